From an optimization exercise on the open Yosys and OpenROAD flow, aimed at small area; shortcuts taken in it are not production practice. RTL that was checked went through simulation tests only; none was proved equivalent to the original. Runs are listed by start time; runs that overlapped did not see each other's results, and the first one shown may already differ from the original design. The series may have gaps, and a smaller design here may also do less where the tests do not look. Only the layout flow was run in runs 2 to 4 and 14; the RTL was not checked for function there.

<file path="run.sh">
#!/bin/bash
# synth_recipe.tcl (not shown) runs the flow's synth.tcl, then flattens the netlist and writes it again
# the make line also repeats each setting of config.mk as NAME=value (left out here)
make -C /OpenROAD-flow-scripts/flow DESIGN_CONFIG=/design/flow/config.mk WORK_HOME=/design/flow/orfs CLKGATE_MAP_FILE= SYNTH_SCRIPT=/design/flow/synth_recipe.tcl finish
</file>
<file path="config.mk">
export PLATFORM = sky130hd
export DESIGN_NAME = rename_unit
export DESIGN_NICKNAME = rename_unit
export VERILOG_FILES = /design/flow/design.v
export SDC_FILE = /design/flow/constraint.sdc
export NUM_CORES = 4
export LEC_CHECK = 0
export CAP_MARGIN = 20
export CORE_MARGIN = 2
export CORE_UTILIZATION = 40
export SLEW_MARGIN = 20
</file>
<file path="constraint.sdc">
create_clock -name core_clock -period 4.5 [get_ports {clk}]
set_input_delay 0.9000 -clock core_clock [delete_from_list [all_inputs] [get_ports {clk}]]
set_output_delay 0.9000 -clock core_clock [all_outputs]
set_load 0.01 [all_outputs]
</file>
<file path="design.v">
package rename_pkg;
	typedef enum logic [3:0] {
		ALU_ADD      = 4'h0,
		ALU_SUB      = 4'h1,
		ALU_AND      = 4'h2,
		ALU_OR       = 4'h3,
		ALU_XOR      = 4'h4,
		ALU_SLT      = 4'h5,
		ALU_SLL      = 4'h6,
		ALU_SRL      = 4'h7,
		ALU_PASS_IMM = 4'h8   
	} alu_op_e;
	typedef enum logic [1:0] {
		MEM_NONE  = 2'b00,
		MEM_READ  = 2'b01,
		MEM_WRITE = 2'b10
	} mem_action_e;
	localparam int IMM_WIDTH = 32;
endpackage
`timescale 1ns/1ps
module free_list #(
	parameter int NUM_ARCH_REGS = 32,
	parameter int NUM_PHYS_REGS = 64
) (
	input  logic                             clk,
	input  logic                             rst_n,
	input  logic                             alloc,
	output logic [$clog2(NUM_PHYS_REGS)-1:0] alloc_tag,
	input  logic                             release_en,
	input  logic [$clog2(NUM_PHYS_REGS)-1:0] release_tag,
	output logic                             empty
);
	localparam int TAG_W = $clog2(NUM_PHYS_REGS);
	localparam int DEPTH = NUM_PHYS_REGS - NUM_ARCH_REGS;
	localparam int PTR_W = (DEPTH > 1) ? $clog2(DEPTH) : 1;
	localparam int CNT_W = $clog2(DEPTH + 1);
	logic [TAG_W-1:0] tags [DEPTH];
	logic [PTR_W-1:0] head;
	logic [PTR_W-1:0] tail;
	logic [CNT_W-1:0] count;
	logic do_alloc;
	logic do_release;
	assign do_alloc   = alloc && (count != '0);
	assign do_release = release_en && ((count != CNT_W'(DEPTH)) || do_alloc);
	assign alloc_tag = tags[head];
	assign empty     = (count == '0);
	always_ff @(posedge clk or negedge rst_n) begin
		if (!rst_n) begin
			head  <= '0;
			tail  <= '0;    
			count <= CNT_W'(DEPTH);
			for (int i = 0; i < DEPTH; i++) begin
				tags[i] <= TAG_W'(NUM_ARCH_REGS + i);
			end
		end else begin
			if (do_alloc) begin
				head <= (head == PTR_W'(DEPTH - 1)) ? '0 : head + 1'b1;
			end
			if (do_release) begin
				tags[tail] <= release_tag;
				tail       <= (tail == PTR_W'(DEPTH - 1)) ? '0 : tail + 1'b1;
			end
			case ({do_alloc, do_release})
				2'b10:   count <= count - 1'b1;
				2'b01:   count <= count + 1'b1;
				default: count <= count;   
			endcase
		end
	end
endmodule
`timescale 1ns/1ps
module rename_map #(
	parameter int NUM_ARCH_REGS = 32,
	parameter int NUM_PHYS_REGS = 64
) (
	input  logic                             clk,
	input  logic                             rst_n,
	input  logic [$clog2(NUM_ARCH_REGS)-1:0] rs_addr,
	input  logic [$clog2(NUM_ARCH_REGS)-1:0] rt_addr,
	input  logic [$clog2(NUM_ARCH_REGS)-1:0] rw_addr,
	output logic [$clog2(NUM_PHYS_REGS)-1:0] rs_tag,
	output logic [$clog2(NUM_PHYS_REGS)-1:0] rt_tag,
	output logic [$clog2(NUM_PHYS_REGS)-1:0] old_tag,
	input  logic                             map_we,
	input  logic [$clog2(NUM_ARCH_REGS)-1:0] map_waddr,
	input  logic [$clog2(NUM_PHYS_REGS)-1:0] map_wtag
);
	localparam int ARCH_W = $clog2(NUM_ARCH_REGS);
	localparam int TAG_W  = $clog2(NUM_PHYS_REGS);
	logic [TAG_W-1:0] map [NUM_ARCH_REGS];
	assign rs_tag  = map[rs_addr];
	assign rt_tag  = map[rt_addr];
	assign old_tag = map[rw_addr];
	always_ff @(posedge clk or negedge rst_n) begin
		if (!rst_n) begin
			for (int i = 0; i < NUM_ARCH_REGS; i++) begin
				map[i] <= TAG_W'(i);   
			end
		end else if (map_we && (map_waddr != ARCH_W'(0))) begin
			map[map_waddr] <= map_wtag;
		end
	end
endmodule
`timescale 1ns/1ps
module instr_queue #(
	parameter int NUM_PHYS_REGS    = 64,
	parameter int INSTR_QUEUE_SIZE = 16
) (
	input  logic                             clk,
	input  logic                             rst_n,
	input  logic                             push,
	input  rename_pkg::alu_op_e                          ent_alu_op,
	input  rename_pkg::mem_action_e                      ent_mem_action,
	input  logic [rename_pkg::IMM_WIDTH-1:0]             ent_immediate,
	input  logic [$clog2(NUM_PHYS_REGS)-1:0] ent_rs_phys,
	input  logic [$clog2(NUM_PHYS_REGS)-1:0] ent_rt_phys,
	input  logic [$clog2(NUM_PHYS_REGS)-1:0] ent_rd_phys,
	input  logic [$clog2(NUM_PHYS_REGS)-1:0] ent_old_rd_phys,
	input  logic                             ent_has_rd,
	output logic                             full,
	output logic                             iq_valid,
	input  logic                             iq_ready,
	output rename_pkg::alu_op_e                          iq_alu_op,
	output rename_pkg::mem_action_e                      iq_mem_action,
	output logic [rename_pkg::IMM_WIDTH-1:0]             iq_immediate,
	output logic [$clog2(NUM_PHYS_REGS)-1:0] iq_rs_phys,
	output logic [$clog2(NUM_PHYS_REGS)-1:0] iq_rt_phys,
	output logic [$clog2(NUM_PHYS_REGS)-1:0] iq_rd_phys,
	output logic [$clog2(NUM_PHYS_REGS)-1:0] iq_old_rd_phys,
	output logic                             iq_has_rd,
	output logic                             release_en,
	output logic [$clog2(NUM_PHYS_REGS)-1:0] release_tag
);
	localparam int TAG_W = $clog2(NUM_PHYS_REGS);
	localparam int PTR_W = (INSTR_QUEUE_SIZE > 1) ? $clog2(INSTR_QUEUE_SIZE) : 1;
	localparam int CNT_W = $clog2(INSTR_QUEUE_SIZE + 1);
	rename_pkg::alu_op_e              q_alu_op      [INSTR_QUEUE_SIZE];
	rename_pkg::mem_action_e          q_mem_action  [INSTR_QUEUE_SIZE];
	logic [rename_pkg::IMM_WIDTH-1:0] q_immediate   [INSTR_QUEUE_SIZE];
	logic [TAG_W-1:0]     q_rs_phys     [INSTR_QUEUE_SIZE];
	logic [TAG_W-1:0]     q_rt_phys     [INSTR_QUEUE_SIZE];
	logic [TAG_W-1:0]     q_rd_phys     [INSTR_QUEUE_SIZE];
	logic [TAG_W-1:0]     q_old_rd_phys [INSTR_QUEUE_SIZE];
	logic                 q_has_rd      [INSTR_QUEUE_SIZE];
	logic [PTR_W-1:0] head;
	logic [PTR_W-1:0] tail;
	logic [CNT_W-1:0] count;
	logic             do_push;
	logic             do_pop;
	assign full     = (count == CNT_W'(INSTR_QUEUE_SIZE));
	assign iq_valid = (count != '0);
	assign do_push  = push && !full;
	assign do_pop   = iq_valid && iq_ready;
	assign iq_alu_op      = q_alu_op[head];
	assign iq_mem_action  = q_mem_action[head];
	assign iq_immediate   = q_immediate[head];
	assign iq_rs_phys     = q_rs_phys[head];
	assign iq_rt_phys     = q_rt_phys[head];
	assign iq_rd_phys     = q_rd_phys[head];
	assign iq_old_rd_phys = q_old_rd_phys[head];
	assign iq_has_rd      = q_has_rd[head];
	assign release_en  = do_pop && q_has_rd[head];
	assign release_tag = q_old_rd_phys[head];
	always_ff @(posedge clk) begin
		if (do_push) begin
			q_alu_op[tail]      <= ent_alu_op;
			q_mem_action[tail]  <= ent_mem_action;
			q_immediate[tail]   <= ent_immediate;
			q_rs_phys[tail]     <= ent_rs_phys;
			q_rt_phys[tail]     <= ent_rt_phys;
			q_rd_phys[tail]     <= ent_rd_phys;
			q_old_rd_phys[tail] <= ent_old_rd_phys;
			q_has_rd[tail]      <= ent_has_rd;
		end
	end
	always_ff @(posedge clk or negedge rst_n) begin
		if (!rst_n) begin
			head  <= '0;
			tail  <= '0;
			count <= '0;
		end else begin
			if (do_push)
				tail <= (tail == PTR_W'(INSTR_QUEUE_SIZE - 1)) ? '0 : tail + 1'b1;
			if (do_pop)
				head <= (head == PTR_W'(INSTR_QUEUE_SIZE - 1)) ? '0 : head + 1'b1;
			case ({do_push, do_pop})
				2'b10:   count <= count + 1'b1;
				2'b01:   count <= count - 1'b1;
				default: count <= count;
			endcase
		end
	end
endmodule
`timescale 1ns/1ps
module rename_stage #(
	parameter int NUM_ARCH_REGS = 32,
	parameter int NUM_PHYS_REGS = 64
) (
	input  logic                             dec_valid,
	output logic                             dec_ready,
	input  rename_pkg::alu_op_e                          dec_alu_op,
	input  rename_pkg::mem_action_e                      dec_mem_action,
	input  logic [rename_pkg::IMM_WIDTH-1:0]             dec_immediate,
	input  logic                             uses_rs,
	input  logic                             uses_rt,
	input  logic                             uses_rw,
	input  logic [$clog2(NUM_ARCH_REGS)-1:0] rw_addr,
	input  logic [$clog2(NUM_PHYS_REGS)-1:0] rs_tag,
	input  logic [$clog2(NUM_PHYS_REGS)-1:0] rt_tag,
	input  logic [$clog2(NUM_PHYS_REGS)-1:0] old_tag,
	output logic                             map_we,
	output logic [$clog2(NUM_ARCH_REGS)-1:0] map_waddr,
	output logic [$clog2(NUM_PHYS_REGS)-1:0] map_wtag,
	input  logic                             empty,
	output logic                             alloc,
	input  logic [$clog2(NUM_PHYS_REGS)-1:0] alloc_tag,
	input  logic                             full,
	output logic                             push,
	output rename_pkg::alu_op_e                          ent_alu_op,
	output rename_pkg::mem_action_e                      ent_mem_action,
	output logic [rename_pkg::IMM_WIDTH-1:0]             ent_immediate,
	output logic [$clog2(NUM_PHYS_REGS)-1:0] ent_rs_phys,
	output logic [$clog2(NUM_PHYS_REGS)-1:0] ent_rt_phys,
	output logic [$clog2(NUM_PHYS_REGS)-1:0] ent_rd_phys,
	output logic [$clog2(NUM_PHYS_REGS)-1:0] ent_old_rd_phys,
	output logic                             ent_has_rd
);
	logic needs_alloc;
	logic accept;
	assign needs_alloc = uses_rw && (rw_addr != '0);
	assign dec_ready = !full && (!needs_alloc || !empty);
	assign accept    = dec_valid && dec_ready;
	assign alloc     = accept && needs_alloc;
	assign map_we    = alloc;
	assign map_waddr = rw_addr;
	assign map_wtag  = alloc_tag;
	assign push            = accept;
	assign ent_alu_op      = dec_alu_op;
	assign ent_mem_action  = dec_mem_action;
	assign ent_immediate   = dec_immediate;
	assign ent_rs_phys     = uses_rs ? rs_tag : '0;      
	assign ent_rt_phys     = uses_rt ? rt_tag : '0;
	assign ent_rd_phys     = needs_alloc ? alloc_tag : '0;
	assign ent_old_rd_phys = needs_alloc ? old_tag : '0;   
	assign ent_has_rd      = needs_alloc;
endmodule
`timescale 1ns/1ps
module rename_unit #(
	parameter int NUM_ARCH_REGS    = 32,
	parameter int NUM_PHYS_REGS    = 64,
	parameter int INSTR_QUEUE_SIZE = 16
) (
	input  logic                             clk,
	input  logic                             rst_n,
	input  logic                             dec_valid,
	output logic                             dec_ready,
	input  rename_pkg::alu_op_e                          dec_alu_op,
	input  rename_pkg::mem_action_e                      dec_mem_action,
	input  logic [rename_pkg::IMM_WIDTH-1:0]             dec_immediate,
	input  logic                             uses_rs,
	input  logic [$clog2(NUM_ARCH_REGS)-1:0] rs_addr,
	input  logic                             uses_rt,
	input  logic [$clog2(NUM_ARCH_REGS)-1:0] rt_addr,
	input  logic                             uses_rw,
	input  logic [$clog2(NUM_ARCH_REGS)-1:0] rw_addr,
	output logic                             iq_valid,
	input  logic                             iq_ready,
	output rename_pkg::alu_op_e                          iq_alu_op,
	output rename_pkg::mem_action_e                      iq_mem_action,
	output logic [rename_pkg::IMM_WIDTH-1:0]             iq_immediate,
	output logic [$clog2(NUM_PHYS_REGS)-1:0] iq_rs_phys,
	output logic [$clog2(NUM_PHYS_REGS)-1:0] iq_rt_phys,
	output logic [$clog2(NUM_PHYS_REGS)-1:0] iq_rd_phys,
	output logic [$clog2(NUM_PHYS_REGS)-1:0] iq_old_rd_phys,
	output logic                             iq_has_rd
);
	localparam int ARCH_W = $clog2(NUM_ARCH_REGS);
	localparam int TAG_W  = $clog2(NUM_PHYS_REGS);
	logic [TAG_W-1:0]  rs_tag, rt_tag, old_tag;
	logic              map_we;
	logic [ARCH_W-1:0] map_waddr;
	logic [TAG_W-1:0]  map_wtag;
	logic              alloc, empty, release_en;
	logic [TAG_W-1:0]  alloc_tag, release_tag;
	logic              full, push, ent_has_rd;
	rename_pkg::alu_op_e           ent_alu_op;
	rename_pkg::mem_action_e       ent_mem_action;
	logic [rename_pkg::IMM_WIDTH-1:0] ent_immediate;
	logic [TAG_W-1:0]  ent_rs_phys, ent_rt_phys, ent_rd_phys, ent_old_rd_phys;
	rename_stage #(.NUM_ARCH_REGS(NUM_ARCH_REGS), .NUM_PHYS_REGS(NUM_PHYS_REGS)) u_stage (
		.dec_valid, .dec_ready, .dec_alu_op, .dec_mem_action, .dec_immediate,
		.uses_rs, .uses_rt, .uses_rw, .rw_addr,
		.rs_tag, .rt_tag, .old_tag, .map_we, .map_waddr, .map_wtag,
		.empty, .alloc, .alloc_tag,
		.full, .push, .ent_alu_op, .ent_mem_action, .ent_immediate,
		.ent_rs_phys, .ent_rt_phys, .ent_rd_phys, .ent_old_rd_phys, .ent_has_rd
	);
	rename_map #(.NUM_ARCH_REGS(NUM_ARCH_REGS), .NUM_PHYS_REGS(NUM_PHYS_REGS)) u_map (
		.clk, .rst_n, .rs_addr, .rt_addr, .rw_addr,
		.rs_tag, .rt_tag, .old_tag, .map_we, .map_waddr, .map_wtag
	);
	free_list #(.NUM_ARCH_REGS(NUM_ARCH_REGS), .NUM_PHYS_REGS(NUM_PHYS_REGS)) u_free (
		.clk, .rst_n, .alloc, .alloc_tag, .release_en, .release_tag, .empty
	);
	instr_queue #(.NUM_PHYS_REGS(NUM_PHYS_REGS), .INSTR_QUEUE_SIZE(INSTR_QUEUE_SIZE)) u_iq (
		.clk, .rst_n, .push, .ent_alu_op, .ent_mem_action, .ent_immediate,
		.ent_rs_phys, .ent_rt_phys, .ent_rd_phys, .ent_old_rd_phys, .ent_has_rd,
		.full, .iq_valid, .iq_ready, .iq_alu_op, .iq_mem_action, .iq_immediate,
		.iq_rs_phys, .iq_rt_phys, .iq_rd_phys, .iq_old_rd_phys, .iq_has_rd,
		.release_en, .release_tag
	);
endmodule
</file>
==> flow_metrics.py, run 1 <==
metrics = {
    "detailed_routing": {
        "drt_wl_total_mm": 217,
        "wire_length_per_cell_microns": 32.2,
        "dr_total_vias": 41100,
        "detailed_route_iter0_violations": 4380,
        "drt_drc": 0,
        "vias_per_cell": 6.10,
        "met3_wirelength_mm": 16.1,
        "wirelength_met1_mm": 91.3,
        "detailroute.wirelength.met2_mm": 99.1,
        "dr.pass1.iters": 6,
        "route.antenna.remaining_nets": 0,
        "highest-signal-layer": "met5",
    },
    "synth": {
        "yosys.area_share.xor_xnor_pct": 0.167,
        "synth-compound-area-share_pct": 9.73,
        "synth_adder_area_share_pct": 0.582,
        "postSynth.asyncResetShare_pct": 29.1,
        "simple_gate_share_of_the_synthesized_area_pct": 6.65,
        "cell_area_after_synthesis_sq_um": 62800,
        "share_of_synthesized_area_spent_on_multiplexers_pct": 15.5,
        "number_of_synthesized_flops_with_an_enable_pin": 1008,
        "ys_ff_latch": 1421,
        "yosys_most_used_dff": "edfxtp_1",
        "portion_of_the_post_synthesis_area_used_by_sequential_elements_pct": 65.1,
        "avgSynthCellArea_sq_um": 14.7,
        "yosys.cell_types.count": 93,
        "postSynthCellCount": 4264,
        "synth_fp_nets": 4352,
        "synth_comb_area_leader": "multiplexers",
        "synth.yosys.warnings": 5,
    },
    "critical_path": {
        "r2r_cells": 7,
        "cp-startpoint": "u_iq.head[0]",
        "timing.critical_path.cells": "buf_4, mux4_2, mux2i_1, o22ai_2, buf_4, clkdlybuf4s50_1",
        "cp.buffers_inverters": 3,
        "cpMaxStageDelayCell": "clkdlybuf4s50_1",
        "r2r_slack_ns": 0.70,
        "critPathArrivalTime_ns": 3.53,
        "timing.critical_path.mode_cell": "buf_4",
        "crit_path_max_fanout": 8,
        "category_of_the_most_critical_setup_path": "flop to primary output",
        "critical_path.top_delay_family": "buffers and inverters",
        "regToRegStartpoint": "u_free.head[0]",
        "critical_path.endpoint": "iq_has_rd",
        "reg2reg_to": "u_iq.q_rd_phys[11][3]",
        "critical_path.startpoint_type": "flop",
        "critical-path-max-stage-delay_ns": 0.67,
        "crit_cells": 6,
        "setup.worst_path.end_class": "primary output",
        "worstPathRequired_ns": 3.60,
    },
    "cts": {
        "clock_tree.buffer_depth": 3,
        "cts_bufs_inserted": 152,
        "tritoncts_num_sinks": 1421,
        "ctsHoldBuffers": 0,
        "clock_tree_root_driver_cell": "clkbuf_16",
        "h_tree_levels": 4,
        "clk_pin_slew_ns": 0.06,
        "tritoncts": "built",
        "worst_skew_late_latency_ns": 0.80,
    },
    "timing": {
        "finalHoldViolCount": 0,
        "fmaxAchievable_ghz": 0.226,
        "fin_crit_sh_pct": 98.5,
        "finalMaxSlewViolations": 0,
        "finalCriticalPeriod_ns": 4.43,
        "setup_viol": 0,
        "grt_setup_unrepaired": "yes",
        "worst_pin_slew_ns": 0.951,
        "final.setup.tns_ns": 0,
        "worst_clock_skew_ns": 0.0326,
        "max-slew-margin-rel_pct": 35.0,
    },
    "placement": {
        "io_buf_count": 124,
        "globalplace.congestion": 1.10,
        "place_hpwl_mm": 146,
    },
    "final_layout": {
        "areaGrowthSynthToFinish_pct": 17.0,
        "total_area_of_multi_input_combinational_cells_sq_um": 20600,
        "most-common-layout-cells": "edfxtp_1 (1008), mux2_2 (375), o21ai_0 (288), nand2_1 (280), mux2i_1 (231)",
        "nNetsFinal": 4632,
        "layout.area.seq_sq_um": 40900,
        "layout_commonest_cell": "edfxtp_1",
        "post_route_cells_drive_above_1_share_pct": 27.5,
        "fillers": 13600,
    },
    "floorplan": {
        "num_io_pins": 125,
        "die_area_sq_um": 160000,
        "core.rowCount": 145,
        "core_area_sq_um": 156000,
        "dieWidth_microns": 400,
        "initial_core_util_pct": 40.2,
        "die_h_microns": 400,
    },
    "job": {
        "maxCapViolCount": 0,
    },
    "global_route": {
        "grt_start_max_net_pins": 107,
        "number_of_global_route_vias_before_repair": 40600,
        "track_usage_pct": 26.9,
        "grt_overflow": 0,
        "grt_antenna_before_repair": 14,
        "grt_first_pass_wirelength_mm": 308,
    },
    "run_status": {
        "run_status": "complete, no violations",
    },
    "hold_path": {
        "hp-class": "primary input to async pin",
    },
}
## stage by stage
step / cell area (sq um) / worst slack, ns / util (%) / std cells / hold WS [ns]
6_report: 73500 / 0.0665 / 47.1 / 6741 / 0.151
5_1_grt: 73400 / -0.0195 / 47.1 / 6732 / 0.204
4_1_cts: 73300 / -0.0139 / 47.0 / 6724 / 0.194
3_5_place_dp: 68100 / 0.118 / 43.6 / 6437 / 0.387
3_3_place_gp: 68100 / 0.123 / 43.6 / 6437 / 0.392
2_1_floorplan: 62800 / -0.00299 / - / 4264 / 0.440
## flip-flops by register name (all words and copies together), names as in the netlist
register,flops
u_iq.q_immediate,512
u_free.tags,192
u_map.map,192
u_iq.q_old_rd_phys,96
u_iq.q_rd_phys,96
u_iq.q_rs_phys,96
u_iq.q_rt_phys,96
u_iq.q_alu_op,64
u_iq.q_mem_action,32
u_iq.q_has_rd,16
u_free.count,6
u_free.head,5
u_free.tail,5
u_iq.count,5
u_iq.head,4
u_iq.tail,4
## worst min path at each step
stage	from	endpoint	slack [ns]	cells after the start
floorplan	u_map.map[0][0]	u_map.map[0][0]	0.44	1
global placement	u_map.map[0][0]	u_map.map[0][0]	0.39	0
detailed placement	u_map.map[0][0]	u_map.map[0][0]	0.39	0
CTS	rst_n	u_free.tags[2][0]	0.19	1
global route	rst_n	u_free.tags[2][0]	0.20	1
finish	rst_n	u_free.tags[2][0]	0.15	1
## cell usage after synthesis (10+ instances only)
master	instances	share of area [%]
dfstp_2	193	8.1
dfrtp_1	220	8.8
a32oi_1	31	0.43
mux2_1	18	0.32
nor4_1	12	0.12
a22oi_1	143	1.7
a2111oi_0	10	0.14
a221oi_1	75	1.0
nor3b_1	18	0.22
a22o_1	37	0.52
or3_1	11	0.11
o32ai_1	11	0.15
o22ai_1	11	0.11
a211oi_1	17	0.20
nand2b_1	23	0.23
edfxtp_1	1008	48
mux2_2	375	6.7
buf_1	28	0.17
mux4_2	130	4.7
mux2i_1	231	3.7
nor3_1	36	0.29
and2_1	29	0.29
nand3b_1	17	0.20
a32o_1	16	0.26
inv_1	34	0.20
o21ai_0	288	2.3
a21oi_1	126	1.0
nand4_1	40	0.40
ha_1	26	0.52
nor2b_1	44	0.44
nand3_1	113	0.90
buf_6	25	0.45
nor2_1	99	0.59
a31oi_1	42	0.42
clkbuf_1	178	1.1
buf_2	46	0.37
nand2_1	282	1.7
and3_1	43	0.43
## worst reg2reg max path, delay by kind of cell (launching register included)
kind                     cells  cell delay [ns]
multiplexers                 1             0.33
AO/OA/AOI/OAI                1             0.51
flip-flops                   1             0.42
adder cells (fa/ha/maj)      2             0.64
AND/OR/NAND/NOR              3             1.55
## area by class of cell
type | instances | share of cell area [%]
clock inverters | 85 | 1.37
inverters | 38 | 0.194
well taps | 2058 | 3.50
multi-input cells | 2525 | 28.0
repair buffers | 406 | 5.61
flip-flops and latches | 1421 | 55.6
diodes | 9 | 0.0307
clock buffers | 199 | 5.62
## layer usage
metal	GRT usage, %	vias to the layer above
met2	41.3	1877
met5	0	-
met3	5.03	501
met4	12.2	4
met1	37.2	21400
li1	-	17400
## cell families (layout without fill, tap and decap cells)
family | Yosys count | after routing
mux | 756 | 756
compound gates | 905 | 905
buf+inv | 320 | 728
other cells | 0 | 9
flops | 1421 | 1421
fa+ha+maj | 28 | 28
simple gates | 822 | 824
xor+xnor | 12 | 12
## repair_timing
action,CTS,global route
gates resized for setup,5,16
setup buffers,3,4
gates cloned,0,4
setup endpoints to repair,34,29
Power of run 1 is not shown: the default activity estimate is doubtful for this run.
==> inputs of run 2 (changes only) <==
--- a/design.v
+++ b/design.v
@@ -28,45 +28,52 @@
 	output logic [$clog2(NUM_PHYS_REGS)-1:0] alloc_tag,
 	input  logic                             release_en,
 	input  logic [$clog2(NUM_PHYS_REGS)-1:0] release_tag,
-	output logic                             empty
+	output logic [$clog2(NUM_PHYS_REGS)-1:0] tail_tag
 );
 	localparam int TAG_W = $clog2(NUM_PHYS_REGS);
 	localparam int DEPTH = NUM_PHYS_REGS - NUM_ARCH_REGS;
-	localparam int PTR_W = (DEPTH > 1) ? $clog2(DEPTH) : 1;
-	localparam int CNT_W = $clog2(DEPTH + 1);
+	localparam int PTR_W = $clog2(DEPTH);
 	logic [TAG_W-1:0] tags [DEPTH];
 	logic [PTR_W-1:0] head;
 	logic [PTR_W-1:0] tail;
-	logic [CNT_W-1:0] count;
-	logic do_alloc;
-	logic do_release;
-	assign do_alloc   = alloc && (count != '0);
-	assign do_release = release_en && ((count != CNT_W'(DEPTH)) || do_alloc);
-	assign alloc_tag = tags[head];
-	assign empty     = (count == '0);
+	logic             head_wrapped;
+	logic             tail_wrapped;
+	logic [DEPTH-1:0] head_sel, tail_sel;
+	logic [TAG_W-1:0] head_slot, tail_slot;
+	always_comb begin
+		head_sel  = '0;
+		tail_sel  = '0;
+		head_slot = '0;
+		tail_slot = '0;
+		head_sel[head] = 1'b1;
+		tail_sel[tail] = 1'b1;
+		for (int i = 0; i < DEPTH; i++) begin
+			head_slot |= {TAG_W{head_sel[i]}} & tags[i];
+			tail_slot |= {TAG_W{tail_sel[i]}} & tags[i];
+		end
+	end
+	assign alloc_tag = head_wrapped ? head_slot : TAG_W'(NUM_ARCH_REGS) + TAG_W'(head);
+	assign tail_tag  = tail_wrapped ? tail_slot : TAG_W'(NUM_ARCH_REGS) + TAG_W'(tail);
 	always_ff @(posedge clk or negedge rst_n) begin
 		if (!rst_n) begin
-			head  <= '0;
-			tail  <= '0;    
-			count <= CNT_W'(DEPTH);
-			for (int i = 0; i < DEPTH; i++) begin
-				tags[i] <= TAG_W'(NUM_ARCH_REGS + i);
-			end
+			head         <= '0;
+			tail         <= '0;
+			head_wrapped <= 1'b0;
+			tail_wrapped <= 1'b0;
 		end else begin
-			if (do_alloc) begin
-				head <= (head == PTR_W'(DEPTH - 1)) ? '0 : head + 1'b1;
+			if (alloc) begin
+				head <= head + 1'b1;
+				if (head == PTR_W'(DEPTH - 1)) head_wrapped <= 1'b1;
 			end
-			if (do_release) begin
-				tags[tail] <= release_tag;
-				tail       <= (tail == PTR_W'(DEPTH - 1)) ? '0 : tail + 1'b1;
+			if (release_en) begin
+				tail <= tail + 1'b1;
+				if (tail == PTR_W'(DEPTH - 1)) tail_wrapped <= 1'b1;
 			end
-			case ({do_alloc, do_release})
-				2'b10:   count <= count - 1'b1;
-				2'b01:   count <= count + 1'b1;
-				default: count <= count;   
-			endcase
 		end
 	end
+	always_ff @(posedge clk) begin
+		if (release_en) tags[tail] <= release_tag;
+	end
 endmodule
 `timescale 1ns/1ps
 module rename_map #(
@@ -88,12 +95,26 @@
 	localparam int ARCH_W = $clog2(NUM_ARCH_REGS);
 	localparam int TAG_W  = $clog2(NUM_PHYS_REGS);
 	logic [TAG_W-1:0] map [NUM_ARCH_REGS];
-	assign rs_tag  = map[rs_addr];
-	assign rt_tag  = map[rt_addr];
-	assign old_tag = map[rw_addr];
+	logic [NUM_ARCH_REGS-1:0] rs_sel, rt_sel, rw_sel;
+	always_comb begin
+		rs_sel = '0;
+		rt_sel = '0;
+		rw_sel = '0;
+		rs_sel[rs_addr] = 1'b1;
+		rt_sel[rt_addr] = 1'b1;
+		rw_sel[rw_addr] = 1'b1;
+		rs_tag  = '0;
+		rt_tag  = '0;
+		old_tag = '0;
+		for (int i = 1; i < NUM_ARCH_REGS; i++) begin
+			rs_tag  |= {TAG_W{rs_sel[i]}} & map[i];
+			rt_tag  |= {TAG_W{rt_sel[i]}} & map[i];
+			old_tag |= {TAG_W{rw_sel[i]}} & map[i];
+		end
+	end
 	always_ff @(posedge clk or negedge rst_n) begin
 		if (!rst_n) begin
-			for (int i = 0; i < NUM_ARCH_REGS; i++) begin
+			for (int i = 1; i < NUM_ARCH_REGS; i++) begin
 				map[i] <= TAG_W'(i);   
 			end
 		end else if (map_we && (map_waddr != ARCH_W'(0))) begin
@@ -114,9 +135,9 @@
 	input  logic [rename_pkg::IMM_WIDTH-1:0]             ent_immediate,
 	input  logic [$clog2(NUM_PHYS_REGS)-1:0] ent_rs_phys,
 	input  logic [$clog2(NUM_PHYS_REGS)-1:0] ent_rt_phys,
-	input  logic [$clog2(NUM_PHYS_REGS)-1:0] ent_rd_phys,
 	input  logic [$clog2(NUM_PHYS_REGS)-1:0] ent_old_rd_phys,
 	input  logic                             ent_has_rd,
+	input  logic [$clog2(NUM_PHYS_REGS)-1:0] head_rd_tag,
 	output logic                             full,
 	output logic                             iq_valid,
 	input  logic                             iq_ready,
@@ -132,35 +153,46 @@
 	output logic [$clog2(NUM_PHYS_REGS)-1:0] release_tag
 );
 	localparam int TAG_W = $clog2(NUM_PHYS_REGS);
-	localparam int PTR_W = (INSTR_QUEUE_SIZE > 1) ? $clog2(INSTR_QUEUE_SIZE) : 1;
-	localparam int CNT_W = $clog2(INSTR_QUEUE_SIZE + 1);
+	localparam int PTR_W = $clog2(INSTR_QUEUE_SIZE);
 	rename_pkg::alu_op_e              q_alu_op      [INSTR_QUEUE_SIZE];
 	rename_pkg::mem_action_e          q_mem_action  [INSTR_QUEUE_SIZE];
 	logic [rename_pkg::IMM_WIDTH-1:0] q_immediate   [INSTR_QUEUE_SIZE];
 	logic [TAG_W-1:0]     q_rs_phys     [INSTR_QUEUE_SIZE];
 	logic [TAG_W-1:0]     q_rt_phys     [INSTR_QUEUE_SIZE];
-	logic [TAG_W-1:0]     q_rd_phys     [INSTR_QUEUE_SIZE];
 	logic [TAG_W-1:0]     q_old_rd_phys [INSTR_QUEUE_SIZE];
 	logic                 q_has_rd      [INSTR_QUEUE_SIZE];
 	logic [PTR_W-1:0] head;
 	logic [PTR_W-1:0] tail;
-	logic [CNT_W-1:0] count;
+	logic             empty;
 	logic             do_push;
 	logic             do_pop;
-	assign full     = (count == CNT_W'(INSTR_QUEUE_SIZE));
-	assign iq_valid = (count != '0);
+	assign iq_valid = !empty;
 	assign do_push  = push && !full;
 	assign do_pop   = iq_valid && iq_ready;
-	assign iq_alu_op      = q_alu_op[head];
-	assign iq_mem_action  = q_mem_action[head];
-	assign iq_immediate   = q_immediate[head];
-	assign iq_rs_phys     = q_rs_phys[head];
-	assign iq_rt_phys     = q_rt_phys[head];
-	assign iq_rd_phys     = q_rd_phys[head];
-	assign iq_old_rd_phys = q_old_rd_phys[head];
-	assign iq_has_rd      = q_has_rd[head];
-	assign release_en  = do_pop && q_has_rd[head];
-	assign release_tag = q_old_rd_phys[head];
+	logic [INSTR_QUEUE_SIZE-1:0] head_sel;
+	always_comb begin
+		head_sel       = '0;
+		head_sel[head] = 1'b1;
+		iq_alu_op      = rename_pkg::alu_op_e'('0);
+		iq_mem_action  = rename_pkg::mem_action_e'('0);
+		iq_immediate   = '0;
+		iq_rs_phys     = '0;
+		iq_rt_phys     = '0;
+		iq_old_rd_phys = '0;
+		iq_has_rd      = 1'b0;
+		for (int i = 0; i < INSTR_QUEUE_SIZE; i++) begin
+			iq_alu_op      = rename_pkg::alu_op_e'(iq_alu_op | ({4{head_sel[i]}} & q_alu_op[i]));
+			iq_mem_action  = rename_pkg::mem_action_e'(iq_mem_action | ({2{head_sel[i]}} & q_mem_action[i]));
+			iq_immediate   |= {rename_pkg::IMM_WIDTH{head_sel[i]}} & q_immediate[i];
+			iq_rs_phys     |= {TAG_W{head_sel[i]}} & q_rs_phys[i];
+			iq_rt_phys     |= {TAG_W{head_sel[i]}} & q_rt_phys[i];
+			iq_old_rd_phys |= {TAG_W{head_sel[i]}} & q_old_rd_phys[i];
+			iq_has_rd      |= head_sel[i] & q_has_rd[i];
+		end
+	end
+	assign iq_rd_phys = iq_has_rd ? head_rd_tag : '0;
+	assign release_en  = do_pop && iq_has_rd;
+	assign release_tag = iq_old_rd_phys;
 	always_ff @(posedge clk) begin
 		if (do_push) begin
 			q_alu_op[tail]      <= ent_alu_op;
@@ -168,7 +200,6 @@
 			q_immediate[tail]   <= ent_immediate;
 			q_rs_phys[tail]     <= ent_rs_phys;
 			q_rt_phys[tail]     <= ent_rt_phys;
-			q_rd_phys[tail]     <= ent_rd_phys;
 			q_old_rd_phys[tail] <= ent_old_rd_phys;
 			q_has_rd[tail]      <= ent_has_rd;
 		end
@@ -177,17 +208,20 @@
 		if (!rst_n) begin
 			head  <= '0;
 			tail  <= '0;
-			count <= '0;
+			empty <= 1'b1;
+			full  <= 1'b0;
 		end else begin
 			if (do_push)
-				tail <= (tail == PTR_W'(INSTR_QUEUE_SIZE - 1)) ? '0 : tail + 1'b1;
+				tail <= tail + 1'b1;
 			if (do_pop)
-				head <= (head == PTR_W'(INSTR_QUEUE_SIZE - 1)) ? '0 : head + 1'b1;
-			case ({do_push, do_pop})
-				2'b10:   count <= count + 1'b1;
-				2'b01:   count <= count - 1'b1;
-				default: count <= count;
-			endcase
+				head <= head + 1'b1;
+			if (do_push && !do_pop) begin
+				empty <= 1'b0;
+				full  <= (tail + 1'b1 == head);
+			end else if (do_pop && !do_push) begin
+				full  <= 1'b0;
+				empty <= (head + 1'b1 == tail);
+			end
 		end
 	end
 endmodule
@@ -211,7 +245,6 @@
 	output logic                             map_we,
 	output logic [$clog2(NUM_ARCH_REGS)-1:0] map_waddr,
 	output logic [$clog2(NUM_PHYS_REGS)-1:0] map_wtag,
-	input  logic                             empty,
 	output logic                             alloc,
 	input  logic [$clog2(NUM_PHYS_REGS)-1:0] alloc_tag,
 	input  logic                             full,
@@ -221,14 +254,13 @@
 	output logic [rename_pkg::IMM_WIDTH-1:0]             ent_immediate,
 	output logic [$clog2(NUM_PHYS_REGS)-1:0] ent_rs_phys,
 	output logic [$clog2(NUM_PHYS_REGS)-1:0] ent_rt_phys,
-	output logic [$clog2(NUM_PHYS_REGS)-1:0] ent_rd_phys,
 	output logic [$clog2(NUM_PHYS_REGS)-1:0] ent_old_rd_phys,
 	output logic                             ent_has_rd
 );
 	logic needs_alloc;
 	logic accept;
 	assign needs_alloc = uses_rw && (rw_addr != '0);
-	assign dec_ready = !full && (!needs_alloc || !empty);
+	assign dec_ready = !full;
 	assign accept    = dec_valid && dec_ready;
 	assign alloc     = accept && needs_alloc;
 	assign map_we    = alloc;
@@ -240,7 +272,6 @@
 	assign ent_immediate   = dec_immediate;
 	assign ent_rs_phys     = uses_rs ? rs_tag : '0;      
 	assign ent_rt_phys     = uses_rt ? rt_tag : '0;
-	assign ent_rd_phys     = needs_alloc ? alloc_tag : '0;
 	assign ent_old_rd_phys = needs_alloc ? old_tag : '0;   
 	assign ent_has_rd      = needs_alloc;
 endmodule
@@ -280,31 +311,32 @@
 	logic              map_we;
 	logic [ARCH_W-1:0] map_waddr;
 	logic [TAG_W-1:0]  map_wtag;
-	logic              alloc, empty, release_en;
-	logic [TAG_W-1:0]  alloc_tag, release_tag;
+	logic              alloc, release_en;
+	logic [TAG_W-1:0]  alloc_tag, release_tag, head_rd_tag;
 	logic              full, push, ent_has_rd;
 	rename_pkg::alu_op_e           ent_alu_op;
 	rename_pkg::mem_action_e       ent_mem_action;
 	logic [rename_pkg::IMM_WIDTH-1:0] ent_immediate;
-	logic [TAG_W-1:0]  ent_rs_phys, ent_rt_phys, ent_rd_phys, ent_old_rd_phys;
+	logic [TAG_W-1:0]  ent_rs_phys, ent_rt_phys, ent_old_rd_phys;
 	rename_stage #(.NUM_ARCH_REGS(NUM_ARCH_REGS), .NUM_PHYS_REGS(NUM_PHYS_REGS)) u_stage (
 		.dec_valid, .dec_ready, .dec_alu_op, .dec_mem_action, .dec_immediate,
 		.uses_rs, .uses_rt, .uses_rw, .rw_addr,
 		.rs_tag, .rt_tag, .old_tag, .map_we, .map_waddr, .map_wtag,
-		.empty, .alloc, .alloc_tag,
+		.alloc, .alloc_tag,
 		.full, .push, .ent_alu_op, .ent_mem_action, .ent_immediate,
-		.ent_rs_phys, .ent_rt_phys, .ent_rd_phys, .ent_old_rd_phys, .ent_has_rd
+		.ent_rs_phys, .ent_rt_phys, .ent_old_rd_phys, .ent_has_rd
 	);
 	rename_map #(.NUM_ARCH_REGS(NUM_ARCH_REGS), .NUM_PHYS_REGS(NUM_PHYS_REGS)) u_map (
 		.clk, .rst_n, .rs_addr, .rt_addr, .rw_addr,
 		.rs_tag, .rt_tag, .old_tag, .map_we, .map_waddr, .map_wtag
 	);
 	free_list #(.NUM_ARCH_REGS(NUM_ARCH_REGS), .NUM_PHYS_REGS(NUM_PHYS_REGS)) u_free (
-		.clk, .rst_n, .alloc, .alloc_tag, .release_en, .release_tag, .empty
+		.clk, .rst_n, .alloc, .alloc_tag, .release_en, .release_tag,
+		.tail_tag(head_rd_tag)
 	);
 	instr_queue #(.NUM_PHYS_REGS(NUM_PHYS_REGS), .INSTR_QUEUE_SIZE(INSTR_QUEUE_SIZE)) u_iq (
 		.clk, .rst_n, .push, .ent_alu_op, .ent_mem_action, .ent_immediate,
-		.ent_rs_phys, .ent_rt_phys, .ent_rd_phys, .ent_old_rd_phys, .ent_has_rd,
+		.ent_rs_phys, .ent_rt_phys, .ent_old_rd_phys, .ent_has_rd, .head_rd_tag,
 		.full, .iq_valid, .iq_ready, .iq_alu_op, .iq_mem_action, .iq_immediate,
 		.iq_rs_phys, .iq_rt_phys, .iq_rd_phys, .iq_old_rd_phys, .iq_has_rd,
 		.release_en, .release_tag
--- a/config.mk
+++ b/config.mk
@@ -7,5 +7,5 @@
 export LEC_CHECK = 0
 export CAP_MARGIN = 20
 export CORE_MARGIN = 2
-export CORE_UTILIZATION = 40
+export CORE_UTILIZATION = 70
 export SLEW_MARGIN = 20
==> run 2 against run 1 <==
  * The run now fails in global routing (5_1_grt)
  * Synthesized cell count shrank 4.7%
  * Area after synthesis fell by 11%
==> flow_metrics.py, run 2 <==
metrics = {
    "global_route": {
        "track_usage_pct": 83.8,
        "grt_start_max_net_pins": 102,
        "grt_antenna_before_repair": 26,
        "grt_overflow": 15,
    },
    "cts": {
        "clock_tree_root_driver_cell": "clkbuf_16",
        "cts_bufs_inserted": 118,
        "tritoncts_num_sinks": 1312,
        "h_tree_levels": 3,
        "ctsHoldBuffers": 0,
        "clock_tree.buffer_depth": 3,
    },
    "synth": {
        "avgSynthCellArea_sq_um": 13.8,
        "share_of_the_synthesized_area_in_the_top_cell_type_pct": 59.3,
        "synth.yosys.warnings": 4,
        "synth.most_common_cell": "edfxtp_1",
        "synth_top_area_cell": "edfxtp_1",
        "synth_fp_nets": 4155,
        "ys_ff_latch": 1312,
        "postSynth.asyncResetShare_pct": 15.9,
        "yosys.cell_types.count": 94,
        "portion_of_the_post_synthesis_area_used_by_sequential_elements_pct": 68.8,
        "cell_area_after_synthesis_sq_um": 55900,
        "post_synth_main_area_contributors": "edfxtp_1 (59%), dfrtp_1 (5.7%), dfstp_2 (3.8%)",
        "yosys_most_used_dff": "edfxtp_1",
        "synth_commonest_cells": "edfxtp_1 (1104), nand2_1 (435), a22oi_1 (203), clkbuf_1 (194), nor2_1 (177)",
        "postSynthCellCount": 4062,
        "number_of_synthesized_flops_with_an_enable_pin": 1104,
    },
    "floorplan": {
        "initial_core_util_pct": 70.8,
        "dieWidth_microns": 287,
        "core.rowCount": 103,
        "die_h_microns": 287,
        "num_io_pins": 125,
    },
    "placement": {
        "globalplace.congestion": 1.21,
        "place_hpwl_mm": 136,
        "io_buf_count": 124,
    },
    "run_status": {
        "flow.stopped_at": "global routing (5_1_grt)",
        "tool.error": "[ERROR GRT-0232] Routing congestion too high. Check the congestion heatmap in the GUI.",
        "run_status": "did not finish",
    },
    "timing": {
        "worst_endpoint_kind": "output port",
        "postGrtWorstEndpoint": "iq_immediate[29]",
    },
}
-- run 2: changes by cell type after synthesis, moves of 52 or more --
cell / before / now
edfxtp_1: 1008 / 1104
nand2_1: 282 / 435
mux4_2: 130 / 1
nand3_1: 113 / 175
dfrtp_1: 220 / 127
a222oi_1: 5 / 166
a22oi_1: 143 / 203
nor2_1: 99 / 177
mux2i_1: 231 / 28
dfstp_2: 193 / 81
o21ai_0: 288 / 85
a22o_1: 37 / 89
mux2_2: 375 / 94
-- run 2: logic make-up after synthesis --
logic type / after synthesis / synth area share (%)
adders and majority gates: 33 / 0.739
muxes: 124 / 2.46
and+or+nand+nor: 1141 / 9.86
xor gates and xnor gates: 39 / 0.624
AOI/OAI and AO/OA: 1103 / 15.2
buffers and inverters: 310 / 2.35
DFF: 1312 / 68.8
-- run 2: worst min path at each step --
stage	start	to	slack, ns	depth (start not counted)
2_1_floorplan	u_iq.full	u_iq.full	0.45	2
3_3_place_gp	u_iq.full	u_iq.full	0.48	2
3_5_place_dp	u_map.map[7][2]	u_map.map[7][2]	0.50	2
4_1_cts	rst_n	u_free.tail[3]	0.35	1
-- run 2: what timing repair did --
action,in CTS
resized for setup,284
setup endpoints to repair,63
pin swaps,93
setup buffers,57
gates cloned,4
-- run 2: through the flow --
stage	setup WS, ns	std cells	TNS, ns	hold slack, ns	instance area [sq um]
after global placement	0.0156	5247	0	0.481	60300
after floorplan	0.299	4062	0	0.450	55900
after CTS	-0.114	5532	-0.835	0.347	65500
after detailed placement	-0.0198	5247	-0.530	0.498	60300
-- run 2: layer usage --
metal | GRT usage [%] | overflow
met5 | 58.1 | 0
met3 | 77.6 | 4
met1 | 85.7 | 1
met2 | 92.7 | 5
met4 | 76.3 | 5
==> inputs of run 3 (changes only) <==
--- a/design.v
+++ b/design.v
@@ -136,7 +136,6 @@
 	input  logic [$clog2(NUM_PHYS_REGS)-1:0] ent_rs_phys,
 	input  logic [$clog2(NUM_PHYS_REGS)-1:0] ent_rt_phys,
 	input  logic [$clog2(NUM_PHYS_REGS)-1:0] ent_old_rd_phys,
-	input  logic                             ent_has_rd,
 	input  logic [$clog2(NUM_PHYS_REGS)-1:0] head_rd_tag,
 	output logic                             full,
 	output logic                             iq_valid,
@@ -160,7 +159,6 @@
 	logic [TAG_W-1:0]     q_rs_phys     [INSTR_QUEUE_SIZE];
 	logic [TAG_W-1:0]     q_rt_phys     [INSTR_QUEUE_SIZE];
 	logic [TAG_W-1:0]     q_old_rd_phys [INSTR_QUEUE_SIZE];
-	logic                 q_has_rd      [INSTR_QUEUE_SIZE];
 	logic [PTR_W-1:0] head;
 	logic [PTR_W-1:0] tail;
 	logic             empty;
@@ -179,7 +177,6 @@
 		iq_rs_phys     = '0;
 		iq_rt_phys     = '0;
 		iq_old_rd_phys = '0;
-		iq_has_rd      = 1'b0;
 		for (int i = 0; i < INSTR_QUEUE_SIZE; i++) begin
 			iq_alu_op      = rename_pkg::alu_op_e'(iq_alu_op | ({4{head_sel[i]}} & q_alu_op[i]));
 			iq_mem_action  = rename_pkg::mem_action_e'(iq_mem_action | ({2{head_sel[i]}} & q_mem_action[i]));
@@ -187,9 +184,9 @@
 			iq_rs_phys     |= {TAG_W{head_sel[i]}} & q_rs_phys[i];
 			iq_rt_phys     |= {TAG_W{head_sel[i]}} & q_rt_phys[i];
 			iq_old_rd_phys |= {TAG_W{head_sel[i]}} & q_old_rd_phys[i];
-			iq_has_rd      |= head_sel[i] & q_has_rd[i];
 		end
 	end
+	assign iq_has_rd  = |iq_old_rd_phys;
 	assign iq_rd_phys = iq_has_rd ? head_rd_tag : '0;
 	assign release_en  = do_pop && iq_has_rd;
 	assign release_tag = iq_old_rd_phys;
@@ -201,7 +198,6 @@
 			q_rs_phys[tail]     <= ent_rs_phys;
 			q_rt_phys[tail]     <= ent_rt_phys;
 			q_old_rd_phys[tail] <= ent_old_rd_phys;
-			q_has_rd[tail]      <= ent_has_rd;
 		end
 	end
 	always_ff @(posedge clk or negedge rst_n) begin
@@ -254,8 +250,7 @@
 	output logic [rename_pkg::IMM_WIDTH-1:0]             ent_immediate,
 	output logic [$clog2(NUM_PHYS_REGS)-1:0] ent_rs_phys,
 	output logic [$clog2(NUM_PHYS_REGS)-1:0] ent_rt_phys,
-	output logic [$clog2(NUM_PHYS_REGS)-1:0] ent_old_rd_phys,
-	output logic                             ent_has_rd
+	output logic [$clog2(NUM_PHYS_REGS)-1:0] ent_old_rd_phys
 );
 	logic needs_alloc;
 	logic accept;
@@ -273,7 +268,6 @@
 	assign ent_rs_phys     = uses_rs ? rs_tag : '0;      
 	assign ent_rt_phys     = uses_rt ? rt_tag : '0;
 	assign ent_old_rd_phys = needs_alloc ? old_tag : '0;   
-	assign ent_has_rd      = needs_alloc;
 endmodule
 `timescale 1ns/1ps
 module rename_unit #(
@@ -313,7 +307,7 @@
 	logic [TAG_W-1:0]  map_wtag;
 	logic              alloc, release_en;
 	logic [TAG_W-1:0]  alloc_tag, release_tag, head_rd_tag;
-	logic              full, push, ent_has_rd;
+	logic              full, push;
 	rename_pkg::alu_op_e           ent_alu_op;
 	rename_pkg::mem_action_e       ent_mem_action;
 	logic [rename_pkg::IMM_WIDTH-1:0] ent_immediate;
@@ -324,7 +318,7 @@
 		.rs_tag, .rt_tag, .old_tag, .map_we, .map_waddr, .map_wtag,
 		.alloc, .alloc_tag,
 		.full, .push, .ent_alu_op, .ent_mem_action, .ent_immediate,
-		.ent_rs_phys, .ent_rt_phys, .ent_old_rd_phys, .ent_has_rd
+		.ent_rs_phys, .ent_rt_phys, .ent_old_rd_phys
 	);
 	rename_map #(.NUM_ARCH_REGS(NUM_ARCH_REGS), .NUM_PHYS_REGS(NUM_PHYS_REGS)) u_map (
 		.clk, .rst_n, .rs_addr, .rt_addr, .rw_addr,
@@ -336,7 +330,7 @@
 	);
 	instr_queue #(.NUM_PHYS_REGS(NUM_PHYS_REGS), .INSTR_QUEUE_SIZE(INSTR_QUEUE_SIZE)) u_iq (
 		.clk, .rst_n, .push, .ent_alu_op, .ent_mem_action, .ent_immediate,
-		.ent_rs_phys, .ent_rt_phys, .ent_old_rd_phys, .ent_has_rd, .head_rd_tag,
+		.ent_rs_phys, .ent_rt_phys, .ent_old_rd_phys, .head_rd_tag,
 		.full, .iq_valid, .iq_ready, .iq_alu_op, .iq_mem_action, .iq_immediate,
 		.iq_rs_phys, .iq_rt_phys, .iq_rd_phys, .iq_old_rd_phys, .iq_has_rd,
 		.release_en, .release_tag
--- a/config.mk
+++ b/config.mk
@@ -7,5 +7,5 @@
 export LEC_CHECK = 0
 export CAP_MARGIN = 20
 export CORE_MARGIN = 2
-export CORE_UTILIZATION = 70
+export CORE_UTILIZATION = 55
 export SLEW_MARGIN = 20
==> run 3 against run 2 <==
  * The layout now fails its checks (setup timing)
  * Area after synthesis decreased by 0.68%
  * Synthesized cell count decreased by 0.17%
==> flow_metrics.py, run 3 <==
metrics = {
    "detailed_routing": {
        "vias_per_cell": 7.55,
        "wire_length_per_cell_microns": 38.8,
        "dr_total_vias": 44600,
        "dr.pass1.iters": 8,
        "route.antenna.remaining_nets": 0,
        "detailed_route_iter0_violations": 7648,
        "drt_wl_total_mm": 229,
        "drt_drc": 0,
    },
    "final_layout": {
        "finalCoreUtilization_pct": 67.2,
        "post_route_cells_drive_above_1_share_pct": 22.8,
        "largest_register": "u_iq.q_immediate",
        "largest_register_ffs": 512,
        "layout_commonest_cell": "edfxtp_1",
        "largest_registers": "u_iq.q_immediate x512, u_free.tags x192, u_map.map x186",
        "most-common-layout-cells": "edfxtp_1 (1088), nand2_1 (480), buf_4 (334), a22oi_1 (232), nand3_1 (159)",
        "fillers": 6702,
        "total_area_of_multi_input_combinational_cells_sq_um": 17200,
        "nNetsFinal": 4595,
        "post_layout_instance_area_sq_um": 67300,
        "areaGrowthSynthToFinish_pct": 21.2,
        "layout.area.seq_sq_um": 38000,
    },
    "cts": {
        "clock_tree_root_driver_cell": "clkbuf_16",
        "ctsHoldBuffers": 0,
        "tritoncts_num_sinks": 1296,
        "worst_skew_late_latency_ns": 0.77,
        "h_tree_levels": 4,
        "cts_bufs_inserted": 131,
        "clock_tree.buffer_depth": 3,
        "clk_pin_slew_ns": 0.06,
        "tritoncts": "built",
    },
    "synth": {
        "share_of_the_synthesized_area_in_the_top_cell_type_pct": 58.8,
        "yosys.cell_types.count": 92,
        "synth_commonest_cells": "edfxtp_1 (1088), nand2_1 (480), a22oi_1 (235), clkbuf_1 (205), nand3_1 (169)",
        "synth_top_area_cell": "edfxtp_1",
        "synth_fp_nets": 4148,
        "synth-compound-area-share_pct": 16.1,
        "synth_comb_area_leader": "compound AO/OA/AOI/OAI gates",
        "yosys_most_used_dff": "edfxtp_1",
        "postSynth.asyncResetShare_pct": 16.0,
        "yosys.area_share.xor_xnor_pct": 0.581,
        "share_of_synthesized_area_spent_on_multiplexers_pct": 2.48,
        "number_of_synthesized_flops_with_an_enable_pin": 1088,
        "post_synth_main_area_contributors": "edfxtp_1 (59%), dfrtp_1 (5.7%), dfstp_2 (3.8%)",
        "synth.yosys.warnings": 4,
        "synth.most_common_cell": "edfxtp_1",
        "portion_of_the_post_synthesis_area_used_by_sequential_elements_pct": 68.4,
        "simple_gate_share_of_the_synthesized_area_pct": 9.33,
        "synth_adder_area_share_pct": 0.744,
        "cell_area_after_synthesis_sq_um": 55500,
        "avgSynthCellArea_sq_um": 13.7,
        "ys_ff_latch": 1296,
        "postSynthCellCount": 4055,
    },
    "timing": {
        "worst_clock_skew_ns": 0.0376,
        "fin_crit_sh_pct": 105,
        "finalCriticalPeriod_ns": 4.72,
        "fmaxAchievable_ghz": 0.212,
        "timing.final.ws_setup_ns": -0.216,
        "setup_viol": 15,
        "grt_setup_unrepaired": "yes",
        "hold-worst-slack_ns": 0.286,
        "final.setup.tns_ns": -1.66,
        "finalHoldViolCount": 0,
        "finalMaxSlewViolations": 0,
        "max-slew-margin-rel_pct": 17.1,
        "worst_pin_slew_ns": 1.23,
    },
    "critical_path": {
        "timing.critical_path.cells": "inv_2, buf_4, ha_4, buf_4, a22oi_1, nor3_1, a211oi_1, o2111ai_2, a211oi_2, nor3b_4, and3_4, buf_6, a211oi_2, buf_2",
        "critical-path-max-stage-delay_ns": 0.39,
        "setup.worst_path.end_class": "primary output",
        "worstPathRequired_ns": 3.60,
        "cpMaxStageDelayCell": "dfrtp_1",
        "cp.buffers_inverters": 5,
        "critPathArrivalTime_ns": 3.82,
        "critical_path.top_delay_family": "compound AO/OA/AOI/OAI gates",
        "crit_path_max_fanout": 17,
        "critical_path.startpoint_type": "flop",
        "category_of_the_most_critical_setup_path": "flop to primary output",
    },
    "floorplan": {
        "initial_core_util_pct": 55.4,
        "die_area_sq_um": 104000,
        "num_io_pins": 125,
        "core_area_sq_um": 100000,
        "core.rowCount": 116,
        "die_h_microns": 322,
        "dieWidth_microns": 322,
    },
    "global_route": {
        "number_of_global_route_vias_before_repair": 43000,
        "track_usage_pct": 43.4,
        "grt_antenna_before_repair": 6,
        "grt_overflow": 0,
        "grt_first_pass_wirelength_mm": 318,
        "grt_start_max_net_pins": 101,
    },
    "placement": {
        "place_hpwl_mm": 141,
        "post_dp_cell_area_sq_um": 61200,
        "globalplace.congestion": 1.04,
        "io_buf_count": 124,
    },
    "run_status": {
        "layout.failed_checks": "setup timing",
        "run_status": "finished with violations",
    },
    "job": {
        "maxCapViolCount": 0,
    },
    "hold_path": {
        "hp-class": "primary input to async pin",
    },
}
-- run 3: cell count changes after synthesis, sizes merged, moves of 19 or more --
| cell | before | now |
|---|---|---|
| a22oi | 204 | 235 |
| a32oi | 45 | 26 |
| mux2 | 94 | 72 |
| mux2i | 29 | 50 |
| a22o | 89 | 123 |
| o31ai | 10 | 37 |
| a21oi | 119 | 96 |
| nor2 | 177 | 106 |
| nand4 | 87 | 41 |
| buf | 82 | 63 |
| a222oi | 166 | 138 |
| a221oi | 104 | 133 |
| nand2 | 437 | 481 |
-- run 3: what timing repair did --
| item | 4_1_cts | 5_1_grt |
|---|---|---|
| cloned | 15 | 3 |
| resized for setup | 318 | 113 |
| setup buffers | 60 | 20 |
| endpoints found under the hold margin | 0 | 0 |
| setup endpoints to repair | 63 | 59 |
| pin swaps | 75 | 55 |
-- run 3: cell type report --
| class | count | area share (%) |
|---|---|---|
| Sequential cell | 1296 | 56.5 |
| Multi-Input combinational cell | 2439 | 25.5 |
| Timing Repair Buffer | 587 | 8.85 |
| Clock buffer | 171 | 5.23 |
| Tap cell | 1298 | 2.41 |
| Clock inverter | 66 | 1.23 |
| Inverter | 47 | 0.272 |
| Antenna cell | 1 | 0.00372 |
-- run 3: cells by family after synthesis --
| kind of cell | count (synthesis) |
|---|---|
| XOR/XNOR | 36 |
| buffers and inverters | 321 |
| AO/OA/AOI/OAI | 1162 |
| AND/OR/NAND/NOR | 1082 |
| multiplexers | 125 |
| adder cells (fa/ha/maj) | 33 |
| flip-flops | 1296 |
-- run 3: final timing paths --
path,startpoint,to,slack [ns],cells after the start
max,u_iq.head[1],iq_rd_phys[4],-0.22,14
min,rst_n,u_map.map[26][2],0.29,1
max reg2reg,u_iq.head[1],u_free.tags[31][4],0.10,14
min reg2reg,u_iq.full,u_iq.full,0.50,2
max in group asynchronous,rst_n,u_map.map[17][4],3.18,2
min in group core_clock,u_iq.full,u_iq.full,0.50,2
-- run 3: per-stage QoR --
stage          std cells  setup slack [ns]
3_5_place_dp        5579            -0.241
6_report            5905            -0.216
4_1_cts             5887            -0.169
2_1_floorplan       4055            0.0192
3_3_place_gp        5578            -0.147
5_1_grt             5905            -0.279
-- run 3: per-layer routing --
| layer | vias to the layer above | part of all wire [%] | global-route usage, % |
|---|---|---|---|
| li1 | 17300 | - | - |
| met1 | 21900 | 34 | 54.8 |
| met2 | 4415 | 45 | 67.9 |
| met3 | 992 | 13 | 11.5 |
| met4 | 4 | 7.3 | 25.1 |
| met5 | - | 0.013 | 0 |
Power of run 3 is not shown: the default activity estimate is doubtful for this run.
==> inputs of run 4 (changes only) <==
--- a/design.v
+++ b/design.v
@@ -19,8 +19,9 @@
 endpackage
 `timescale 1ns/1ps
 module free_list #(
-	parameter int NUM_ARCH_REGS = 32,
-	parameter int NUM_PHYS_REGS = 64
+	parameter int NUM_ARCH_REGS    = 32,
+	parameter int NUM_PHYS_REGS    = 64,
+	parameter int INSTR_QUEUE_SIZE = 16
 ) (
 	input  logic                             clk,
 	input  logic                             rst_n,
@@ -30,49 +31,48 @@
 	input  logic [$clog2(NUM_PHYS_REGS)-1:0] release_tag,
 	output logic [$clog2(NUM_PHYS_REGS)-1:0] tail_tag
 );
-	localparam int TAG_W = $clog2(NUM_PHYS_REGS);
-	localparam int DEPTH = NUM_PHYS_REGS - NUM_ARCH_REGS;
-	localparam int PTR_W = $clog2(DEPTH);
-	logic [TAG_W-1:0] tags [DEPTH];
-	logic [PTR_W-1:0] head;
-	logic [PTR_W-1:0] tail;
-	logic             head_wrapped;
-	logic             tail_wrapped;
-	logic [DEPTH-1:0] head_sel, tail_sel;
-	logic [TAG_W-1:0] head_slot, tail_slot;
+	localparam int TAG_W  = $clog2(NUM_PHYS_REGS);
+	localparam int DEPTH  = NUM_PHYS_REGS - NUM_ARCH_REGS;
+	localparam int PTR_W  = $clog2(DEPTH);
+	localparam int INF_W  = $clog2(INSTR_QUEUE_SIZE + 1);
+	logic [TAG_W-1:0] ring [DEPTH];
+	logic [PTR_W-1:0] released;        
+	logic             released_wrap;   
+	logic [INF_W-1:0] in_flight;       
+	logic [INSTR_QUEUE_SIZE:0] alloc_sel;
+	logic [TAG_W-1:0]          alloc_slot;
+	logic [PTR_W:0]            alloc_index;
 	always_comb begin
-		head_sel  = '0;
-		tail_sel  = '0;
-		head_slot = '0;
-		tail_slot = '0;
-		head_sel[head] = 1'b1;
-		tail_sel[tail] = 1'b1;
-		for (int i = 0; i < DEPTH; i++) begin
-			head_slot |= {TAG_W{head_sel[i]}} & tags[i];
-			tail_slot |= {TAG_W{tail_sel[i]}} & tags[i];
+		alloc_sel            = '0;
+		alloc_sel[in_flight] = 1'b1;
+		alloc_slot           = '0;
+		for (int i = 0; i <= INSTR_QUEUE_SIZE; i++) begin
+			alloc_slot |= {TAG_W{alloc_sel[i]}} & ring[i];
 		end
 	end
-	assign alloc_tag = head_wrapped ? head_slot : TAG_W'(NUM_ARCH_REGS) + TAG_W'(head);
-	assign tail_tag  = tail_wrapped ? tail_slot : TAG_W'(NUM_ARCH_REGS) + TAG_W'(tail);
+	assign alloc_index = (PTR_W + 1)'(released) + (PTR_W + 1)'(in_flight);
+	assign alloc_tag   = (released_wrap || alloc_index[PTR_W]) ? alloc_slot
+	                   : TAG_W'(NUM_ARCH_REGS) + TAG_W'(alloc_index[PTR_W-1:0]);
+	assign tail_tag    = released_wrap ? ring[0] : TAG_W'(NUM_ARCH_REGS) + TAG_W'(released);
 	always_ff @(posedge clk or negedge rst_n) begin
 		if (!rst_n) begin
-			head         <= '0;
-			tail         <= '0;
-			head_wrapped <= 1'b0;
-			tail_wrapped <= 1'b0;
+			released      <= '0;
+			released_wrap <= 1'b0;
+			in_flight     <= '0;
 		end else begin
-			if (alloc) begin
-				head <= head + 1'b1;
-				if (head == PTR_W'(DEPTH - 1)) head_wrapped <= 1'b1;
-			end
 			if (release_en) begin
-				tail <= tail + 1'b1;
-				if (tail == PTR_W'(DEPTH - 1)) tail_wrapped <= 1'b1;
+				released <= released + 1'b1;
+				if (released == PTR_W'(DEPTH - 1)) released_wrap <= 1'b1;
 			end
+			if (alloc && !release_en) in_flight <= in_flight + 1'b1;
+			if (release_en && !alloc) in_flight <= in_flight - 1'b1;
 		end
 	end
 	always_ff @(posedge clk) begin
-		if (release_en) tags[tail] <= release_tag;
+		if (release_en) begin
+			for (int i = 0; i < DEPTH - 1; i++) ring[i] <= ring[i + 1];
+			ring[DEPTH - 1] <= release_tag;
+		end
 	end
 endmodule
 `timescale 1ns/1ps
@@ -324,7 +324,8 @@
 		.clk, .rst_n, .rs_addr, .rt_addr, .rw_addr,
 		.rs_tag, .rt_tag, .old_tag, .map_we, .map_waddr, .map_wtag
 	);
-	free_list #(.NUM_ARCH_REGS(NUM_ARCH_REGS), .NUM_PHYS_REGS(NUM_PHYS_REGS)) u_free (
+	free_list #(.NUM_ARCH_REGS(NUM_ARCH_REGS), .NUM_PHYS_REGS(NUM_PHYS_REGS),
+		.INSTR_QUEUE_SIZE(INSTR_QUEUE_SIZE)) u_free (
 		.clk, .rst_n, .alloc, .alloc_tag, .release_en, .release_tag,
 		.tail_tag(head_rd_tag)
 	);
==> run 4 against run 3 <==
  * Worst hold slack worse by 0.11 ns
  * Global-route usage is 3.1 points lower
  * Final area is 5.2% lower
  * Largest cell class unchanged
  * Sequential share of layout area is 3.1 points higher
  * Still fails the layout checks on setup timing
  * Utilization is 1.2 points higher
  * Synthesized cell count is 17% lower
  * Clock-buffer cell count is 13 higher
  * Setup slack worse by 0.049 ns
==> flow_metrics.py, run 4 <==
metrics = {
    "synth": {
        "share_of_the_synthesized_area_in_the_top_cell_type_pct": 63.3,
        "postSynth.asyncResetShare_pct": 16.0,
        "synth_top_area_cell": "edfxtp_1",
        "synth.most_common_cell": "edfxtp_1",
        "ys_ff_latch": 1295,
        "avgSynthCellArea_sq_um": 15.4,
        "yosys_most_used_dff": "edfxtp_1",
        "cell_area_after_synthesis_sq_um": 51600,
        "synth_fp_nets": 3448,
        "synth.yosys.warnings": 5,
        "number_of_synthesized_flops_with_an_enable_pin": 1088,
        "yosys.cell_types.count": 79,
        "postSynthCellCount": 3349,
        "post_synth_main_area_contributors": "edfxtp_1 (63%), dfrtp_1 (6.1%), a22oi_1 (5.1%)",
        "synth_commonest_cells": "edfxtp_1 (1088), a22oi_1 (351), nand2_1 (260), o21ai_0 (148), nor2_1 (133)",
        "portion_of_the_post_synthesis_area_used_by_sequential_elements_pct": 73.5,
    },
    "floorplan": {
        "initial_core_util_pct": 55.4,
        "die_area_sq_um": 96400,
        "dieWidth_microns": 310,
        "core_area_sq_um": 93200,
        "die_h_microns": 310,
        "core.rowCount": 112,
        "num_io_pins": 125,
    },
    "critical_path": {
        "category_of_the_most_critical_setup_path": "flop to primary output",
        "critical_path.startpoint_type": "flop",
        "cp-startpoint": "u_iq.head[1]",
        "crit_path_max_fanout": 8,
        "regToRegStartpoint": "u_iq.head[1]",
        "r2r_cells": 22,
        "worstPathRequired_ns": 3.60,
        "critPathArrivalTime_ns": 3.86,
        "setup.worst_path.end_class": "primary output",
    },
    "hold_path": {
        "hp-class": "primary input to async pin",
    },
    "global_route": {
        "track_usage_pct": 40.3,
        "grt_first_pass_wirelength_mm": 270,
        "number_of_global_route_vias_before_repair": 36100,
        "grt_overflow": 0,
        "grt_start_max_net_pins": 197,
        "grt_antenna_before_repair": 1,
    },
    "cts": {
        "h_tree_levels": 4,
        "cts_bufs_inserted": 131,
        "clock_tree.buffer_depth": 3,
        "worst_skew_late_latency_ns": 0.77,
        "tritoncts_num_sinks": 1295,
        "tritoncts": "built",
        "ctsHoldBuffers": 0,
        "clock_tree_root_driver_cell": "clkbuf_16",
        "clk_pin_slew_ns": 0.06,
    },
    "timing": {
        "worst_clock_skew_ns": 0.0437,
        "finalCriticalPeriod_ns": 4.76,
        "finalMaxSlewViolations": 0,
        "finalHoldViolCount": 0,
        "timing.final.ws_setup_ns": -0.264,
        "fin_crit_sh_pct": 106,
        "grt_setup_unrepaired": "yes",
        "setup_viol": 48,
        "max-slew-margin-rel_pct": 12.0,
        "worst_pin_slew_ns": 1.29,
        "fmaxAchievable_ghz": 0.210,
    },
    "final_layout": {
        "layout_commonest_cell": "edfxtp_1",
        "post_route_cells_drive_above_1_share_pct": 26.1,
        "nNetsFinal": 3977,
        "largest_register": "u_iq.q_immediate",
        "layoutNonFillerInstCount": 5233,
        "largest_register_ffs": 512,
        "most-common-layout-cells": "edfxtp_1 (1088), a22oi_1 (315), buf_4 (290), nand2_1 (259), o21ai_0 (146)",
        "largest_registers": "u_iq.q_immediate x512, u_free.ring x192, u_map.map x186",
        "areaGrowthSynthToFinish_pct": 23.5,
        "antenna_cells_inserted": 0,
    },
    "detailed_routing": {
        "dr_total_vias": 37900,
        "detailed_route_iter0_violations": 6967,
        "drt_wl_total_mm": 201,
        "dr.pass1.iters": 8,
        "wire_length_per_cell_microns": 38.4,
        "drt_drc": 0,
        "route.antenna.remaining_nets": 0,
        "vias_per_cell": 7.24,
    },
    "run_status": {
        "layout.failed_checks": "setup timing",
        "run_status": "finished with violations",
    },
    "placement": {
        "io_buf_count": 124,
        "globalplace.congestion": 1.10,
        "place_hpwl_mm": 114,
        "dp_cells": 4856,
    },
    "job": {
        "maxCapViolCount": 0,
    },
}
-- run 4: final timing paths --
check                                       to  slack (ns)
setup / recovery                 iq_rt_phys[4]       -0.26
hold / removal                u_map.map[24][0]        0.17
setup reg to reg           u_free.in_flight[4]        0.14
hold reg to reg             u_free.ring[17][5]        0.41
max in group asynchronous     u_map.map[23][5]        3.24
min in group core_clock     u_free.ring[17][5]        0.41
-- run 4: critical path: stages (launching register included) --
cell and delay [ns]:
dfrtp_2 0.45, inv_4 0.10, ha_4 0.20, buf_6 0.13
or2_4 0.12, o21ai_4 0.07, buf_6 0.13, buf_6 0.11
a21o_4 0.21, and2_4 0.22, buf_6 0.13, a22o_1 0.18
a221oi_2 0.15, and3_1 0.18, nand4_1 0.38, buf_2 0.30
-- run 4: repair_timing --
| item | CTS | global route |
|---|---|---|
| gates cloned | 17 | 4 |
| gates resized for setup | 362 | 182 |
| pin swaps | 66 | 125 |
| setup buffers | 88 | 48 |
| endpoints found under the setup margin | 64 | 61 |
-- run 4: layout make-up --
class	instances	area (sq um)
Clock inverter	50	564
Multi-Input combinational cell	1840	14000
Tap cell	1254	1570
Fill cell	5903	29400
Sequential cell	1295	38000
Inverter	47	181
Clock buffer	184	3710
Timing Repair Buffer	563	5830
-- run 4: metal layers --
metal  vias to the layer above  part of all wire, %  global-route usage, %
li1                      14800                    -                      -
met1                     18900                   35                   52.5
met2                      3364                   45                   61.7
met3                       799                   12                   9.95
met4                         2                  7.5                   23.9
met5                         -               0.0060                      0
-- run 4: logic make-up (layout without fill, tap and decap cells) --
group / Yosys count / after routing / synth area share, %
multiplexers: 91 / 91 / 1.96
flip-flops: 1295 / 1295 / 73.5
AND/OR/NAND/NOR: 698 / 698 / 6.64
adder cells (fa/ha/maj): 39 / 39 / 0.974
XOR/XNOR: 32 / 32 / 0.543
buffers and inverters: 214 / 844 / 1.74
AO/OA/AOI/OAI: 980 / 980 / 14.6
-- run 4: through the flow --
step,setup TNS [ns],hold slack (ns),cell area [sq um],setup slack (ns),utilization (%)
2_1_floorplan,-315.64,0.400,51800,-2.84,-
4_1_cts,-3.39,0.179,62700,-0.241,67.3
6_report,-4.99,0.173,63800,-0.264,68.4
3_5_place_dp,-8.96,0.405,56800,-0.207,61.0
3_3_place_gp,-11.35,0.402,56800,-0.259,61.0
5_1_grt,-9.14,0.213,63800,-0.371,68.4
Power of run 4 is not shown: the default activity estimate is doubtful for this run.
==> inputs of run 5 (changes only) <==
--- a/design.v
+++ b/design.v
@@ -159,18 +159,17 @@
 	logic [TAG_W-1:0]     q_rs_phys     [INSTR_QUEUE_SIZE];
 	logic [TAG_W-1:0]     q_rt_phys     [INSTR_QUEUE_SIZE];
 	logic [TAG_W-1:0]     q_old_rd_phys [INSTR_QUEUE_SIZE];
-	logic [PTR_W-1:0] head;
-	logic [PTR_W-1:0] tail;
-	logic             empty;
-	logic             do_push;
-	logic             do_pop;
-	assign iq_valid = !empty;
+	localparam int CNT_W = $clog2(INSTR_QUEUE_SIZE + 1);
+	logic [INSTR_QUEUE_SIZE-1:0] head_sel;   
+	logic [PTR_W-1:0]            tail;
+	logic [CNT_W-1:0]            count;
+	logic                        do_push;
+	logic                        do_pop;
+	assign full     = (count == CNT_W'(INSTR_QUEUE_SIZE));
+	assign iq_valid = (count != '0);
 	assign do_push  = push && !full;
 	assign do_pop   = iq_valid && iq_ready;
-	logic [INSTR_QUEUE_SIZE-1:0] head_sel;
 	always_comb begin
-		head_sel       = '0;
-		head_sel[head] = 1'b1;
 		iq_alu_op      = rename_pkg::alu_op_e'('0);
 		iq_mem_action  = rename_pkg::mem_action_e'('0);
 		iq_immediate   = '0;
@@ -202,22 +201,16 @@
 	end
 	always_ff @(posedge clk or negedge rst_n) begin
 		if (!rst_n) begin
-			head  <= '0;
-			tail  <= '0;
-			empty <= 1'b1;
-			full  <= 1'b0;
+			head_sel <= INSTR_QUEUE_SIZE'(1);
+			tail     <= '0;
+			count    <= '0;
 		end else begin
 			if (do_push)
 				tail <= tail + 1'b1;
 			if (do_pop)
-				head <= head + 1'b1;
-			if (do_push && !do_pop) begin
-				empty <= 1'b0;
-				full  <= (tail + 1'b1 == head);
-			end else if (do_pop && !do_push) begin
-				full  <= 1'b0;
-				empty <= (head + 1'b1 == tail);
-			end
+				head_sel <= {head_sel[INSTR_QUEUE_SIZE-2:0], head_sel[INSTR_QUEUE_SIZE-1]};
+			if (do_push && !do_pop) count <= count + 1'b1;
+			if (do_pop && !do_push) count <= count - 1'b1;
 		end
 	end
 endmodule
==> run 5 against run 4 <==
  * The run now finishes clean
  * Critical path type unchanged
  * Maximum frequency grew 7.4%
  * Sequential cell count grew 15
  * Sequential share of layout area grew 2.3 points
  * Die area increased by 3.3%
  * Clock skew is 0.014 ns lower
==> flow_metrics.py, run 5 <==
metrics = {
    "cts": {
        "clock_tree_root_driver_cell": "clkbuf_16",
        "tritoncts_num_sinks": 1310,
        "ctsHoldBuffers": 0,
        "worst_skew_late_latency_ns": 0.74,
        "clk_pin_slew_ns": 0.06,
        "tritoncts": "built",
        "clock_tree.buffer_depth": 3,
        "h_tree_levels": 4,
        "cts_bufs_inserted": 132,
    },
    "global_route": {
        "grt_antenna_before_repair": 3,
        "track_usage_pct": 38.1,
        "grt_first_pass_wirelength_mm": 268,
        "number_of_global_route_vias_before_repair": 36100,
        "grt_overflow": 0,
        "grt_start_max_net_pins": 197,
    },
    "synth": {
        "postSynthCellCount": 3684,
        "synth_fp_nets": 3783,
        "synth_top_area_cell": "edfxtp_1",
        "number_of_synthesized_flops_with_an_enable_pin": 1088,
        "post_synth_main_area_contributors": "edfxtp_1 (61%), dfrtp_1 (6.6%), a22o_1 (4.2%)",
        "synth.yosys.warnings": 5,
        "yosys_most_used_dff": "edfxtp_1",
        "share_of_the_synthesized_area_in_the_top_cell_type_pct": 61.2,
        "synth_commonest_cells": "edfxtp_1 (1088), nand2_1 (381), a22o_1 (254), a221oi_1 (245), o21ai_0 (195)",
        "avgSynthCellArea_sq_um": 14.5,
        "cell_area_after_synthesis_sq_um": 53400,
        "synth.most_common_cell": "edfxtp_1",
        "postSynth.asyncResetShare_pct": 16.9,
        "portion_of_the_post_synthesis_area_used_by_sequential_elements_pct": 71.8,
        "yosys.cell_types.count": 86,
        "ys_ff_latch": 1310,
    },
    "critical_path": {
        "r2r_slack_ns": 0.24,
        "critical_path.startpoint_type": "flop",
        "regToRegStartpoint": "u_free.in_flight[1]",
        "cp-startpoint": "u_iq.head_sel[0]",
        "r2r_cells": 8,
        "worstPathRequired_ns": 3.60,
        "setup.worst_path.end_class": "primary output",
        "category_of_the_most_critical_setup_path": "flop to primary output",
        "critPathArrivalTime_ns": 3.54,
        "reg2reg_to": "u_map.map[9][2]",
        "crit_path_max_fanout": 43,
    },
    "detailed_routing": {
        "drt_wl_total_mm": 191,
        "met3_wirelength_mm": 18.2,
        "drt_drc": 0,
        "wirelength_met1_mm": 72.3,
        "route.antenna.remaining_nets": 0,
        "dr.pass1.iters": 7,
        "highest-signal-layer": "met4",
        "wire_length_per_cell_microns": 35.9,
        "dr_total_vias": 37800,
        "vias_per_cell": 7.10,
        "detailroute.wirelength.met2_mm": 88.9,
        "detailed_route_iter0_violations": 5506,
    },
    "run_status": {
        "run_status": "complete, no violations",
    },
    "timing": {
        "finalCriticalPeriod_ns": 4.44,
        "final.setup.tns_ns": 0,
        "worst_clock_skew_ns": 0.0295,
        "finalMaxSlewViolations": 0,
        "finalHoldViolCount": 0,
        "grt_setup_unrepaired": "no",
        "max-slew-margin-rel_pct": 30.2,
        "fmaxAchievable_ghz": 0.225,
        "fin_crit_sh_pct": 98.6,
        "worst_pin_slew_ns": 1.05,
        "timing.final.ws_setup_ns": 0.0631,
        "setup_viol": 0,
    },
    "final_layout": {
        "layout_commonest_cell": "edfxtp_1",
        "nNetsFinal": 4048,
        "largest_registers": "u_iq.q_immediate x512, u_free.ring x192, u_map.map x186",
        "areaGrowthSynthToFinish_pct": 16.2,
        "largest_register_ffs": 512,
        "largest_register": "u_iq.q_immediate",
        "most-common-layout-cells": "edfxtp_1 (1088), nand2_1 (381), a22o_1 (253), a221oi_1 (243), buf_4 (221)",
        "post_route_cells_drive_above_1_share_pct": 16.1,
        "finalCoreUtilization_pct": 64.3,
        "layout.area.seq_sq_um": 38400,
        "fillers": 6753,
        "total_area_of_multi_input_combinational_cells_sq_um": 14000,
    },
    "hold_path": {
        "hp-class": "primary input to async pin",
    },
    "floorplan": {
        "initial_core_util_pct": 55.4,
        "die_area_sq_um": 99600,
        "dieWidth_microns": 316,
        "core_area_sq_um": 96400,
        "core.rowCount": 114,
        "die_h_microns": 316,
        "num_io_pins": 125,
    },
    "placement": {
        "io_buf_count": 124,
        "place_ws_ns": 0.0978,
        "globalplace.congestion": 1.04,
        "place_hpwl_mm": 121,
    },
    "job": {
        "maxCapViolCount": 0,
    },
}
-- run 5: per-stage QoR --
stage                     cells  area (sq um)  hold slack [ns]
after floorplan            3684         53400            0.400
after global placement     5069         57700            0.400
after detailed placement   5069         57700            0.405
after CTS                  5305         61900            0.209
after global routing       5322         62000            0.239
final                      5325         62000            0.183
-- run 5: layer usage --
metal	GRT usage (%)	vias up
met3	6.59	571
met2	59.6	2653
met5	0	-
li1	-	15300
met1	51.2	19200
met4	21.0	0
-- run 5: area by class of cell --
cell class / instances / area share (%)
antenna: 4 / 0.0161
clock buffer: 181 / 5.84
clock inverter: 49 / 0.817
inverter: 63 / 0.381
multi-input combinational: 2056 / 22.5
sequential: 1310 / 61.9
tap: 1276 / 2.57
timing repair buffer: 386 / 5.98
-- run 5: cells by family after synthesis --
| logic type | after synthesis | synth area share, % |
|---|---|---|
| adders and majority gates | 39 | 0.956 |
| DFF | 1310 | 71.8 |
| buffers and inverters | 318 | 2.37 |
| AOI/OAI and AO/OA | 1130 | 16.2 |
| xor gates and xnor gates | 30 | 0.492 |
| and+or+nand+nor | 798 | 7.00 |
| muxes | 59 | 1.18 |
-- run 5: what timing repair did --
| item | CTS | global route |
|---|---|---|
| setup endpoints to repair | 7 | 7 |
| pin swaps | 2 | 2 |
| resized for setup | 1 | 2 |
| setup buffers | 6 | 16 |
-- run 5: worst max path at each step --
stage                                endpoint
detailed placement       u_iq.q_rs_phys[0][1]
finish                          iq_rs_phys[2]
floorplan                 u_free.in_flight[4]
CTS                             iq_rd_phys[4]
global placement    u_iq.q_old_rd_phys[11][5]
global route                  u_map.map[9][2]
-- run 5: critical path, cell delays in order (launching register included) --
cell,delay [ns]
dfstp_4,0.79
buf_4,0.71
a22o_1,0.27
a221oi_1,0.05
nand4_1,0.32
clkdlybuf4s50_1,0.63
Power of run 5 is not shown: the default activity estimate is doubtful for this run.
==> inputs of run 6 (changes only) <==
--- a/config.mk
+++ b/config.mk
@@ -8,4 +8,6 @@
 export CAP_MARGIN = 20
 export CORE_MARGIN = 2
 export CORE_UTILIZATION = 55
+export CTS_CLUSTER_DIAMETER = 120
+export CTS_CLUSTER_SIZE = 30
 export SLEW_MARGIN = 20
==> run 6 against run 5 <==
  * Still clean on timing, DRC and antenna
  * Die area unchanged
  * First-iteration DRC count shrank 4.1%
  * Register-to-register slack improved by 0.02 ns
  * Maximum frequency is 0.56% higher
  * Clock skew rose by 0.020 ns
  * Non-clock buffer count rose by 2
  * Routed wire length is 1.6% lower
  * Sequential cell count unchanged
  * Critical path depth stayed put
  * Utilization decreased by 2.5 points
  * Synthesized cell count unchanged
==> flow_metrics.py, run 6 <==
metrics = {
    "run_status": {
        "run_status": "complete, no violations",
    },
    "cts": {
        "ctsHoldBuffers": 0,
        "tritoncts_num_sinks": 1310,
        "cts_bufs_inserted": 53,
        "clock_tree_root_driver_cell": "clkbuf_16",
        "worst_skew_late_latency_ns": 0.72,
        "clk_pin_slew_ns": 0.12,
        "tritoncts": "built",
        "h_tree_levels": 2,
        "clock_tree.buffer_depth": 3,
    },
    "timing": {
        "fin_crit_sh_pct": 98.1,
        "max-slew-margin-rel_pct": 29.0,
        "finalCriticalPeriod_ns": 4.41,
        "worst_pin_slew_ns": 1.07,
        "finalHoldViolCount": 0,
        "worst_clock_skew_ns": 0.0496,
        "fmaxAchievable_ghz": 0.227,
        "finalMaxSlewViolations": 0,
        "setup_viol": 0,
    },
    "placement": {
        "io_buf_count": 124,
        "dp_cells": 5069,
        "globalplace.congestion": 1.04,
        "place_hpwl_mm": 121,
    },
    "global_route": {
        "track_usage_pct": 37.3,
        "grt_first_pass_wirelength_mm": 263,
        "number_of_global_route_vias_before_repair": 35100,
        "grt_start_max_net_pins": 197,
        "grt_antenna_before_repair": 3,
        "grt_overflow": 0,
    },
    "synth": {
        "number_of_synthesized_flops_with_an_enable_pin": 1088,
        "post_synth_main_area_contributors": "edfxtp_1 (61%), dfrtp_1 (6.6%), a22o_1 (4.2%)",
        "synth.yosys.warnings": 5,
        "postSynthCellCount": 3684,
        "cell_area_after_synthesis_sq_um": 53400,
        "ys_ff_latch": 1310,
        "yosys.cell_types.count": 86,
        "avgSynthCellArea_sq_um": 14.5,
        "synth_commonest_cells": "edfxtp_1 (1088), nand2_1 (381), a22o_1 (254), a221oi_1 (245), o21ai_0 (195)",
        "synth_top_area_cell": "edfxtp_1",
        "portion_of_the_post_synthesis_area_used_by_sequential_elements_pct": 71.8,
        "synth_fp_nets": 3783,
        "share_of_the_synthesized_area_in_the_top_cell_type_pct": 61.2,
        "synth.most_common_cell": "edfxtp_1",
        "yosys_most_used_dff": "edfxtp_1",
        "postSynth.asyncResetShare_pct": 16.9,
    },
    "critical_path": {
        "category_of_the_most_critical_setup_path": "flop to primary output",
        "crit_path_max_fanout": 43,
        "r2r_cells": 10,
        "setup.worst_path.end_class": "primary output",
        "critPathArrivalTime_ns": 3.51,
        "critical_path.startpoint_type": "flop",
        "worstPathRequired_ns": 3.60,
    },
    "final_layout": {
        "layout_commonest_cell": "edfxtp_1",
        "areaGrowthSynthToFinish_pct": 11.7,
        "largest_register_ffs": 512,
        "nNetsFinal": 3971,
        "layoutNonFillerInstCount": 5195,
        "largest_registers": "u_iq.q_immediate x512, u_free.ring x192, u_map.map x186",
        "fillers": 7059,
        "post_route_cells_drive_above_1_share_pct": 13.9,
        "largest_register": "u_iq.q_immediate",
        "most-common-layout-cells": "edfxtp_1 (1088), nand2_1 (381), a22o_1 (253), a221oi_1 (244), buf_4 (222)",
    },
    "detailed_routing": {
        "route.antenna.remaining_nets": 0,
        "drt_wl_total_mm": 188,
        "vias_per_cell": 7.13,
        "drt_drc": 0,
        "dr_total_vias": 37100,
        "dr.pass1.iters": 7,
        "detailed_route_iter0_violations": 5283,
        "wire_length_per_cell_microns": 36.2,
    },
    "floorplan": {
        "die_area_sq_um": 99600,
        "core.rowCount": 114,
        "initial_core_util_pct": 55.4,
        "core_area_sq_um": 96400,
        "num_io_pins": 125,
        "dieWidth_microns": 316,
        "die_h_microns": 316,
    },
    "hold_path": {
        "hp-class": "primary input to async pin",
    },
    "job": {
        "maxCapViolCount": 0,
    },
}
-- run 6: cell counts after synthesis --
Identical to the previous run, type by type.
-- run 6: layout make-up --
class | count | area, sq um | area share, %
inverters | 63 | 236 | 0.397
clock inverters | 11 | 218 | 0.365
diodes | 2 | 5.00 | 0.00840
clock buffers | 89 | 1460 | 2.45
multi-input cells | 2056 | 14000 | 23.4
repair buffers | 388 | 3740 | 6.27
flip-flops and latches | 1310 | 38400 | 64.4
well taps | 1276 | 1600 | 2.68
-- run 6: path summary, 6_finish.rpt --
path,start,end,slack (ns)
setup / recovery,u_iq.head_sel[0],iq_rs_phys[2],0.09
hold / removal,rst_n,u_map.map[2][3],0.21
setup reg to reg,u_free.in_flight[1],u_map.map[2][0],0.26
hold reg to reg,u_free.ring[20][0],u_free.ring[19][0],0.43
max in group asynchronous,rst_n,u_map.map[12][3],3.26
min in group core_clock,u_free.ring[20][0],u_free.ring[19][0],0.43
-- run 6: what timing repair did --
item | CTS | global route
setup buffers | 7 | 17
pin swaps | 3 | 2
endpoints found under the setup margin | 7 | 7
resized for setup | 1 | 1
-- run 6: through the flow --
stage	util, %	setup WS, ns	area (sq um)	hold slack (ns)	setup TNS, ns
after global placement	59.8	0.0413	57700	0.400	0
after CTS	61.7	0.0171	59500	0.247	0
after detailed placement	59.8	0.0978	57700	0.405	0
final	61.8	0.0877	59600	0.215	0
after floorplan	-	-1.28	53400	0.400	-25.27
after global routing	61.8	-0.0155	59600	0.268	-0.0156
-- run 6: cell families (layout without fill, tap and decap cells) --
| logic type | count (synthesis) | count (layout) | share of synthesized area, % |
|---|---|---|---|
| AND/OR/NAND/NOR | 798 | 798 | 7.00 |
| AO/OA/AOI/OAI | 1130 | 1130 | 16.2 |
| other | 0 | 2 | 0 |
| XOR/XNOR | 30 | 30 | 0.492 |
| buffers and inverters | 318 | 551 | 2.37 |
| multiplexers | 59 | 59 | 1.18 |
| adder cells (fa/ha/maj) | 39 | 39 | 0.956 |
| flip-flops | 1310 | 1310 | 71.8 |
-- run 6: layer usage --
| layer | up-vias | GRT usage [%] | routed length, microns |
|---|---|---|---|
| met5 | - | 0 | 11 |
| met3 | 505 | 5.76 | 17300 |
| met4 | 2 | 18.5 | 10900 |
| li1 | 15100 | - | - |
| met2 | 2475 | 59.2 | 88100 |
| met1 | 19000 | 50.6 | 71800 |
-- run 6: critical path: stages (launching register included) --
cell and delay [ns]:
dfstp_4 0.79, buf_4 0.69, a22o_1 0.27, a221oi_1 0.05, nand4_1 0.31, clkdlybuf4s50_1 0.62
Power of run 6 is not shown: the default activity estimate is doubtful for this run.
==> inputs of run 7 (changes only) <==
--- a/config.mk
+++ b/config.mk
@@ -8,6 +8,6 @@
 export CAP_MARGIN = 20
 export CORE_MARGIN = 2
 export CORE_UTILIZATION = 55
-export CTS_CLUSTER_DIAMETER = 120
-export CTS_CLUSTER_SIZE = 30
+export CTS_CLUSTER_DIAMETER = 100
+export CTS_CLUSTER_SIZE = 24
 export SLEW_MARGIN = 20
==> run 7 against run 6 <==
  * Utilization up 0.30 points
  * First-iteration DRC count grew 1.6%
  * Global-route usage grew 0.16 points
  * Critical path type unchanged
  * Register-to-register slack better by 0.09 ns
  * Via count about the same
  * Maximum frequency is 0.18% lower
==> flow_metrics.py, run 7 <==
metrics = {
    "floorplan": {
        "num_io_pins": 125,
        "dieWidth_microns": 316,
        "initial_core_util_pct": 55.4,
        "die_h_microns": 316,
        "core.rowCount": 114,
        "core_area_sq_um": 96400,
        "die_area_sq_um": 99600,
    },
    "cts": {
        "tritoncts": "built",
        "cts_bufs_inserted": 67,
        "worst_skew_late_latency_ns": 0.69,
        "clk_pin_slew_ns": 0.10,
        "clock_tree_root_driver_cell": "clkbuf_16",
        "h_tree_levels": 3,
        "tritoncts_num_sinks": 1310,
        "clock_tree.buffer_depth": 3,
    },
    "synth": {
        "synth_commonest_cells": "edfxtp_1 (1088), nand2_1 (381), a22o_1 (254), a221oi_1 (245), o21ai_0 (195)",
        "postSynthCellCount": 3684,
        "share_of_the_synthesized_area_in_the_top_cell_type_pct": 61.2,
        "synth_fp_nets": 3783,
        "yosys_most_used_dff": "edfxtp_1",
        "portion_of_the_post_synthesis_area_used_by_sequential_elements_pct": 71.8,
        "yosys.cell_types.count": 86,
        "avgSynthCellArea_sq_um": 14.5,
        "number_of_synthesized_flops_with_an_enable_pin": 1088,
        "synth.yosys.warnings": 5,
        "postSynth.asyncResetShare_pct": 16.9,
        "synth.most_common_cell": "edfxtp_1",
        "ys_ff_latch": 1310,
        "synth_top_area_cell": "edfxtp_1",
        "post_synth_main_area_contributors": "edfxtp_1 (61%), dfrtp_1 (6.6%), a22o_1 (4.2%)",
        "cell_area_after_synthesis_sq_um": 53400,
    },
    "placement": {
        "place_hpwl_mm": 121,
        "place_ws_ns": 0.0978,
        "globalplace.congestion": 1.04,
        "io_buf_count": 124,
    },
    "timing": {
        "finalCriticalPeriod_ns": 4.42,
        "hold-worst-slack_ns": 0.237,
        "fin_crit_sh_pct": 98.2,
        "setup_viol": 0,
        "worst_pin_slew_ns": 1.06,
        "fmaxAchievable_ghz": 0.226,
        "finalMaxSlewViolations": 0,
        "timing.final.ws_setup_ns": 0.0798,
        "max-slew-margin-rel_pct": 29.3,
        "finalHoldViolCount": 0,
        "worst_clock_skew_ns": 0.0415,
    },
    "final_layout": {
        "areaGrowthSynthToFinish_pct": 12.2,
        "post_route_cells_drive_above_1_share_pct": 14.2,
        "nNetsFinal": 3981,
        "largest_registers": "u_iq.q_immediate x512, u_free.ring x192, u_map.map x186",
        "largest_register": "u_iq.q_immediate",
        "layout_commonest_cell": "edfxtp_1",
        "largest_register_ffs": 512,
        "most-common-layout-cells": "edfxtp_1 (1088), nand2_1 (381), a22o_1 (253), a221oi_1 (245), buf_4 (219)",
    },
    "detailed_routing": {
        "drt_wl_total_mm": 188,
        "wire_length_per_cell_microns": 36.1,
        "detailed_route_iter0_violations": 5366,
        "dr.pass1.iters": 9,
        "met3_wirelength_mm": 17.9,
        "detailroute.wirelength.met2_mm": 87.8,
        "vias_per_cell": 7.13,
        "route.antenna.remaining_nets": 0,
        "dr_total_vias": 37100,
        "highest-signal-layer": "met5",
        "wirelength_met1_mm": 71.3,
        "drt_drc": 0,
    },
    "critical_path": {
        "crit_path_max_fanout": 43,
        "critical_path.startpoint_type": "flop",
        "setup.worst_path.end_class": "primary output",
        "critPathArrivalTime_ns": 3.52,
        "cpMaxStageDelayCell": "dfstp_4",
        "critical_path.top_delay_family": "buffers and inverters",
        "r2r_slack_ns": 0.35,
        "regToRegStartpoint": "u_free.in_flight[1]",
        "r2r_cells": 8,
        "critical-path-max-stage-delay_ns": 0.79,
        "cp.buffers_inverters": 2,
        "worstPathRequired_ns": 3.60,
        "timing.critical_path.cells": "buf_4, a22o_1, a221oi_1, nand4_1, clkdlybuf4s50_1",
        "category_of_the_most_critical_setup_path": "flop to primary output",
        "reg2reg_to": "u_map.map[11][2]",
    },
    "global_route": {
        "grt_first_pass_wirelength_mm": 263,
        "grt_antenna_before_repair": 7,
        "number_of_global_route_vias_before_repair": 35300,
        "grt_overflow": 0,
        "track_usage_pct": 37.4,
        "grt_start_max_net_pins": 197,
    },
    "job": {
        "maxCapViolCount": 0,
    },
    "run_status": {
        "run_status": "complete, no violations",
    },
    "hold_path": {
        "hp-class": "primary input to async pin",
    },
}
==> run 7: cell counts after synthesis <==
No cell type changed its count.
==> run 7: worst register-to-register path, stage by stage, from the launching register on <==
cell	delay [ns]
dfrtp_1	0.60
inv_1	0.28
ha_1	0.56
o21ai_1	0.40
a22oi_1	0.58
o22ai_1	0.23
a211oi_1	0.25
a22o_2	0.84
o21ai_0	0.28
==> run 7: layout make-up <==
| cell class | instances | area, sq um |
|---|---|---|
| flip-flops and latches | 1310 | 38400 |
| fillers | 7035 | 36500 |
| multi-input cells | 2056 | 14000 |
| repair buffers | 384 | 3700 |
| clock buffers | 98 | 1870 |
| well taps | 1276 | 1600 |
| inverters | 63 | 236 |
| clock inverters | 11 | 156 |
| diodes | 3 | 7.51 |
==> run 7: kinds of logic (layout without fill, tap and decap cells) <==
logic type,after synthesis,after routing,share of synthesized area (%)
buf+inv,318,556,2.37
other cells,0,3,0
mux,59,59,1.18
simple gates,798,798,7.00
fa+ha+maj,39,39,0.956
compound gates,1130,1130,16.2
flops,1310,1310,71.8
xor+xnor,30,30,0.492
==> run 7: what timing repair did <==
item / CTS / global route
resized for setup: 0 / 1
pin swaps: 1 / 3
endpoints found under the setup margin: 7 / 7
hold buffers: 0 / 0
setup buffers: 5 / 15
==> run 7: metrics by stage <==
| step | std cells | TNS [ns] | area, sq um | utilization (%) |
|---|---|---|---|---|
| floorplan | 3684 | -25.27 | 53400 | - |
| global placement | 5069 | 0 | 57700 | 59.8 |
| detailed placement | 5069 | 0 | 57700 | 59.8 |
| CTS | 5183 | 0 | 59800 | 62.0 |
| global route | 5199 | -0.171 | 59900 | 62.1 |
| finish | 5201 | 0 | 59900 | 62.1 |
==> run 7: how the worst max path moves through the flow <==
stage	start	cells past startpoint	slack [ns]	endpoint
after global routing	u_iq.head_sel[1]	9	-0.06	iq_rd_phys[5]
final	u_iq.head_sel[0]	5	0.08	iq_rs_phys[2]
after CTS	u_iq.head_sel[2]	9	0.01	iq_rd_phys[5]
after floorplan	u_iq.head_sel[0]	16	-1.28	u_free.in_flight[4]
after global placement	rw_addr[0]	11	0.04	u_iq.q_old_rd_phys[11][5]
after detailed placement	rs_addr[2]	8	0.1	u_iq.q_rs_phys[0][1]
==> run 7: per-layer routing <==
layer | GRT usage, % | up-vias
li1 | - | 15100
met2 | 59.1 | 2489
met5 | 0 | -
met1 | 50.1 | 18900
met4 | 18.8 | 4
met3 | 7.25 | 530
Power of run 7 is not shown: the default activity estimate is doubtful for this run.
==> inputs of run 8 (changes only) <==
--- a/config.mk
+++ b/config.mk
@@ -5,9 +5,9 @@
 export SDC_FILE = /design/flow/constraint.sdc
 export NUM_CORES = 4
 export LEC_CHECK = 0
-export CAP_MARGIN = 20
+export CAP_MARGIN = 0
 export CORE_MARGIN = 2
 export CORE_UTILIZATION = 55
 export CTS_CLUSTER_DIAMETER = 100
 export CTS_CLUSTER_SIZE = 24
-export SLEW_MARGIN = 20
+export SLEW_MARGIN = 0
==> run 8 against run 7 <==
  * Still clean
  * Register-to-register slack about the same
  * Final area about the same
  * Clock-buffer cell count unchanged
  * Sequential cell count unchanged
  * Critical path type unchanged
  * Critical endpoint unchanged
==> flow_metrics.py, run 8 <==
metrics = {
    "global_route": {
        "grt_antenna_before_repair": 7,
        "grt_overflow": 0,
        "grt_start_max_net_pins": 197,
        "track_usage_pct": 37.4,
        "number_of_global_route_vias_before_repair": 35300,
        "grt_first_pass_wirelength_mm": 263,
    },
    "placement": {
        "globalplace.congestion": 1.04,
        "place_ws_ns": 0.0978,
        "io_buf_count": 124,
        "place_hpwl_mm": 121,
    },
    "detailed_routing": {
        "dr.pass1.iters": 6,
        "detailed_route_iter0_violations": 5369,
        "route.antenna.remaining_nets": 0,
        "drt_drc": 0,
        "wire_length_per_cell_microns": 36.1,
        "vias_per_cell": 7.12,
        "dr_total_vias": 37000,
        "drt_wl_total_mm": 188,
    },
    "final_layout": {
        "layout_commonest_cell": "edfxtp_1",
        "post_route_cells_drive_above_1_share_pct": 14.2,
        "largest_registers": "u_iq.q_immediate x512, u_free.ring x192, u_map.map x186",
        "nNetsFinal": 3981,
        "largest_register": "u_iq.q_immediate",
        "most-common-layout-cells": "edfxtp_1 (1088), nand2_1 (381), a22o_1 (253), a221oi_1 (245), buf_4 (219)",
        "largest_register_ffs": 512,
        "areaGrowthSynthToFinish_pct": 12.2,
    },
    "timing": {
        "worst_pin_slew_ns": 1.34,
        "timing.final.ws_setup_ns": 0.0741,
        "finalCriticalPeriod_ns": 4.43,
        "fin_crit_sh_pct": 98.4,
        "setup_viol": 0,
        "finalMaxSlewViolations": 0,
        "max-slew-margin-rel_pct": 9.84,
        "fmaxAchievable_ghz": 0.226,
        "finalHoldViolCount": 0,
        "worst_clock_skew_ns": 0.0394,
    },
    "synth": {
        "synth_top_area_cell": "edfxtp_1",
        "synth_fp_nets": 3783,
        "cell_area_after_synthesis_sq_um": 53400,
        "ys_ff_latch": 1310,
        "yosys.cell_types.count": 86,
        "synth_commonest_cells": "edfxtp_1 (1088), nand2_1 (381), a22o_1 (254), a221oi_1 (245), o21ai_0 (195)",
        "post_synth_main_area_contributors": "edfxtp_1 (61%), dfrtp_1 (6.6%), a22o_1 (4.2%)",
        "number_of_synthesized_flops_with_an_enable_pin": 1088,
        "yosys_most_used_dff": "edfxtp_1",
        "synth.yosys.warnings": 5,
        "postSynth.asyncResetShare_pct": 16.9,
        "synth.most_common_cell": "edfxtp_1",
        "postSynthCellCount": 3684,
        "portion_of_the_post_synthesis_area_used_by_sequential_elements_pct": 71.8,
        "avgSynthCellArea_sq_um": 14.5,
        "share_of_the_synthesized_area_in_the_top_cell_type_pct": 61.2,
    },
    "cts": {
        "tritoncts_num_sinks": 1310,
        "clock_tree.buffer_depth": 3,
        "worst_skew_late_latency_ns": 0.69,
        "h_tree_levels": 3,
        "clk_pin_slew_ns": 0.09,
        "cts_bufs_inserted": 67,
        "tritoncts": "built",
        "clock_tree_root_driver_cell": "clkbuf_16",
    },
    "floorplan": {
        "dieWidth_microns": 316,
        "initial_core_util_pct": 55.4,
        "die_h_microns": 316,
        "num_io_pins": 125,
        "die_area_sq_um": 99600,
        "core_area_sq_um": 96400,
        "core.rowCount": 114,
    },
    "critical_path": {
        "crit_path_max_fanout": 43,
        "category_of_the_most_critical_setup_path": "flop to primary output",
        "critical_path.startpoint_type": "flop",
        "critPathArrivalTime_ns": 3.53,
        "worstPathRequired_ns": 3.60,
        "setup.worst_path.end_class": "primary output",
    },
    "hold_path": {
        "hp-class": "primary input to async pin",
    },
    "job": {
        "maxCapViolCount": 0,
    },
    "run_status": {
        "run_status": "complete, no violations",
    },
}
run 8: cell counts after synthesis:
No cell type changed its count.
run 8: final cells by class:
type	count	area, sq um
well taps	1276	1600
flip-flops and latches	1310	38400
clock buffers	98	1870
fillers	7034	36500
clock inverters	11	156
repair buffers	384	3700
diodes	4	10.0
multi-input cells	2056	14000
inverters	63	236
run 8: cells by family (layout without fill, tap and decap cells):
family                   count (synthesis)  in the layout  synth area share [%]
AO/OA/AOI/OAI                         1130           1130                  16.2
XOR/XNOR                                30             30                 0.492
adder cells (fa/ha/maj)                 39             39                 0.956
buffers and inverters                  318            556                  2.37
flip-flops                            1310           1310                  71.8
multiplexers                            59             59                  1.18
other                                    0              4                     0
AND/OR/NAND/NOR                        798            798                  7.00
run 8: worst paths after layout:
kind | cells after the start | from | endpoint | slack, ns
min in group core_clock | 0 | u_free.ring[27][0] | u_free.ring[26][0] | 0.42
hold reg to reg | 0 | u_free.ring[27][0] | u_free.ring[26][0] | 0.42
max in group asynchronous | 2 | rst_n | u_map.map[30][3] | 3.22
hold / removal | 1 | rst_n | u_map.map[3][4] | 0.24
setup / recovery | 5 | u_iq.head_sel[0] | iq_rs_phys[2] | 0.07
setup reg to reg | 8 | u_free.in_flight[1] | u_map.map[11][2] | 0.35
run 8: worst max-delay path, cell delays in order, from the launching register on:
cell             delay [ns]
dfstp_4                0.79
buf_4                  0.70
a22o_1                 0.28
a221oi_1               0.05
nand4_1                0.35
clkdlybuf4s50_1        0.63
run 8: timing repair:
item | CTS | global route
endpoints found under the setup margin | 7 | 7
pin swaps | 1 | 3
hold buffers | 0 | 0
setup buffers | 5 | 15
resized for setup | 0 | 1
run 8: layer usage:
layer	global-route usage (%)	vias up	routed length, microns
met2	59.1	2469	88100
met4	18.8	4	10700
met5	0	-	23
met1	50.1	18900	71100
met3	7.25	503	17900
li1	-	15100	-
run 8: stage by stage:
step | setup TNS (ns) | cell area (sq um) | util (%) | hold WS (ns) | std cells
4_1_cts | 0 | 59800 | 62.0 | 0.257 | 5183
3_3_place_gp | 0 | 57700 | 59.8 | 0.400 | 5069
5_1_grt | -0.171 | 59900 | 62.1 | 0.265 | 5199
3_5_place_dp | 0 | 57700 | 59.8 | 0.405 | 5069
2_1_floorplan | -25.27 | 53400 | - | 0.400 | 3684
6_report | 0 | 59900 | 62.1 | 0.242 | 5202
Power of run 8 is not shown: the default activity estimate is doubtful for this run.
==> inputs of run 9 (changes only) <==
--- a/config.mk
+++ b/config.mk
@@ -5,9 +5,10 @@
 export SDC_FILE = /design/flow/constraint.sdc
 export NUM_CORES = 4
 export LEC_CHECK = 0
-export CAP_MARGIN = 0
+export CAP_MARGIN = 20
 export CORE_MARGIN = 2
 export CORE_UTILIZATION = 55
 export CTS_CLUSTER_DIAMETER = 100
 export CTS_CLUSTER_SIZE = 24
-export SLEW_MARGIN = 0
+export GPL_TIMING_DRIVEN = 0
+export SLEW_MARGIN = 20
==> run 9 against run 8 <==
  * Register-to-register slack worse by 0.10 ns
  * First-iteration DRC count up 27%
  * Now fails the layout checks on setup timing
  * Utilization down 0.099 points
  * Sequential share of layout area about the same
  * Routed wire length up 8.1%
  * Critical path type is now primary input to flop
  * Critical path depth up 5
  * Synthesized cell count unchanged
  * Setup slack worse by 0.15 ns
  * Clock-buffer cell count down 2
  * Sequential cell count unchanged
  * Clock skew up 0.0015 ns
==> flow_metrics.py, run 9 <==
metrics = {
    "final_layout": {
        "largest_register": "u_iq.q_immediate",
        "largest_registers": "u_iq.q_immediate x512, u_free.ring x192, u_map.map x186",
        "nNetsFinal": 4013,
        "most-common-layout-cells": "edfxtp_1 (1088), nand2_1 (381), a22o_1 (254), a221oi_1 (242), o21ai_0 (195)",
        "largest_register_ffs": 512,
        "fillers": 7066,
        "post_route_cells_drive_above_1_share_pct": 12.4,
        "areaGrowthSynthToFinish_pct": 12.1,
        "layout_commonest_cell": "edfxtp_1",
    },
    "placement": {
        "io_buf_count": 119,
        "globalplace.congestion": 1.12,
        "place_hpwl_mm": 137,
    },
    "cts": {
        "h_tree_levels": 3,
        "clk_pin_slew_ns": 0.10,
        "worst_skew_late_latency_ns": 0.70,
        "tritoncts_num_sinks": 1310,
        "cts_bufs_inserted": 67,
        "clock_tree.buffer_depth": 3,
        "clock_tree_root_driver_cell": "clkbuf_16",
        "tritoncts": "built",
    },
    "detailed_routing": {
        "wire_length_per_cell_microns": 38.8,
        "drt_wl_total_mm": 203,
        "dr.pass1.iters": 10,
        "vias_per_cell": 7.29,
        "detailed_route_iter0_violations": 6839,
        "drt_drc": 0,
        "route.antenna.remaining_nets": 0,
        "dr_total_vias": 38100,
    },
    "synth": {
        "share_of_synthesized_area_spent_on_multiplexers_pct": 1.18,
        "cell_area_after_synthesis_sq_um": 53400,
        "postSynth.asyncResetShare_pct": 16.9,
        "ys_ff_latch": 1310,
        "yosys_most_used_dff": "edfxtp_1",
        "yosys.cell_types.count": 86,
        "synth_comb_area_leader": "compound AO/OA/AOI/OAI gates",
        "avgSynthCellArea_sq_um": 14.5,
        "yosys.area_share.xor_xnor_pct": 0.492,
        "synth_adder_area_share_pct": 0.956,
        "synth_top_area_cell": "edfxtp_1",
        "portion_of_the_post_synthesis_area_used_by_sequential_elements_pct": 71.8,
        "synth_commonest_cells": "edfxtp_1 (1088), nand2_1 (381), a22o_1 (254), a221oi_1 (245), o21ai_0 (195)",
        "post_synth_main_area_contributors": "edfxtp_1 (61%), dfrtp_1 (6.6%), a22o_1 (4.2%)",
        "postSynthCellCount": 3684,
        "number_of_synthesized_flops_with_an_enable_pin": 1088,
        "share_of_the_synthesized_area_in_the_top_cell_type_pct": 61.2,
        "simple_gate_share_of_the_synthesized_area_pct": 7.00,
        "synth-compound-area-share_pct": 16.2,
        "synth.yosys.warnings": 5,
        "synth_fp_nets": 3783,
        "synth.most_common_cell": "edfxtp_1",
    },
    "timing": {
        "worst_pin_slew_ns": 1.21,
        "finalHoldViolCount": 0,
        "fmaxAchievable_ghz": 0.219,
        "max-slew-margin-rel_pct": 18.5,
        "setup_viol": 43,
        "fin_crit_sh_pct": 102,
        "finalMaxSlewViolations": 0,
        "finalCriticalPeriod_ns": 4.57,
        "worst_clock_skew_ns": 0.0409,
        "hold-worst-slack_ns": 0.0760,
        "timing.final.ws_setup_ns": -0.0749,
    },
    "floorplan": {
        "dieWidth_microns": 316,
        "core.rowCount": 114,
        "num_io_pins": 125,
        "initial_core_util_pct": 55.4,
        "die_area_sq_um": 99600,
        "core_area_sq_um": 96400,
        "die_h_microns": 316,
    },
    "global_route": {
        "grt_antenna_before_repair": 6,
        "number_of_global_route_vias_before_repair": 36300,
        "track_usage_pct": 40.5,
        "grt_overflow": 0,
        "grt_first_pass_wirelength_mm": 279,
        "grt_start_max_net_pins": 104,
    },
    "job": {
        "maxCapViolCount": 0,
    },
    "critical_path": {
        "cp.buffers_inverters": 5,
        "critPathArrivalTime_ns": 4.92,
        "setup.worst_path.end_class": "flop",
        "critical_path.top_delay_family": "buffers and inverters",
        "timing.critical_path.mode_cell": "buf_2",
        "critical-path-max-stage-delay_ns": 0.70,
        "regToRegStartpoint": "u_iq.count[1]",
        "cpMaxStageDelayCell": "clkdlybuf4s50_1",
        "critical_path.startpoint_type": "primary input",
        "crit_path_max_fanout": 16,
        "worstPathRequired_ns": 4.84,
        "timing.critical_path.cells": "clkdlybuf4s50_1, inv_1, ha_1, xor2_2, buf_2, buf_2, clkdlybuf4s18_2, nor2_1, o21ai_0, a31oi_4",
        "r2r_cells": 15,
        "reg2reg_to": "u_iq.count[4]",
        "r2r_slack_ns": 0.25,
        "category_of_the_most_critical_setup_path": "primary input to flop",
    },
    "run_status": {
        "layout.failed_checks": "setup timing",
        "run_status": "finished with violations",
    },
    "hold_path": {
        "hp-class": "primary input to async pin",
    },
}
## run 9: cell type report
cell class	count	area, sq um	area share [%]
Tap cell	1276	1600	2.67
Multi-Input combinational cell	2056	14300	23.9
Buffer	251	1270	2.13
Clock buffer	96	1830	3.06
Sequential cell	1310	38300	64.1
Timing Repair Buffer	165	2050	3.43
Inverter	63	236	0.395
Antenna cell	3	7.51	0.0126
Clock inverter	12	209	0.349
## run 9: worst max path at each step
stage / from / to / slack, ns / cells past startpoint
global route: u_iq.head_sel[1] / iq_rd_phys[5] / -0.01 / 10
CTS: u_iq.head_sel[4] / iq_immediate[14] / 0.003 / 6
finish: rt_addr[0] / u_iq.q_rt_phys[4][3] / -0.07 / 10
detailed placement: rs_addr[0] / u_iq.q_rs_phys[13][5] / -1.99 / 13
floorplan: u_iq.head_sel[0] / u_free.in_flight[4] / -1.28 / 16
global placement: rst_n / u_iq.head_sel[2] / -6.69 / 1
## run 9: logic make-up after synthesis
| logic type | Yosys count |
|---|---|
| adders and majority gates | 39 |
| and+or+nand+nor | 798 |
| AOI/OAI and AO/OA | 1130 |
| DFF | 1310 |
| xor gates and xnor gates | 30 |
| buffers and inverters | 318 |
| muxes | 59 |
## run 9: per-layer routing
layer / vias up / track usage [%] / wire length [microns]
li1: 15200 / - / -
met1: 19100 / 51.5 / 71200
met2: 3075 / 63.4 / 93000
met3: 728 / 7.46 / 20900
met4: 2 / 28.9 / 17900
met5: - / 0 / 8
## run 9: metrics by stage
| stage | cells | instance area (sq um) | TNS, ns | setup WS [ns] | util [%] |
|---|---|---|---|---|---|
| global placement | 5079 | 56200 | -3540.47 | -6.69 | 58.3 |
| global route | 5231 | 59800 | -0.0138 | -0.0138 | 62.0 |
| detailed placement | 5113 | 57200 | -646.51 | -1.99 | 59.3 |
| CTS | 5227 | 59600 | 0 | 0.00292 | 61.9 |
| finish | 5232 | 59800 | -1.99 | -0.0749 | 62.0 |
| floorplan | 3684 | 53400 | -25.27 | -1.28 | - |
## run 9: repair_timing
| action | CTS | global route |
|---|---|---|
| setup endpoints to repair | 520 | 341 |
| setup buffers | 7 | 4 |
| resized for setup | 122 | 55 |
| hold buffers | 0 | 0 |
| pin swaps | 5 | 5 |
Power of run 9 is not shown: the default activity estimate is doubtful for this run.
==> inputs of run 10 (changes only) <==
==> flow/run.sh (new file) <==
#!/bin/bash
# The standard layout, with two changes: clock tree synthesis inserts no dummy loads, and the
# port buffers are the smallest plain buffer. Each tool's output is logged by ORFS under
# orfs/logs; the make output goes to standard.log here.
set -uo pipefail
bash standard.sh \
  "CTS_ARGS=-sink_clustering_enable -repair_clock_nets -sink_clustering_size 24 -sink_clustering_max_diameter 100 -dont_use_dummy_load" \
  "BUFFER_PORTS_ARGS=-buffer_cell sky130_fd_sc_hd__buf_1" \
  finish > standard.log 2>&1
status=$?
mkdir -p tool_logs
cp -r orfs/logs/. tool_logs/ 2>/dev/null || true
exit $status
==> standard.sh (new file) <==
#!/bin/bash
# synth_recipe.tcl (not shown) runs the flow's synth.tcl, then flattens the netlist and writes it again
# the make line also repeats each setting of config.mk as NAME=value (left out here)
make -C /OpenROAD-flow-scripts/flow DESIGN_CONFIG=/design/flow/config.mk WORK_HOME=/design/flow/orfs CLKGATE_MAP_FILE= SYNTH_SCRIPT=/design/flow/synth_recipe.tcl "${@:-finish}"
--- a/config.mk
+++ b/config.mk
@@ -10,5 +10,4 @@
 export CORE_UTILIZATION = 55
 export CTS_CLUSTER_DIAMETER = 100
 export CTS_CLUSTER_SIZE = 24
-export GPL_TIMING_DRIVEN = 0
 export SLEW_MARGIN = 20
removed: run.sh
==> run 10 against run 9 <==
  * Now clean on timing, DRC and antenna
  * Setup slack better by 0.36 ns
  * Die area did not move
  * Final cell count fell by 2.4%
  * Synthesized cell count did not move
  * Largest cell class unchanged
==> flow_metrics.py, run 10 <==
metrics = {
    "run_status": {
        "run_status": "complete, no violations",
    },
    "cts": {
        "ctsResizeCount": 0,
        "worst_skew_late_latency_ns": 0.69,
        "clock_tree_root_driver_cell": "clkbuf_16",
        "tritoncts_num_sinks": 1310,
        "tritoncts": "built",
        "ctsHoldBuffers": 0,
        "h_tree_levels": 3,
        "clock_tree.buffer_depth": 3,
        "cts_bufs_inserted": 68,
        "clk_pin_slew_ns": 0.11,
        "buffer_count_from_post_cts_setup_fixing": 0,
    },
    "synth": {
        "yosys.cell_types.count": 86,
        "postSynth.asyncResetShare_pct": 16.9,
        "synth_top_area_cell": "edfxtp_1",
        "synth-compound-area-share_pct": 16.2,
        "synth_comb_area_leader": "compound AO/OA/AOI/OAI gates",
        "synth_commonest_cells": "edfxtp_1 (1088), nand2_1 (381), a22o_1 (254), a221oi_1 (245), o21ai_0 (195)",
        "post_synth_main_area_contributors": "edfxtp_1 (61%), dfrtp_1 (6.6%), a22o_1 (4.2%)",
        "simple_gate_share_of_the_synthesized_area_pct": 7.00,
        "synth_adder_area_share_pct": 0.956,
        "synth_fp_nets": 3783,
        "portion_of_the_post_synthesis_area_used_by_sequential_elements_pct": 71.8,
        "number_of_synthesized_flops_with_an_enable_pin": 1088,
        "synth.yosys.warnings": 5,
        "cell_area_after_synthesis_sq_um": 53400,
        "share_of_synthesized_area_spent_on_multiplexers_pct": 1.18,
        "postSynthCellCount": 3684,
        "yosys.area_share.xor_xnor_pct": 0.492,
        "yosys_most_used_dff": "edfxtp_1",
        "avgSynthCellArea_sq_um": 14.5,
        "share_of_the_synthesized_area_in_the_top_cell_type_pct": 61.2,
        "ys_ff_latch": 1310,
        "synth.most_common_cell": "edfxtp_1",
    },
    "timing": {
        "finalCriticalPeriod_ns": 4.21,
        "worst_clock_skew_ns": 0.0940,
        "max-slew-margin-rel_pct": 27.6,
        "finalMaxSlewViolations": 0,
        "setup_viol": 0,
        "grt_setup_unrepaired": "no",
        "fin_crit_sh_pct": 93.6,
        "fmaxAchievable_ghz": 0.237,
        "worst_pin_slew_ns": 1.09,
        "finalHoldViolCount": 0,
    },
    "floorplan": {
        "core.rowCount": 114,
        "core_area_sq_um": 96400,
        "die_h_microns": 316,
        "num_io_pins": 125,
        "dieWidth_microns": 316,
        "initial_core_util_pct": 55.4,
        "die_area_sq_um": 99600,
    },
    "placement": {
        "post_dp_cell_area_sq_um": 56600,
        "globalplace.congestion": 1.07,
        "dp_cells": 5036,
        "place_hpwl_mm": 120,
        "io_buf_count": 124,
    },
    "final_layout": {
        "layoutNonFillerInstCount": 5106,
        "largest_registers": "u_iq.q_immediate x512, u_free.ring x192, u_map.map x186",
        "post_layout_instance_area_sq_um": 58300,
        "fillers": 7336,
        "nNetsFinal": 3929,
        "post_route_cells_drive_above_1_share_pct": 12.8,
        "largest_register": "u_iq.q_immediate",
        "most-common-layout-cells": "edfxtp_1 (1088), nand2_1 (381), a22o_1 (253), a221oi_1 (245), o21ai_0 (195)",
        "largest_register_ffs": 512,
        "layout_commonest_cell": "edfxtp_1",
        "areaGrowthSynthToFinish_pct": 9.21,
    },
    "global_route": {
        "grt_antenna_before_repair": 3,
        "grt_first_pass_wirelength_mm": 263,
        "grt_start_max_net_pins": 197,
        "track_usage_pct": 37.5,
        "number_of_global_route_vias_before_repair": 35100,
        "grt_overflow": 0,
    },
    "critical_path": {
        "category_of_the_most_critical_setup_path": "flop to primary output",
        "critical_path.top_delay_family": "simple AND/OR/NAND/NOR gates",
        "timing.critical_path.cells": "a22o_1, a221oi_1, nand4_1, nor4_1, nor3b_4, buf_4, a21oi_1, buf_1",
        "crit_path_max_fanout": 21,
        "worstPathRequired_ns": 3.60,
        "critPathArrivalTime_ns": 3.31,
        "cp.buffers_inverters": 2,
        "setup.worst_path.end_class": "primary output",
        "cpMaxStageDelayCell": "dfrtp_4",
        "critical-path-max-stage-delay_ns": 0.66,
        "critical_path.startpoint_type": "flop",
    },
    "job": {
        "maxCapViolCount": 0,
    },
    "detailed_routing": {
        "vias_per_cell": 7.17,
        "drt_drc": 0,
        "dr_total_vias": 36600,
        "detailed_route_iter0_violations": 5335,
        "wire_length_per_cell_microns": 36.7,
        "drt_wl_total_mm": 188,
        "route.antenna.remaining_nets": 0,
        "dr.pass1.iters": 8,
    },
    "hold_path": {
        "hp-class": "primary input to async pin",
    },
}
==> run 10: cell types whose count changed in the layout (fill, tap and decap cells not counted), moves of 8 or more <==
cell             delta
buf_4             +159
clkbuf_1          -137
clkdlybuf4s50_1   -118
buf_1             +106
clkbuf_2           -58
buf_2              -30
buf_12             +19
buf_16             -17
clkdlybuf4s15_2    -16
dfrtp_4            +15
dfrtp_1            -14
buf_6               -9
a31oi_1             +8
a31oi_4             -8
==> run 10: layout make-up <==
cell class / count / area, sq um / area share [%]
Sequential cell: 1310 / 38400 / 65.9
Multi-Input combinational cell: 2056 / 14000 / 23.9
Timing Repair Buffer: 331 / 2410 / 4.14
Clock buffer: 68 / 1700 / 2.92
Tap cell: 1276 / 1600 / 2.74
Inverter: 63 / 236 / 0.406
Antenna cell: 2 / 5.00 / 0.00859
==> run 10: cells by family (layout without fill, tap and decap cells) <==
kind of cell             count (synthesis)  in the layout
AND/OR/NAND/NOR                        798            798
flip-flops                            1310           1310
adder cells (fa/ha/maj)                 39             39
multiplexers                            59             59
XOR/XNOR                                30             30
other                                    0              2
AO/OA/AOI/OAI                         1130           1130
buffers and inverters                  318            462
==> run 10: layer usage <==
metal	GRT usage, %	vias up	part of all wire [%]
li1	-	15000	-
met1	50.5	18600	38
met2	59.5	2428	47
met3	5.62	524	8.8
met4	20.2	2	6.3
met5	0	-	0.0059
==> run 10: stage by stage <==
step / util, % / setup TNS, ns / hold slack (ns) / worst slack, ns
after floorplan: - / -25.27 / 0.400 / -1.28
after global placement: 58.7 / 0 / 0.401 / 0.175
after detailed placement: 58.7 / 0 / 0.405 / 0.0325
after CTS: 60.4 / 0 / 0.228 / 0.229
after global routing: 60.4 / 0 / 0.255 / 0.153
final: 60.5 / 0 / 0.232 / 0.286
==> run 10: path summary, 6_finish.rpt <==
path                       depth (start not counted)                 from  slack, ns            endpoint
setup / recovery                                   8    u_iq.head_sel[11]       0.29       iq_rd_phys[5]
hold / removal                                     1                rst_n       0.23     u_map.map[2][3]
setup reg to reg                                   8  u_free.in_flight[1]       0.35     u_map.map[8][2]
hold reg to reg                                    0   u_free.ring[29][4]       0.41  u_free.ring[28][4]
max in group asynchronous                          2                rst_n       3.41    u_iq.head_sel[8]
min in group core_clock                            0   u_free.ring[29][4]       0.41  u_free.ring[28][4]
Power of run 10 is not shown: the default activity estimate is doubtful for this run.
==> inputs of run 11 (changes only) <==
--- a/flow/run.sh
+++ b/flow/run.sh
@@ -4,7 +4,7 @@
 # orfs/logs; the make output goes to standard.log here.
 set -uo pipefail
 bash standard.sh \
-  "CTS_ARGS=-sink_clustering_enable -repair_clock_nets -sink_clustering_size 24 -sink_clustering_max_diameter 100 -dont_use_dummy_load" \
+  "CTS_ARGS=-sink_clustering_enable -repair_clock_nets -sink_clustering_size 30 -sink_clustering_max_diameter 100  -dont_use_dummy_load" \
   "BUFFER_PORTS_ARGS=-buffer_cell sky130_fd_sc_hd__buf_1" \
   finish > standard.log 2>&1
 status=$?
--- a/config.mk
+++ b/config.mk
@@ -7,7 +7,7 @@
 export LEC_CHECK = 0
 export CAP_MARGIN = 20
 export CORE_MARGIN = 2
-export CORE_UTILIZATION = 55
+export CORE_UTILIZATION = 62
 export CTS_CLUSTER_DIAMETER = 100
-export CTS_CLUSTER_SIZE = 24
+export CTS_CLUSTER_SIZE = 30
 export SLEW_MARGIN = 20
==> run 11 against run 10 <==
  * Sequential cell count stayed put
  * Final area is 1.2% lower
  * Worst hold slack improved by 0.18 ns
  * Clock skew increased by 0.0030 ns
  * Maximum frequency shrank 0.41%
  * Register-to-register slack improved by 0.15 ns
  * Critical path depth unchanged
  * Critical path type unchanged
==> flow_metrics.py, run 11 <==
metrics = {
    "placement": {
        "io_buf_count": 124,
        "post_dp_cell_area_sq_um": 56200,
        "place_hpwl_mm": 113,
        "place_ws_ns": 0.00243,
        "globalplace.congestion": 1.10,
    },
    "critical_path": {
        "category_of_the_most_critical_setup_path": "flop to primary output",
        "critical_path.startpoint_type": "flop",
        "crit_path_max_fanout": 16,
        "r2r_cells": 13,
        "critical-path-max-stage-delay_ns": 0.63,
        "r2r_slack_ns": 0.50,
        "timing.critical_path.cells": "a22o_1, a221oi_1, nand4_1, nor4_1, nor3b_4, buf_4, a21oi_1, buf_1",
        "cpMaxStageDelayCell": "dfrtp_4",
        "regToRegStartpoint": "u_iq.count[0]",
        "worstPathRequired_ns": 3.60,
        "critPathArrivalTime_ns": 3.33,
        "reg2reg_to": "u_iq.count[4]",
        "setup.worst_path.end_class": "primary output",
    },
    "synth": {
        "yosys.cell_types.count": 86,
        "ys_ff_latch": 1310,
        "portion_of_the_post_synthesis_area_used_by_sequential_elements_pct": 71.8,
        "synth_fp_nets": 3783,
        "synth.most_common_cell": "edfxtp_1",
        "share_of_the_synthesized_area_in_the_top_cell_type_pct": 61.2,
        "postSynth.asyncResetShare_pct": 16.9,
        "synth.yosys.warnings": 5,
        "synth_top_area_cell": "edfxtp_1",
        "number_of_synthesized_flops_with_an_enable_pin": 1088,
        "cell_area_after_synthesis_sq_um": 53400,
        "postSynthCellCount": 3684,
        "yosys_most_used_dff": "edfxtp_1",
        "avgSynthCellArea_sq_um": 14.5,
        "post_synth_main_area_contributors": "edfxtp_1 (61%), dfrtp_1 (6.6%), a22o_1 (4.2%)",
        "synth_commonest_cells": "edfxtp_1 (1088), nand2_1 (381), a22o_1 (254), a221oi_1 (245), o21ai_0 (195)",
    },
    "cts": {
        "tritoncts": "built",
        "clock_tree.buffer_depth": 3,
        "ctsResizeCount": 0,
        "worst_skew_late_latency_ns": 0.69,
        "clock_tree_root_driver_cell": "clkbuf_16",
        "tritoncts_num_sinks": 1310,
        "h_tree_levels": 2,
        "cts_bufs_inserted": 53,
        "ctsHoldBuffers": 0,
        "buffer_count_from_post_cts_setup_fixing": 0,
        "clk_pin_slew_ns": 0.10,
    },
    "global_route": {
        "grt_antenna_before_repair": 3,
        "track_usage_pct": 39.9,
        "grt_start_max_net_pins": 197,
        "grt_first_pass_wirelength_mm": 254,
        "grt_overflow": 0,
        "number_of_global_route_vias_before_repair": 35500,
    },
    "final_layout": {
        "areaGrowthSynthToFinish_pct": 7.90,
        "fillers": 5641,
        "largest_register_ffs": 512,
        "nNetsFinal": 3894,
        "largest_registers": "u_iq.q_immediate x512, u_free.ring x192, u_map.map x186",
        "layout_commonest_cell": "edfxtp_1",
        "most-common-layout-cells": "edfxtp_1 (1088), nand2_1 (381), a22o_1 (254), a221oi_1 (245), o21ai_0 (195)",
        "post_layout_instance_area_sq_um": 57600,
        "post_route_cells_drive_above_1_share_pct": 12.0,
        "largest_register": "u_iq.q_immediate",
    },
    "detailed_routing": {
        "wire_length_per_cell_microns": 36.2,
        "dr.pass1.iters": 12,
        "drt_wl_total_mm": 179,
        "drt_drc": 0,
        "route.antenna.remaining_nets": 0,
        "detailed_route_iter0_violations": 5830,
        "dr_total_vias": 37100,
        "vias_per_cell": 7.52,
    },
    "hold_path": {
        "hp-class": "primary input to async pin",
    },
    "floorplan": {
        "die_area_sq_um": 88500,
        "core_area_sq_um": 85300,
        "die_h_microns": 297,
        "initial_core_util_pct": 62.6,
        "num_io_pins": 125,
        "dieWidth_microns": 297,
        "core.rowCount": 107,
    },
    "job": {
        "maxCapViolCount": 0,
    },
    "timing": {
        "worst_clock_skew_ns": 0.0970,
        "grt_setup_unrepaired": "no",
        "fin_crit_sh_pct": 94.0,
        "worst_pin_slew_ns": 1.05,
        "max-slew-margin-rel_pct": 29.2,
        "setup_viol": 0,
        "timing.final.ws_setup_ns": 0.269,
        "finalHoldViolCount": 0,
        "finalCriticalPeriod_ns": 4.23,
        "finalMaxSlewViolations": 0,
        "fmaxAchievable_ghz": 0.236,
    },
    "run_status": {
        "run_status": "complete, no violations",
    },
}
[run 11: metrics by stage]
step	utilization [%]	cells	setup TNS, ns	hold WS (ns)
finish	67.5	4941	0	0.408
global placement	66.0	4884	0	0.400
detailed placement	66.0	4884	0	0.405
global route	67.5	4938	0	0.434
floorplan	-	3684	-25.27	0.400
CTS	67.5	4937	0	0.406
[run 11: layer usage]
layer	track usage, %	wire length [microns]	vias to the layer above
met5	0	13	-
met4	20.9	11400	2
met3	7.55	21700	621
met2	62.6	82600	3065
met1	53.6	63300	18500
li1	-	-	14900
[run 11: area by class of cell]
cell class | count | area (sq um) | area share (%)
flip-flops and latches | 1310 | 38400 | 66.6
multi-input cells | 2056 | 14000 | 24.2
repair buffers | 311 | 2270 | 3.95
well taps | 1144 | 1430 | 2.49
clock buffers | 53 | 1330 | 2.30
inverters | 63 | 236 | 0.411
diodes | 4 | 10.0 | 0.0174
[run 11: worst max-delay path, delay by kind of cell (launching register included)]
family                 cells  cell delay [ns]
buffers and inverters      2             0.43
AO/OA/AOI/OAI              3             0.54
flip-flops                 1             0.63
AND/OR/NAND/NOR            3             1.04
[run 11: logic make-up (layout without fill, tap and decap cells)]
group	after synthesis	after routing	share of synthesized area (%)
XOR/XNOR	30	30	0.492
other	0	4	0
multiplexers	59	59	1.18
AO/OA/AOI/OAI	1130	1130	16.2
flip-flops	1310	1310	71.8
AND/OR/NAND/NOR	798	798	7.00
buffers and inverters	318	427	2.37
adder cells (fa/ha/maj)	39	39	0.956
[run 11: how the worst max path moves through the flow]
stage	end	slack (ns)	depth (start not counted)	startpoint
6_report	iq_rd_phys[5]	0.27	8	u_iq.head_sel[8]
4_1_cts	iq_rd_phys[5]	0.27	8	u_iq.head_sel[8]
3_5_place_dp	u_iq.q_rt_phys[13][0]	0.002	11	rt_addr[0]
3_3_place_gp	u_iq.q_rt_phys[4][0]	0.30	11	rt_addr[0]
5_1_grt	iq_rd_phys[3]	0.09	8	u_iq.head_sel[8]
2_1_floorplan	u_free.in_flight[4]	-1.28	16	u_iq.head_sel[0]
Power of run 11 is not shown: the default activity estimate is doubtful for this run.
==> inputs of run 12 (changes only) <==
--- a/design.v
+++ b/design.v
@@ -89,7 +89,6 @@
 	output logic [$clog2(NUM_PHYS_REGS)-1:0] rt_tag,
 	output logic [$clog2(NUM_PHYS_REGS)-1:0] old_tag,
 	input  logic                             map_we,
-	input  logic [$clog2(NUM_ARCH_REGS)-1:0] map_waddr,
 	input  logic [$clog2(NUM_PHYS_REGS)-1:0] map_wtag
 );
 	localparam int ARCH_W = $clog2(NUM_ARCH_REGS);
@@ -117,8 +116,10 @@
 			for (int i = 1; i < NUM_ARCH_REGS; i++) begin
 				map[i] <= TAG_W'(i);   
 			end
-		end else if (map_we && (map_waddr != ARCH_W'(0))) begin
-			map[map_waddr] <= map_wtag;
+		end else begin
+			for (int i = 1; i < NUM_ARCH_REGS; i++) begin
+				if (map_we && rw_sel[i]) map[i] <= map_wtag;   
+			end
 		end
 	end
 endmodule
@@ -232,7 +233,6 @@
 	input  logic [$clog2(NUM_PHYS_REGS)-1:0] rt_tag,
 	input  logic [$clog2(NUM_PHYS_REGS)-1:0] old_tag,
 	output logic                             map_we,
-	output logic [$clog2(NUM_ARCH_REGS)-1:0] map_waddr,
 	output logic [$clog2(NUM_PHYS_REGS)-1:0] map_wtag,
 	output logic                             alloc,
 	input  logic [$clog2(NUM_PHYS_REGS)-1:0] alloc_tag,
@@ -252,7 +252,6 @@
 	assign accept    = dec_valid && dec_ready;
 	assign alloc     = accept && needs_alloc;
 	assign map_we    = alloc;
-	assign map_waddr = rw_addr;
 	assign map_wtag  = alloc_tag;
 	assign push            = accept;
 	assign ent_alu_op      = dec_alu_op;
@@ -296,7 +295,6 @@
 	localparam int TAG_W  = $clog2(NUM_PHYS_REGS);
 	logic [TAG_W-1:0]  rs_tag, rt_tag, old_tag;
 	logic              map_we;
-	logic [ARCH_W-1:0] map_waddr;
 	logic [TAG_W-1:0]  map_wtag;
 	logic              alloc, release_en;
 	logic [TAG_W-1:0]  alloc_tag, release_tag, head_rd_tag;
@@ -308,14 +306,14 @@
 	rename_stage #(.NUM_ARCH_REGS(NUM_ARCH_REGS), .NUM_PHYS_REGS(NUM_PHYS_REGS)) u_stage (
 		.dec_valid, .dec_ready, .dec_alu_op, .dec_mem_action, .dec_immediate,
 		.uses_rs, .uses_rt, .uses_rw, .rw_addr,
-		.rs_tag, .rt_tag, .old_tag, .map_we, .map_waddr, .map_wtag,
+		.rs_tag, .rt_tag, .old_tag, .map_we, .map_wtag,
 		.alloc, .alloc_tag,
 		.full, .push, .ent_alu_op, .ent_mem_action, .ent_immediate,
 		.ent_rs_phys, .ent_rt_phys, .ent_old_rd_phys
 	);
 	rename_map #(.NUM_ARCH_REGS(NUM_ARCH_REGS), .NUM_PHYS_REGS(NUM_PHYS_REGS)) u_map (
 		.clk, .rst_n, .rs_addr, .rt_addr, .rw_addr,
-		.rs_tag, .rt_tag, .old_tag, .map_we, .map_waddr, .map_wtag
+		.rs_tag, .rt_tag, .old_tag, .map_we, .map_wtag
 	);
 	free_list #(.NUM_ARCH_REGS(NUM_ARCH_REGS), .NUM_PHYS_REGS(NUM_PHYS_REGS),
 		.INSTR_QUEUE_SIZE(INSTR_QUEUE_SIZE)) u_free (
--- a/flow/run.sh
+++ b/flow/run.sh
@@ -4,7 +4,7 @@
 # orfs/logs; the make output goes to standard.log here.
 set -uo pipefail
 bash standard.sh \
-  "CTS_ARGS=-sink_clustering_enable -repair_clock_nets -sink_clustering_size 30 -sink_clustering_max_diameter 100  -dont_use_dummy_load" \
+  "CTS_ARGS=-sink_clustering_enable -repair_clock_nets -sink_clustering_size 24 -sink_clustering_max_diameter 100 -dont_use_dummy_load" \
   "BUFFER_PORTS_ARGS=-buffer_cell sky130_fd_sc_hd__buf_1" \
   finish > standard.log 2>&1
 status=$?
--- a/config.mk
+++ b/config.mk
@@ -7,7 +7,7 @@
 export LEC_CHECK = 0
 export CAP_MARGIN = 20
 export CORE_MARGIN = 2
-export CORE_UTILIZATION = 62
+export CORE_UTILIZATION = 55
 export CTS_CLUSTER_DIAMETER = 100
-export CTS_CLUSTER_SIZE = 30
+export CTS_CLUSTER_SIZE = 24
 export SLEW_MARGIN = 20
==> run 12 against run 11 <==
  * Utilization is 6.8 points lower
  * Still clean
  * Clock skew fell by 0.0054 ns
  * Setup slack gained 0.13 ns
  * Synthesized cell count down 1.8%
  * Die area grew 11%
  * Worst hold slack worse by 0.073 ns
  * Sequential cell count did not move
  * Area after synthesis down 1.0%
  * Global-route usage fell by 3.1 points
  * Clock-buffer cell count grew 13
  * Maximum frequency rose by 3.2%
  * Final cell count increased by 1.6%
==> flow_metrics.py, run 12 <==
metrics = {
    "synth": {
        "yosys.cell_types.count": 90,
        "synth.most_common_cell": "edfxtp_1",
        "postSynth.asyncResetShare_pct": 16.9,
        "share_of_the_synthesized_area_in_the_top_cell_type_pct": 61.8,
        "cell_area_after_synthesis_sq_um": 52800,
        "number_of_synthesized_flops_with_an_enable_pin": 1088,
        "yosys_most_used_dff": "edfxtp_1",
        "synth.yosys.warnings": 5,
        "post_synth_main_area_contributors": "edfxtp_1 (62%), dfrtp_1 (6.7%), a221oi_1 (4.3%)",
        "ys_ff_latch": 1310,
        "avgSynthCellArea_sq_um": 14.6,
        "postSynthCellCount": 3619,
        "synth_fp_nets": 3717,
        "synth_top_area_cell": "edfxtp_1",
        "portion_of_the_post_synthesis_area_used_by_sequential_elements_pct": 72.6,
        "synth_commonest_cells": "edfxtp_1 (1088), nand2_1 (475), a221oi_1 (260), a22o_1 (249), clkbuf_1 (174)",
    },
    "final_layout": {
        "areaGrowthSynthToFinish_pct": 9.36,
        "nNetsFinal": 3851,
        "largest_registers": "u_iq.q_immediate x512, u_free.ring x192, u_map.map x186",
        "post_route_cells_drive_above_1_share_pct": 12.6,
        "largest_register_ffs": 512,
        "most-common-layout-cells": "edfxtp_1 (1088), nand2_1 (475), a221oi_1 (260), a22o_1 (249), buf_4 (170)",
        "layout_commonest_cell": "edfxtp_1",
        "largest_register": "u_iq.q_immediate",
        "fillers": 7045,
    },
    "detailed_routing": {
        "dr_total_vias": 36000,
        "dr.pass1.iters": 10,
        "wirelength_met1_mm": 69.6,
        "detailroute.wirelength.met2_mm": 84.8,
        "detailed_route_iter0_violations": 5152,
        "vias_per_cell": 7.16,
        "drt_drc": 0,
        "highest-signal-layer": "met5",
        "wire_length_per_cell_microns": 36.3,
        "drt_wl_total_mm": 182,
        "route.antenna.remaining_nets": 0,
        "met3_wirelength_mm": 17.0,
    },
    "floorplan": {
        "die_h_microns": 314,
        "dieWidth_microns": 314,
        "initial_core_util_pct": 55.5,
        "die_area_sq_um": 98500,
        "core_area_sq_um": 95200,
        "num_io_pins": 125,
        "core.rowCount": 113,
    },
    "critical_path": {
        "regToRegStartpoint": "u_free.in_flight[1]",
        "critical-path-max-stage-delay_ns": 0.80,
        "category_of_the_most_critical_setup_path": "flop to primary output",
        "critical_path.startpoint_type": "flop",
        "critical_path.top_delay_family": "buffers and inverters",
        "cp-startpoint": "u_iq.head_sel[0]",
        "cp.buffers_inverters": 2,
        "crit_path_max_fanout": 45,
        "timing.critical_path.cells": "buf_4, a22o_1, a221oi_1, nand4_1, buf_1",
        "worstPathRequired_ns": 3.60,
        "setup.worst_path.end_class": "primary output",
        "cpMaxStageDelayCell": "buf_4",
        "critPathArrivalTime_ns": 3.20,
    },
    "timing": {
        "finalMaxSlewViolations": 0,
        "grt_setup_unrepaired": "no",
        "setup_viol": 0,
        "timing.final.ws_setup_ns": 0.400,
        "max-slew-margin-rel_pct": 25.8,
        "worst_pin_slew_ns": 1.11,
        "finalCriticalPeriod_ns": 4.10,
        "worst_clock_skew_ns": 0.0916,
        "fmaxAchievable_ghz": 0.244,
        "fin_crit_sh_pct": 91.1,
        "finalHoldViolCount": 0,
    },
    "global_route": {
        "grt_antenna_before_repair": 5,
        "grt_first_pass_wirelength_mm": 257,
        "number_of_global_route_vias_before_repair": 34400,
        "track_usage_pct": 36.8,
        "grt_overflow": 0,
        "grt_start_max_net_pins": 197,
    },
    "placement": {
        "io_buf_count": 124,
        "globalplace.congestion": 1.08,
        "place_hpwl_mm": 114,
        "place_ws_ns": 0.313,
    },
    "cts": {
        "ctsHoldBuffers": 0,
        "buffer_count_from_post_cts_setup_fixing": 0,
        "tritoncts_num_sinks": 1310,
        "tritoncts": "built",
        "h_tree_levels": 3,
        "ctsResizeCount": 0,
        "clk_pin_slew_ns": 0.09,
        "cts_bufs_inserted": 66,
        "clock_tree.buffer_depth": 3,
        "worst_skew_late_latency_ns": 0.69,
        "clock_tree_root_driver_cell": "clkbuf_16",
    },
    "hold_path": {
        "hp-class": "primary input to async pin",
    },
    "job": {
        "maxCapViolCount": 0,
    },
    "run_status": {
        "run_status": "complete, no violations",
    },
}
==> run 12: changes by cell type after synthesis, sizes merged, moves of 12 or more <==
| cell | before | now |
|---|---|---|
| nand2 | 381 | 475 |
| a21oi | 98 | 76 |
| inv | 61 | 37 |
| mux2 | 30 | 13 |
| a221oi | 245 | 260 |
| nor2 | 82 | 61 |
| nand3 | 110 | 83 |
| and2 | 21 | 9 |
==> run 12: kinds of logic (layout without fill, tap and decap cells) <==
group / Yosys count / in the layout / synth area share [%]
AO/OA/AOI/OAI: 1093 / 1093 / 15.9
XOR/XNOR: 31 / 31 / 0.514
adder cells (fa/ha/maj): 38 / 38 / 0.943
buffers and inverters: 303 / 435 / 2.34
flip-flops: 1310 / 1310 / 72.6
multiplexers: 36 / 36 / 0.784
other: 0 / 4 / 0
AND/OR/NAND/NOR: 808 / 808 / 6.92
==> run 12: final timing paths <==
kind	end	slack (ns)	depth (start not counted)
worst max-delay path	iq_rt_phys[3]	0.40	5
worst min-delay path	u_map.map[3][4]	0.34	1
worst max register to register	u_map.map[5][2]	0.52	10
worst min register to register	u_free.ring[22][2]	0.41	0
max in group asynchronous	u_map.map[27][0]	3.17	2
min in group core_clock	u_free.ring[22][2]	0.41	0
==> run 12: final cells by class <==
cell class | instances | area, sq um | area share (%)
multi-input combinational | 2006 | 13500 | 23.4
sequential | 1310 | 38400 | 66.4
timing repair buffer | 331 | 2470 | 4.27
antenna | 4 | 10.0 | 0.0173
tap | 1265 | 1580 | 2.74
clock buffer | 66 | 1650 | 2.86
inverter | 38 | 143 | 0.247
==> run 12: per-stage QoR <==
stage	area (sq um)	utilization, %	setup TNS [ns]	std cells	hold slack (ns)
final	57800	60.7	0	5020	0.335
after global routing	57800	60.7	0	5017	0.371
after CTS	57800	60.7	0	5016	0.352
after detailed placement	56100	59.0	0	4950	0.405
after global placement	56100	58.9	0	4948	0.400
after floorplan	52900	-	-8.80	3619	0.400
==> run 12: layer usage <==
| layer | global-route usage [%] | vias up |
|---|---|---|
| li1 | - | 14700 |
| met1 | 49.6 | 18300 |
| met2 | 58.0 | 2392 |
| met3 | 6.39 | 534 |
| met4 | 19.2 | 6 |
| met5 | 0 | - |
Power of run 12 is not shown: the default activity estimate is doubtful for this run.
==> inputs of run 13 (changes only) <==
--- a/config.mk
+++ b/config.mk
@@ -7,7 +7,7 @@
 export LEC_CHECK = 0
 export CAP_MARGIN = 20
 export CORE_MARGIN = 2
-export CORE_UTILIZATION = 55
+export CORE_UTILIZATION = 62
 export CTS_CLUSTER_DIAMETER = 100
 export CTS_CLUSTER_SIZE = 24
 export SLEW_MARGIN = 20
==> run 13 against run 12 <==
  * Still clean
  * First-iteration DRC count up 2.7%
  * Utilization increased by 6.8 points
  * Final area down 0.95%
  * Worst hold slack worse by 0.11 ns
  * Area after synthesis unchanged
  * Routed wire length decreased by 2.6%
  * Global-route usage increased by 3.7 points
  * Sequential cell count stayed put
  * Non-clock buffer count fell by 33
  * Clock-buffer cell count decreased by 5
  * Synthesized cell count did not move
  * Via count increased by 1.3%
  * Highest routed layer is now met4
==> flow_metrics.py, run 13 <==
metrics = {
    "hold_path": {
        "hp-class": "primary input to async pin",
    },
    "detailed_routing": {
        "vias_per_cell": 7.49,
        "drt_wl_total_mm": 178,
        "dr_total_vias": 36400,
        "dr.pass1.iters": 8,
        "drt_drc": 0,
        "wire_length_per_cell_microns": 36.6,
        "route.antenna.remaining_nets": 0,
        "detailed_route_iter0_violations": 5292,
    },
    "global_route": {
        "global_route.usage.met2_pct": 63.1,
        "globalRouteMet1Util_pct": 53.5,
        "grt_antenna_before_repair": 8,
        "number_of_global_route_vias_before_repair": 35400,
        "grt_overflow": 0,
        "grt_start_max_net_pins": 197,
        "grt_first_pass_wirelength_mm": 251,
        "global_route.peak_usage_layer": "met2",
        "groute.layer.met3.usage_pct": 8.88,
        "track_usage_pct": 40.5,
    },
    "critical_path": {
        "setup.worst_path.end_class": "primary output",
        "critical-path-max-stage-delay_ns": 0.66,
        "critical_path.top_delay_family": "simple AND/OR/NAND/NOR gates",
        "critical_path.startpoint_type": "flop",
        "r2r_slack_ns": 0.43,
        "r2r_cells": 15,
        "crit_cells": 8,
        "critical_path.endpoint": "iq_rd_phys[1]",
        "cp.buffers_inverters": 2,
        "timing.critical_path.cells": "a22o_1, a221oi_1, nand4_1, nor4_1, nor3b_4, buf_4, nor2_1, buf_1",
        "category_of_the_most_critical_setup_path": "flop to primary output",
        "cpMaxStageDelayCell": "dfrtp_2",
        "worstPathRequired_ns": 3.60,
        "critPathArrivalTime_ns": 3.36,
        "cp-startpoint": "u_iq.head_sel[5]",
        "reg2reg_to": "u_iq.count[4]",
        "crit_path_max_fanout": 19,
        "regToRegStartpoint": "u_iq.count[0]",
    },
    "synth": {
        "synth.most_common_cell": "edfxtp_1",
        "ys_ff_latch": 1310,
        "yosys_most_used_dff": "edfxtp_1",
        "share_of_synthesized_area_spent_on_multiplexers_pct": 0.784,
        "synth.yosys.warnings": 5,
        "synth_commonest_cells": "edfxtp_1 (1088), nand2_1 (475), a221oi_1 (260), a22o_1 (249), clkbuf_1 (174)",
        "yosys.cell_types.count": 90,
        "synth_fp_nets": 3717,
        "post_synth_main_area_contributors": "edfxtp_1 (62%), dfrtp_1 (6.7%), a221oi_1 (4.3%)",
        "postSynthCellCount": 3619,
        "cell_area_after_synthesis_sq_um": 52800,
        "yosys.area_share.xor_xnor_pct": 0.514,
        "avgSynthCellArea_sq_um": 14.6,
        "share_of_the_synthesized_area_in_the_top_cell_type_pct": 61.8,
        "number_of_synthesized_flops_with_an_enable_pin": 1088,
        "portion_of_the_post_synthesis_area_used_by_sequential_elements_pct": 72.6,
        "postSynth.asyncResetShare_pct": 16.9,
        "simple_gate_share_of_the_synthesized_area_pct": 6.92,
        "synth-compound-area-share_pct": 15.9,
        "synth_top_area_cell": "edfxtp_1",
        "synth_adder_area_share_pct": 0.943,
        "synth_comb_area_leader": "compound AO/OA/AOI/OAI gates",
    },
    "final_layout": {
        "nNetsFinal": 3813,
        "areaGrowthSynthToFinish_pct": 8.33,
        "largest_registers": "u_iq.q_immediate x512, u_free.ring x192, u_map.map x186",
        "post_route_cells_drive_above_1_share_pct": 11.7,
        "most-common-layout-cells": "edfxtp_1 (1088), nand2_1 (475), a221oi_1 (260), a22o_1 (249), o21ai_0 (153)",
        "layout_commonest_cell": "edfxtp_1",
        "largest_register_ffs": 512,
        "largest_register": "u_iq.q_immediate",
    },
    "timing": {
        "fin_crit_sh_pct": 94.6,
        "setup_viol": 0,
        "finalMaxSlewViolations": 0,
        "grt_setup_unrepaired": "no",
        "final.setup.tns_ns": 0,
        "finalCriticalPeriod_ns": 4.26,
        "fmaxAchievable_ghz": 0.235,
        "max-slew-margin-rel_pct": 18.6,
        "finalHoldViolCount": 0,
        "worst_pin_slew_ns": 1.21,
        "worst_clock_skew_ns": 0.103,
    },
    "cts": {
        "tritoncts_num_sinks": 1310,
        "cts_bufs_inserted": 61,
        "worst_skew_late_latency_ns": 0.71,
        "ctsHoldBuffers": 0,
        "h_tree_levels": 2,
        "clock_tree.buffer_depth": 3,
        "clk_pin_slew_ns": 0.09,
        "tritoncts": "built",
        "ctsResizeCount": 0,
        "buffer_count_from_post_cts_setup_fixing": 0,
        "clock_tree_root_driver_cell": "clkbuf_16",
    },
    "floorplan": {
        "num_io_pins": 125,
        "core.rowCount": 107,
        "die_h_microns": 296,
        "core_area_sq_um": 84700,
        "die_area_sq_um": 87600,
        "initial_core_util_pct": 62.3,
        "dieWidth_microns": 296,
    },
    "placement": {
        "io_buf_count": 124,
        "globalplace.congestion": 1.10,
        "place_hpwl_mm": 110,
    },
    "job": {
        "maxCapViolCount": 0,
    },
    "run_status": {
        "run_status": "complete, no violations",
    },
}
## run 13: cell counts after synthesis
Identical to the previous run, type by type.
## run 13: cell families after synthesis
family	count (synthesis)
AND/OR/NAND/NOR	808
buffers and inverters	303
XOR/XNOR	31
adder cells (fa/ha/maj)	38
flip-flops	1310
AO/OA/AOI/OAI	1093
multiplexers	36
## run 13: layout make-up
type / instances / area [sq um]
Sequential cell: 1310 / 38400
Timing Repair Buffer: 298 / 2210
Inverter: 38 / 143
Tap cell: 1144 / 1430
Antenna cell: 4 / 10.0
Multi-Input combinational cell: 2006 / 13500
Fill cell: 5589 / 27500
Clock buffer: 61 / 1530
## run 13: worst min-delay path by stage
| stage | cells past startpoint | end | slack [ns] | from |
|---|---|---|---|---|
| global route | 1 | u_map.map[18][2] | 0.25 | rst_n |
| global placement | 0 | u_free.ring[18][3] | 0.40 | u_free.ring[19][3] |
| detailed placement | 0 | u_free.ring[16][4] | 0.40 | u_free.ring[17][4] |
| finish | 1 | u_map.map[18][2] | 0.23 | rst_n |
| floorplan | 0 | u_free.ring[16][0] | 0.40 | u_free.ring[17][0] |
| CTS | 1 | u_map.map[18][2] | 0.23 | rst_n |
## run 13: per-layer routing
layer,wire [microns],share of wire [%]
met1,62800,35
met2,82300,46
met3,21800,12
met4,10900,6.1
met5,0,0
## run 13: stage by stage
stage | setup slack [ns] | utilization (%) | hold WS [ns] | instance area [sq um] | cells
final | 0.243 | 67.5 | 0.226 | 57200 | 4861
after floorplan | -1.17 | - | 0.400 | 52900 | 3619
after global placement | 0.243 | 65.7 | 0.401 | 55700 | 4796
after detailed placement | 0.115 | 65.7 | 0.405 | 55700 | 4796
after CTS | 0.235 | 67.5 | 0.228 | 57200 | 4857
after global routing | 0.105 | 67.5 | 0.250 | 57200 | 4858
Power of run 13 is not shown: the default activity estimate is doubtful for this run.
==> inputs of run 14 (changes only) <==
--- a/design.v
+++ b/design.v
@@ -82,6 +82,9 @@
 ) (
 	input  logic                             clk,
 	input  logic                             rst_n,
+	input  logic                             uses_rs,
+	input  logic                             uses_rt,
+	input  logic                             uses_rw,
 	input  logic [$clog2(NUM_ARCH_REGS)-1:0] rs_addr,
 	input  logic [$clog2(NUM_ARCH_REGS)-1:0] rt_addr,
 	input  logic [$clog2(NUM_ARCH_REGS)-1:0] rw_addr,
@@ -99,9 +102,9 @@
 		rs_sel = '0;
 		rt_sel = '0;
 		rw_sel = '0;
-		rs_sel[rs_addr] = 1'b1;
-		rt_sel[rt_addr] = 1'b1;
-		rw_sel[rw_addr] = 1'b1;
+		rs_sel[rs_addr] = uses_rs;
+		rt_sel[rt_addr] = uses_rt;
+		rw_sel[rw_addr] = uses_rw;
 		rs_tag  = '0;
 		rt_tag  = '0;
 		old_tag = '0;
@@ -257,9 +260,9 @@
 	assign ent_alu_op      = dec_alu_op;
 	assign ent_mem_action  = dec_mem_action;
 	assign ent_immediate   = dec_immediate;
-	assign ent_rs_phys     = uses_rs ? rs_tag : '0;      
-	assign ent_rt_phys     = uses_rt ? rt_tag : '0;
-	assign ent_old_rd_phys = needs_alloc ? old_tag : '0;   
+	assign ent_rs_phys     = rs_tag;    
+	assign ent_rt_phys     = rt_tag;
+	assign ent_old_rd_phys = old_tag;   
 endmodule
 `timescale 1ns/1ps
 module rename_unit #(
@@ -312,7 +315,7 @@
 		.ent_rs_phys, .ent_rt_phys, .ent_old_rd_phys
 	);
 	rename_map #(.NUM_ARCH_REGS(NUM_ARCH_REGS), .NUM_PHYS_REGS(NUM_PHYS_REGS)) u_map (
-		.clk, .rst_n, .rs_addr, .rt_addr, .rw_addr,
+		.clk, .rst_n, .uses_rs, .uses_rt, .uses_rw, .rs_addr, .rt_addr, .rw_addr,
 		.rs_tag, .rt_tag, .old_tag, .map_we, .map_wtag
 	);
 	free_list #(.NUM_ARCH_REGS(NUM_ARCH_REGS), .NUM_PHYS_REGS(NUM_PHYS_REGS),
==> run 14 against run 13 <==
  * Still clean
  * Die area is 0.50% lower
  * Largest cell class unchanged
  * Utilization is 0.85 points higher
  * Final area is 0.15% higher
  * Sequential share of layout area is 0.080 points lower
  * Highest routed layer is now met5
  * Final cell count is 0.80% lower
  * Routed wire length is 3.2% higher
==> flow_metrics.py, run 14 <==
metrics = {
    "critical_path": {
        "crit_path_max_fanout": 31,
        "critPathArrivalTime_ns": 4.69,
        "setup.worst_path.end_class": "flop",
        "category_of_the_most_critical_setup_path": "flop to flop",
        "critical_path.startpoint_type": "flop",
        "worstPathRequired_ns": 4.95,
    },
    "final_layout": {
        "post_route_cells_drive_above_1_share_pct": 13.1,
        "fillers": 5338,
        "most-common-layout-cells": "edfxtp_1 (1088), nand2_1 (411), a22o_1 (252), a221oi_1 (242), o21ai_0 (205)",
        "largest_register": "u_iq.q_immediate",
        "layout_commonest_cell": "edfxtp_1",
        "areaGrowthSynthToFinish_pct": 9.05,
        "nNetsFinal": 3774,
        "largest_registers": "u_iq.q_immediate x512, u_free.ring x192, u_map.map x186",
        "largest_register_ffs": 512,
        "finalCoreUtilization_pct": 68.4,
    },
    "cts": {
        "tritoncts": "built",
        "ctsHoldBuffers": 0,
        "h_tree_levels": 3,
        "clock_tree.buffer_depth": 3,
        "buffer_count_from_post_cts_setup_fixing": 0,
        "clock_tree_root_driver_cell": "clkbuf_16",
        "clk_pin_slew_ns": 0.10,
        "tritoncts_num_sinks": 1310,
        "ctsResizeCount": 0,
        "cts_bufs_inserted": 66,
        "worst_skew_late_latency_ns": 0.68,
    },
    "synth": {
        "ys_ff_latch": 1310,
        "synth_fp_nets": 3615,
        "number_of_synthesized_flops_with_an_enable_pin": 1088,
        "synth_top_area_cell": "edfxtp_1",
        "postSynth.asyncResetShare_pct": 16.9,
        "synth_commonest_cells": "edfxtp_1 (1088), nand2_1 (411), a22o_1 (252), a221oi_1 (242), o21ai_0 (208)",
        "yosys.cell_types.count": 78,
        "post_synth_main_area_contributors": "edfxtp_1 (62%), dfrtp_1 (6.7%), a22o_1 (4.2%)",
        "portion_of_the_post_synthesis_area_used_by_sequential_elements_pct": 72.9,
        "share_of_the_synthesized_area_in_the_top_cell_type_pct": 62.2,
        "synth.most_common_cell": "edfxtp_1",
        "synth.yosys.warnings": 5,
        "avgSynthCellArea_sq_um": 14.9,
        "yosys_most_used_dff": "edfxtp_1",
        "postSynthCellCount": 3526,
        "cell_area_after_synthesis_sq_um": 52600,
    },
    "global_route": {
        "number_of_global_route_vias_before_repair": 34700,
        "track_usage_pct": 42.1,
        "grt_first_pass_wirelength_mm": 258,
        "grt_antenna_before_repair": 10,
        "grt_overflow": 0,
        "grt_start_max_net_pins": 197,
    },
    "detailed_routing": {
        "drt_wl_total_mm": 183,
        "wire_length_per_cell_microns": 38.0,
        "dr_total_vias": 36600,
        "detailed_route_iter0_violations": 6022,
        "vias_per_cell": 7.58,
        "dr.pass1.iters": 9,
        "drt_drc": 0,
        "route.antenna.remaining_nets": 0,
    },
    "placement": {
        "globalplace.congestion": 1.09,
        "place_ws_ns": 0.289,
        "io_buf_count": 124,
        "place_hpwl_mm": 116,
    },
    "run_status": {
        "run_status": "complete, no violations",
    },
    "hold_path": {
        "hp-class": "primary input to async pin",
    },
    "floorplan": {
        "die_area_sq_um": 87100,
        "core.rowCount": 106,
        "num_io_pins": 125,
        "die_h_microns": 295,
        "dieWidth_microns": 295,
        "initial_core_util_pct": 62.7,
        "core_area_sq_um": 83800,
    },
    "timing": {
        "grt_setup_unrepaired": "no",
        "worst_clock_skew_ns": 0.0851,
        "finalCriticalPeriod_ns": 4.23,
        "fin_crit_sh_pct": 94.1,
        "fmaxAchievable_ghz": 0.236,
        "worst_pin_slew_ns": 1.19,
        "finalMaxSlewViolations": 0,
        "setup_viol": 0,
        "max-slew-margin-rel_pct": 19.8,
        "timing.final.ws_setup_ns": 0.267,
        "final.setup.tns_ns": 0,
        "finalHoldViolCount": 0,
    },
    "job": {
        "maxCapViolCount": 0,
    },
}
[run 14: cells by family (layout without fill, tap and decap cells)]
kind of cell,after synthesis,after routing,share of synthesized area (%)
other,0,5,0
xor gates and xnor gates,28,28,0.481
and+or+nand+nor,762,762,6.57
adders and majority gates,29,29,0.733
DFF,1310,1310,72.9
buffers and inverters,271,428,2.07
muxes,116,116,2.58
AOI/OAI and AO/OA,1010,1010,14.6
[run 14: path summary, 6_finish.rpt]
path,from,end,slack (ns),cells past startpoint
worst max-delay path,u_free.in_flight[1],u_map.map[4][4],0.27,9
min in group core_clock,u_free.ring[28][1],u_free.ring[27][1],0.42,0
worst min register to register,u_free.ring[28][1],u_free.ring[27][1],0.42,0
max in group asynchronous,rst_n,u_map.map[21][2],3.12,2
worst max register to register,u_free.in_flight[1],u_map.map[4][4],0.27,9
worst min-delay path,rst_n,u_map.map[19][5],0.35,1
[run 14: worst max-delay path: stages, from the launching register on]
cell and delay [ns]:
dfrtp_1 0.69, inv_1 0.31, ha_1 0.42, nor2b_1 0.25, a21oi_1 0.29, o21ai_0 0.30
a311o_1 0.43, or4_1 0.63, o21ai_4 0.46, o21ai_0 0.24
[run 14: layout make-up]
type | count | area [sq um] | area share, %
Clock buffer | 66 | 1650 | 2.88
Tap cell | 1134 | 1420 | 2.48
Timing Repair Buffer | 331 | 2280 | 3.98
Antenna cell | 5 | 12.5 | 0.0218
Sequential cell | 1310 | 38400 | 67.0
Multi-Input combinational cell | 1945 | 13500 | 23.5
Inverter | 31 | 116 | 0.203
[run 14: stage by stage]
| step | cells | instance area (sq um) | hold slack, ns |
|---|---|---|---|
| 2_1_floorplan | 3526 | 52600 | 0.400 |
| 5_1_grt | 4817 | 57300 | 0.385 |
| 4_1_cts | 4817 | 57300 | 0.355 |
| 3_3_place_gp | 4750 | 55600 | 0.401 |
| 3_5_place_dp | 4751 | 55600 | 0.405 |
| 6_report | 4822 | 57300 | 0.355 |
[run 14: metal layers]
metal  global-route usage [%]  share of wire (%)  up-vias
li1                         -                  -    14400
met1                     55.5                 35    18100
met2                     66.8                 46     3447
met3                     8.86                 12      675
met4                     22.1                6.6        8
met5                    0.610              0.063        -
Power of run 14 is not shown: the default activity estimate is doubtful for this run.
==> inputs of run 15 (changes only) <==
--- a/design.v
+++ b/design.v
@@ -82,9 +82,6 @@
 ) (
 	input  logic                             clk,
 	input  logic                             rst_n,
-	input  logic                             uses_rs,
-	input  logic                             uses_rt,
-	input  logic                             uses_rw,
 	input  logic [$clog2(NUM_ARCH_REGS)-1:0] rs_addr,
 	input  logic [$clog2(NUM_ARCH_REGS)-1:0] rt_addr,
 	input  logic [$clog2(NUM_ARCH_REGS)-1:0] rw_addr,
@@ -102,9 +99,9 @@
 		rs_sel = '0;
 		rt_sel = '0;
 		rw_sel = '0;
-		rs_sel[rs_addr] = uses_rs;
-		rt_sel[rt_addr] = uses_rt;
-		rw_sel[rw_addr] = uses_rw;
+		rs_sel[rs_addr] = 1'b1;
+		rt_sel[rt_addr] = 1'b1;
+		rw_sel[rw_addr] = 1'b1;
 		rs_tag  = '0;
 		rt_tag  = '0;
 		old_tag = '0;
@@ -260,9 +257,9 @@
 	assign ent_alu_op      = dec_alu_op;
 	assign ent_mem_action  = dec_mem_action;
 	assign ent_immediate   = dec_immediate;
-	assign ent_rs_phys     = rs_tag;    
-	assign ent_rt_phys     = rt_tag;
-	assign ent_old_rd_phys = old_tag;   
+	assign ent_rs_phys     = uses_rs ? rs_tag : '0;      
+	assign ent_rt_phys     = uses_rt ? rt_tag : '0;
+	assign ent_old_rd_phys = needs_alloc ? old_tag : '0;   
 endmodule
 `timescale 1ns/1ps
 module rename_unit #(
@@ -315,7 +312,7 @@
 		.ent_rs_phys, .ent_rt_phys, .ent_old_rd_phys
 	);
 	rename_map #(.NUM_ARCH_REGS(NUM_ARCH_REGS), .NUM_PHYS_REGS(NUM_PHYS_REGS)) u_map (
-		.clk, .rst_n, .uses_rs, .uses_rt, .uses_rw, .rs_addr, .rt_addr, .rw_addr,
+		.clk, .rst_n, .rs_addr, .rt_addr, .rw_addr,
 		.rs_tag, .rt_tag, .old_tag, .map_we, .map_wtag
 	);
 	free_list #(.NUM_ARCH_REGS(NUM_ARCH_REGS), .NUM_PHYS_REGS(NUM_PHYS_REGS),
--- a/flow/run.sh
+++ b/flow/run.sh
@@ -6,6 +6,7 @@
 bash standard.sh \
   "CTS_ARGS=-sink_clustering_enable -repair_clock_nets -sink_clustering_size 24 -sink_clustering_max_diameter 100 -dont_use_dummy_load" \
   "BUFFER_PORTS_ARGS=-buffer_cell sky130_fd_sc_hd__buf_1" \
+  "RECOVER_POWER=100" \
   finish > standard.log 2>&1
 status=$?
 mkdir -p tool_logs
==> run 15 against run 14 <==
  * Now fails the layout checks on capacitance limit, slew limit
  * Via count about the same
  * Critical endpoint is now u_iq.q_old_rd_phys[8][3]
  * Routed wire length fell by 3.1%
  * Synthesized cell count rose by 2.6%
  * Non-clock buffer count decreased by 33
  * Clock skew increased by 0.019 ns
  * Sequential share of layout area up 0.71 points
  * Utilization fell by 1.5 points
==> flow_metrics.py, run 15 <==
metrics = {
    "cts": {
        "tritoncts": "built",
        "buffer_count_from_post_cts_setup_fixing": 0,
        "worst_skew_late_latency_ns": 0.71,
        "clock_tree_root_driver_cell": "clkbuf_16",
        "clock_tree.buffer_depth": 3,
        "h_tree_levels": 2,
        "cts_bufs_inserted": 61,
        "clk_pin_slew_ns": 0.09,
        "ctsHoldBuffers": 0,
        "tritoncts_num_sinks": 1310,
        "ctsResizeCount": 0,
    },
    "detailed_routing": {
        "route.antenna.remaining_nets": 0,
        "drt_wl_total_mm": 178,
        "drt_drc": 0,
        "vias_per_cell": 7.52,
        "detailed_route_iter0_violations": 5182,
        "dr.pass1.iters": 10,
        "wire_length_per_cell_microns": 36.6,
        "met3_wirelength_mm": 21.3,
        "wirelength_met1_mm": 63.2,
        "dr_total_vias": 36600,
        "highest-signal-layer": "met4",
        "detailroute.wirelength.met2_mm": 82.3,
    },
    "final_layout": {
        "layout_commonest_cell": "edfxtp_1",
        "fillers": 5700,
        "areaGrowthSynthToFinish_pct": 7.30,
        "largest_register_ffs": 512,
        "most-common-layout-cells": "edfxtp_1 (1088), nand2_1 (475), a221oi_1 (260), a22o_1 (249), o21ai_0 (225)",
        "nNetsFinal": 3813,
        "finalCoreUtilization_pct": 66.9,
        "largest_registers": "u_iq.q_immediate x512, u_free.ring x192, u_map.map x186",
        "post_route_cells_drive_above_1_share_pct": 10.3,
        "layoutNonFillerInstCount": 4862,
        "largest_register": "u_iq.q_immediate",
    },
    "synth": {
        "avgSynthCellArea_sq_um": 14.6,
        "synth_top_area_cell": "edfxtp_1",
        "share_of_the_synthesized_area_in_the_top_cell_type_pct": 61.8,
        "number_of_synthesized_flops_with_an_enable_pin": 1088,
        "ys_ff_latch": 1310,
        "cell_area_after_synthesis_sq_um": 52800,
        "post_synth_main_area_contributors": "edfxtp_1 (62%), dfrtp_1 (6.7%), a221oi_1 (4.3%)",
        "portion_of_the_post_synthesis_area_used_by_sequential_elements_pct": 72.6,
        "yosys.cell_types.count": 90,
        "synth_commonest_cells": "edfxtp_1 (1088), nand2_1 (475), a221oi_1 (260), a22o_1 (249), clkbuf_1 (174)",
        "synth_fp_nets": 3717,
        "synth.yosys.warnings": 5,
        "postSynthCellCount": 3619,
        "synth.most_common_cell": "edfxtp_1",
        "postSynth.asyncResetShare_pct": 16.9,
        "yosys_most_used_dff": "edfxtp_1",
    },
    "hold_path": {
        "hp-class": "flop to flop",
        "hold-path-cell-count": 0,
        "hp-start": "u_free.ring[23][4]",
        "hold-path-endpoint": "u_free.ring[22][4]",
    },
    "critical_path": {
        "r2r_cells": 8,
        "critPathArrivalTime_ns": 4.84,
        "r2r_slack_ns": 0.29,
        "worstPathRequired_ns": 4.99,
        "setup.worst_path.end_class": "flop",
        "crit_path_max_fanout": 17,
        "reg2reg_to": "u_map.map[8][1]",
        "regToRegStartpoint": "u_iq.count[0]",
        "category_of_the_most_critical_setup_path": "primary input to flop",
        "critical_path.startpoint_type": "primary input",
    },
    "floorplan": {
        "dieWidth_microns": 296,
        "core_area_sq_um": 84700,
        "die_h_microns": 296,
        "die_area_sq_um": 87600,
        "num_io_pins": 125,
        "initial_core_util_pct": 62.3,
        "core.rowCount": 107,
    },
    "global_route": {
        "track_usage_pct": 40.5,
        "grt_first_pass_wirelength_mm": 251,
        "number_of_global_route_vias_before_repair": 35400,
        "grt_start_max_net_pins": 197,
        "grt_antenna_before_repair": 8,
        "grt_overflow": 0,
    },
    "timing": {
        "fin_crit_sh_pct": 96.5,
        "fmaxAchievable_ghz": 0.230,
        "finalHoldViolCount": 0,
        "grt_setup_unrepaired": "no",
        "finalCriticalPeriod_ns": 4.34,
        "finalMaxSlewViolations": 355,
        "max-slew-margin-rel_pct": -29.1,
        "worst_pin_slew_ns": 1.94,
        "setup_viol": 0,
        "final.setup.tns_ns": 0,
        "worst_clock_skew_ns": 0.104,
    },
    "placement": {
        "io_buf_count": 124,
        "place_hpwl_mm": 110,
        "dp_cells": 4796,
        "globalplace.congestion": 1.10,
    },
    "job": {
        "maxCapViolCount": 6,
    },
    "run_status": {
        "run_status": "finished with violations",
        "layout.failed_checks": "capacitance limit, slew limit",
    },
}
[run 15: cell types whose count changed after synthesis, sizes merged, moves of 9 or more]
cell | before | now
a221oi | 243 | 260
a222oi | 35 | 44
a31oi | 21 | 33
a32oi | 11 | 31
clkbuf | 161 | 183
ha | 26 | 35
mux2 | 46 | 13
mux2i | 59 | 20
nand2 | 411 | 475
nor2 | 80 | 61
o21ai | 212 | 236
o22ai | 21 | 11
[run 15: how the worst max path moves through the flow]
stage                          start                   endpoint  slack [ns]  depth (start not counted)
floorplan           u_iq.head_sel[0]        u_free.in_flight[4]       -1.17                         15
global placement          rw_addr[0]  u_iq.q_old_rd_phys[10][3]        0.24                         13
detailed placement        rw_addr[0]  u_iq.q_old_rd_phys[13][3]        0.11                         13
CTS                 u_iq.head_sel[5]              iq_rd_phys[1]        0.24                          8
global route              rw_addr[0]   u_iq.q_old_rd_phys[0][3]        0.05                         13
finish                    rw_addr[0]   u_iq.q_old_rd_phys[8][3]        0.16                         13
[run 15: kinds of logic (layout without fill, tap and decap cells)]
group | Yosys count | in the layout | synth area share [%]
other | 0 | 5 | 0
muxes | 36 | 36 | 0.784
and+or+nand+nor | 808 | 808 | 6.92
buffers and inverters | 303 | 397 | 2.34
xor gates and xnor gates | 31 | 31 | 0.514
adders and majority gates | 38 | 38 | 0.943
DFF | 1310 | 1310 | 72.6
AOI/OAI and AO/OA | 1093 | 1093 | 15.9
[run 15: area by class of cell]
class,instances,area [sq um],share of cell area (%)
clock buffer,61,1530,2.69
multi-input combinational,2006,13300,23.5
timing repair buffer,298,1890,3.33
sequential,1310,38400,67.7
inverter,38,143,0.252
antenna,5,12.5,0.0221
tap,1144,1430,2.53
[run 15: metal layers]
metal | up-vias | global-route usage, %
li1 | 14600 | -
met1 | 18300 | 53.5
met2 | 3023 | 63.1
met3 | 658 | 8.88
met4 | 0 | 22.3
met5 | - | 0
[run 15: per-stage QoR]
stage / worst slack, ns / cell area, sq um / hold WS [ns]
final: 0.157 / 56700 / 0.419
after global placement: 0.243 / 55700 / 0.401
after CTS: 0.235 / 57200 / 0.228
after detailed placement: 0.115 / 55700 / 0.405
after floorplan: -1.17 / 52900 / 0.400
after global routing: 0.0543 / 56700 / 0.431
[run 15: worst max-delay path, stage by stage]
cell and delay (ns):
clkbuf_1 0.23, inv_1 0.13, ha_1 0.29, xnor2_1 1.17
buf_4 0.44, and2_0 0.42, buf_4 0.21, a22oi_1 0.06
a21boi_0 0.16, a211o_1 0.13, nor3_1 0.04, a31oi_1 0.37
buf_4 0.29
Power of run 15 is not shown: the default activity estimate is doubtful for this run.
==> inputs of run 16 (changes only) <==
--- a/flow/run.sh
+++ b/flow/run.sh
@@ -6,7 +6,6 @@
 bash standard.sh \
   "CTS_ARGS=-sink_clustering_enable -repair_clock_nets -sink_clustering_size 24 -sink_clustering_max_diameter 100 -dont_use_dummy_load" \
   "BUFFER_PORTS_ARGS=-buffer_cell sky130_fd_sc_hd__buf_1" \
-  "RECOVER_POWER=100" \
   finish > standard.log 2>&1
 status=$?
 mkdir -p tool_logs
--- a/config.mk
+++ b/config.mk
@@ -7,7 +7,7 @@
 export LEC_CHECK = 0
 export CAP_MARGIN = 20
 export CORE_MARGIN = 2
-export CORE_UTILIZATION = 62
+export CORE_UTILIZATION = 68
 export CTS_CLUSTER_DIAMETER = 100
 export CTS_CLUSTER_SIZE = 24
 export SLEW_MARGIN = 20
==> run 16 against run 15 <==
  * The run now finishes clean
  * Critical path depth fell by 5
  * Utilization is 7.7 points higher
  * Final cell count is 1.2% lower
  * Setup slack got worse by 0.062 ns
  * Sequential share of layout area fell by 1.1 points
  * Routed wire length grew 10%
  * Clock skew increased by 0.021 ns
  * Area after synthesis unchanged
  * First-iteration DRC count rose by 46%
  * Synthesized cell count unchanged
  * Maximum frequency down 1.4%
  * Die area fell by 8.7%
==> flow_metrics.py, run 16 <==
metrics = {
    "run_status": {
        "run_status": "complete, no violations",
    },
    "final_layout": {
        "post_route_cells_drive_above_1_share_pct": 12.9,
        "largest_registers": "u_iq.q_immediate x512, u_free.ring x192, u_map.map x186",
        "largest_register": "u_iq.q_immediate",
        "largest_register_ffs": 512,
        "fillers": 4185,
        "areaGrowthSynthToFinish_pct": 9.04,
        "most-common-layout-cells": "edfxtp_1 (1088), nand2_1 (475), a221oi_1 (260), a22o_1 (249), buf_4 (180)",
        "layout_commonest_cell": "edfxtp_1",
        "layoutNonFillerInstCount": 4805,
        "nNetsFinal": 3863,
    },
    "synth": {
        "yosys_most_used_dff": "edfxtp_1",
        "postSynthCellCount": 3619,
        "synth_top_area_cell": "edfxtp_1",
        "cell_area_after_synthesis_sq_um": 52800,
        "postSynth.asyncResetShare_pct": 16.9,
        "ys_ff_latch": 1310,
        "share_of_the_synthesized_area_in_the_top_cell_type_pct": 61.8,
        "number_of_synthesized_flops_with_an_enable_pin": 1088,
        "synth.most_common_cell": "edfxtp_1",
        "portion_of_the_post_synthesis_area_used_by_sequential_elements_pct": 72.6,
        "synth_commonest_cells": "edfxtp_1 (1088), nand2_1 (475), a221oi_1 (260), a22o_1 (249), clkbuf_1 (174)",
        "yosys.cell_types.count": 90,
        "post_synth_main_area_contributors": "edfxtp_1 (62%), dfrtp_1 (6.7%), a221oi_1 (4.3%)",
        "synth_fp_nets": 3717,
        "avgSynthCellArea_sq_um": 14.6,
        "synth.yosys.warnings": 5,
    },
    "critical_path": {
        "category_of_the_most_critical_setup_path": "flop to primary output",
        "setup.worst_path.end_class": "primary output",
        "cp.buffers_inverters": 2,
        "critical_path.startpoint_type": "flop",
        "critPathArrivalTime_ns": 3.50,
        "cpMaxStageDelayCell": "dfrtp_2",
        "crit_path_max_fanout": 17,
        "timing.critical_path.cells": "a22o_1, a221oi_1, nand4_1, nor4_1, nor3b_4, buf_4, nor2_1, buf_1",
        "r2r_cells": 9,
        "worstPathRequired_ns": 3.60,
        "cp-startpoint": "u_iq.head_sel[15]",
        "critical_path.top_delay_family": "simple AND/OR/NAND/NOR gates",
        "crit_cells": 8,
        "regToRegStartpoint": "u_free.in_flight[0]",
        "critical-path-max-stage-delay_ns": 0.63,
    },
    "cts": {
        "tritoncts_num_sinks": 1310,
        "clk_pin_slew_ns": 0.09,
        "cts_bufs_inserted": 68,
        "tritoncts": "built",
        "clock_tree.buffer_depth": 3,
        "worst_skew_late_latency_ns": 0.69,
        "h_tree_levels": 3,
        "clock_tree_root_driver_cell": "clkbuf_16",
    },
    "timing": {
        "final.setup.tns_ns": 0,
        "worst_pin_slew_ns": 1.11,
        "max-slew-margin-rel_pct": 25.8,
        "finalCriticalPeriod_ns": 4.40,
        "fin_crit_sh_pct": 97.9,
        "fmaxAchievable_ghz": 0.227,
        "hold-worst-slack_ns": 0.380,
        "setup_viol": 0,
        "finalMaxSlewViolations": 0,
        "finalHoldViolCount": 0,
        "worst_clock_skew_ns": 0.125,
    },
    "floorplan": {
        "die_h_microns": 283,
        "core_area_sq_um": 77200,
        "dieWidth_microns": 283,
        "die_area_sq_um": 79900,
        "core.rowCount": 102,
        "num_io_pins": 125,
        "initial_core_util_pct": 68.4,
    },
    "detailed_routing": {
        "dr_total_vias": 39200,
        "dr.pass1.iters": 8,
        "drt_wl_total_mm": 195,
        "route.antenna.remaining_nets": 0,
        "vias_per_cell": 8.15,
        "detailed_route_iter0_violations": 7588,
        "wire_length_per_cell_microns": 40.7,
        "drt_drc": 0,
    },
    "global_route": {
        "grt_antenna_before_repair": 5,
        "global_route.peak_usage_layer": "met2",
        "number_of_global_route_vias_before_repair": 37500,
        "global_route.usage.met2_pct": 75.7,
        "grt_first_pass_wirelength_mm": 274,
        "globalRouteMet1Util_pct": 61.2,
        "groute.layer.met3.usage_pct": 14.6,
        "track_usage_pct": 49.1,
        "grt_start_max_net_pins": 197,
        "grt_overflow": 0,
    },
    "hold_path": {
        "hp-class": "primary input to async pin",
    },
    "job": {
        "maxCapViolCount": 0,
    },
    "placement": {
        "place_hpwl_mm": 115,
        "io_buf_count": 124,
        "globalplace.congestion": 1.06,
        "dp_cells": 4734,
    },
}
[run 16: final timing paths]
check	to	slack, ns
worst max-delay path	iq_rd_phys[0]	0.1
worst min-delay path	u_map.map[1][1]	0.38
worst max register to register	u_map.map[24][5]	0.23
worst min register to register	u_free.ring[22][1]	0.41
max in group asynchronous	u_map.map[7][1]	3.02
min in group core_clock	u_free.ring[22][1]	0.41
[run 16: stage by stage]
| stage | setup WS [ns] | instance area [sq um] | utilization, % |
|---|---|---|---|
| floorplan | -1.17 | 52900 | - |
| finish | 0.0950 | 57600 | 74.6 |
| global placement | 0.273 | 55900 | 72.4 |
| detailed placement | 0.132 | 55900 | 72.4 |
| CTS | 0.0371 | 57600 | 74.6 |
| global route | -0.0104 | 57600 | 74.6 |
[run 16: cell type report]
class                   instances  area [sq um]  area share (%)
flip-flops and latches       1310         38300            66.6
well taps                    1040          1300            2.26
repair buffers                341          2560            4.45
clock buffers                  68          1700            2.95
multi-input cells            2006         13500            23.5
inverters                      38           143           0.248
diodes                          2          5.00         0.00869
[run 16: worst reg2reg max path, stage by stage (launching register included)]
cell and delay, ns:
dfrtp_1 0.73, inv_1 0.23, ha_1 0.40, xor2_1 0.73, mux2_2 0.43, a32oi_1 0.21, o311ai_0 0.28, nor4_4 0.35
buf_4 0.46, o21ai_0 0.27
[run 16: layer usage]
metal | share of wire, % | vias to the layer above
met1 | 31 | 18600
met5 | 0.017 | -
met2 | 45 | 4711
met3 | 15 | 1189
li1 | - | 14700
met4 | 9.1 | 4
[run 16: what timing repair did]
| item | in CTS | in global routing |
|---|---|---|
| endpoints found under the setup margin | 0 | 7 |
| resized for setup | 0 | 1 |
| hold buffers | 0 | 0 |
| setup buffers | 0 | 1 |
[run 16: kinds of logic (layout without fill, tap and decap cells)]
logic type	after synthesis	count (layout)	share of synthesized area, %
fa+ha+maj	38	38	0.943
buf+inv	303	447	2.34
simple gates	808	808	6.92
flops	1310	1310	72.6
compound gates	1093	1093	15.9
mux	36	36	0.784
other cells	0	2	0
xor+xnor	31	31	0.514
Power of run 16 is not shown: the default activity estimate is doubtful for this run.
==> inputs of run 17 (changes only) <==
--- a/flow/run.sh
+++ b/flow/run.sh
@@ -6,6 +6,8 @@
 bash standard.sh \
   "CTS_ARGS=-sink_clustering_enable -repair_clock_nets -sink_clustering_size 24 -sink_clustering_max_diameter 100 -dont_use_dummy_load" \
   "BUFFER_PORTS_ARGS=-buffer_cell sky130_fd_sc_hd__buf_1" \
+  "RECOVER_POWER=100" \
+  "POST_GLOBAL_ROUTE_TCL=$(pwd)/flow/post_grt.tcl" \
   finish > standard.log 2>&1
 status=$?
 mkdir -p tool_logs
==> flow/post_grt.tcl (new file) <==
# After power recovery has downsized gates, repair any max-slew and max-capacitance
# violations it left, then legalize and reroute the nets it touched.
global_route -start_incremental
repair_design -slew_margin 20 -cap_margin 20 -verbose
detailed_placement
global_route -end_incremental
estimate_parasitics -global_routing
--- a/config.mk
+++ b/config.mk
@@ -7,7 +7,7 @@
 export LEC_CHECK = 0
 export CAP_MARGIN = 20
 export CORE_MARGIN = 2
-export CORE_UTILIZATION = 68
+export CORE_UTILIZATION = 62
 export CTS_CLUSTER_DIAMETER = 100
 export CTS_CLUSTER_SIZE = 24
 export SLEW_MARGIN = 20
==> run 17 against run 16 <==
  * Final cell count rose by 1.3%
  * Global-route usage fell by 8.7 points
  * Clock-buffer cell count fell by 7
  * Clock skew fell by 0.021 ns
  * Utilization fell by 7.5 points
  * Synthesized cell count did not move
  * Register-to-register slack improved by 0.24 ns
  * First-iteration DRC count fell by 32%
  * Die area rose by 9.5%
  * Maximum frequency rose by 4.3%
  * Area after synthesis did not move
  * Sequential share of layout area rose by 0.84 points
  * Critical endpoint is now iq_rd_phys[1]
  * Highest routed layer unchanged
==> flow_metrics.py, run 17 <==
metrics = {
    "run_status": {
        "run_status": "complete, no violations",
    },
    "final_layout": {
        "post_route_cells_drive_above_1_share_pct": 10.6,
        "fillers": 5680,
        "nNetsFinal": 3821,
        "largest_registers": "u_iq.q_immediate x512, u_free.ring x192, u_map.map x186",
        "layout.area.seq_sq_um": 38400,
        "areaGrowthSynthToFinish_pct": 7.71,
        "total_area_of_multi_input_combinational_cells_sq_um": 13400,
        "largest_register": "u_iq.q_immediate",
        "layout_commonest_cell": "edfxtp_1",
        "most-common-layout-cells": "edfxtp_1 (1088), nand2_1 (475), a221oi_1 (260), a22o_1 (249), o21ai_0 (225)",
        "post_layout_instance_area_sq_um": 56900,
        "largest_register_ffs": 512,
    },
    "critical_path": {
        "timing.critical_path.cells": "a22o_1, a221oi_1, nand4_1, nor4_1, nor3b_1, buf_4, nor2_1, buf_1",
        "r2r_slack_ns": 0.47,
        "reg2reg_to": "u_map.map[27][5]",
        "setup.worst_path.end_class": "primary output",
        "crit_cells": 8,
        "cp.buffers_inverters": 2,
        "critical-path-max-stage-delay_ns": 0.66,
        "crit_path_max_fanout": 19,
        "worstPathRequired_ns": 3.60,
        "critPathArrivalTime_ns": 3.32,
        "category_of_the_most_critical_setup_path": "flop to primary output",
        "regToRegStartpoint": "u_free.in_flight[0]",
        "cpMaxStageDelayCell": "dfrtp_2",
        "r2r_cells": 9,
        "critical_path.top_delay_family": "simple AND/OR/NAND/NOR gates",
        "critical_path.startpoint_type": "flop",
    },
    "synth": {
        "synth-compound-area-share_pct": 15.9,
        "synth_fp_nets": 3717,
        "cell_area_after_synthesis_sq_um": 52800,
        "share_of_synthesized_area_spent_on_multiplexers_pct": 0.784,
        "number_of_synthesized_flops_with_an_enable_pin": 1088,
        "post_synth_main_area_contributors": "edfxtp_1 (62%), dfrtp_1 (6.7%), a221oi_1 (4.3%)",
        "synth.yosys.warnings": 5,
        "yosys_most_used_dff": "edfxtp_1",
        "portion_of_the_post_synthesis_area_used_by_sequential_elements_pct": 72.6,
        "simple_gate_share_of_the_synthesized_area_pct": 6.92,
        "synth.most_common_cell": "edfxtp_1",
        "synth_top_area_cell": "edfxtp_1",
        "avgSynthCellArea_sq_um": 14.6,
        "postSynth.asyncResetShare_pct": 16.9,
        "yosys.cell_types.count": 90,
        "synth_comb_area_leader": "compound AO/OA/AOI/OAI gates",
        "ys_ff_latch": 1310,
        "postSynthCellCount": 3619,
        "share_of_the_synthesized_area_in_the_top_cell_type_pct": 61.8,
        "synth_adder_area_share_pct": 0.943,
        "synth_commonest_cells": "edfxtp_1 (1088), nand2_1 (475), a221oi_1 (260), a22o_1 (249), clkbuf_1 (174)",
        "yosys.area_share.xor_xnor_pct": 0.514,
    },
    "floorplan": {
        "initial_core_util_pct": 62.3,
        "die_area_sq_um": 87600,
        "num_io_pins": 125,
        "core_area_sq_um": 84700,
        "die_h_microns": 296,
        "dieWidth_microns": 296,
        "core.rowCount": 107,
    },
    "hold_path": {
        "hp-class": "primary input to async pin",
    },
    "detailed_routing": {
        "detailed_route_iter0_violations": 5138,
        "dr_total_vias": 36300,
        "dr.pass1.iters": 9,
        "drt_wl_total_mm": 178,
        "wire_length_per_cell_microns": 36.5,
        "route.antenna.remaining_nets": 0,
        "detailroute.wirelength.met2_mm": 82.3,
        "highest-signal-layer": "met5",
        "vias_per_cell": 7.46,
        "wirelength_met1_mm": 63.4,
        "drt_drc": 0,
        "met3_wirelength_mm": 21.3,
    },
    "timing": {
        "fmaxAchievable_ghz": 0.237,
        "worst_clock_skew_ns": 0.104,
        "finalCriticalPeriod_ns": 4.22,
        "setup_viol": 0,
        "fin_crit_sh_pct": 93.8,
        "max-slew-margin-rel_pct": 20.2,
        "worst_pin_slew_ns": 1.20,
        "finalMaxSlewViolations": 0,
        "finalHoldViolCount": 0,
    },
    "global_route": {
        "grt_start_max_net_pins": 197,
        "number_of_global_route_vias_before_repair": 35400,
        "grt_antenna_before_repair": 8,
        "track_usage_pct": 40.5,
        "grt_overflow": 0,
        "grt_first_pass_wirelength_mm": 251,
    },
    "cts": {
        "clock_tree.buffer_depth": 3,
        "h_tree_levels": 2,
        "tritoncts": "built",
        "worst_skew_late_latency_ns": 0.71,
        "clk_pin_slew_ns": 0.09,
        "tritoncts_num_sinks": 1310,
        "ctsResizeCount": 0,
        "clock_tree_root_driver_cell": "clkbuf_16",
        "cts_bufs_inserted": 61,
        "buffer_count_from_post_cts_setup_fixing": 0,
        "ctsHoldBuffers": 0,
    },
    "placement": {
        "place_hpwl_mm": 110,
        "post_dp_cell_area_sq_um": 55700,
        "io_buf_count": 124,
        "globalplace.congestion": 1.10,
    },
    "job": {
        "maxCapViolCount": 0,
    },
}
==> run 17: layout make-up <==
cell class / count / share of cell area [%]
well taps: 1144 / 2.52
inverters: 38 / 0.251
clock buffers: 61 / 2.68
diodes: 4 / 0.0176
repair buffers: 306 / 3.64
flip-flops and latches: 1310 / 67.4
multi-input cells: 2006 / 23.5
==> run 17: worst max path at each step <==
stage | slack, ns | startpoint | to
after floorplan | -1.17 | u_iq.head_sel[0] | u_free.in_flight[4]
after global placement | 0.24 | rw_addr[0] | u_iq.q_old_rd_phys[10][3]
final | 0.28 | u_iq.head_sel[5] | iq_rd_phys[1]
after detailed placement | 0.11 | rw_addr[0] | u_iq.q_old_rd_phys[13][3]
after CTS | 0.24 | u_iq.head_sel[5] | iq_rd_phys[1]
==> run 17: logic make-up after synthesis <==
| family | Yosys count |
|---|---|
| compound gates | 1093 |
| xor+xnor | 31 |
| fa+ha+maj | 38 |
| buf+inv | 303 |
| flops | 1310 |
| mux | 36 |
| simple gates | 808 |
==> run 17: metal layers <==
layer  vias up  track usage, %
met1     18200            53.5
li1      14600               -
met5         -               0
met4         4            22.3
met3       639            8.88
met2      2866            63.1
==> run 17: through the flow <==
stage          util, %  hold WS (ns)  cells  setup TNS, ns  setup WS, ns
3_3_place_gp      65.7         0.401   4796              0         0.243
6_report          67.1        0.0833   4869              0         0.277
4_1_cts           67.5         0.228   4857              0         0.235
3_5_place_dp      65.7         0.405   4796              0         0.115
2_1_floorplan        -         0.400   3619          -8.80         -1.17
Power of run 17 is not shown: the default activity estimate is doubtful for this run.
==> inputs of run 18 (changes only) <==
--- a/flow/run.sh
+++ b/flow/run.sh
@@ -4,7 +4,7 @@
 # orfs/logs; the make output goes to standard.log here.
 set -uo pipefail
 bash standard.sh \
-  "CTS_ARGS=-sink_clustering_enable -repair_clock_nets -sink_clustering_size 24 -sink_clustering_max_diameter 100 -dont_use_dummy_load" \
+  "CTS_ARGS=-sink_clustering_enable -repair_clock_nets -sink_clustering_size 28 -sink_clustering_max_diameter 100 -dont_use_dummy_load" \
   "BUFFER_PORTS_ARGS=-buffer_cell sky130_fd_sc_hd__buf_1" \
   "RECOVER_POWER=100" \
   "POST_GLOBAL_ROUTE_TCL=$(pwd)/flow/post_grt.tcl" \
--- a/config.mk
+++ b/config.mk
@@ -9,5 +9,5 @@
 export CORE_MARGIN = 2
 export CORE_UTILIZATION = 62
 export CTS_CLUSTER_DIAMETER = 100
-export CTS_CLUSTER_SIZE = 24
+export CTS_CLUSTER_SIZE = 28
 export SLEW_MARGIN = 20
==> run 18 against run 17 <==
  * Critical path depth is the same
  * Synthesized cell count is the same
  * Global-route usage shrank 0.35 points
  * Setup slack gained 0.020 ns
  * Sequential cell count is the same
  * Area after synthesis is the same
  * Maximum frequency grew 0.49%
  * Routed wire length shrank 0.75%
  * Largest cell class unchanged
  * First-iteration DRC count is essentially flat
==> flow_metrics.py, run 18 <==
metrics = {
    "synth": {
        "yosys_most_used_dff": "edfxtp_1",
        "synth.most_common_cell": "edfxtp_1",
        "postSynth.asyncResetShare_pct": 16.9,
        "postSynthCellCount": 3619,
        "post_synth_main_area_contributors": "edfxtp_1 (62%), dfrtp_1 (6.7%), a221oi_1 (4.3%)",
        "portion_of_the_post_synthesis_area_used_by_sequential_elements_pct": 72.6,
        "synth_commonest_cells": "edfxtp_1 (1088), nand2_1 (475), a221oi_1 (260), a22o_1 (249), clkbuf_1 (174)",
        "cell_area_after_synthesis_sq_um": 52800,
        "synth.yosys.warnings": 5,
        "synth_top_area_cell": "edfxtp_1",
        "yosys.cell_types.count": 90,
        "synth_fp_nets": 3717,
        "share_of_the_synthesized_area_in_the_top_cell_type_pct": 61.8,
        "avgSynthCellArea_sq_um": 14.6,
        "number_of_synthesized_flops_with_an_enable_pin": 1088,
        "ys_ff_latch": 1310,
    },
    "critical_path": {
        "cpMaxStageDelayCell": "dfrtp_2",
        "timing.critical_path.cells": "a22o_1, a221oi_1, nand4_1, nor4_1, nor3b_1, buf_4, a21oi_1, buf_1",
        "worstPathRequired_ns": 3.60,
        "critPathArrivalTime_ns": 3.30,
        "critical-path-max-stage-delay_ns": 0.67,
        "category_of_the_most_critical_setup_path": "flop to primary output",
        "crit_path_max_fanout": 19,
        "critical_path.top_delay_family": "simple AND/OR/NAND/NOR gates",
        "critical_path.startpoint_type": "flop",
        "setup.worst_path.end_class": "primary output",
        "cp.buffers_inverters": 2,
    },
    "detailed_routing": {
        "vias_per_cell": 7.43,
        "route.antenna.remaining_nets": 0,
        "detailed_route_iter0_violations": 5135,
        "dr_total_vias": 36100,
        "drt_drc": 0,
        "dr.pass1.iters": 9,
        "drt_wl_total_mm": 177,
        "wire_length_per_cell_microns": 36.3,
    },
    "placement": {
        "globalplace.congestion": 1.10,
        "io_buf_count": 124,
        "dp_cells": 4796,
        "place_hpwl_mm": 110,
    },
    "final_layout": {
        "nNetsFinal": 3814,
        "largest_registers": "u_iq.q_immediate x512, u_free.ring x192, u_map.map x186",
        "finalCoreUtilization_pct": 66.9,
        "layoutNonFillerInstCount": 4865,
        "fillers": 5711,
        "largest_register_ffs": 512,
        "most-common-layout-cells": "edfxtp_1 (1088), nand2_1 (475), a221oi_1 (260), a22o_1 (249), o21ai_0 (226)",
        "post_route_cells_drive_above_1_share_pct": 10.4,
        "largest_register": "u_iq.q_immediate",
        "layout_commonest_cell": "edfxtp_1",
        "areaGrowthSynthToFinish_pct": 7.40,
    },
    "cts": {
        "tritoncts": "built",
        "ctsResizeCount": 0,
        "clk_pin_slew_ns": 0.10,
        "ctsHoldBuffers": 0,
        "buffer_count_from_post_cts_setup_fixing": 0,
        "clock_tree_root_driver_cell": "clkbuf_16",
        "tritoncts_num_sinks": 1310,
        "h_tree_levels": 2,
        "clock_tree.buffer_depth": 3,
        "cts_bufs_inserted": 53,
        "worst_skew_late_latency_ns": 0.69,
    },
    "floorplan": {
        "die_area_sq_um": 87600,
        "dieWidth_microns": 296,
        "core_area_sq_um": 84700,
        "initial_core_util_pct": 62.3,
        "core.rowCount": 107,
        "num_io_pins": 125,
        "die_h_microns": 296,
    },
    "global_route": {
        "track_usage_pct": 40.1,
        "grt_start_max_net_pins": 197,
        "grt_antenna_before_repair": 9,
        "grt_first_pass_wirelength_mm": 248,
        "number_of_global_route_vias_before_repair": 35200,
        "grt_overflow": 0,
    },
    "timing": {
        "worst_clock_skew_ns": 0.0669,
        "fin_crit_sh_pct": 93.4,
        "finalHoldViolCount": 0,
        "setup_viol": 0,
        "final.setup.tns_ns": 0,
        "finalMaxSlewViolations": 0,
        "worst_pin_slew_ns": 1.25,
        "max-slew-margin-rel_pct": 15.8,
        "hold-worst-slack_ns": 0.0881,
        "finalCriticalPeriod_ns": 4.20,
        "fmaxAchievable_ghz": 0.238,
    },
    "hold_path": {
        "hp-class": "primary input to async pin",
    },
    "run_status": {
        "run_status": "complete, no violations",
    },
    "job": {
        "maxCapViolCount": 0,
    },
}
-- run 18: path summary, 6_finish.rpt --
| check | start | endpoint | slack, ns | cells after the start |
|---|---|---|---|---|
| min reg2reg | u_free.ring[25][4] | u_free.ring[24][4] | 0.42 | 0 |
| min | rst_n | u_map.map[18][2] | 0.09 | 1 |
| max reg2reg | u_free.in_flight[0] | u_map.map[8][0] | 0.44 | 9 |
| min in group core_clock | u_free.ring[25][4] | u_free.ring[24][4] | 0.42 | 0 |
| max | u_iq.head_sel[5] | iq_rd_phys[5] | 0.30 | 8 |
| max in group asynchronous | rst_n | u_map.map[17][2] | 3.32 | 3 |
-- run 18: worst register-to-register path: cells and delay by family, from the launching register on --
kind | cells | cell delay (ns)
buf+inv | 2 | 0.60
xor+xnor | 1 | 0.73
flops | 1 | 0.68
fa+ha+maj | 1 | 0.38
simple gates | 2 | 0.47
compound gates | 3 | 1.06
-- run 18: cell families after synthesis --
| kind of cell | synth area share, % |
|---|---|
| flops | 72.6 |
| compound gates | 15.9 |
| simple gates | 6.92 |
| buf+inv | 2.34 |
| fa+ha+maj | 0.943 |
| mux | 0.784 |
| xor+xnor | 0.514 |
-- run 18: per-layer routing --
metal	GRT usage [%]	part of all wire [%]	wire [microns]	vias to the layer above
met5	0	0.020	36	-
met4	22.2	6.5	11500	6
met3	9.26	11	20300	678
met2	62.8	46	81900	2778
met1	52.4	36	62900	18100
li1	-	-	-	14600
-- run 18: cell type report --
class                   instances  area, sq um  area share [%]
diodes                          7         17.5          0.0309
clock buffers                  53         1330            2.34
inverters                      38          143           0.251
multi-input cells            2006        13400            23.5
flip-flops and latches       1310        38400            67.6
well taps                    1144         1430            2.52
repair buffers                307         2100            3.71
-- run 18: stage by stage --
stage | setup WS (ns) | area (sq um)
after floorplan | -1.17 | 52900
after global placement | 0.243 | 55700
after detailed placement | 0.115 | 55700
after CTS | 0.311 | 57000
final | 0.298 | 56700
Power of run 18 is not shown: the default activity estimate is doubtful for this run.
==> inputs of run 19 (changes only) <==
==> flow/run.sh (replaced) <==
#!/bin/bash
# The standard layout, with these changes:
# - synthesis maps the logic with a lighter ABC script (flow/abc_light.script: one delay-aware
#   mapping pass and one resynthesis pass, without the repeated SOP balancing of ORFS's speed
#   script); it runs ORFS's own synthesis scripts otherwise, so the registers are the same;
# - clock tree synthesis inserts no dummy loads;
# - the port buffers are the smallest plain buffer.
# Each tool's output is logged by ORFS under orfs/logs (copied to tool_logs/); the make output
# goes to standard.log here.
set -uo pipefail
here=$(pwd)
rm -rf "$here/orfs_scripts"
cp -r "$FLOW_HOME/scripts" "$here/orfs_scripts"
cp "$here/flow/abc_light.script" "$here/orfs_scripts/abc_speed.script"
bash standard.sh \
  "SCRIPTS_DIR=$here/orfs_scripts" \
  "CTS_ARGS=-sink_clustering_enable -repair_clock_nets -sink_clustering_size 28 -sink_clustering_max_diameter 100 -dont_use_dummy_load" \
  "BUFFER_PORTS_ARGS=-buffer_cell sky130_fd_sc_hd__buf_1" \
  finish > standard.log 2>&1
status=$?
mkdir -p tool_logs
cp -r orfs/logs/. tool_logs/ 2>/dev/null || true
exit $status
==> flow/abc_light.script (new file) <==
&get -n
&st
&dch
&nf
&st
&syn2
&dch
&nf
&put
--- a/config.mk
+++ b/config.mk
@@ -7,7 +7,7 @@
 export LEC_CHECK = 0
 export CAP_MARGIN = 20
 export CORE_MARGIN = 2
-export CORE_UTILIZATION = 62
+export CORE_UTILIZATION = 56
 export CTS_CLUSTER_DIAMETER = 100
 export CTS_CLUSTER_SIZE = 28
 export SLEW_MARGIN = 20
removed: flow/post_grt.tcl
==> run 19 against run 18 <==
  * Worst hold slack gained 0.24 ns
  * Final cell count decreased by 3.1%
  * Utilization decreased by 4.6 points
  * Clock skew grew 0.054 ns
  * Critical path type unchanged
==> flow_metrics.py, run 19 <==
metrics = {
    "run_status": {
        "run_status": "complete, no violations",
    },
    "floorplan": {
        "die_h_microns": 304,
        "core.rowCount": 110,
        "initial_core_util_pct": 56.3,
        "die_area_sq_um": 92400,
        "core_area_sq_um": 89600,
        "dieWidth_microns": 304,
        "num_io_pins": 125,
    },
    "detailed_routing": {
        "vias_per_cell": 7.45,
        "drt_wl_total_mm": 183,
        "detailed_route_iter0_violations": 6375,
        "met3_wirelength_mm": 21.4,
        "route.antenna.remaining_nets": 0,
        "highest-signal-layer": "met5",
        "drt_drc": 0,
        "dr_total_vias": 35100,
        "dr.pass1.iters": 9,
        "wire_length_per_cell_microns": 38.9,
        "detailroute.wirelength.met2_mm": 83.3,
        "wirelength_met1_mm": 66.7,
    },
    "job": {
        "maxCapViolCount": 0,
    },
    "synth": {
        "cell_area_after_synthesis_sq_um": 50400,
        "share_of_the_synthesized_area_in_the_top_cell_type_pct": 64.8,
        "postSynth.asyncResetShare_pct": 16.9,
        "avgSynthCellArea_sq_um": 15.9,
        "synth_top_area_cell": "edfxtp_1",
        "synth.most_common_cell": "edfxtp_1",
        "synth.yosys.warnings": 5,
        "portion_of_the_post_synthesis_area_used_by_sequential_elements_pct": 76.0,
        "ys_ff_latch": 1310,
        "yosys_most_used_dff": "edfxtp_1",
        "postSynthCellCount": 3166,
        "post_synth_main_area_contributors": "edfxtp_1 (65%), dfrtp_1 (7.0%), a222oi_1 (4.7%)",
        "synth_commonest_cells": "edfxtp_1 (1088), a222oi_1 (235), nand2_1 (234), nor2_1 (218), a22oi_1 (179)",
        "yosys.cell_types.count": 61,
        "number_of_synthesized_flops_with_an_enable_pin": 1088,
        "synth_fp_nets": 3264,
    },
    "final_layout": {
        "post_layout_instance_area_sq_um": 55900,
        "layout.area.seq_sq_um": 38400,
        "areaGrowthSynthToFinish_pct": 10.9,
        "largest_registers": "u_iq.q_immediate x512, u_free.ring x192, u_map.map x186",
        "most-common-layout-cells": "edfxtp_1 (1088), a222oi_1 (235), nand2_1 (234), nor2_1 (203), a22oi_1 (179)",
        "largest_register": "u_iq.q_immediate",
        "finalCoreUtilization_pct": 62.4,
        "post_route_cells_drive_above_1_share_pct": 10.5,
        "largest_register_ffs": 512,
        "fillers": 6320,
        "nNetsFinal": 3628,
        "total_area_of_multi_input_combinational_cells_sq_um": 12200,
        "layout_commonest_cell": "edfxtp_1",
    },
    "hold_path": {
        "hp-class": "primary input to async pin",
    },
    "timing": {
        "worst_clock_skew_ns": 0.121,
        "setup_viol": 0,
        "fmaxAchievable_ghz": 0.229,
        "max-slew-margin-rel_pct": 15.6,
        "finalHoldViolCount": 0,
        "timing.final.ws_setup_ns": 0.131,
        "finalCriticalPeriod_ns": 4.37,
        "fin_crit_sh_pct": 97.1,
        "final.setup.tns_ns": 0,
        "finalMaxSlewViolations": 0,
        "grt_setup_unrepaired": "no",
        "worst_pin_slew_ns": 1.26,
    },
    "critical_path": {
        "crit_path_max_fanout": 17,
        "category_of_the_most_critical_setup_path": "flop to primary output",
        "worstPathRequired_ns": 3.60,
        "critPathArrivalTime_ns": 3.47,
        "setup.worst_path.end_class": "primary output",
        "critical_path.startpoint_type": "flop",
    },
    "cts": {
        "cts_bufs_inserted": 55,
        "tritoncts_num_sinks": 1310,
        "worst_skew_late_latency_ns": 0.73,
        "clock_tree_root_driver_cell": "clkbuf_16",
        "tritoncts": "built",
        "clk_pin_slew_ns": 0.11,
        "clock_tree.buffer_depth": 3,
        "h_tree_levels": 2,
        "ctsHoldBuffers": 0,
    },
    "placement": {
        "place_hpwl_mm": 115,
        "post_dp_cell_area_sq_um": 54500,
        "place_ws_ns": -0.207,
        "io_buf_count": 124,
        "globalplace.congestion": 1.10,
    },
    "global_route": {
        "grt_overflow": 0,
        "grt_start_max_net_pins": 197,
        "number_of_global_route_vias_before_repair": 33800,
        "grt_antenna_before_repair": 10,
        "track_usage_pct": 39.2,
        "grt_first_pass_wirelength_mm": 256,
    },
}
[run 19: cell count changes after synthesis, sizes merged, moves of 82 or more]
| cell | previous run | this run |
|---|---|---|
| a21oi | 76 | 162 |
| a22o | 249 | 45 |
| nor2 | 61 | 218 |
| buf | 82 | 0 |
| a221oi | 260 | 45 |
| a222oi | 44 | 235 |
| a22oi | 51 | 179 |
| o21ai | 236 | 61 |
| nand2 | 475 | 234 |
| clkbuf | 183 | 0 |
[run 19: path summary, 6_finish.rpt]
check	from	to	slack, ns	cells past startpoint
setup / recovery	u_iq.head_sel[2]	iq_has_rd	0.13	8
hold / removal	rst_n	u_map.map[20][3]	0.33	1
setup reg to reg	u_free.in_flight[0]	u_map.map[28][0]	0.45	11
hold reg to reg	u_free.ring[20][1]	u_free.ring[19][1]	0.41	0
max in group asynchronous	rst_n	u_map.map[15][1]	3.17	2
min in group core_clock	u_free.ring[20][1]	u_free.ring[19][1]	0.41	0
[run 19: what timing repair did]
action / CTS / global route
setup endpoints to repair: 0 / 2
gates resized for setup: 0 / 1
setup buffers: 0 / 1
[run 19: logic make-up after synthesis]
logic type,count (synthesis),share of synthesized area (%)
adder cells (fa/ha/maj),38,0.988
flip-flops,1310,76.0
buffers and inverters,35,0.261
XOR/XNOR,28,0.486
AND/OR/NAND/NOR,862,8.34
multiplexers,8,0.166
AO/OA/AOI/OAI,885,13.7
[run 19: critical path: stages (launching register included)]
cell	delay [ns]
dfrtp_4	0.65
a222oi_1	0.38
and3_1	0.20
nand4_1	0.22
or4_4	0.61
nor3_4	0.21
buf_4	0.25
clkinv_1	0.09
buf_1	0.14
[run 19: per-layer routing]
| metal | GRT usage, % | vias up |
|---|---|---|
| met4 | 23.6 | 6 |
| met1 | 53.3 | 17500 |
| met3 | 7.90 | 578 |
| li1 | - | 14000 |
| met2 | 59.1 | 2976 |
| met5 | 0 | - |
[run 19: area by class of cell]
class                      count  area share [%]
sequential                  1310            68.6
antenna                        8          0.0358
multi-input combinational   1821            21.9
inverter                      35           0.237
timing repair buffer         307            4.14
clock buffer                  55            2.46
tap                         1176            2.63
[run 19: through the flow]
| step | instances | hold slack (ns) |
|---|---|---|
| after floorplan | 3166 | 0.400 |
| after global placement | 4648 | 0.401 |
| after detailed placement | 4648 | 0.405 |
| after CTS | 4703 | 0.330 |
| after global routing | 4704 | 0.364 |
| final | 4712 | 0.332 |
Power of run 19 is not shown: the default activity estimate is doubtful for this run.
==> inputs of run 20 (changes only) <==
--- a/config.mk
+++ b/config.mk
@@ -10,4 +10,5 @@
 export CORE_UTILIZATION = 56
 export CTS_CLUSTER_DIAMETER = 100
 export CTS_CLUSTER_SIZE = 28
+export SETUP_SLACK_MARGIN = 0.3
 export SLEW_MARGIN = 20
==> run 20 against run 19 <==
  * Still clean on timing, DRC and antenna
  * Synthesized cell count unchanged
  * Maximum frequency up 4.0%
  * First-iteration DRC count is 5.6% higher
  * Clock-buffer cell count up 2
  * Critical endpoint is now iq_rd_phys[5]
  * Highest routed layer unchanged
==> flow_metrics.py, run 20 <==
metrics = {
    "detailed_routing": {
        "detailed_route_iter0_violations": 6731,
        "vias_per_cell": 7.44,
        "drt_drc": 0,
        "route.antenna.remaining_nets": 0,
        "drt_wl_total_mm": 185,
        "wire_length_per_cell_microns": 39.0,
        "dr.pass1.iters": 9,
        "dr_total_vias": 35200,
    },
    "critical_path": {
        "critical_path.endpoint": "iq_rd_phys[5]",
        "crit_path_max_fanout": 18,
        "cp-startpoint": "u_iq.head_sel[9]",
        "reg2reg_to": "u_map.map[1][1]",
        "critPathArrivalTime_ns": 3.30,
        "critical_path.startpoint_type": "flop",
        "worstPathRequired_ns": 3.60,
        "r2r_cells": 11,
        "r2r_slack_ns": 0.51,
        "regToRegStartpoint": "u_free.in_flight[1]",
        "category_of_the_most_critical_setup_path": "flop to primary output",
        "setup.worst_path.end_class": "primary output",
    },
    "synth": {
        "postSynth.asyncResetShare_pct": 16.9,
        "cell_area_after_synthesis_sq_um": 50400,
        "synth_commonest_cells": "edfxtp_1 (1088), a222oi_1 (235), nand2_1 (234), nor2_1 (218), a22oi_1 (179)",
        "synth.yosys.warnings": 5,
        "avgSynthCellArea_sq_um": 15.9,
        "number_of_synthesized_flops_with_an_enable_pin": 1088,
        "portion_of_the_post_synthesis_area_used_by_sequential_elements_pct": 76.0,
        "synth.most_common_cell": "edfxtp_1",
        "post_synth_main_area_contributors": "edfxtp_1 (65%), dfrtp_1 (7.0%), a222oi_1 (4.7%)",
        "share_of_the_synthesized_area_in_the_top_cell_type_pct": 64.8,
        "yosys_most_used_dff": "edfxtp_1",
        "ys_ff_latch": 1310,
        "yosys.cell_types.count": 61,
        "synth_fp_nets": 3264,
        "synth_top_area_cell": "edfxtp_1",
        "postSynthCellCount": 3166,
    },
    "timing": {
        "finalHoldViolCount": 0,
        "finalMaxSlewViolations": 0,
        "worst_clock_skew_ns": 0.154,
        "setup_viol": 0,
        "worst_pin_slew_ns": 1.00,
        "fin_crit_sh_pct": 93.3,
        "final.setup.tns_ns": 0,
        "fmaxAchievable_ghz": 0.238,
        "max-slew-margin-rel_pct": 32.6,
        "finalCriticalPeriod_ns": 4.20,
        "grt_setup_unrepaired": "yes",
    },
    "global_route": {
        "grt_overflow": 0,
        "grt_start_max_net_pins": 197,
        "number_of_global_route_vias_before_repair": 33800,
        "grt_first_pass_wirelength_mm": 259,
        "track_usage_pct": 39.7,
        "grt_antenna_before_repair": 5,
    },
    "floorplan": {
        "core_area_sq_um": 89600,
        "initial_core_util_pct": 56.3,
        "die_area_sq_um": 92400,
        "die_h_microns": 304,
        "core.rowCount": 110,
        "num_io_pins": 125,
        "dieWidth_microns": 304,
    },
    "final_layout": {
        "layout_commonest_cell": "edfxtp_1",
        "largest_register_ffs": 512,
        "nNetsFinal": 3652,
        "layoutNonFillerInstCount": 4733,
        "areaGrowthSynthToFinish_pct": 10.9,
        "largest_registers": "u_iq.q_immediate x512, u_free.ring x192, u_map.map x186",
        "finalCoreUtilization_pct": 62.4,
        "post_route_cells_drive_above_1_share_pct": 11.2,
        "largest_register": "u_iq.q_immediate",
        "most-common-layout-cells": "edfxtp_1 (1088), a222oi_1 (235), nand2_1 (234), nor2_1 (203), buf_4 (183)",
        "fillers": 6223,
    },
    "job": {
        "maxCapViolCount": 0,
    },
    "cts": {
        "clock_tree.buffer_depth": 3,
        "cts_bufs_inserted": 57,
        "clock_tree_root_driver_cell": "clkbuf_16",
        "ctsHoldBuffers": 0,
        "h_tree_levels": 2,
        "tritoncts_num_sinks": 1310,
        "worst_skew_late_latency_ns": 0.75,
        "clk_pin_slew_ns": 0.10,
        "tritoncts": "built",
    },
    "run_status": {
        "run_status": "complete, no violations",
    },
    "placement": {
        "globalplace.congestion": 1.10,
        "io_buf_count": 124,
        "place_hpwl_mm": 117,
        "dp_cells": 4654,
    },
    "hold_path": {
        "hp-class": "primary input to async pin",
    },
}
[run 20: cell types whose count changed in the layout (fill, tap and decap cells not counted), moves of 2 or more]
cell,before,now
buf_12,37,16
buf_4,145,183
buf_6,0,4
clkbuf_16,55,57
dfrtp_2,6,3
dfrtp_4,9,12
diode_2,8,5
o32ai_1,3,1
o32ai_2,0,2
[run 20: timing repair]
| item | CTS | global route |
|---|---|---|
| setup buffers | 12 | 5 |
| gates resized for setup | 4 | 6 |
| endpoints found under the setup margin | 39 | 181 |
| pin swaps | 3 | 2 |
[run 20: worst min-delay path by stage]
| stage | startpoint | to | slack, ns | depth (start not counted) |
|---|---|---|---|---|
| after floorplan | u_free.ring[17][0] | u_free.ring[16][0] | 0.40 | 0 |
| after global placement | u_free.ring[18][4] | u_free.ring[17][4] | 0.40 | 0 |
| after detailed placement | u_free.ring[25][4] | u_free.ring[24][4] | 0.40 | 0 |
| after CTS | rst_n | u_map.map[9][5] | 0.08 | 1 |
| after global routing | rst_n | u_map.map[9][5] | 0.08 | 1 |
| final | rst_n | u_map.map[9][5] | 0.09 | 1 |
[run 20: through the flow]
step           hold WS [ns]  worst slack, ns  instance area (sq um)
3_3_place_gp          0.402          -0.0908                  54300
2_1_floorplan         0.400            -1.59                  50600
6_report             0.0931            0.299                  55900
4_1_cts              0.0754            0.304                  55800
5_1_grt              0.0824            0.226                  55900
3_5_place_dp          0.405          -0.0361                  54300
[run 20: cell families (layout without fill, tap and decap cells)]
group | after synthesis | in the layout | synth area share [%]
flops | 1310 | 1310 | 76.0
compound gates | 885 | 885 | 13.7
simple gates | 862 | 862 | 8.34
fa+ha+maj | 38 | 38 | 0.988
buf+inv | 35 | 421 | 0.261
xor+xnor | 28 | 28 | 0.486
mux | 8 | 8 | 0.166
other cells | 0 | 5 | 0
[run 20: layout make-up]
type	count	area [sq um]	share of cell area, %
Inverter	35	133	0.237
Tap cell	1176	1470	2.63
Sequential cell	1310	38400	68.6
Multi-Input combinational cell	1821	12300	21.9
Timing Repair Buffer	329	2240	4.00
Clock buffer	57	1430	2.55
Antenna cell	5	12.5	0.0224
[run 20: metal layers]
layer / routed length [microns] / share of wire, % / global-route usage, %
met2: 84700 / 46 / 61.6
met1: 66000 / 36 / 53.1
met4: 11600 / 6.3 / 20.5
met3: 22600 / 12 / 8.87
met5: 36 / 0.019 / 0
[run 20: worst max-delay path, stage by stage (launching register included)]
cell      delay (ns)
dfrtp_4         0.66
a22o_1          0.27
a221oi_1        0.21
nand4_1         0.23
or4_4           0.60
nor3_4          0.24
buf_6           0.19
a21oi_1         0.06
buf_1           0.15
Power of run 20 is not shown: the default activity estimate is doubtful for this run.

[static timing again, ports no longer ideal]
How much do the figures lean on ideal ports? The routed layouts below were timed once more, with nothing changed but the port constraints. Step 1 sets driving cells, clkbuf_16 on the clock port and buf_2 on the other inputs (assumed; they add their load-dependent delay and slew). Step 2 moves the port delays by t, midway between the first and last clock arrival at a register: inputs arrive t later, outputs are due t later. That takes back most of the time a late clock gives input paths. Three values: ideal ports, drivers, drivers and shift; two values: the first two.
run | shift t [ns] | setup WS [ns] | hold slack, ns | worst setup path after step 2 | worst register clock-pin slew, ns
run 1 | 0.871 | 0.066 / -0.016 / 0.039 | 0.151 / 0.120 / 0.406 | input to register | 0.07 / 0.07
run 3 | 0.825 | -0.216 / -0.287 / -0.436 | 0.286 / 0.255 / 0.504 | input to register | 0.08 / 0.08
run 4 | 0.834 | -0.264 / -0.342 / -0.455 | 0.173 / 0.131 / 0.414 | input to register | 0.07 / 0.07
run 5 | 0.801 | 0.063 / -0.012 / -0.023 | 0.183 / 0.160 / 0.409 | input to register | 0.07 / 0.07
run 6 | 0.776 | 0.088 / 0.014 / -0.113 | 0.215 / 0.192 / 0.425 | input to register | 0.12 / 0.12
run 7 | 0.746 | 0.080 / 0.006 / -0.070 | 0.237 / 0.214 / 0.419 | input to register | 0.10 / 0.10
run 8 | 0.746 | 0.074 / 0.000 / -0.050 | 0.242 / 0.219 / 0.420 | input to register | 0.10 / 0.10
run 9 | 0.760 | -0.075 / -0.150 / -0.783 | 0.076 / 0.049 / 0.423 | input to register | 0.11 / 0.11
run 10 | 0.712 | 0.286 / 0.214 / 0.175 | 0.232 / 0.184 / 0.406 | input to register | 0.11 / 0.11
run 11 | 0.713 | 0.269 / 0.195 / 0.166 | 0.408 / 0.358 / 0.425 | input to register | 0.12 / 0.12
run 12 | 0.718 | 0.400 / 0.325 / 0.230 | 0.335 / 0.284 / 0.414 | input to register | 0.10 / 0.10
run 13 | 0.731 | 0.243 / 0.172 / 0.023 | 0.226 / 0.180 / 0.421 | input to register | 0.10 / 0.10
run 14 | 0.716 | 0.267 / 0.267 / -0.069 | 0.355 / 0.305 / 0.422 | input to register | 0.10 / 0.10
run 15 | 0.729 | 0.157 / 0.189 / -0.531 | 0.419 / 0.419 / 0.419 | input to register | 0.10 / 0.10
run 16 | 0.703 | 0.095 / 0.017 / -0.077 | 0.380 / 0.328 / 0.409 | input to register | 0.10 / 0.10
run 17 | 0.726 | 0.277 / 0.207 / -0.255 | 0.083 / 0.038 / 0.421 | input to register | 0.10 / 0.10
run 18 | 0.731 | 0.298 / 0.227 / -0.226 | 0.088 / 0.043 / 0.423 | input to register | 0.11 / 0.11
run 19 | 0.744 | 0.131 / 0.062 / -0.459 | 0.332 / 0.287 / 0.411 | input to register | 0.11 / 0.11
run 20 | 0.746 | 0.299 / 0.224 / -0.174 | 0.093 / 0.042 / 0.360 | input to register | 0.12 / 0.12
For run 9, which loses most, drivers alone change the setup slack by -0.075 ns; drivers and shift together by -0.708 ns.
